Source: an optimization exercise on an open RTL-to-GDS flow (aim: small area, a short achievable clock period and few clock cycles per item). Production flows keep margins and buffers that such runs may drop. At most, simulation tests tie the RTL to the original design; equivalence was not proved. Order is by start time. A run may have started before the one above it ended, and the first run may already hold edits. Not every run is shown, and edits may drop behaviour that the tests do not exercise. For runs 5, 6, 8, 9, 13 and 16, only the layout was checked, not whether the RTL still works. No activity file was given, so power comes from the tool's default toggle rates.

**config.mk**
```make
export PLATFORM = sky130hd
export DESIGN_NAME = sme_top
export DESIGN_NICKNAME = sme_top
export VERILOG_FILES = /design/flow/design.v
export SDC_FILE = /design/flow/constraint.sdc
export NUM_CORES = 4
export LEC_CHECK = 0
export CAP_MARGIN = 20
export CORE_MARGIN = 2
export CORE_UTILIZATION = 40
export SLEW_MARGIN = 20
```
**constraint.sdc**
```tcl
create_clock -name core_clock -period 7.0 [get_ports {clk}]
set_input_delay 1.4000 -clock core_clock [delete_from_list [all_inputs] [get_ports {clk}]]
set_output_delay 1.4000 -clock core_clock [all_outputs]
set_load 0.01 [all_outputs]
```
**design.v**
```verilog
package sme_pkg;
    localparam int STR_DEPTH = 32;
    localparam int PAT_DEPTH = 8;
    typedef logic [7:0] char_t;
    typedef logic [4:0] str_idx_t;
    typedef logic [5:0] str_len_t;
    typedef logic [3:0] pat_len_t;
    localparam char_t HEAD_ANCHOR = 8'h5e;
    localparam char_t TAIL_ANCHOR = 8'h24;
    localparam char_t WILDCARD    = 8'h2e;
    localparam char_t SEPARATOR   = 8'h5f;
    typedef struct packed {
        logic     en;
        str_idx_t addr;
        char_t    data;
    } store_wr_t;
    typedef struct packed {
        str_len_t str_len;
        pat_len_t pat_len;
        logic     head_anchor;
        logic     tail_anchor;
    } sme_job_t;
endpackage
module sme_char_store #(
    parameter int DEPTH = sme_pkg::STR_DEPTH
) (
    input  logic                           clk,
    input  logic                           reset,
    input  sme_pkg::store_wr_t             wr,
    output sme_pkg::char_t [DEPTH-1:0]     contents
);
    always_ff @(posedge clk or posedge reset)
    begin
        if (reset)
        begin
            contents <= '0;
        end
        else
        begin
            for (int i = 0; i < DEPTH; i++)
            begin
                if (wr.en && (wr.addr == 5'(i)))
                begin
                    contents[i] <= wr.data;
                end
            end
        end
    end
endmodule
module sme_loader (
    input  logic               clk,
    input  logic               reset,
    input  sme_pkg::char_t     chardata,
    input  logic               isstring,
    input  logic               ispattern,
    input  logic               busy,
    output sme_pkg::store_wr_t str_wr,
    output sme_pkg::store_wr_t pat_wr,
    output sme_pkg::sme_job_t  job,
    output logic               start
);
    typedef enum logic [1:0] {
        LD_IDLE,
        LD_STRING,
        LD_PATTERN
    } ld_state_t;
    ld_state_t state;
    logic      accept;
    logic      str_char;
    logic      pat_char;
    logic      is_head;
    logic      is_tail;
    logic      head_base;
    logic      tail_base;
    sme_pkg::str_len_t  str_base;
    sme_pkg::pat_len_t  pat_base;
    assign accept   = !busy && !start;
    assign str_char = accept && isstring;
    assign pat_char = accept && !isstring && ispattern;
    assign is_head = (chardata == sme_pkg::HEAD_ANCHOR);
    assign is_tail = (chardata == sme_pkg::TAIL_ANCHOR);
    assign str_base  = (state == LD_STRING) ? job.str_len : '0;
    assign pat_base  = (state == LD_PATTERN) ? job.pat_len : '0;
    assign head_base = (state == LD_PATTERN) && job.head_anchor;
    assign tail_base = (state == LD_PATTERN) && job.tail_anchor;
    always_comb
    begin
        str_wr.en   = str_char && (str_base < 6'(sme_pkg::STR_DEPTH));
        str_wr.addr = 5'(str_base);
        str_wr.data = chardata;
        pat_wr.en   = pat_char && !is_head && !is_tail && (pat_base < 4'(sme_pkg::PAT_DEPTH));
        pat_wr.addr = 5'(pat_base);
        pat_wr.data = chardata;
    end
    always_ff @(posedge clk or posedge reset)
    begin
        if (reset)
        begin
            state <= LD_IDLE;
            job   <= '0;
            start <= 1'b0;
        end
        else
        begin
            start <= 1'b0;
            if (str_char)
            begin
                state       <= LD_STRING;
                job.str_len <= str_wr.en ? str_base + 1'b1 : str_base;
            end
            else if (pat_char)
            begin
                state           <= LD_PATTERN;
                job.pat_len     <= pat_wr.en ? pat_base + 1'b1 : pat_base;
                job.head_anchor <= head_base || is_head;
                job.tail_anchor <= tail_base || is_tail;
            end
            else if (state == LD_PATTERN)
            begin
                state <= LD_IDLE;
                start <= 1'b1;
            end
            else
            begin
                state <= LD_IDLE;
            end
        end
    end
endmodule
module sme_matcher (
    input  logic                                      clk,
    input  logic                                      reset,
    input  logic                                      start,
    input  sme_pkg::sme_job_t                         job,
    input  sme_pkg::char_t [sme_pkg::STR_DEPTH-1:0]   str_chars,
    input  sme_pkg::char_t [sme_pkg::PAT_DEPTH-1:0]   pat_chars,
    output logic                                      busy,
    output logic                                      valid,
    output logic                                      match,
    output sme_pkg::str_idx_t                         match_index
);
    typedef enum logic [1:0] {
        M_IDLE,
        M_SCAN,
        M_REPORT
    } m_state_t;
    m_state_t             state;
    sme_pkg::str_idx_t             pos;
    sme_pkg::str_len_t             pos_ext;
    sme_pkg::str_len_t             tail_idx;
    logic [sme_pkg::PAT_DEPTH-1:0] hit_map;
    logic                 head_ok;
    logic                 tail_ok;
    logic                 pos_hit;
    logic                 last_pos;
    assign pos_ext  = {1'b0, pos};
    assign tail_idx = pos_ext + 6'(job.pat_len);
    always_comb
    begin
        sme_pkg::str_len_t sidx;
        logic     in_str;
        for (int k = 0; k < sme_pkg::PAT_DEPTH; k++)
        begin
            sidx   = pos_ext + 6'(k);
            in_str = (sidx < job.str_len);
            if (4'(k) >= job.pat_len)
            begin
                hit_map[k] = 1'b1;
            end
            else if (!in_str)
            begin
                hit_map[k] = 1'b0;
            end
            else
            begin
                hit_map[k] = (pat_chars[k] == sme_pkg::WILDCARD)
                             || (pat_chars[k] == str_chars[5'(sidx)]);
            end
        end
    end
    assign head_ok = !job.head_anchor || (pos == '0)
                     || (str_chars[5'(pos - 1'b1)] == sme_pkg::SEPARATOR);
    assign tail_ok = !job.tail_anchor || (tail_idx == job.str_len)
                     || ((tail_idx < job.str_len)
                         && (str_chars[5'(tail_idx)] == sme_pkg::SEPARATOR));
    assign pos_hit  = (&hit_map) && head_ok && tail_ok;
    assign last_pos = (pos_ext + 1'b1 >= job.str_len);
    always_ff @(posedge clk or posedge reset)
    begin
        if (reset)
        begin
            state       <= M_IDLE;
            pos         <= '0;
            match       <= 1'b0;
            match_index <= '0;
        end
        else
        begin
            case (state)
                M_IDLE:
                begin
                    if (start)
                    begin
                        state <= M_SCAN;
                        pos   <= '0;
                    end
                end
                M_SCAN:
                begin
                    if (pos_hit || last_pos)
                    begin
                        state       <= M_REPORT;
                        match       <= pos_hit;
                        match_index <= pos_hit ? pos : '0;
                    end
                    else
                    begin
                        pos <= pos + 1'b1;
                    end
                end
                M_REPORT:
                begin
                    state <= M_IDLE;
                end
                default:
                begin
                    state <= M_IDLE;
                end
            endcase
        end
    end
    assign valid = (state == M_REPORT);
    assign busy  = (state != M_IDLE);
endmodule
module sme_top (
    input  logic              clk,
    input  logic              reset,
    input  sme_pkg::char_t    chardata,
    input  logic              isstring,
    input  logic              ispattern,
    output logic              valid,
    output logic              match,
    output sme_pkg::str_idx_t match_index
);
    sme_pkg::store_wr_t             str_wr;
    sme_pkg::store_wr_t             pat_wr;
    sme_pkg::sme_job_t              job;
    logic                  start;
    logic                  busy;
    sme_pkg::char_t [sme_pkg::STR_DEPTH-1:0] str_chars;
    sme_pkg::char_t [sme_pkg::PAT_DEPTH-1:0] pat_chars;
    sme_loader loader (
        .clk       (clk),
        .reset     (reset),
        .chardata  (chardata),
        .isstring  (isstring),
        .ispattern (ispattern),
        .busy      (busy),
        .str_wr    (str_wr),
        .pat_wr    (pat_wr),
        .job       (job),
        .start     (start)
    );
    sme_char_store #(
        .DEPTH (sme_pkg::STR_DEPTH)
    ) string_store (
        .clk      (clk),
        .reset    (reset),
        .wr       (str_wr),
        .contents (str_chars)
    );
    sme_char_store #(
        .DEPTH (sme_pkg::PAT_DEPTH)
    ) pattern_store (
        .clk      (clk),
        .reset    (reset),
        .wr       (pat_wr),
        .contents (pat_chars)
    );
    sme_matcher matcher (
        .clk         (clk),
        .reset       (reset),
        .start       (start),
        .job         (job),
        .str_chars   (str_chars),
        .pat_chars   (pat_chars),
        .busy        (busy),
        .valid       (valid),
        .match       (match),
        .match_index (match_index)
    );
endmodule
```
**run.sh**
```bash
#!/bin/bash
# synth_recipe.tcl (not shown) runs the flow's synth.tcl, then flattens the netlist and writes it again
# the make line also repeats each setting of config.mk as NAME=value (left out here)
make -C /OpenROAD-flow-scripts/flow DESIGN_CONFIG=/design/flow/config.mk WORK_HOME=/design/flow/orfs CLKGATE_MAP_FILE= SYNTH_SCRIPT=/design/flow/synth_recipe.tcl finish
```
==> results of run 1 <==
[layout by cell type, fill, tap and decap left out, types with 10 or more instances in the layout]
master	netlist	final
o21ai_0	33	33
nor2b_1	32	32
and3_1	15	15
a21oi_1	63	62
inv_1	46	45
nand4b_1	36	36
a22oi_1	20	20
a41oi_1	13	13
mux2_2	343	343
nor4_1	28	27
o21a_1	18	18
xor2_1	33	32
buf_4	25	54
nand4_1	57	57
nand2b_1	20	20
mux2i_1	204	204
nand3_1	80	80
mux4_2	309	309
a32oi_1	18	18
nor2_1	104	104
clkbuf_8	0	11
xnor2_1	51	50
clkdlybuf4s50_1	0	10
nor3_1	30	30
clkbuf_16	0	43
nand2_1	267	267
a31oi_1	16	16
dfrtp_1	348	343
a22o_1	10	10
o211ai_1	16	16
ha_1	70	69
[stage by stage]
stage	power [mW]	hold slack (ns)	setup slack, ns
2_1_floorplan	7.498	0.4595	0.9416
3_3_place_gp	9.814	0.5110	1.311
3_5_place_dp	9.825	0.5150	1.233
4_1_cts	12.28	0.5286	1.208
5_1_grt	12.84	0.5394	0.7933
6_report	12.50	0.5312	0.9180
[where the power goes]
group	total [mW]	switching, mW	internal (mW)	leakage, nW
logic	7.04	4.18	2.86	7.27
clock network	2.43	0.928	1.50	0.753
registers	3.03	0.768	2.26	4.72
total	12.5	5.88	6.62	12.7
[kinds of logic (layout without fill, tap and decap cells)]
family | Yosys count | in the layout
simple gates | 722 | 722
fa+ha+maj | 71 | 71
compound gates | 294 | 294
xor+xnor | 89 | 89
mux | 857 | 857
other cells | 0 | 6
buf+inv | 246 | 214
flops | 348 | 348
[path summary, 6_finish.rpt]
kind / cells after the start / start / endpoint
worst max-delay path: 16 / matcher.pos[2]$_DFFE_PP0P_ / matcher.match_index[3]$_DFFE_PP0P_
max in group asynchronous: 3 / reset / matcher.pos[1]$_DFFE_PP0P_
worst max register to register: 16 / matcher.pos[2]$_DFFE_PP0P_ / matcher.match_index[3]$_DFFE_PP0P_
min in group asynchronous: 2 / reset / string_store.contents[200]$_DFFE_PP0P_
worst min register to register: 1 / matcher.match_index[1]$_DFFE_PP0P_ / matcher.match_index[1]$_DFFE_PP0P_
worst min-delay path: 1 / matcher.match_index[1]$_DFFE_PP0P_ / matcher.match_index[1]$_DFFE_PP0P_
[area by class of cell]
type / count / area, um^2 / area share, %
inverter: 57 / 222.7 / 0.6776
clock inverter: 17 / 284.0 / 0.8641
timing repair buffer: 81 / 725.7 / 2.208
multi-input combinational: 2033 / 20430 / 62.16
antenna: 6 / 15.01 / 0.04568
sequential: 348 / 8722 / 26.53
tap: 978 / 1224 / 3.723
clock buffer: 59 / 1246 / 3.791
[registers in the layout, summed over array words and instances, names as in the netlist]
| signal | count |
|---|---|
| string_store.contents | 256 |
| pattern_store.contents | 64 |
| loader.job | 12 |
| matcher.match_index | 5 |
| matcher.pos | 5 |
| loader.state | 2 |
| matcher.state | 2 |
| loader.start | 1 |
| matcher.match | 1 |
[worst reg2reg max path, stage by stage (launching register included)]
cell      delay (ns)
dfrtp_4         0.66
inv_1           0.73
ha_1            0.36
a21oi_1         0.11
xnor2_1         0.20
buf_4           0.30
clkinv_1        0.72
nand4_1         0.56
nand4_1         0.38
xor2_1          0.26
nand4_1         0.10
o21ai_0         0.49
o31a_1          0.27
and4_1          0.22
a21boi_2        0.12
nand2b_4        0.23
a22o_1          0.25
[routing by layer]
layer | wire length (um) | global-route usage, % | vias up
li1 | - | - | 10130
met1 | 59630 | 52.07 | 13660
met2 | 66340 | 58.35 | 2038
met3 | 17500 | 10.21 | 427
met4 | 11870 | 23.98 | 6
met5 | 38 | 0 | -
==> impl_metrics.env, run 1 <==
export IMPL_status="finished clean"
export IMPL_ys_flop_type="dfrtp_1"
export IMPL_syn_to_final_growth_pct=8.298
export IMPL_end_kind="flop"
export IMPL_synth_edf_count=0
export IMPL_cts_sinks=348
export IMPL_rrSetupSlack_ns=0.92
export IMPL_placed_area_um2=31330
export IMPL_ant_nets=0
export IMPL_place_congestion=1.065
export IMPL_num_io_pins=19
export IMPL_crit_buf_inv=3
export IMPL_critical_path_required_ns=7.48
export IMPL_min_period_ns=6.082
export IMPL_path_clk_slew_ns=0.06
export IMPL_synthSimpleGateAreaFrac_pct=12.02
export IMPL_dpl_hpwl_um=116400
export IMPL_finalSetupTns_ns=0
export IMPL_synth_cells=2627
export IMPL_fin_skew_ns=0.01808
export IMPL_holdBufCountCts=0
export IMPL_rsz0062_at_grt="false"
export IMPL_leakage_nw=12.73
export IMPL_dr_pass1_iters=6
export IMPL_start_util_pct=40.16
export IMPL_nFillCells=6986
export IMPL_io_buffers=18
export IMPL_grt_usage_pct=39.50
export IMPL_drt_vias_per_instance=7.337
export IMPL_crit_fanout=27
export IMPL_grt_overflow=0
export IMPL_drive_above_1_share_pct=32.10
export IMPL_syn_avg_cell_area_um2=11.55
export IMPL_final_cells=3579
export IMPL_postCtsResizedCells=0
export IMPL_grt_start_max_net_pins=151
export IMPL_core_rowCount=101
export IMPL_max_cap_viol_count=0
export IMPL_synth_compound_area_share_pct=6.909
export IMPL_nNetsFinal=2645
export IMPL_yosysTopAreaCellShare_pct=28.69
export IMPL_setup_viol_count_final=0
export IMPL_fin_crit_sh_pct=86.89
export IMPL_critPathLaunchType="flop"
export IMPL_slew_headroom_pct=22.76
export IMPL_crit_arrival_ns=6.56
export IMPL_worst_pin_slew_ns=1.150
export IMPL_cts_max_path_buffers=3
export IMPL_irDropWorstVdd_mv=0.2717
export IMPL_synth_largest_area_cell="dfrtp_1"
export IMPL_final_core_util_pct=43.50
export IMPL_vias=26260
export IMPL_insertion_delay_ns=0.59
export IMPL_synth_xor_xnor_area_share_pct=2.766
export IMPL_cts_tree="built"
export IMPL_grt_pass1_vias=24980
export IMPL_syn_nets=2710
export IMPL_dieArea_um2=78100
export IMPL_drtIter0Drc=4096
export IMPL_fmax_ghz=0.1644
export IMPL_cp_slowest_cell="inv_1"
export IMPL_grt_first_pass_wirelength_um=213500
export IMPL_ys_warn_count=4
export IMPL_core_area_um2=75570
export IMPL_muxShareOfSynthArea_pct=42.47
export IMPL_pwr_density_cell_nw_per_um2=380.3
export IMPL_ys_seq_elements=348
export IMPL_crit_path_max_incr_delay_ns=0.73
export IMPL_drc=0
export IMPL_synth_seq_area_share_pct=28.69
export IMPL_cts_root_buffer="clkbuf_16"
export IMPL_cts_setup_buffers=0
export IMPL_async_flop_share_pct=100.0
export IMPL_dp_cells=3497
export IMPL_worst_setup_path_type="reg2reg"
export IMPL_die_height_um=279.5
export IMPL_hold_viol=0
export IMPL_ys_types=87
export IMPL_die_w_um=279.5
export IMPL_synth_area_um2=30350
export IMPL_synth_common_cells="348 x dfrtp_1, 343 x mux2_2, 309 x mux4_2"
export IMPL_synth_top_cells_by_area="dfrtp_1 29%, mux4_2 23%, mux2_2 13%, mux2i_1 6.7%, nand2_1 3.3%"
export IMPL_detail_route_wirelength_um=155400
export IMPL_worst_path_most_repeated_cell="nand4_1"
export IMPL_synth_most_common_cell="dfrtp_1"
export IMPL_drv_slew=0
export IMPL_cp_top_family="buffers and inverters"
export IMPL_path_cells="inv_1 > ha_1 > a21oi_1 > xnor2_1 > buf_4 > clkinv_1 > nand4_1 > nand4_1 > xor2_1 > nand4_1 > o21ai_0 > o31a_1 > and4_1 > a21boi_2 > nand2b_4 > a22o_1"
export IMPL_cts_made_buffers=41
export IMPL_synth_fa_ha_area_share_pct=2.952
export IMPL_synth_comb_area_leader="multiplexers"
export IMPL_antenna_found_initial=11
export IMPL_holdCritPathClass="reg2reg"
export IMPL_cts_htree_levels=2
export IMPL_design_area_um2=32870
export IMPL_wl_per_cell_um=43.41
Testbench counts, summed over its fixed seeds: cycles 93,546, jobs 3,200.
==> inputs of run 2 (changes only) <==
==> design.v (replaced) <==
package sme_pkg;
    localparam int STR_DEPTH = 32;
    localparam int PAT_DEPTH = 8;
    typedef logic [7:0] char_t;
    typedef logic [4:0] str_idx_t;
    typedef logic [5:0] str_len_t;
    typedef logic [3:0] pat_len_t;
    localparam char_t HEAD_ANCHOR = 8'h5e;
    localparam char_t TAIL_ANCHOR = 8'h24;
    localparam char_t WILDCARD    = 8'h2e;
    localparam char_t SEPARATOR   = 8'h5f;
endpackage
module sme_char_store #(
    parameter int DEPTH = sme_pkg::STR_DEPTH
) (
    input  logic                           clk,
    input  logic                           we,
    input  logic [4:0]                     waddr,
    input  sme_pkg::char_t                 wdata,
    output sme_pkg::char_t [DEPTH-1:0]     contents
);
    always_ff @(posedge clk)
    begin
        for (int i = 0; i < DEPTH; i++)
        begin
            if (we && (waddr == 5'(i)))
            begin
                contents[i] <= wdata;
            end
        end
    end
endmodule
module sme_loader (
    input  logic               clk,
    input  logic               reset,
    input  sme_pkg::char_t     chardata,
    input  logic               isstring,
    input  logic               ispattern,
    output logic               str_char,
    output logic               pat_char,
    output sme_pkg::char_t     char_q
);
    always_ff @(posedge clk or posedge reset)
    begin
        if (reset)
        begin
            str_char <= 1'b0;
            pat_char <= 1'b0;
        end
        else
        begin
            str_char <= isstring;
            pat_char <= ispattern && !isstring;
        end
    end
    always_ff @(posedge clk)
    begin
        char_q <= chardata;
    end
endmodule
module sme_matcher (
    input  logic                                     clk,
    input  logic                                     reset,
    input  logic                                     str_char,
    input  logic                                     pat_char,
    input  sme_pkg::char_t                           char_q,
    input  sme_pkg::char_t [sme_pkg::STR_DEPTH-1:0]  str_chars,
    output logic                                     str_we,
    output sme_pkg::str_idx_t                        str_waddr,
    output logic                                     valid,
    output logic                                     match,
    output sme_pkg::str_idx_t                        match_index
);
    typedef enum logic [1:0] {
        R_IDLE,
        R_STRING,
        R_PATTERN,
        R_SLOW
    } run_t;
    run_t               run;
    sme_pkg::str_len_t  slen;
    sme_pkg::pat_len_t  plen;
    logic               head;
    logic               tail;
    logic               late;
    logic [32:0]        fvec;
    logic [31:0]        in_str;
    logic [31:0]        sep;
    logic [31:0]        eqv;
    logic [32:0]        headmask;
    logic [32:0]        tailmask;
    logic [32:0]        endmask;
    logic [32:0]        tail_vec;
    logic [32:0]        res_vec;
    logic               is_head;
    logic               is_tail;
    logic               is_wild;
    logic               in_pat;
    logic [32:0]        f_base;
    sme_pkg::pat_len_t  p_base;
    logic [32:0]        f_shift;
    logic               job_end;
    logic               res_any;
    logic [5:0]         res_pos;
    assign is_head = (char_q == sme_pkg::HEAD_ANCHOR);
    assign is_tail = (char_q == sme_pkg::TAIL_ANCHOR);
    assign is_wild = (char_q == sme_pkg::WILDCARD);
    always_comb
    begin
        for (int j = 0; j < 32; j++)
        begin
            in_str[j] = (6'(j) < slen);
            sep[j]    = (str_chars[j] == sme_pkg::SEPARATOR);
            eqv[j]    = in_str[j] && (is_wild || (str_chars[j] == char_q));
        end
        headmask[0] = 1'b1;
        for (int n = 1; n <= 32; n++)
            headmask[n] = sep[n-1];
        for (int n = 0; n <= 32; n++)
            tailmask[n] = (6'(n) == slen) || ((n < 32) && in_str[n % 32] && sep[n % 32]);
        endmask[0] = 1'b1;
        for (int n = 1; n < 32; n++)
            endmask[n] = (plen != 4'd0) || in_str[n];
        endmask[32] = (plen != 4'd0);
    end
    assign tail_vec = fvec & endmask & (tail ? tailmask : '1);
    assign res_vec  = tail_vec & (late ? headmask : '1);
    always_comb
    begin
        res_any = 1'b0;
        res_pos = '0;
        for (int n = 32; n >= 0; n--)
        begin
            if (res_vec[n])
            begin
                res_any = 1'b1;
                res_pos = 6'(n);
            end
        end
    end
    assign in_pat  = (run == R_PATTERN);
    assign f_base  = in_pat ? fvec : '1;
    assign p_base  = in_pat ? plen : '0;
    assign f_shift = {f_base[31:0] & eqv, 1'b0};
    assign job_end = in_pat && !str_char && !pat_char;
    assign str_we    = str_char && (run != R_SLOW)
                       && ((run != R_STRING) || (slen < 6'd32));
    assign str_waddr = (run == R_STRING) ? slen[4:0] : 5'd0;
    always_ff @(posedge clk or posedge reset)
    begin
        if (reset)
        begin
            run   <= R_IDLE;
            slen  <= '0;
            plen  <= '0;
            head  <= 1'b0;
            tail  <= 1'b0;
            late  <= 1'b0;
            valid <= 1'b0;
        end
        else
        begin
            valid <= 1'b0;
            if (run == R_SLOW)
            begin
                if (plen != 4'd0)
                begin
                    plen <= plen - 4'd1;
                end
                else
                begin
                    valid <= 1'b1;
                    late  <= 1'b0;
                    run   <= R_IDLE;
                end
            end
            else if (str_char)
            begin
                run <= R_STRING;
                if (run != R_STRING)
                    slen <= 6'd1;
                else if (slen < 6'd32)
                    slen <= slen + 6'd1;
            end
            else if (pat_char)
            begin
                run <= R_PATTERN;
                if (!in_pat)
                begin
                    head <= 1'b0;
                    tail <= 1'b0;
                    late <= 1'b0;
                end
                if (is_head)
                begin
                    head <= 1'b1;
                    if (p_base != 4'd0)
                        late <= 1'b1;
                end
                else if (is_tail)
                begin
                    tail <= 1'b1;
                end
                plen <= (!is_head && !is_tail && (p_base < 4'd8)) ? p_base + 4'd1 : p_base;
            end
            else if (job_end)
            begin
                if (late)
                begin
                    tail <= 1'b0;
                    run  <= R_SLOW;
                end
                else
                begin
                    valid <= 1'b1;
                    run   <= R_IDLE;
                end
            end
            else
            begin
                run <= R_IDLE;
            end
        end
    end
    always_ff @(posedge clk)
    begin
        if (run == R_SLOW)
        begin
            if (plen != 4'd0)
                fvec <= {1'b0, fvec[32:1]};
        end
        else if (!str_char && pat_char)
        begin
            if (is_head)
                fvec <= (p_base == 4'd0) ? (f_base & headmask) : f_base;
            else if (is_tail || (p_base == 4'd8))
                fvec <= f_base;
            else
                fvec <= f_shift;
        end
        else if (job_end && late)
        begin
            fvec <= tail_vec;
        end
    end
    always_ff @(posedge clk)
    begin
        match       <= res_any;
        match_index <= res_any ? 5'(res_pos - 6'(plen)) : 5'd0;
    end
endmodule
module sme_top (
    input  logic              clk,
    input  logic              reset,
    input  sme_pkg::char_t    chardata,
    input  logic              isstring,
    input  logic              ispattern,
    output logic              valid,
    output logic              match,
    output sme_pkg::str_idx_t match_index
);
    logic                                    str_char;
    logic                                    pat_char;
    sme_pkg::char_t                          char_q;
    logic                                    str_we;
    sme_pkg::str_idx_t                       str_waddr;
    sme_pkg::char_t [sme_pkg::STR_DEPTH-1:0] str_chars;
    sme_loader loader (
        .clk       (clk),
        .reset     (reset),
        .chardata  (chardata),
        .isstring  (isstring),
        .ispattern (ispattern),
        .str_char  (str_char),
        .pat_char  (pat_char),
        .char_q    (char_q)
    );
    sme_char_store #(
        .DEPTH (sme_pkg::STR_DEPTH)
    ) string_store (
        .clk      (clk),
        .we       (str_we),
        .waddr    (str_waddr),
        .wdata    (char_q),
        .contents (str_chars)
    );
    sme_matcher matcher (
        .clk         (clk),
        .reset       (reset),
        .str_char    (str_char),
        .pat_char    (pat_char),
        .char_q      (char_q),
        .str_chars   (str_chars),
        .str_we      (str_we),
        .str_waddr   (str_waddr),
        .valid       (valid),
        .match       (match),
        .match_index (match_index)
    );
endmodule
==> impl_metrics.env, run 2 <==
export IMPL_dpl_hpwl_um=34900
export IMPL_dieArea_um2=46050
export IMPL_path_clk_slew_ns=0.06
export IMPL_grt_start_max_net_pins=58
export IMPL_top_register="string_store.contents"
export IMPL_drive_above_1_share_pct=8.166
export IMPL_yosysTopAreaCellShare_pct=48.92
export IMPL_insertion_delay_ns=0.56
export IMPL_irDropWorstVdd_mv=0.1761
export IMPL_nFillCells=4050
export IMPL_holdCritPathClass="reg2reg"
export IMPL_synth_seq_area_share_pct=52.90
export IMPL_synth_area_um2=17740
export IMPL_vias=13140
export IMPL_largest_reg_flops=256
export IMPL_diodes=0
export IMPL_cts_sinks=320
export IMPL_fmax_ghz=0.2076
export IMPL_place_congestion=1.013
export IMPL_max_cap_viol_count=0
export IMPL_post_place_ws_ns=2.361
export IMPL_drt_vias_per_instance=6.018
export IMPL_crit_arrival_ns=5.24
export IMPL_slew_headroom_pct=22.46
export IMPL_wl_per_cell_um=23.92
export IMPL_detail_route_wirelength_um=52240
export IMPL_drc=0
export IMPL_pwr_density_cell_nw_per_um2=323.1
export IMPL_core_rowCount=77
export IMPL_hold_viol=0
export IMPL_ys_types=101
export IMPL_io_buffers=18
export IMPL_dp_cells=2119
export IMPL_grt_pass1_vias=12930
export IMPL_final_cell_mix="289 x edfxtp_1, 147 x xnor2_1, 114 x xor2_1"
export IMPL_syn_avg_cell_area_um2=11.16
export IMPL_synth_edf_count=289
export IMPL_min_period_ns=4.816
export IMPL_crit_fanout=28
export IMPL_setup_viol_count_final=0
export IMPL_cts_root_buffer="clkbuf_16"
export IMPL_synth_top_cells_by_area="edfxtp_1 49%, xnor2_1 7.3%, xor2_1 5.6%, o21ai_0 3.0%, dfrtp_1 2.4%"
export IMPL_cts_made_buffers=37
export IMPL_leakage_nw=6.196
export IMPL_ys_flop_type="edfxtp_1"
export IMPL_rrSetupSlack_ns=2.18
export IMPL_status="finished clean"
export IMPL_start_util_pct=40.29
export IMPL_cts_tree="built"
export IMPL_die_height_um=214.6
export IMPL_synth_largest_area_cell="edfxtp_1"
export IMPL_synth_most_common_cell="edfxtp_1"
export IMPL_final_common_cell="edfxtp_1"
export IMPL_async_flop_share_pct=5.313
export IMPL_core_area_um2=44030
export IMPL_fin_crit_sh_pct=68.80
export IMPL_worst_pin_slew_ns=1.157
export IMPL_ys_seq_elements=320
export IMPL_finalWorstSetupSlack_ns=2.184
export IMPL_critPathLaunchType="flop"
export IMPL_finalSetupTns_ns=0
export IMPL_ys_warn_count=3
export IMPL_cts_setup_buffers=0
export IMPL_num_io_pins=19
export IMPL_holdBufCountCts=0
export IMPL_die_w_um=214.6
export IMPL_cts_htree_levels=2
export IMPL_rsz0062_at_grt="false"
export IMPL_postCtsResizedCells=0
export IMPL_dr_pass1_iters=6
export IMPL_syn_nets=1613
export IMPL_drv_slew=0
export IMPL_ant_nets=0
export IMPL_drtIter0Drc=1576
export IMPL_grt_usage_pct=22.51
export IMPL_syn_to_final_growth_pct=10.63
export IMPL_critical_path_required_ns=7.42
export IMPL_nNetsFinal=1589
export IMPL_synth_cells=1590
export IMPL_synth_common_cells="289 x edfxtp_1, 147 x xnor2_1, 114 x xor2_1"
export IMPL_grt_overflow=0
export IMPL_antenna_found_initial=0
export IMPL_hold_depth=2
export IMPL_worst_setup_path_type="reg2reg"
export IMPL_cts_max_path_buffers=3
export IMPL_end_kind="flop"
export IMPL_grt_first_pass_wirelength_um=80150
export IMPL_fin_skew_ns=0.02625
export IMPL_reg2regPathDepth=15
export IMPL_final_cells=2184
export IMPL_reg_top3="string_store.contents: 256 flops, matcher.fvec: 33 flops, loader.char_q: 8 flops"
run 2: cell count changes in the layout (fill, tap and decap cells not counted), moves of 27 or more:
cell      delta
mux2i_1    -202
nand4b_1    -34
edfxtp_1   +289
mux4_2     -309
ha_1        -59
buf_4       -29
mux2_2     -343
nand2_1    -158
o221ai_1    +27
dfrtp_1    -326
o21ai_0     +74
nand3_1     -54
xor2_1      +82
xnor2_1     +97
run 2: per-layer routing:
| metal | wire length, um | vias up | track usage [%] |
|---|---|---|---|
| met1 | 23550 | 6518 | 31.53 |
| met3 | 3572 | 99 | 4.482 |
| li1 | - | 6006 | - |
| met4 | 1470 | 0 | 7.731 |
| met5 | 0 | - | 0 |
| met2 | 23650 | 521 | 34.89 |
run 2: final timing paths:
kind,from,to
setup / recovery,matcher.slen[3]$_DFFE_PP0P_,matcher.match_index[4]$_SDFF_PN0_
hold / removal,matcher.fvec[22]$_DFFE_PP_,matcher.fvec[21]$_DFFE_PP_
setup reg to reg,matcher.slen[3]$_DFFE_PP0P_,matcher.match_index[4]$_SDFF_PN0_
hold reg to reg,matcher.fvec[22]$_DFFE_PP_,matcher.fvec[21]$_DFFE_PP_
max in group asynchronous,reset,matcher.slen[0]$_DFFE_PP0P_
min in group asynchronous,reset,matcher.slen[1]$_DFFE_PP0P_
run 2: cells by family after synthesis:
logic type                 after synthesis  synth area share, %
muxes                                    2               0.1128
xor gates and xnor gates               261                12.89
adders and majority gates               11               0.8181
and+or+nand+nor                        471                15.02
DFF                                    320                52.90
buffers and inverters                  129                3.202
AOI/OAI and AO/OA                      396                15.07
run 2: layout make-up:
class                      instances  area, um^2  share of cell area, %
clock buffer                      47        1005                  5.119
tap                              592       740.7                  3.774
inverter                          23       86.33                 0.4399
timing repair buffer              43       367.9                  1.874
multi-input combinational       1141        7825                  39.87
sequential                       320        9414                  47.97
clock inverter                    18       187.7                 0.9563
run 2: critical path, cell delays in order (launching register included):
cell and delay, ns:
dfrtp_1 0.93, nand2_1 0.71, o21ai_0 0.39, o221ai_1 0.18
or3b_1 0.40, nand4_1 0.11, a31oi_1 0.15, o31ai_1 0.38
a31o_1 0.24, ha_1 0.15, inv_1 0.06, fa_1 0.41
a21o_1 0.18, a21oi_1 0.17, xor2_1 0.17, nor2_1 0.05
run 2: power breakdown:
group          internal (mW)  switching [mW]
clock network           1.13           0.780
logic                  0.668            1.20
registers               2.32           0.239
total                   4.12            2.22
run 2: metrics by stage:
step | area [um^2] | hold WS, ns | util (%) | power (mW)
3_3_place_gp | 18430 | 0.5819 | 41.87 | 4.399
2_1_floorplan | 17740 | 0.5176 | - | 3.835
3_5_place_dp | 18430 | 0.5879 | 41.87 | 4.412
4_1_cts | 19630 | 0.5773 | 44.58 | 6.338
5_1_grt | 19630 | 0.6162 | 44.58 | 6.653
6_report | 19630 | 0.5884 | 44.58 | 6.341
Testbench counts for the RTL of run 2, summed over its fixed seeds: cycles 41,751, jobs 3,200.
==> inputs of run 3 (changes only) <==
--- a/config.mk
+++ b/config.mk
@@ -7,2 +7,3 @@
 export LEC_CHECK = 0
+export ABC_CLOCK_PERIOD_IN_PS = 3000
 export CAP_MARGIN = 20
@@ -10,2 +11,3 @@
 export CORE_UTILIZATION = 40
+export SETUP_SLACK_MARGIN = 4
 export SLEW_MARGIN = 20
==> impl_metrics.env, run 3 <==
export IMPL_max_cap_viol_count=0
export IMPL_synth_area_um2=17740
export IMPL_ys_flop_type="edfxtp_1"
export IMPL_ys_seq_elements=320
export IMPL_core_rowCount=77
export IMPL_hold_viol=0
export IMPL_fmax_ghz=0.2614
export IMPL_cts_tree="built"
export IMPL_regArea_um2=9438
export IMPL_power_share_combinational_pct=35.3
export IMPL_insertion_delay_ns=0.55
export IMPL_diodes=0
export IMPL_holdCritStartpoint="matcher.fvec[22]$_DFFE_PP_"
export IMPL_final_common_cell="edfxtp_1"
export IMPL_synth_top_cells_by_area="edfxtp_1 49%, xnor2_1 7.3%, xor2_1 5.6%, o21ai_0 3.0%, dfrtp_1 2.4%"
export IMPL_power_switching_mw=2.424
export IMPL_power_sequential_fraction_pct=37.1
export IMPL_grt_first_pass_wirelength_um=83220
export IMPL_power_frac_clock_pct=27.7
export IMPL_rsz0062_at_grt="true"
export IMPL_crit_fanout=6
export IMPL_slew_headroom_pct=35.10
export IMPL_core_area_um2=44030
export IMPL_route_met3_wl_um=4246
export IMPL_crit_path_start="matcher.slen[1]$_DFFE_PP0P_"
export IMPL_die_height_um=214.6
export IMPL_wl_met1_um=23870
export IMPL_synth_common_cells="289 x edfxtp_1, 147 x xnor2_1, 114 x xor2_1"
export IMPL_cts_max_path_buffers=3
export IMPL_sw_frac_of_total_pct=35.20
export IMPL_dpl_hpwl_um=34180
export IMPL_drv_slew=0
export IMPL_fin_skew_ns=0.01709
export IMPL_cts_root_buffer="clkbuf_16"
export IMPL_cts_sinks=320
export IMPL_final_cell_mix="289 x edfxtp_1, 146 x xnor2_1, 114 x xor2_1"
export IMPL_start_util_pct=40.29
export IMPL_antenna_found_initial=0
export IMPL_path_clk_slew_ns=0.06
export IMPL_synth_cells=1590
export IMPL_syn_avg_cell_area_um2=11.16
export IMPL_num_io_pins=19
export IMPL_grt_usage_pct=23.24
export IMPL_synth_edf_count=289
export IMPL_status="finished clean"
export IMPL_setup_viol_count_final=0
export IMPL_drt_vias_per_instance=6.023
export IMPL_drtIter0Drc=1585
export IMPL_dr_pass1_iters=5
export IMPL_post_place_ws_ns=2.386
export IMPL_ys_types=101
export IMPL_top_register="string_store.contents"
export IMPL_async_flop_share_pct=5.313
export IMPL_cts_made_buffers=37
export IMPL_synth_largest_area_cell="edfxtp_1"
export IMPL_syn_to_final_growth_pct=18.44
export IMPL_grt_start_max_net_pins=61
export IMPL_min_period_ns=3.826
export IMPL_holdCritPathClass="reg2reg"
export IMPL_drc=0
export IMPL_end_kind="flop"
export IMPL_detail_route_wirelength_um=54620
export IMPL_ys_warn_count=3
export IMPL_met2WireLength_um=24350
export IMPL_pwr_density_cell_nw_per_um2=327.7
export IMPL_critPathLaunchType="flop"
export IMPL_power_internal_mw=4.463
export IMPL_largest_reg_flops=256
export IMPL_io_buffers=18
export IMPL_ant_nets=0
export IMPL_grt_pass1_vias=13560
export IMPL_reg2regPathDepth=18
export IMPL_hold_depth=2
export IMPL_worst_setup_path_type="reg2reg"
export IMPL_worst_pin_slew_ns=0.9711
export IMPL_grt_overflow=0
export IMPL_top_layer="met4"
export IMPL_reg_top3="string_store.contents: 256 flops, matcher.fvec: 33 flops, loader.char_q: 8 flops"
export IMPL_multiInputGateArea_um2=8315
export IMPL_yosysTopAreaCellShare_pct=48.92
export IMPL_fin_crit_sh_pct=54.66
export IMPL_finalWorstSetupSlack_ns=3.174
export IMPL_r2r_start="matcher.slen[1]$_DFFE_PP0P_"
export IMPL_synth_most_common_cell="edfxtp_1"
export IMPL_nNetsFinal=1682
export IMPL_syn_nets=1613
export IMPL_drive_above_1_share_pct=19.02
export IMPL_critical_path_required_ns=7.45
export IMPL_irDropWorstVdd_mv=0.1899
export IMPL_vias=13730
export IMPL_leakage_nw=6.796
export IMPL_place_congestion=0.9757
export IMPL_cts_htree_levels=2
export IMPL_wl_per_cell_um=23.96
export IMPL_dieArea_um2=46050
export IMPL_synth_seq_area_share_pct=52.90
export IMPL_nFillCells=3972
export IMPL_crit_arrival_ns=4.27
export IMPL_die_w_um=214.6
export IMPL_finalSetupTns_ns=0
-- run 3: cell counts after synthesis --
Identical to the previous run, type by type.
-- run 3: what timing repair did --
item                                    CTS  global route
hold buffers                              0             0
hold endpoints to repair                  0             0
setup buffers                            63            26
endpoints found under the setup margin  128           106
gates cloned                              3             0
pin swaps                                27            29
resized for setup                        87            45
-- run 3: power by group through the flow --
stage | combinational, mW | clock, mW | sequential [mW]
6_report | 2.43 | 1.91 | 2.55
5_1_grt | 2.60 | 2.02 | 2.57
4_1_cts | 2.23 | 1.95 | 2.55
3_5_place_dp | 1.86 | 0 | 2.61
3_3_place_gp | 1.85 | 0 | 2.61
2_1_floorplan | 1.42 | 0 | 2.48
-- run 3: layout make-up --
class,instances,area share (%)
timing repair buffer,134,5.776
clock inverter,27,1.090
sequential,320,44.91
inverter,23,0.4406
tap,592,3.525
multi-input combinational,1143,39.57
clock buffer,41,4.680
-- run 3: per-stage QoR --
| stage | total power, mW | utilization, % | instance area [um^2] | instances | hold slack, ns |
|---|---|---|---|---|---|
| after floorplan | 3.899 | - | 17840 | 1590 | 0.5176 |
| after global placement | 4.460 | 42.06 | 18520 | 2120 | 0.5756 |
| after detailed placement | 4.475 | 42.06 | 18520 | 2120 | 0.5793 |
| after CTS | 6.729 | 46.84 | 20620 | 2254 | 0.5961 |
| after global routing | 7.188 | 47.73 | 21010 | 2280 | 0.6227 |
| final | 6.886 | 47.73 | 21010 | 2280 | 0.5983 |
-- run 3: worst max-delay path, cell delays in order, from the launching register on --
cell and delay (ns):
dfrtp_4 0.53, ha_4 0.19, buf_4 0.15, nand3b_1 0.14
o21ai_1 0.10, o2111ai_2 0.23, a21o_1 0.14, or3b_1 0.35
nand4_1 0.11, a31oi_2 0.13, o31ai_2 0.28, a31o_1 0.27
ha_4 0.16, inv_2 0.04, fa_2 0.36, a21o_1 0.19
a21oi_2 0.12, xor2_1 0.16, nor2_1 0.06
-- run 3: kinds of logic after synthesis --
logic type                 synth area share (%)
adders and majority gates                0.8181
DFF                                       52.90
muxes                                    0.1128
xor gates and xnor gates                  12.89
and+or+nand+nor                           15.02
AOI/OAI and AO/OA                         15.07
buffers and inverters                     3.202
-- run 3: final timing paths --
path | endpoint | slack [ns]
max reg2reg | matcher.match_index[4]$_SDFF_PN0_ | 3.17
min reg2reg | matcher.fvec[21]$_DFFE_PP_ | 0.60
max | matcher.match_index[4]$_SDFF_PN0_ | 3.17
min in group asynchronous | loader.pat_char$_DFF_PP0_ | 1.29
min | matcher.fvec[21]$_DFFE_PP_ | 0.60
max in group asynchronous | matcher.slen[1]$_DFFE_PP0P_ | 5.12
-- run 3: per-layer routing --
metal	track usage, %	vias to the layer above
met5	0	-
met4	10.16	0
met1	31.75	6786
met2	35.53	603
li1	-	6204
met3	5.191	140
==> inputs of run 4 (changes only) <==
--- a/config.mk
+++ b/config.mk
@@ -7,3 +7,3 @@
 export LEC_CHECK = 0
-export ABC_CLOCK_PERIOD_IN_PS = 3000
+export ABC_CLOCK_PERIOD_IN_PS = 2500
 export CAP_MARGIN = 20
@@ -11,3 +11,3 @@
 export CORE_UTILIZATION = 40
-export SETUP_SLACK_MARGIN = 4
+export SETUP_SLACK_MARGIN = 4.5
 export SLEW_MARGIN = 20
==> impl_metrics.env, run 4 <==
export IMPL_io_buffers=18
export IMPL_synth_seq_area_share_pct=52.90
export IMPL_insertion_delay_ns=0.57
export IMPL_vias=14630
export IMPL_min_period_ns=3.848
export IMPL_top_register="string_store.contents"
export IMPL_slew_headroom_pct=27.84
export IMPL_worst_pin_slew_ns=1.081
export IMPL_fin_hold_ws_ns=0.6415
export IMPL_ys_seq_elements=320
export IMPL_synth_edf_count=289
export IMPL_syn_nets=1613
export IMPL_grt_usage_pct=25.50
export IMPL_async_flop_share_pct=5.313
export IMPL_rsz0062_at_grt="true"
export IMPL_nNetsFinal=1746
export IMPL_r2r_start="matcher.slen[2]$_DFFE_PP0P_"
export IMPL_max_cap_viol_count=0
export IMPL_rr_endpoint="matcher.match_index[4]$_SDFF_PN0_"
export IMPL_core_rowCount=77
export IMPL_grt_overflow=0
export IMPL_grt_first_pass_wirelength_um=89170
export IMPL_path_cells="or2_4 > a21o_1 > a222oi_1 > buf_4 > nor2b_4 > a311o_1 > o31ai_2 > a31o_1 > ha_4 > inv_2 > fa_2 > a21o_1 > a21oi_2 > xor2_1 > nor2_1"
export IMPL_drive_above_1_share_pct=26.56
export IMPL_critPathLaunchType="flop"
export IMPL_drt_vias_per_instance=6.244
export IMPL_synth_common_cells="289 x edfxtp_1, 147 x xnor2_1, 114 x xor2_1"
export IMPL_synth_top_cells_by_area="edfxtp_1 49%, xnor2_1 7.3%, xor2_1 5.6%, o21ai_0 3.0%, dfrtp_1 2.4%"
export IMPL_cp_top_family="compound AO/OA/AOI/OAI gates"
export IMPL_grt_use_met2_pct=38.48
export IMPL_reg_top3="string_store.contents: 256 flops, matcher.fvec: 33 flops, loader.char_q: 8 flops"
export IMPL_grt_start_max_net_pins=59
export IMPL_reg2regPathDepth=15
export IMPL_cp_slowest_cell="dfrtp_4"
export IMPL_cts_htree_levels=2
export IMPL_drtIter0Drc=1776
export IMPL_fmax_ghz=0.2599
export IMPL_crit_arrival_ns=4.29
export IMPL_final_cells=2343
export IMPL_hold_depth=2
export IMPL_die_height_um=214.6
export IMPL_syn_to_final_growth_pct=25.94
export IMPL_syn_avg_cell_area_um2=11.16
export IMPL_dr_pass1_iters=6
export IMPL_grt_pass1_vias=14050
export IMPL_grt_use_met3_pct=4.879
export IMPL_gr_max_usage_layer="met2"
export IMPL_ys_types=101
export IMPL_start_util_pct=40.29
export IMPL_ys_warn_count=3
export IMPL_drv_slew=0
export IMPL_cts_max_path_buffers=3
export IMPL_fin_crit_sh_pct=54.96
export IMPL_finalSetupTns_ns=0
export IMPL_final_core_util_pct=50.75
export IMPL_hold_viol=0
export IMPL_holdCritStartpoint="matcher.fvec[14]$_DFFE_PP_"
export IMPL_irDropWorstVdd_mv=0.2242
export IMPL_yosysTopAreaCellShare_pct=48.92
export IMPL_detail_route_wirelength_um=60140
export IMPL_worst_setup_path_type="reg2reg"
export IMPL_setup_viol_count_final=0
export IMPL_grt_util_met1_pct=35.49
export IMPL_final_common_cell="edfxtp_1"
export IMPL_place_congestion=1.007
export IMPL_num_io_pins=19
export IMPL_dieArea_um2=46050
export IMPL_ant_nets=0
export IMPL_synth_most_common_cell="edfxtp_1"
export IMPL_core_area_um2=44030
export IMPL_antenna_found_initial=1
export IMPL_ys_flop_type="edfxtp_1"
export IMPL_critical_path_required_ns=7.45
export IMPL_end_kind="flop"
export IMPL_die_w_um=214.6
export IMPL_power_total_mw=7.283
export IMPL_largest_reg_flops=256
export IMPL_wl_per_cell_um=25.67
export IMPL_cts_tree="built"
export IMPL_final_cell_mix="289 x edfxtp_1, 146 x xnor2_1, 120 x buf_4"
export IMPL_fin_skew_ns=0.02496
export IMPL_cts_root_buffer="clkbuf_16"
export IMPL_drc=0
export IMPL_pwr_density_cell_nw_per_um2=325.9
export IMPL_status="finished clean"
export IMPL_holdCritPathClass="reg2reg"
export IMPL_dp_cells=2117
export IMPL_cts_sinks=320
export IMPL_synth_cells=1590
export IMPL_path_clk_slew_ns=0.07
export IMPL_synth_largest_area_cell="edfxtp_1"
export IMPL_worst_path_most_repeated_cell="a21o_1"
export IMPL_holdBufCountCts=0
export IMPL_cts_made_buffers=38
export IMPL_dpl_hpwl_um=34750
export IMPL_crit_path_max_incr_delay_ns=0.53
export IMPL_crit_buf_inv=2
export IMPL_leakage_nw=7.260
export IMPL_hold_path_endpoint="matcher.fvec[13]$_DFFE_PP_"
export IMPL_crit_fanout=14
export IMPL_synth_area_um2=17740
export IMPL_rrSetupSlack_ns=3.15
export IMPL_diodes=0
-- run 4: cell counts after synthesis --
Identical to the previous run, type by type.
-- run 4: cells by family after synthesis --
| family | synth area share [%] |
|---|---|
| and+or+nand+nor | 15.02 |
| AOI/OAI and AO/OA | 15.07 |
| DFF | 52.90 |
| xor gates and xnor gates | 12.89 |
| buffers and inverters | 3.202 |
| adders and majority gates | 0.8181 |
| muxes | 0.1128 |
-- run 4: layout make-up --
| cell class | count | area (um^2) |
|---|---|---|
| clock inverter | 22 | 245.2 |
| sequential | 320 | 9437 |
| multi-input combinational | 1151 | 9010 |
| fill | 3778 | 21690 |
| timing repair buffer | 189 | 1809 |
| tap | 592 | 740.7 |
| clock buffer | 46 | 1002 |
| inverter | 23 | 98.84 |
-- run 4: report_power, final --
part	internal (mW)	switching, mW	total, mW	leakage [nW]
sequential	2.33	0.208	2.54	2.94
clock	1.18	0.806	1.98	0.609
combinational	1.13	1.63	2.76	3.71
total	4.64	2.64	7.28	7.26
-- run 4: worst register-to-register path: stages (launching register included) --
cell      delay [ns]
dfrtp_4         0.53
or2_4           0.39
a21o_1          0.27
a222oi_1        0.37
buf_4           0.22
nor2b_4         0.05
a311o_1         0.27
o31ai_2         0.32
a31o_1          0.27
ha_4            0.15
inv_2           0.04
fa_2            0.33
a21o_1          0.19
a21oi_2         0.12
xor2_1          0.15
nor2_1          0.06
-- run 4: worst max path at each step --
stage	start	endpoint	depth (start not counted)
after global placement	matcher.slen[3]$_DFFE_PP0P_	matcher.match_index[4]$_SDFF_PN0_	15
after detailed placement	matcher.slen[3]$_DFFE_PP0P_	matcher.match_index[4]$_SDFF_PN0_	15
after global routing	matcher.plen[0]$_DFFE_PP0P_	matcher.match_index[4]$_SDFF_PN0_	18
after CTS	matcher.plen[0]$_DFFE_PP0P_	matcher.match_index[4]$_SDFF_PN0_	17
final	matcher.slen[2]$_DFFE_PP0P_	matcher.match_index[4]$_SDFF_PN0_	15
after floorplan	matcher.slen[0]$_DFFE_PP0P_	matcher.match_index[4]$_SDFF_PN0_	18
-- run 4: what timing repair did --
action                     CTS  global route
pin swaps                   55            45
setup endpoints to repair  329           274
gates cloned                 9             1
resized for setup          207            91
setup buffers              120            28
-- run 4: per-stage QoR --
stage                     worst slack (ns)  area, um^2
after detailed placement             2.407       18660
after CTS                            3.324       21720
after global placement               2.553       18660
final                                3.152       22340
after floorplan                      3.497       18120
after global routing                 3.086       22340
-- run 4: layer usage --
metal | share of wire (%) | wire, um
met1 | 41 | 24920
met2 | 44 | 26320
met3 | 10 | 6035
met4 | 4.8 | 2859
met5 | 0 | 0
==> inputs of run 5 (changes only) <==
--- a/design.v
+++ b/design.v
@@ -33,4 +33,2 @@
 module sme_loader (
-    input  logic               clk,
-    input  logic               reset,
     input  sme_pkg::char_t     chardata,
@@ -40,21 +38,11 @@
     output logic               pat_char,
-    output sme_pkg::char_t     char_q
+    output logic               is_head,
+    output logic               is_tail,
+    output logic               is_wild
 );
-    always_ff @(posedge clk or posedge reset)
-    begin
-        if (reset)
-        begin
-            str_char <= 1'b0;
-            pat_char <= 1'b0;
-        end
-        else
-        begin
-            str_char <= isstring;
-            pat_char <= ispattern && !isstring;
-        end
-    end
-    always_ff @(posedge clk)
-    begin
-        char_q <= chardata;
-    end
+    assign str_char = isstring;
+    assign pat_char = ispattern && !isstring;
+    assign is_head  = (chardata == sme_pkg::HEAD_ANCHOR);
+    assign is_tail  = (chardata == sme_pkg::TAIL_ANCHOR);
+    assign is_wild  = (chardata == sme_pkg::WILDCARD);
 endmodule
@@ -65,3 +53,6 @@
     input  logic                                     pat_char,
-    input  sme_pkg::char_t                           char_q,
+    input  logic                                     is_head,
+    input  logic                                     is_tail,
+    input  logic                                     is_wild,
+    input  sme_pkg::char_t                           chardata,
     input  sme_pkg::char_t [sme_pkg::STR_DEPTH-1:0]  str_chars,
@@ -85,4 +76,4 @@
     logic               late;
-    logic [32:0]        fvec;
-    logic [31:0]        in_str;
+    logic [32:1]        fvec;
+    logic [32:0]        in_str;      
     logic [31:0]        sep;
@@ -90,13 +81,10 @@
     logic [32:0]        headmask;
-    logic [32:0]        tailmask;
+    logic [32:0]        headmask1;
     logic [32:0]        endmask;
+    logic [32:0]        tailmask;
+    logic [32:0]        f_all;
     logic [32:0]        tail_vec;
     logic [32:0]        res_vec;
-    logic               is_head;
-    logic               is_tail;
-    logic               is_wild;
     logic               in_pat;
-    logic [32:0]        f_base;
-    sme_pkg::pat_len_t  p_base;
-    logic [32:0]        f_shift;
+    logic               p_full;
     logic               job_end;
@@ -104,5 +92,2 @@
     logic [5:0]         res_pos;
-    assign is_head = (char_q == sme_pkg::HEAD_ANCHOR);
-    assign is_tail = (char_q == sme_pkg::TAIL_ANCHOR);
-    assign is_wild = (char_q == sme_pkg::WILDCARD);
     always_comb
@@ -113,4 +98,5 @@
             sep[j]    = (str_chars[j] == sme_pkg::SEPARATOR);
-            eqv[j]    = in_str[j] && (is_wild || (str_chars[j] == char_q));
+            eqv[j]    = is_wild || (str_chars[j] == chardata);
         end
+        in_str[32] = 1'b0;
         headmask[0] = 1'b1;
@@ -118,11 +104,16 @@
             headmask[n] = sep[n-1];
-        for (int n = 0; n <= 32; n++)
-            tailmask[n] = (6'(n) == slen) || ((n < 32) && in_str[n % 32] && sep[n % 32]);
+        headmask1[0] = 1'b0;
+        headmask1[1] = 1'b1;
+        for (int n = 2; n <= 32; n++)
+            headmask1[n] = sep[n-2];
         endmask[0] = 1'b1;
-        for (int n = 1; n < 32; n++)
-            endmask[n] = (plen != 4'd0) || in_str[n];
-        endmask[32] = (plen != 4'd0);
+        for (int n = 1; n <= 32; n++)
+            endmask[n] = (plen != 4'd0) ? in_str[n-1] : in_str[n];
+        for (int n = 0; n < 32; n++)
+            tailmask[n] = !in_str[n] || sep[n];
+        tailmask[32] = 1'b1;
     end
-    assign tail_vec = fvec & endmask & (tail ? tailmask : '1);
-    assign res_vec  = tail_vec & (late ? headmask : '1);
+    assign f_all    = {fvec, (plen == 4'd0)};
+    assign tail_vec = f_all & endmask & (tail ? tailmask : '1);
+    assign res_vec  = tail_vec & (late ? headmask1 : '1);
     always_comb
@@ -141,5 +132,3 @@
     assign in_pat  = (run == R_PATTERN);
-    assign f_base  = in_pat ? fvec : '1;
-    assign p_base  = in_pat ? plen : '0;
-    assign f_shift = {f_base[31:0] & eqv, 1'b0};
+    assign p_full  = (plen == 4'd8);
     assign job_end = in_pat && !str_char && !pat_char;
@@ -165,3 +154,3 @@
             begin
-                if (plen != 4'd0)
+                if (plen != 4'd1)
                 begin
@@ -173,2 +162,3 @@
                     late  <= 1'b0;
+                    head  <= 1'b0;
                     run   <= R_IDLE;
@@ -176,10 +166,2 @@
             end
-            else if (str_char)
-            begin
-                run <= R_STRING;
-                if (run != R_STRING)
-                    slen <= 6'd1;
-                else if (slen < 6'd32)
-                    slen <= slen + 6'd1;
-            end
             else if (pat_char)
@@ -187,8 +169,2 @@
                 run <= R_PATTERN;
-                if (!in_pat)
-                begin
-                    head <= 1'b0;
-                    tail <= 1'b0;
-                    late <= 1'b0;
-                end
                 if (is_head)
@@ -196,3 +172,3 @@
                     head <= 1'b1;
-                    if (p_base != 4'd0)
+                    if (plen != 4'd0)
                         late <= 1'b1;
@@ -203,21 +179,37 @@
                 end
-                plen <= (!is_head && !is_tail && (p_base < 4'd8)) ? p_base + 4'd1 : p_base;
+                else if (!p_full)
+                begin
+                    plen <= plen + 4'd1;
+                end
             end
-            else if (job_end)
+            else
             begin
-                if (late)
+                run  <= R_IDLE;
+                plen <= '0;
+                head <= 1'b0;
+                tail <= 1'b0;
+                late <= 1'b0;
+                if (str_char)
                 begin
-                    tail <= 1'b0;
-                    run  <= R_SLOW;
+                    run <= R_STRING;
+                    if (run != R_STRING)
+                        slen <= 6'd1;
+                    else if (slen < 6'd32)
+                        slen <= slen + 6'd1;
                 end
-                else
+                else if (job_end)
                 begin
-                    valid <= 1'b1;
-                    run   <= R_IDLE;
+                    if (late)
+                    begin
+                        run  <= R_SLOW;
+                        plen <= plen;
+                        head <= head;
+                        late <= 1'b1;
+                    end
+                    else
+                    begin
+                        valid <= 1'b1;
+                    end
                 end
             end
-            else
-            begin
-                run <= R_IDLE;
-            end
         end
@@ -228,13 +220,16 @@
         begin
-            if (plen != 4'd0)
-                fvec <= {1'b0, fvec[32:1]};
+            if (plen != 4'd1)
+                fvec <= {1'b0, fvec[32:2]};
         end
-        else if (!str_char && pat_char)
+        else if (pat_char)
         begin
             if (is_head)
-                fvec <= (p_base == 4'd0) ? (f_base & headmask) : f_base;
-            else if (is_tail || (p_base == 4'd8))
-                fvec <= f_base;
-            else
-                fvec <= f_shift;
+            begin
+                if (plen == 4'd0)
+                    fvec <= fvec & headmask[32:1];
+            end
+            else if (!is_tail && !p_full)
+            begin
+                fvec <= f_all[31:0] & eqv;
+            end
         end
@@ -242,3 +237,7 @@
         begin
-            fvec <= tail_vec;
+            fvec <= tail_vec[32:1];
+        end
+        else
+        begin
+            fvec <= '1;
         end
@@ -263,3 +262,5 @@
     logic                                    pat_char;
-    sme_pkg::char_t                          char_q;
+    logic                                    is_head;
+    logic                                    is_tail;
+    logic                                    is_wild;
     logic                                    str_we;
@@ -268,4 +269,2 @@
     sme_loader loader (
-        .clk       (clk),
-        .reset     (reset),
         .chardata  (chardata),
@@ -275,3 +274,5 @@
         .pat_char  (pat_char),
-        .char_q    (char_q)
+        .is_head   (is_head),
+        .is_tail   (is_tail),
+        .is_wild   (is_wild)
     );
@@ -283,3 +284,3 @@
         .waddr    (str_waddr),
-        .wdata    (char_q),
+        .wdata    (chardata),
         .contents (str_chars)
@@ -291,3 +292,6 @@
         .pat_char    (pat_char),
-        .char_q      (char_q),
+        .is_head     (is_head),
+        .is_tail     (is_tail),
+        .is_wild     (is_wild),
+        .chardata    (chardata),
         .str_chars   (str_chars),
--- a/config.mk
+++ b/config.mk
@@ -7,3 +7,2 @@
 export LEC_CHECK = 0
-export ABC_CLOCK_PERIOD_IN_PS = 2500
 export CAP_MARGIN = 20
@@ -11,3 +10,3 @@
 export CORE_UTILIZATION = 40
-export SETUP_SLACK_MARGIN = 4.5
+export SETUP_SLACK_MARGIN = 4
 export SLEW_MARGIN = 20
==> impl_metrics.env, run 5 <==
export IMPL_start_util_pct=40.30
export IMPL_rr_endpoint="matcher.match_index[4]$_SDFF_PN0_"
export IMPL_nNetsFinal=1528
export IMPL_dpl_hpwl_um=32700
export IMPL_syn_nets=1495
export IMPL_top_register="string_store.contents"
export IMPL_grt_start_max_net_pins=45
export IMPL_fmax_ghz=0.2595
export IMPL_ant_nets=0
export IMPL_crit_fanout=22
export IMPL_dieArea_um2=43640
export IMPL_crit_arrival_ns=4.31
export IMPL_holdBufCountCts=0
export IMPL_synth_top_cells_by_area="edfxtp_1 52%, xnor2_1 13%, nand4_1 3.7%, o21ai_0 2.7%, nor2_1 2.6%"
export IMPL_final_common_cell="edfxtp_1"
export IMPL_worst_setup_path_type="reg2reg"
export IMPL_insertion_delay_ns=0.54
export IMPL_reg2regPathDepth=16
export IMPL_drt_vias_per_instance=6.138
export IMPL_status="finished clean"
export IMPL_holdCritStartpoint="matcher.fvec[20]$_DFFE_PP_"
export IMPL_final_cell_mix="288 x edfxtp_1, 256 x xnor2_1, 98 x nand4_1"
export IMPL_slew_headroom_pct=33.63
export IMPL_ys_seq_elements=309
export IMPL_ys_warn_count=2
export IMPL_r2r_start="matcher.slen[4]$_DFFE_PP0P_"
export IMPL_num_io_pins=19
export IMPL_cts_made_buffers=36
export IMPL_critPathLaunchType="flop"
export IMPL_critical_path_required_ns=7.45
export IMPL_core_rowCount=75
export IMPL_synth_seq_area_share_pct=54.45
export IMPL_power_total_mw=6.059
export IMPL_cts_sinks=309
export IMPL_post_place_ws_ns=2.126
export IMPL_rsz0062_at_grt="true"
export IMPL_wl_per_cell_um=24.50
export IMPL_hold_depth=1
export IMPL_drive_above_1_share_pct=17.81
export IMPL_die_w_um=208.9
export IMPL_ys_flop_type="edfxtp_1"
export IMPL_io_buffers=18
export IMPL_cts_htree_levels=2
export IMPL_setup_viol_count_final=0
export IMPL_place_congestion=0.9457
export IMPL_fin_crit_sh_pct=55.05
export IMPL_detail_route_wirelength_um=50640
export IMPL_grt_pass1_vias=12360
export IMPL_synth_most_common_cell="edfxtp_1"
export IMPL_drtIter0Drc=1202
export IMPL_synth_cells=1471
export IMPL_async_flop_share_pct=4.854
export IMPL_pwr_density_cell_nw_per_um2=306.3
export IMPL_reg_top3="string_store.contents: 256 flops, matcher.fvec: 32 flops, matcher.slen: 6 flops"
export IMPL_syn_avg_cell_area_um2=11.42
export IMPL_nFillCells=3776
export IMPL_ys_types=82
export IMPL_core_area_um2=41670
export IMPL_grt_usage_pct=23.15
export IMPL_synth_common_cells="288 x edfxtp_1, 256 x xnor2_1, 118 x nor2_1"
export IMPL_cts_max_path_buffers=3
export IMPL_fin_hold_ws_ns=0.6446
export IMPL_finalWorstSetupSlack_ns=3.147
export IMPL_fin_skew_ns=0.01283
export IMPL_drv_slew=0
export IMPL_holdCritPathClass="reg2reg"
export IMPL_dr_pass1_iters=6
export IMPL_grt_first_pass_wirelength_um=76580
export IMPL_die_height_um=208.9
export IMPL_hold_path_endpoint="matcher.fvec[19]$_DFFE_PP_"
export IMPL_irDropWorstVdd_mv=0.1731
export IMPL_end_kind="flop"
export IMPL_largest_reg_flops=256
export IMPL_synth_edf_count=288
export IMPL_drc=0
export IMPL_synth_largest_area_cell="edfxtp_1"
export IMPL_vias=12690
export IMPL_finalSetupTns_ns=0
export IMPL_antenna_found_initial=0
export IMPL_syn_to_final_growth_pct=17.79
export IMPL_path_clk_slew_ns=0.06
export IMPL_max_cap_viol_count=0
export IMPL_min_period_ns=3.853
export IMPL_yosysTopAreaCellShare_pct=51.50
export IMPL_hold_viol=0
export IMPL_worst_pin_slew_ns=0.9944
export IMPL_grt_overflow=0
export IMPL_cts_tree="built"
export IMPL_synth_area_um2=16790
export IMPL_leakage_nw=6.005
export IMPL_crit_path_start="matcher.slen[4]$_DFFE_PP0P_"
export IMPL_rrSetupSlack_ns=3.15
export IMPL_cts_root_buffer="clkbuf_16"
-- run 5: cell types whose count changed after synthesis, moves of 35 or more --
cell,previous run,this run
xor2_1,114,2
xnor2_1,147,256
nand2_1,110,42
a31oi_1,12,49
nand4_1,61,98
nand3_1,26,61
-- run 5: layer usage --
metal / routed length [um] / part of all wire (%) / GRT usage [%] / vias to the layer above
met2: 22930 / 45 / 35.89 / 519
met3: 3747 / 7.4 / 4.794 / 128
li1: - / - / - / 5699
met5: 0 / 0 / 0 / -
met1: 21780 / 43 / 31.11 / 6341
met4: 2180 / 4.3 / 11.11 / 0
-- run 5: worst max path at each step --
stage                                                    to  depth (start not counted)
final                     matcher.match_index[4]$_SDFF_PN0_                         16
after global routing      matcher.match_index[4]$_SDFF_PN0_                         17
after CTS                 matcher.match_index[4]$_SDFF_PN0_                         15
after detailed placement  matcher.match_index[4]$_SDFF_PN0_                         15
after global placement    matcher.match_index[4]$_SDFF_PN0_                         15
after floorplan           matcher.match_index[3]$_SDFF_PN0_                         16
-- run 5: timing repair --
| item | 4_1_cts | 5_1_grt |
|---|---|---|
| setup buffers | 32 | 17 |
| endpoints found under the setup margin | 319 | 188 |
| resized for setup | 96 | 55 |
| pin swaps | 23 | 31 |
| cloned | 3 | 0 |
-- run 5: through the flow --
step           std cells  utilization [%]  instance area [um^2]
4_1_cts             2049            46.55                 19390
2_1_floorplan       1471                -                 17090
3_5_place_dp        1953            42.29                 17620
6_report            2067            47.47                 19780
3_3_place_gp        1953            42.29                 17620
5_1_grt             2066            47.47                 19780
-- run 5: layout make-up --
| type | count | area [um^2] | share of cell area [%] |
|---|---|---|---|
| multi-input combinational | 1042 | 7954 | 40.21 |
| inverter | 25 | 97.59 | 0.4934 |
| tap | 539 | 674.4 | 3.410 |
| timing repair buffer | 90 | 822.0 | 4.156 |
| clock inverter | 18 | 126.4 | 0.6389 |
| clock buffer | 43 | 948.4 | 4.795 |
| sequential | 309 | 9154 | 46.28 |
| antenna | 1 | 2.502 | 0.01265 |
-- run 5: worst max-delay path, cell delays in order (launching register included) --
cell and delay (ns):
dfrtp_2 0.44, buf_6 0.18, or4_4 0.58, o221a_2 0.29, or3_1 0.36, a211oi_2 0.25, nor3_2 0.07, buf_4 0.15
o41ai_1 0.06, nor2_1 0.12, a211oi_4 0.28, ha_4 0.20, fa_2 0.21, inv_2 0.03, a21o_1 0.16, a21oi_2 0.13
mux2i_1 0.24
-- run 5: cells by family (layout without fill, tap and decap cells) --
kind of cell	after synthesis	count (layout)	share of synthesized area [%]
and+or+nand+nor	438	441	14.96
AOI/OAI and AO/OA	329	329	13.12
DFF	309	309	54.45
xor gates and xnor gates	258	258	13.46
buffers and inverters	123	176	2.943
adders and majority gates	12	12	0.9388
muxes	2	2	0.1267
other	0	1	0
-- run 5: where the power goes --
| part | total (mW) | internal [mW] | switching (mW) |
|---|---|---|---|
| logic | 1.99 | 0.874 | 1.12 |
| clock network | 1.72 | 1.00 | 0.715 |
| registers | 2.35 | 2.19 | 0.164 |
| total | 6.06 | 4.06 | 2.00 |
==> inputs of run 6 (changes only) <==
--- a/design.v
+++ b/design.v
@@ -16,4 +16,3 @@
     input  logic                           clk,
-    input  logic                           we,
-    input  logic [4:0]                     waddr,
+    input  logic [DEPTH-1:0]               wen,
     input  sme_pkg::char_t                 wdata,
@@ -25,3 +24,3 @@
         begin
-            if (we && (waddr == 5'(i)))
+            if (wen[i])
             begin
@@ -58,4 +57,3 @@
     input  sme_pkg::char_t [sme_pkg::STR_DEPTH-1:0]  str_chars,
-    output logic                                     str_we,
-    output sme_pkg::str_idx_t                        str_waddr,
+    output logic [sme_pkg::STR_DEPTH-1:0]            str_wen,
     output logic                                     valid,
@@ -71,5 +69,5 @@
     run_t               run;
-    sme_pkg::str_len_t  slen;
+    logic [31:0]        sfill;       
+    logic [32:0]        tm_r;        
     sme_pkg::pat_len_t  plen;
-    logic               head;
     logic               tail;
@@ -78,12 +76,12 @@
     logic [32:0]        in_str;      
+    logic [32:0]        at_end;      
     logic [31:0]        sep;
     logic [31:0]        eqv;
-    logic [32:0]        headmask;
-    logic [32:0]        headmask1;
-    logic [32:0]        endmask;
+    logic [32:1]        headmask;
+    logic [32:1]        headmask1;
     logic [32:0]        tailmask;
     logic [32:0]        f_all;
-    logic [32:0]        tail_vec;
     logic [32:0]        res_vec;
     logic               in_pat;
+    logic               p_empty;
     logic               p_full;
@@ -92,2 +90,6 @@
     logic [5:0]         res_pos;
+    logic [4:0]         p_neg;
+    logic [4:0]         res_idx;
+    assign p_empty = (plen == 4'd0);
+    assign p_full  = (plen == 4'd8);
     always_comb
@@ -96,11 +98,12 @@
         begin
-            in_str[j] = (6'(j) < slen);
+            in_str[j] = sfill[j];
             sep[j]    = (str_chars[j] == sme_pkg::SEPARATOR);
-            eqv[j]    = is_wild || (str_chars[j] == chardata);
+            eqv[j]    = in_str[j] && (is_wild || (str_chars[j] == chardata));
         end
         in_str[32] = 1'b0;
-        headmask[0] = 1'b1;
+        at_end[0] = !sfill[0];
+        for (int n = 1; n <= 32; n++)
+            at_end[n] = in_str[n-1] && !in_str[n];
         for (int n = 1; n <= 32; n++)
-            headmask[n] = sep[n-1];
-        headmask1[0] = 1'b0;
+            headmask[n] = sep[n-1] && in_str[n];
         headmask1[1] = 1'b1;
@@ -108,31 +111,87 @@
             headmask1[n] = sep[n-2];
-        endmask[0] = 1'b1;
-        for (int n = 1; n <= 32; n++)
-            endmask[n] = (plen != 4'd0) ? in_str[n-1] : in_str[n];
         for (int n = 0; n < 32; n++)
-            tailmask[n] = !in_str[n] || sep[n];
-        tailmask[32] = 1'b1;
+            tailmask[n] = at_end[n] || (in_str[n] && sep[n]);
+        tailmask[32] = at_end[32];
     end
-    assign f_all    = {fvec, (plen == 4'd0)};
-    assign tail_vec = f_all & endmask & (tail ? tailmask : '1);
-    assign res_vec  = tail_vec & (late ? headmask1 : '1);
+    always_ff @(posedge clk)
+    begin
+        tm_r <= tailmask;
+    end
+    assign f_all   = {fvec, p_empty};
+    assign res_vec = f_all & (tail ? tm_r : '1);
     always_comb
     begin
-        res_any = 1'b0;
-        res_pos = '0;
-        for (int n = 32; n >= 0; n--)
+        logic [15:0] any1;
+        logic [15:0] idx1;
+        logic [7:0]  any2;
+        logic [1:0]  idx2 [8];
+        logic [3:0]  any3;
+        logic [2:0]  idx3 [4];
+        logic [1:0]  any4;
+        logic [3:0]  idx4 [2];
+        for (int i = 0; i < 16; i++)
         begin
-            if (res_vec[n])
-            begin
-                res_any = 1'b1;
-                res_pos = 6'(n);
-            end
+            any1[i] = res_vec[2*i] || res_vec[2*i+1];
+            idx1[i] = !res_vec[2*i];
+        end
+        for (int i = 0; i < 8; i++)
+        begin
+            any2[i] = any1[2*i] || any1[2*i+1];
+            idx2[i] = any1[2*i] ? {1'b0, idx1[2*i]} : {1'b1, idx1[2*i+1]};
+        end
+        for (int i = 0; i < 4; i++)
+        begin
+            any3[i] = any2[2*i] || any2[2*i+1];
+            idx3[i] = any2[2*i] ? {1'b0, idx2[2*i]} : {1'b1, idx2[2*i+1]};
+        end
+        for (int i = 0; i < 2; i++)
+        begin
+            any4[i] = any3[2*i] || any3[2*i+1];
+            idx4[i] = any3[2*i] ? {1'b0, idx3[2*i]} : {1'b1, idx3[2*i+1]};
         end
+        res_any = any4[0] || any4[1] || res_vec[32];
+        if (any4[0])
+            res_pos = {2'b00, idx4[0]};
+        else if (any4[1])
+            res_pos = {2'b01, idx4[1]};
+        else
+            res_pos = 6'd32;
     end
     assign in_pat  = (run == R_PATTERN);
-    assign p_full  = (plen == 4'd8);
     assign job_end = in_pat && !str_char && !pat_char;
-    assign str_we    = str_char && (run != R_SLOW)
-                       && ((run != R_STRING) || (slen < 6'd32));
-    assign str_waddr = (run == R_STRING) ? slen[4:0] : 5'd0;
+    always_comb
+    begin
+        logic [4:0] g;
+        logic [4:0] t;
+        logic [4:0] c;
+        case (plen)
+            4'd0:    p_neg = 5'd0;
+            4'd1:    p_neg = 5'd31;
+            4'd2:    p_neg = 5'd30;
+            4'd3:    p_neg = 5'd29;
+            4'd4:    p_neg = 5'd28;
+            4'd5:    p_neg = 5'd27;
+            4'd6:    p_neg = 5'd26;
+            4'd7:    p_neg = 5'd25;
+            default: p_neg = 5'd24;
+        endcase
+        g = res_pos[4:0] & p_neg;
+        t = res_pos[4:0] | p_neg;
+        c[0] = 1'b0;
+        c[1] = g[0];
+        c[2] = g[1] | (t[1] & g[0]);
+        c[3] = g[2] | (t[2] & g[1]) | (t[2] & t[1] & g[0]);
+        c[4] = g[3] | (t[3] & g[2]) | (t[3] & t[2] & g[1]) | (t[3] & t[2] & t[1] & g[0]);
+        res_idx = res_pos[4:0] ^ p_neg ^ c;
+    end
+    always_comb
+    begin
+        logic first;
+        logic wr;
+        first = (run != R_STRING);
+        wr    = str_char && (run != R_SLOW);
+        str_wen[0] = wr && first;
+        for (int j = 1; j < 32; j++)
+            str_wen[j] = wr && !first && sfill[j-1] && !sfill[j];
+    end
     always_ff @(posedge clk or posedge reset)
@@ -142,5 +201,4 @@
             run   <= R_IDLE;
-            slen  <= '0;
+            sfill <= '0;
             plen  <= '0;
-            head  <= 1'b0;
             tail  <= 1'b0;
@@ -154,3 +212,8 @@
             begin
-                if (plen != 4'd1)
+                if (!late)
+                begin
+                    valid <= 1'b1;
+                    run   <= R_IDLE;
+                end
+                else if (plen != 4'd1)
                 begin
@@ -160,6 +223,3 @@
                 begin
-                    valid <= 1'b1;
-                    late  <= 1'b0;
-                    head  <= 1'b0;
-                    run   <= R_IDLE;
+                    late <= 1'b0;
                 end
@@ -171,4 +231,3 @@
                 begin
-                    head <= 1'b1;
-                    if (plen != 4'd0)
+                    if (!p_empty)
                         late <= 1'b1;
@@ -188,3 +247,2 @@
                 plen <= '0;
-                head <= 1'b0;
                 tail <= 1'b0;
@@ -195,5 +253,5 @@
                     if (run != R_STRING)
-                        slen <= 6'd1;
-                    else if (slen < 6'd32)
-                        slen <= slen + 6'd1;
+                        sfill <= 32'd1;
+                    else
+                        sfill <= {sfill[30:0], 1'b1};
                 end
@@ -205,3 +263,2 @@
                         plen <= plen;
-                        head <= head;
                         late <= 1'b1;
@@ -220,4 +277,9 @@
         begin
-            if (plen != 4'd1)
-                fvec <= {1'b0, fvec[32:2]};
+            if (late)
+            begin
+                if (plen != 4'd1)
+                    fvec <= {1'b0, fvec[32:2]};
+                else
+                    fvec <= fvec & headmask1;
+            end
         end
@@ -227,6 +289,11 @@
             begin
-                if (plen == 4'd0)
-                    fvec <= fvec & headmask[32:1];
+                if (p_empty)
+                    fvec <= fvec & headmask;
+            end
+            else if (is_tail)
+            begin
+                if (p_empty)
+                    fvec <= fvec & in_str[32:1];
             end
-            else if (!is_tail && !p_full)
+            else if (!p_full)
             begin
@@ -237,3 +304,3 @@
         begin
-            fvec <= tail_vec[32:1];
+            fvec <= res_vec[32:1];
         end
@@ -247,3 +314,3 @@
         match       <= res_any;
-        match_index <= res_any ? 5'(res_pos - 6'(plen)) : 5'd0;
+        match_index <= res_any ? res_idx : 5'd0;
     end
@@ -265,4 +332,3 @@
     logic                                    is_wild;
-    logic                                    str_we;
-    sme_pkg::str_idx_t                       str_waddr;
+    logic [sme_pkg::STR_DEPTH-1:0]           str_wen;
     sme_pkg::char_t [sme_pkg::STR_DEPTH-1:0] str_chars;
@@ -282,4 +348,3 @@
         .clk      (clk),
-        .we       (str_we),
-        .waddr    (str_waddr),
+        .wen      (str_wen),
         .wdata    (chardata),
@@ -297,4 +362,3 @@
         .str_chars   (str_chars),
-        .str_we      (str_we),
-        .str_waddr   (str_waddr),
+        .str_wen     (str_wen),
         .valid       (valid),
--- a/config.mk
+++ b/config.mk
@@ -10,3 +10,3 @@
 export CORE_UTILIZATION = 40
-export SETUP_SLACK_MARGIN = 4
+export SETUP_SLACK_MARGIN = 4.5
 export SLEW_MARGIN = 20
==> impl_metrics.env, run 6 <==
export IMPL_rsz0062_at_grt="true"
export IMPL_r2r_start="matcher.fvec[10]$_DFFE_PP_"
export IMPL_antenna_found_initial=0
export IMPL_die_height_um=219.5
export IMPL_leakage_nw=7.485
export IMPL_drive_above_1_share_pct=23.56
export IMPL_final_common_cell="edfxtp_1"
export IMPL_top_register="string_store.contents"
export IMPL_die_w_um=219.5
export IMPL_syn_avg_cell_area_um2=11.82
export IMPL_synth_top_cells_by_area="edfxtp_1 47%, xnor2_1 12%, dfrtp_1 5.5%, dfxtp_1 4.2%, nand4_1 3.9%"
export IMPL_synth_area_um2=18580
export IMPL_dp_cells=2085
export IMPL_irDropWorstVdd_mv=0.1997
export IMPL_detail_route_wirelength_um=56910
export IMPL_reg_top3="string_store.contents: 256 flops, matcher.tm_r: 33 flops"
export IMPL_cts_max_path_buffers=3
export IMPL_reg2regPathDepth=11
export IMPL_largest_reg_flops=256
export IMPL_fin_crit_sh_pct=43.68
export IMPL_end_kind="flop"
export IMPL_rr_endpoint="matcher.match_index[4]$_SDFF_PN0_"
export IMPL_diodes=0
export IMPL_max_cap_viol_count=0
export IMPL_grt_pass1_vias=13390
export IMPL_core_area_um2=45580
export IMPL_crit_arrival_ns=3.50
export IMPL_ys_types=76
export IMPL_hold_viol=0
export IMPL_async_flop_share_pct=11.14
export IMPL_yosysTopAreaCellShare_pct=46.55
export IMPL_nFillCells=3773
export IMPL_grt_overflow=0
export IMPL_start_util_pct=40.76
export IMPL_ys_seq_elements=368
export IMPL_drt_vias_per_instance=5.982
export IMPL_dieArea_um2=48180
export IMPL_place_congestion=0.8495
export IMPL_syn_to_final_growth_pct=25.68
export IMPL_grt_start_max_net_pins=48
export IMPL_ys_warn_count=5
export IMPL_cts_sinks=368
export IMPL_io_buffers=18
export IMPL_post_place_ws_ns=2.608
export IMPL_final_cell_mix="288 x edfxtp_1, 257 x xnor2_1, 115 x nand4_1"
export IMPL_num_io_pins=19
export IMPL_worst_setup_path_type="reg2reg"
export IMPL_hold_path_endpoint="matcher.tm_r[32]$_DFF_P_"
export IMPL_grt_first_pass_wirelength_um=84660
export IMPL_nNetsFinal=1684
export IMPL_synth_cells=1572
export IMPL_critPathLaunchType="flop"
export IMPL_pwr_density_cell_nw_per_um2=226.0
export IMPL_dr_pass1_iters=5
export IMPL_setup_viol_count_final=0
export IMPL_drtIter0Drc=1581
export IMPL_hold_depth=0
export IMPL_drv_slew=0
export IMPL_slew_headroom_pct=36.60
export IMPL_synth_edf_count=288
export IMPL_rrSetupSlack_ns=3.94
export IMPL_cts_htree_levels=2
export IMPL_final_cells=2289
export IMPL_min_period_ns=3.058
export IMPL_holdBufCountCts=0
export IMPL_critical_path_required_ns=7.44
export IMPL_placed_area_um2=19630
export IMPL_wl_per_cell_um=24.86
export IMPL_holdCritPathClass="reg2reg"
export IMPL_holdCritStartpoint="matcher.sfill[31]$_DFFE_PP0P_"
export IMPL_grt_usage_pct=23.59
export IMPL_drc=0
export IMPL_design_area_um2=23350
export IMPL_finalSetupTns_ns=0
export IMPL_crit_path_start="matcher.fvec[10]$_DFFE_PP_"
export IMPL_cts_made_buffers=40
export IMPL_cts_tree="built"
export IMPL_fmax_ghz=0.3270
export IMPL_synth_largest_area_cell="edfxtp_1"
export IMPL_synth_seq_area_share_pct=56.28
export IMPL_crit_path_max_incr_delay_ns=0.48
export IMPL_crit_fanout=4
export IMPL_cp_slowest_cell="edfxtp_1"
export IMPL_status="finished clean"
export IMPL_path_cells="a22oi_2 > o2111ai_2 > or4_4 > a311oi_4 > nand2_2 > ha_2 > nand2b_4 > a21oi_4 > o21bai_1 > a211oi_2 > mux2i_1"
export IMPL_worst_pin_slew_ns=0.9488
export IMPL_syn_nets=1597
export IMPL_dpl_hpwl_um=29950
export IMPL_synth_most_common_cell="edfxtp_1"
export IMPL_ant_nets=0
export IMPL_fin_skew_ns=0.01498
export IMPL_ys_flop_type="edfxtp_1"
export IMPL_path_clk_slew_ns=0.06
export IMPL_synth_common_cells="288 x edfxtp_1, 257 x xnor2_1, 115 x nand4_1"
export IMPL_core_rowCount=78
export IMPL_cts_root_buffer="clkbuf_16"
export IMPL_finalWorstSetupSlack_ns=3.942
export IMPL_insertion_delay_ns=0.55
export IMPL_vias=13690
[run 6: changes by cell type after synthesis, sizes merged, moves of 28 or more]
cell	previous run	this run
nand2	42	86
clkbuf	59	88
mux2	1	29
dfxtp	6	39
nor3b	1	33
nand3	61	16
nor2	118	73
a22o	5	35
[run 6: where the power goes]
part	total, mW	switching [mW]	internal [mW]
sequential	2.47	0.0583	2.41
clock	2.14	0.866	1.27
combinational	0.667	0.379	0.288
[run 6: what timing repair did]
action | 4_1_cts | 5_1_grt
gates resized for setup | 161 | 64
pin swaps | 49 | 48
gates cloned | 17 | 2
hold endpoints to repair | 0 | 0
endpoints found under the setup margin | 338 | 263
setup buffers | 101 | 12
[run 6: worst max-delay path: cells and delay by family (launching register included)]
kind | cells | cell delay [ns]
adders and majority gates | 1 | 0.21
DFF | 1 | 0.48
and+or+nand+nor | 3 | 0.75
AOI/OAI and AO/OA | 6 | 1.24
muxes | 1 | 0.29
[run 6: cell type report]
| class | instances | area [um^2] | share of cell area (%) |
|---|---|---|---|
| repair buffers | 171 | 2297 | 9.840 |
| inverters | 15 | 60.06 | 0.2572 |
| repair inverters | 1 | 7.507 | 0.03216 |
| flip-flops and latches | 368 | 10460 | 44.79 |
| well taps | 600 | 750.7 | 3.216 |
| clock buffers | 49 | 1107 | 4.743 |
| clock inverters | 23 | 214.0 | 0.9164 |
| multi-input cells | 1062 | 8452 | 36.20 |
[run 6: logic make-up (layout without fill, tap and decap cells)]
| kind of cell | Yosys count | count (layout) | share of synthesized area [%] |
|---|---|---|---|
| mux | 32 | 32 | 1.920 |
| compound gates | 330 | 331 | 12.26 |
| flops | 368 | 368 | 56.28 |
| fa+ha+maj | 13 | 13 | 0.9160 |
| xor+xnor | 258 | 258 | 12.16 |
| buf+inv | 143 | 259 | 3.098 |
| simple gates | 428 | 428 | 13.36 |
[run 6: how the worst max path moves through the flow]
stage               cells after the start  slack (ns)                                  end
floorplan                               6        3.93            matcher.fvec[1]$_DFFE_PP_
global placement                        4        2.70  string_store.contents[12]$_DFFE_PP_
detailed placement                      7        2.61           matcher.fvec[31]$_DFFE_PP_
CTS                                    13        3.97    matcher.match_index[4]$_SDFF_PN0_
global route                           11        3.85    matcher.match_index[4]$_SDFF_PN0_
finish                                 11        3.94    matcher.match_index[4]$_SDFF_PN0_
[run 6: routing by layer]
metal	GRT usage (%)	wire, um	up-vias
met5	0	0	-
met4	8.446	2093	0
met3	4.444	4297	129
met2	37.03	25700	564
met1	32.64	24810	6864
li1	-	-	6136
[run 6: metrics by stage]
| stage | util [%] | hold slack, ns | power [mW] |
|---|---|---|---|
| global route | 51.22 | 0.5152 | 5.439 |
| CTS | 50.46 | 0.4911 | 5.257 |
| global placement | 43.06 | 0.4767 | 3.008 |
| detailed placement | 43.06 | 0.4787 | 3.012 |
| floorplan | - | 0.4183 | 2.843 |
| finish | 51.22 | 0.4862 | 5.276 |
==> inputs of run 7 (changes only) <==
--- a/design.v
+++ b/design.v
@@ -16,3 +16,4 @@
     input  logic                           clk,
-    input  logic [DEPTH-1:0]               wen,
+    input  logic                           we,
+    input  logic [4:0]                     waddr,
     input  sme_pkg::char_t                 wdata,
@@ -24,3 +25,3 @@
         begin
-            if (wen[i])
+            if (we && (waddr == 5'(i)))
             begin
@@ -57,3 +58,4 @@
     input  sme_pkg::char_t [sme_pkg::STR_DEPTH-1:0]  str_chars,
-    output logic [sme_pkg::STR_DEPTH-1:0]            str_wen,
+    output logic                                     str_we,
+    output sme_pkg::str_idx_t                        str_waddr,
     output logic                                     valid,
@@ -69,4 +71,3 @@
     run_t               run;
-    logic [31:0]        sfill;       
-    logic [32:0]        tm_r;        
+    sme_pkg::str_len_t  slen;
     sme_pkg::pat_len_t  plen;
@@ -76,3 +77,2 @@
     logic [32:0]        in_str;      
-    logic [32:0]        at_end;      
     logic [31:0]        sep;
@@ -90,4 +90,2 @@
     logic [5:0]         res_pos;
-    logic [4:0]         p_neg;
-    logic [4:0]         res_idx;
     assign p_empty = (plen == 4'd0);
@@ -98,3 +96,3 @@
         begin
-            in_str[j] = sfill[j];
+            in_str[j] = (6'(j) < slen);
             sep[j]    = (str_chars[j] == sme_pkg::SEPARATOR);
@@ -103,5 +101,2 @@
         in_str[32] = 1'b0;
-        at_end[0] = !sfill[0];
-        for (int n = 1; n <= 32; n++)
-            at_end[n] = in_str[n-1] && !in_str[n];
         for (int n = 1; n <= 32; n++)
@@ -111,12 +106,9 @@
             headmask1[n] = sep[n-2];
-        for (int n = 0; n < 32; n++)
-            tailmask[n] = at_end[n] || (in_str[n] && sep[n]);
-        tailmask[32] = at_end[32];
-    end
-    always_ff @(posedge clk)
-    begin
-        tm_r <= tailmask;
+        tailmask[0] = !in_str[0] || sep[0];
+        for (int n = 1; n < 32; n++)
+            tailmask[n] = (!p_empty && in_str[n-1] && !in_str[n]) || (in_str[n] && sep[n]);
+        tailmask[32] = !p_empty && in_str[31];
     end
     assign f_all   = {fvec, p_empty};
-    assign res_vec = f_all & (tail ? tm_r : '1);
+    assign res_vec = f_all & (tail ? tailmask : '1);
     always_comb
@@ -161,37 +153,5 @@
     assign job_end = in_pat && !str_char && !pat_char;
-    always_comb
-    begin
-        logic [4:0] g;
-        logic [4:0] t;
-        logic [4:0] c;
-        case (plen)
-            4'd0:    p_neg = 5'd0;
-            4'd1:    p_neg = 5'd31;
-            4'd2:    p_neg = 5'd30;
-            4'd3:    p_neg = 5'd29;
-            4'd4:    p_neg = 5'd28;
-            4'd5:    p_neg = 5'd27;
-            4'd6:    p_neg = 5'd26;
-            4'd7:    p_neg = 5'd25;
-            default: p_neg = 5'd24;
-        endcase
-        g = res_pos[4:0] & p_neg;
-        t = res_pos[4:0] | p_neg;
-        c[0] = 1'b0;
-        c[1] = g[0];
-        c[2] = g[1] | (t[1] & g[0]);
-        c[3] = g[2] | (t[2] & g[1]) | (t[2] & t[1] & g[0]);
-        c[4] = g[3] | (t[3] & g[2]) | (t[3] & t[2] & g[1]) | (t[3] & t[2] & t[1] & g[0]);
-        res_idx = res_pos[4:0] ^ p_neg ^ c;
-    end
-    always_comb
-    begin
-        logic first;
-        logic wr;
-        first = (run != R_STRING);
-        wr    = str_char && (run != R_SLOW);
-        str_wen[0] = wr && first;
-        for (int j = 1; j < 32; j++)
-            str_wen[j] = wr && !first && sfill[j-1] && !sfill[j];
-    end
+    assign str_we    = str_char && (run != R_SLOW)
+                       && ((run != R_STRING) || (slen < 6'd32));
+    assign str_waddr = (run == R_STRING) ? slen[4:0] : 5'd0;
     always_ff @(posedge clk or posedge reset)
@@ -201,3 +161,3 @@
             run   <= R_IDLE;
-            sfill <= '0;
+            slen  <= '0;
             plen  <= '0;
@@ -253,5 +213,5 @@
                     if (run != R_STRING)
-                        sfill <= 32'd1;
-                    else
-                        sfill <= {sfill[30:0], 1'b1};
+                        slen <= 6'd1;
+                    else if (slen < 6'd32)
+                        slen <= slen + 6'd1;
                 end
@@ -292,8 +252,3 @@
             end
-            else if (is_tail)
-            begin
-                if (p_empty)
-                    fvec <= fvec & in_str[32:1];
-            end
-            else if (!p_full)
+            else if (!is_tail && !p_full)
             begin
@@ -314,3 +269,3 @@
         match       <= res_any;
-        match_index <= res_any ? res_idx : 5'd0;
+        match_index <= res_any ? 5'(res_pos - 6'(plen)) : 5'd0;
     end
@@ -332,3 +287,4 @@
     logic                                    is_wild;
-    logic [sme_pkg::STR_DEPTH-1:0]           str_wen;
+    logic                                    str_we;
+    sme_pkg::str_idx_t                       str_waddr;
     sme_pkg::char_t [sme_pkg::STR_DEPTH-1:0] str_chars;
@@ -348,3 +304,4 @@
         .clk      (clk),
-        .wen      (str_wen),
+        .we       (str_we),
+        .waddr    (str_waddr),
         .wdata    (chardata),
@@ -362,3 +319,4 @@
         .str_chars   (str_chars),
-        .str_wen     (str_wen),
+        .str_we      (str_we),
+        .str_waddr   (str_waddr),
         .valid       (valid),
--- a/config.mk
+++ b/config.mk
@@ -10,3 +10,3 @@
 export CORE_UTILIZATION = 40
-export SETUP_SLACK_MARGIN = 4.5
+export SETUP_SLACK_MARGIN = 4
 export SLEW_MARGIN = 20
==> impl_metrics.env, run 7 <==
export IMPL_drc=0
export IMPL_path_cells="buf_12 > buf_4 > buf_4 > nand4b_1 > buf_4 > o31ai_4 > a21oi_2 > nor2b_1 > o21a_1 > o311a_1 > o311ai_4 > ha_4 > inv_2 > fa_2 > a21o_1 > a21oi_2 > a21oi_1 > a211o_1"
export IMPL_crit_path_start="matcher.slen[2]$_DFFE_PP0P_"
export IMPL_die_height_um=209.0
export IMPL_critPathLaunchType="flop"
export IMPL_cts_made_buffers=35
export IMPL_num_io_pins=19
export IMPL_finalWorstSetupSlack_ns=3.078
export IMPL_final_core_util_pct=49.86
export IMPL_largest_reg_flops=256
export IMPL_ys_seq_elements=309
export IMPL_irDropWorstVdd_mv=0.1097
export IMPL_leakage_nw=6.853
export IMPL_core_rowCount=75
export IMPL_ys_flop_type="edfxtp_1"
export IMPL_dr_pass1_iters=6
export IMPL_worst_path_most_repeated_cell="buf_4"
export IMPL_cp_slowest_cell="dfrtp_1"
export IMPL_syn_nets=1510
export IMPL_crit_buf_inv=5
export IMPL_crit_fanout=7
export IMPL_detail_route_wirelength_um=53400
export IMPL_endpoint="matcher.match_index[4]$_SDFF_PN0_"
export IMPL_synth_largest_area_cell="edfxtp_1"
export IMPL_grt_util_met1_pct=31.13
export IMPL_post_place_ws_ns=2.023
export IMPL_hold_viol=0
export IMPL_rr_endpoint="matcher.match_index[4]$_SDFF_PN0_"
export IMPL_drive_above_1_share_pct=22.26
export IMPL_setup_viol_count_final=0
export IMPL_power_total_mw=4.924
export IMPL_synth_common_cells="288 x edfxtp_1, 161 x xor2_1, 97 x xnor2_1"
export IMPL_finalSetupTns_ns=0
export IMPL_dieArea_um2=43680
export IMPL_gr_max_usage_layer="met2"
export IMPL_min_period_ns=3.922
export IMPL_fin_skew_ns=0.01310
export IMPL_critical_path_required_ns=7.41
export IMPL_place_congestion=0.9492
export IMPL_drt_vias_per_instance=6.163
export IMPL_antenna_found_initial=0
export IMPL_final_cell_mix="288 x edfxtp_1, 161 x xor2_1, 97 x xnor2_1"
export IMPL_diodes=0
export IMPL_io_buffers=18
export IMPL_yosysTopAreaCellShare_pct=51.44
export IMPL_drtIter0Drc=1262
export IMPL_synth_most_common_cell="edfxtp_1"
export IMPL_synth_top_cells_by_area="edfxtp_1 51%, xor2_1 8.4%, xnor2_1 5.1%, a21oi_1 2.6%, dfrtp_1 2.2%"
export IMPL_drv_slew=0
export IMPL_grt_use_met3_pct=3.652
export IMPL_holdCritStartpoint="matcher.fvec[32]$_DFFE_PP_"
export IMPL_core_area_um2=41760
export IMPL_final_common_cell="edfxtp_1"
export IMPL_ys_types=81
export IMPL_max_cap_viol_count=0
export IMPL_grt_usage_pct=22.69
export IMPL_reg2regPathDepth=18
export IMPL_fin_crit_sh_pct=56.03
export IMPL_synth_cells=1486
export IMPL_insertion_delay_ns=0.53
export IMPL_synth_area_um2=16810
export IMPL_grt_use_met2_pct=35.67
export IMPL_path_clk_slew_ns=0.06
export IMPL_worst_setup_path_type="reg2reg"
export IMPL_die_w_um=209.0
export IMPL_grt_first_pass_wirelength_um=76100
export IMPL_ys_warn_count=5
export IMPL_cts_root_buffer="clkbuf_16"
export IMPL_slew_headroom_pct=32.33
export IMPL_vias=13210
export IMPL_cts_sinks=309
export IMPL_async_flop_share_pct=4.854
export IMPL_cts_tree="built"
export IMPL_wl_per_cell_um=24.92
export IMPL_crit_arrival_ns=4.33
export IMPL_grt_overflow=0
export IMPL_ant_nets=0
export IMPL_rsz0062_at_grt="true"
export IMPL_r2r_start="matcher.slen[2]$_DFFE_PP0P_"
export IMPL_end_kind="flop"
export IMPL_hold_depth=2
export IMPL_cts_max_path_buffers=3
export IMPL_cts_htree_levels=2
export IMPL_grt_start_max_net_pins=59
export IMPL_path_depth=18
export IMPL_syn_to_final_growth_pct=23.85
export IMPL_synth_edf_count=288
export IMPL_crit_path_max_incr_delay_ns=0.40
export IMPL_syn_avg_cell_area_um2=11.31
export IMPL_start_util_pct=40.26
export IMPL_holdCritPathClass="reg2reg"
export IMPL_final_cells=2143
export IMPL_fmax_ghz=0.2550
export IMPL_worst_pin_slew_ns=1.001
export IMPL_synth_seq_area_share_pct=54.39
export IMPL_holdBufCountCts=0
export IMPL_rrSetupSlack_ns=3.08
export IMPL_status="finished clean"
export IMPL_pwr_density_cell_nw_per_um2=236.5
export IMPL_reg_top3="string_store.contents: 256 flops, matcher.fvec: 32 flops, matcher.slen: 6 flops"
export IMPL_top_register="string_store.contents"
export IMPL_dp_cells=1965
export IMPL_dpl_hpwl_um=31660
export IMPL_cp_top_family="compound AO/OA/AOI/OAI gates"
export IMPL_nNetsFinal=1602
export IMPL_grt_pass1_vias=12570
## run 7: cell count changes after synthesis, moves of 33 or more
cell     delta
a21oi_1    +43
dfxtp_1    -33
nand4_1    -59
nor4_1     +54
xnor2_1   -160
xor2_1    +160
## run 7: worst min-delay path, delay by kind of cell (launching register included)
| kind | cells | cell delay [ns] |
|---|---|---|
| compound gates | 1 | 0.08 |
| flops | 1 | 0.39 |
| simple gates | 1 | 0.08 |
## run 7: how the worst min path moves through the flow
stage                                      end  slack, ns
floorplan              matcher.valid$_DFF_PP0_       0.53
global placement       matcher.valid$_DFF_PP0_       0.59
detailed placement     matcher.valid$_DFF_PP0_       0.59
CTS                 matcher.fvec[32]$_DFFE_PP_       0.65
global route        matcher.fvec[32]$_DFFE_PP_       0.68
finish              matcher.fvec[32]$_DFFE_PP_       0.65
## run 7: per-stage QoR
step,hold slack (ns),cell area [um^2]
floorplan,0.5275,17280
global placement,0.5903,17750
detailed placement,0.5875,17750
CTS,0.6506,19930
global route,0.6766,20820
finish,0.6546,20820
## run 7: logic make-up after synthesis
kind of cell / share of synthesized area [%]
AO/OA/AOI/OAI: 12.30
buffers and inverters: 2.769
adder cells (fa/ha/maj): 0.9378
AND/OR/NAND/NOR: 16.16
flip-flops: 54.39
XOR/XNOR: 13.44
## run 7: routing by layer
layer	vias up	wire (um)
li1	5868	-
met1	6587	22860
met2	608	24270
met3	144	3973
met4	0	2295
met5	-	0
## run 7: repair_timing
action                                  CTS  global route
pin swaps                                27            30
gates resized for setup                 118            93
endpoints found under the setup margin  322           168
setup buffers                            51            53
gates cloned                              5             6
## run 7: layout make-up
cell class / instances / area, um^2
Inverter: 23 / 97.59
Clock inverter: 23 / 241.5
Clock buffer: 40 / 937.1
Tap cell: 539 / 674.4
Sequential cell: 309 / 9158
Timing Repair Buffer: 148 / 1610
Fill cell: 3624 / 20940
Multi-Input combinational cell: 1061 / 8103
## run 7: power breakdown
group	switching (mW)	leakage, nW	internal [mW]	total, mW
Combinational	0.554	3.44	0.364	0.918
Clock	0.755	0.569	1.12	1.87
Sequential	0.0533	2.84	2.08	2.13
Total	1.36	6.85	3.56	4.92
Testbench counts for the RTL of run 7, summed over its fixed seeds: cycles 38,551, jobs 3,200.
==> inputs of run 8 (changes only) <==
--- a/design.v
+++ b/design.v
@@ -16,4 +16,3 @@
     input  logic                           clk,
-    input  logic                           we,
-    input  logic [4:0]                     waddr,
+    input  logic [DEPTH-1:0]               wen,
     input  sme_pkg::char_t                 wdata,
@@ -25,3 +24,3 @@
         begin
-            if (we && (waddr == 5'(i)))
+            if (wen[i])
             begin
@@ -58,4 +57,3 @@
     input  sme_pkg::char_t [sme_pkg::STR_DEPTH-1:0]  str_chars,
-    output logic                                     str_we,
-    output sme_pkg::str_idx_t                        str_waddr,
+    output logic [sme_pkg::STR_DEPTH-1:0]            str_wen,
     output logic                                     valid,
@@ -71,4 +69,6 @@
     run_t               run;
-    sme_pkg::str_len_t  slen;
+    logic [31:0]        sfill;       
+    logic [32:0]        tm_r;        
     sme_pkg::pat_len_t  plen;
+    logic               pz;          
     logic               tail;
@@ -77,2 +77,3 @@
     logic [32:0]        in_str;      
+    logic [32:0]        at_end;      
     logic [31:0]        sep;
@@ -90,3 +91,5 @@
     logic [5:0]         res_pos;
-    assign p_empty = (plen == 4'd0);
+    logic [4:0]         p_neg;
+    logic [4:0]         res_idx;
+    assign p_empty = pz;
     assign p_full  = (plen == 4'd8);
@@ -96,3 +99,3 @@
         begin
-            in_str[j] = (6'(j) < slen);
+            in_str[j] = sfill[j];
             sep[j]    = (str_chars[j] == sme_pkg::SEPARATOR);
@@ -101,2 +104,5 @@
         in_str[32] = 1'b0;
+        at_end[0] = !sfill[0];
+        for (int n = 1; n <= 32; n++)
+            at_end[n] = in_str[n-1] && !in_str[n];
         for (int n = 1; n <= 32; n++)
@@ -106,9 +112,12 @@
             headmask1[n] = sep[n-2];
-        tailmask[0] = !in_str[0] || sep[0];
-        for (int n = 1; n < 32; n++)
-            tailmask[n] = (!p_empty && in_str[n-1] && !in_str[n]) || (in_str[n] && sep[n]);
-        tailmask[32] = !p_empty && in_str[31];
+        for (int n = 0; n < 32; n++)
+            tailmask[n] = at_end[n] || (in_str[n] && sep[n]);
+        tailmask[32] = at_end[32];
+    end
+    always_ff @(posedge clk)
+    begin
+        tm_r <= tailmask;
     end
     assign f_all   = {fvec, p_empty};
-    assign res_vec = f_all & (tail ? tailmask : '1);
+    assign res_vec = f_all & (tail ? tm_r : '1);
     always_comb
@@ -153,5 +162,37 @@
     assign job_end = in_pat && !str_char && !pat_char;
-    assign str_we    = str_char && (run != R_SLOW)
-                       && ((run != R_STRING) || (slen < 6'd32));
-    assign str_waddr = (run == R_STRING) ? slen[4:0] : 5'd0;
+    always_comb
+    begin
+        logic [4:0] g;
+        logic [4:0] t;
+        logic [4:0] c;
+        case (plen)
+            4'd0:    p_neg = 5'd0;
+            4'd1:    p_neg = 5'd31;
+            4'd2:    p_neg = 5'd30;
+            4'd3:    p_neg = 5'd29;
+            4'd4:    p_neg = 5'd28;
+            4'd5:    p_neg = 5'd27;
+            4'd6:    p_neg = 5'd26;
+            4'd7:    p_neg = 5'd25;
+            default: p_neg = 5'd24;
+        endcase
+        g = res_pos[4:0] & p_neg;
+        t = res_pos[4:0] | p_neg;
+        c[0] = 1'b0;
+        c[1] = g[0];
+        c[2] = g[1] | (t[1] & g[0]);
+        c[3] = g[2] | (t[2] & g[1]) | (t[2] & t[1] & g[0]);
+        c[4] = g[3] | (t[3] & g[2]) | (t[3] & t[2] & g[1]) | (t[3] & t[2] & t[1] & g[0]);
+        res_idx = res_pos[4:0] ^ p_neg ^ c;
+    end
+    always_comb
+    begin
+        logic first;
+        logic wr;
+        first = (run != R_STRING);
+        wr    = str_char && (run != R_SLOW);
+        str_wen[0] = wr && first;
+        for (int j = 1; j < 32; j++)
+            str_wen[j] = wr && !first && sfill[j-1] && !sfill[j];
+    end
     always_ff @(posedge clk or posedge reset)
@@ -161,4 +202,5 @@
             run   <= R_IDLE;
-            slen  <= '0;
+            sfill <= '0;
             plen  <= '0;
+            pz    <= 1'b1;
             tail  <= 1'b0;
@@ -201,2 +243,3 @@
                     plen <= plen + 4'd1;
+                    pz   <= 1'b0;
                 end
@@ -207,2 +250,3 @@
                 plen <= '0;
+                pz   <= 1'b1;
                 tail <= 1'b0;
@@ -213,5 +257,5 @@
                     if (run != R_STRING)
-                        slen <= 6'd1;
-                    else if (slen < 6'd32)
-                        slen <= slen + 6'd1;
+                        sfill <= 32'd1;
+                    else
+                        sfill <= {sfill[30:0], 1'b1};
                 end
@@ -223,2 +267,3 @@
                         plen <= plen;
+                        pz   <= pz;
                         late <= 1'b1;
@@ -252,3 +297,8 @@
             end
-            else if (!is_tail && !p_full)
+            else if (is_tail)
+            begin
+                if (p_empty)
+                    fvec <= fvec & in_str[32:1];
+            end
+            else if (!p_full)
             begin
@@ -269,3 +319,3 @@
         match       <= res_any;
-        match_index <= res_any ? 5'(res_pos - 6'(plen)) : 5'd0;
+        match_index <= res_any ? res_idx : 5'd0;
     end
@@ -287,4 +337,3 @@
     logic                                    is_wild;
-    logic                                    str_we;
-    sme_pkg::str_idx_t                       str_waddr;
+    logic [sme_pkg::STR_DEPTH-1:0]           str_wen;
     sme_pkg::char_t [sme_pkg::STR_DEPTH-1:0] str_chars;
@@ -304,4 +353,3 @@
         .clk      (clk),
-        .we       (str_we),
-        .waddr    (str_waddr),
+        .wen      (str_wen),
         .wdata    (chardata),
@@ -319,4 +367,3 @@
         .str_chars   (str_chars),
-        .str_we      (str_we),
-        .str_waddr   (str_waddr),
+        .str_wen     (str_wen),
         .valid       (valid),
--- a/config.mk
+++ b/config.mk
@@ -9,4 +9,6 @@
 export CORE_MARGIN = 2
-export CORE_UTILIZATION = 40
-export SETUP_SLACK_MARGIN = 4
+export CORE_UTILIZATION = 60
+export CTS_BUF_LIST = sky130_fd_sc_hd__clkbuf_4 sky130_fd_sc_hd__clkbuf_8
+export CTS_CLUSTER_SIZE = 30
+export SETUP_SLACK_MARGIN = 4.2
 export SLEW_MARGIN = 20
==> impl_metrics.env, run 8 <==
export IMPL_synth_top_cells_by_area="edfxtp_1 47%, xor2_1 11%, dfrtp_1 5.6%, dfxtp_1 4.3%, a21oi_1 2.7%"
export IMPL_path_clk_slew_ns=0.07
export IMPL_hold_viol=0
export IMPL_holdCritPathClass="reg2reg"
export IMPL_drc=0
export IMPL_synth_seq_area_share_pct=57.06
export IMPL_cts_htree_levels=2
export IMPL_ys_seq_elements=369
export IMPL_insertion_delay_ns=0.60
export IMPL_finalSetupTns_ns=0
export IMPL_largest_reg_flops=256
export IMPL_top_register="string_store.contents"
export IMPL_grt_usage_pct=32.66
export IMPL_drive_above_1_share_pct=21.02
export IMPL_synth_area_um2=18370
export IMPL_regArea_um2=10490
export IMPL_cts_made_buffers=61
export IMPL_drv_slew=0
export IMPL_pwr_density_cell_nw_per_um2=227.6
export IMPL_grt_pass1_vias=13270
export IMPL_num_io_pins=19
export IMPL_crit_buf_inv=2
export IMPL_ys_flop_type="edfxtp_1"
export IMPL_fin_hold_ws_ns=0.4954
export IMPL_worst_pin_slew_ns=0.9618
export IMPL_grt_start_max_net_pins=43
export IMPL_crit_arrival_ns=3.36
export IMPL_slew_headroom_pct=35.39
export IMPL_diodes=0
export IMPL_core_rowCount=64
export IMPL_critical_path_required_ns=7.48
export IMPL_fin_crit_sh_pct=41.07
export IMPL_path_cells="clkinvlp_4 > buf_8 > o21ai_0 > a21boi_2 > o21ai_1 > a221o_1 > a31oi_2 > ha_2 > nand2b_4 > a21oi_4 > o21ba_4 > o221ai_2 > xor2_1 > nor2_1"
export IMPL_reg_top3="string_store.contents: 256 flops, matcher.tm_r: 33 flops"
export IMPL_synth_edf_count=288
export IMPL_post_place_ws_ns=2.332
export IMPL_ys_types=64
export IMPL_ant_nets=0
export IMPL_min_period_ns=2.875
export IMPL_final_core_util_pct=72.70
export IMPL_start_util_pct=60.52
export IMPL_fin_skew_ns=0.01983
export IMPL_cts_sinks=369
export IMPL_io_buffers=18
export IMPL_critPathLaunchType="flop"
export IMPL_synth_largest_area_cell="edfxtp_1"
export IMPL_worst_setup_path_type="reg2reg"
export IMPL_rsz0062_at_grt="true"
export IMPL_cp_top_family="compound AO/OA/AOI/OAI gates"
export IMPL_dr_pass1_iters=6
export IMPL_grt_overflow=0
export IMPL_crit_path_max_incr_delay_ns=0.51
export IMPL_cts_tree="built"
export IMPL_leakage_nw=7.706
export IMPL_syn_to_final_growth_pct=20.12
export IMPL_multiInputGateArea_um2=8107
export IMPL_nFillCells=2057
export IMPL_drtIter0Drc=1349
export IMPL_core_area_um2=30350
export IMPL_finalWorstSetupSlack_ns=4.125
export IMPL_synth_cells=1564
export IMPL_antenna_found_initial=0
export IMPL_yosysTopAreaCellShare_pct=47.08
export IMPL_detail_route_wirelength_um=52450
export IMPL_place_congestion=0.9007
export IMPL_vias=13560
export IMPL_syn_nets=1589
export IMPL_final_common_cell="edfxtp_1"
export IMPL_holdBufCountCts=0
export IMPL_dieArea_um2=32030
export IMPL_cts_root_buffer="clkbuf_8"
export IMPL_cts_max_path_buffers=3
export IMPL_irDropWorstVdd_mv=0.1923
export IMPL_end_kind="flop"
export IMPL_grt_first_pass_wirelength_um=78330
export IMPL_max_cap_viol_count=0
export IMPL_syn_avg_cell_area_um2=11.74
export IMPL_status="finished clean"
export IMPL_synth_common_cells="288 x edfxtp_1, 234 x xor2_1, 98 x a21oi_1"
export IMPL_nNetsFinal=1685
export IMPL_crit_fanout=7
export IMPL_die_w_um=179.0
export IMPL_ys_warn_count=5
export IMPL_power_total_mw=5.022
export IMPL_fmax_ghz=0.3478
export IMPL_async_flop_share_pct=11.38
export IMPL_setup_viol_count_final=0
export IMPL_dpl_hpwl_um=29410
export IMPL_final_cell_mix="288 x edfxtp_1, 234 x xor2_1, 97 x a21oi_1"
export IMPL_synth_most_common_cell="edfxtp_1"
export IMPL_die_height_um=179.0
export IMPL_cp_slowest_cell="dfrtp_4"
export IMPL_wl_per_cell_um=24.93
export IMPL_drt_vias_per_instance=6.445
-- run 8: cell families (layout without fill, tap and decap cells) --
kind of cell	after synthesis	in the layout	share of synthesized area, %
xor+xnor	259	259	12.35
flops	369	369	57.06
buf+inv	116	260	2.589
simple gates	441	441	13.73
compound gates	338	338	11.62
mux	28	28	1.717
fa+ha+maj	13	13	0.9264
-- run 8: routing by layer --
metal,global-route usage [%],vias to the layer above,share of wire (%)
li1,-,6073,-
met1,44.74,6717,41
met2,53.89,634,48
met3,5.153,137,7.4
met4,9.925,0,3.1
met5,0,-,0
-- run 8: path summary, 6_finish.rpt --
| kind | startpoint | endpoint | slack, ns | depth (start not counted) |
|---|---|---|---|---|
| setup / recovery | matcher.tail$_DFFE_PP0P_ | matcher.match_index[4]$_SDFF_PN0_ | 4.12 | 14 |
| hold / removal | matcher.sfill[31]$_DFFE_PP0P_ | matcher.tm_r[32]$_DFF_P_ | 0.50 | 0 |
| setup reg to reg | matcher.tail$_DFFE_PP0P_ | matcher.match_index[4]$_SDFF_PN0_ | 4.12 | 14 |
| hold reg to reg | matcher.sfill[31]$_DFFE_PP0P_ | matcher.tm_r[32]$_DFF_P_ | 0.50 | 0 |
| max in group asynchronous | reset | matcher.tail$_DFFE_PP0P_ | 5.05 | 2 |
| min in group asynchronous | reset | matcher.sfill[6]$_DFFE_PP0P_ | 1.31 | 2 |
-- run 8: timing repair --
item	CTS	global route
pin swaps	22	30
cloned	11	3
gates resized for setup	132	57
setup buffers	55	29
endpoints found under the setup margin	345	139
-- run 8: power by group --
| group | total, mW | internal (mW) | switching (mW) |
|---|---|---|---|
| registers | 2.50 | 2.43 | 0.0687 |
| clock network | 1.92 | 1.07 | 0.845 |
| logic | 0.610 | 0.246 | 0.363 |
-- run 8: metrics by stage --
step	cell area, um^2	instances
floorplan	18580	1564
global placement	18910	1895
detailed placement	18920	1895
CTS	21550	2072
global route	22060	2104
finish	22060	2104
-- run 8: layout make-up --
class	count	area share, %
clock buffers	93	5.178
clock inverters	18	0.4650
inverters	14	0.2609
multi-input cells	1079	36.74
flip-flops and latches	369	47.52
well taps	396	2.246
repair buffers	134	7.548
repair inverters	1	0.03403
==> inputs of run 9 (changes only) <==
--- a/design.v
+++ b/design.v
@@ -71,2 +71,4 @@
     logic [32:0]        tm_r;        
+    logic               tail_next;
+    sme_pkg::str_idx_t  idx_r;
     sme_pkg::pat_len_t  plen;
@@ -116,8 +118,9 @@
     end
+    assign tail_next = (run == R_SLOW) ? tail : (pat_char && (tail || is_tail));
     always_ff @(posedge clk)
     begin
-        tm_r <= tailmask;
+        tm_r <= tail_next ? tailmask : '1;
     end
     assign f_all   = {fvec, p_empty};
-    assign res_vec = f_all & (tail ? tm_r : '1);
+    assign res_vec = f_all & tm_r;
     always_comb
@@ -319,4 +322,5 @@
         match       <= res_any;
-        match_index <= res_any ? res_idx : 5'd0;
+        idx_r       <= res_idx;
     end
+    assign match_index = match ? idx_r : 5'd0;
 endmodule
--- a/config.mk
+++ b/config.mk
@@ -9,6 +9,4 @@
 export CORE_MARGIN = 2
-export CORE_UTILIZATION = 60
-export CTS_BUF_LIST = sky130_fd_sc_hd__clkbuf_4 sky130_fd_sc_hd__clkbuf_8
-export CTS_CLUSTER_SIZE = 30
-export SETUP_SLACK_MARGIN = 4.2
+export CORE_UTILIZATION = 40
+export SETUP_SLACK_MARGIN = 4.3
 export SLEW_MARGIN = 20
==> impl_metrics.env, run 9 <==
export IMPL_status="finished clean"
export IMPL_max_cap_viol_count=0
export IMPL_crit_fanout=5
export IMPL_start_util_pct=40.29
export IMPL_drc=0
export IMPL_synth_most_common_cell="edfxtp_1"
export IMPL_final_common_cell="edfxtp_1"
export IMPL_reg_top3="string_store.contents: 256 flops, matcher.tm_r: 33 flops"
export IMPL_worst_setup_path_type="in2reg"
export IMPL_holdCritPathClass="reg2reg"
export IMPL_ant_nets=0
export IMPL_irDropWorstVdd_mv=0.1552
export IMPL_synth_largest_area_cell="edfxtp_1"
export IMPL_syn_to_final_growth_pct=22.91
export IMPL_rsz0062_at_grt="true"
export IMPL_die_height_um=217.3
export IMPL_fmax_ghz=0.3230
export IMPL_detail_route_wirelength_um=51370
export IMPL_nNetsFinal=1648
export IMPL_die_w_um=217.3
export IMPL_synth_edf_count=288
export IMPL_yosysTopAreaCellShare_pct=47.51
export IMPL_num_io_pins=19
export IMPL_drive_above_1_share_pct=21.01
export IMPL_drv_slew=0
export IMPL_cts_tree="built"
export IMPL_critical_path_required_ns=7.39
export IMPL_critPathLaunchType="primary input"
export IMPL_diodes=0
export IMPL_grt_overflow=0
export IMPL_synth_area_um2=18200
export IMPL_synth_cells=1512
export IMPL_cts_made_buffers=41
export IMPL_grt_start_max_net_pins=63
export IMPL_drt_vias_per_instance=5.850
export IMPL_syn_nets=1537
export IMPL_worst_pin_slew_ns=1.065
export IMPL_syn_avg_cell_area_um2=12.04
export IMPL_synth_seq_area_share_pct=57.57
export IMPL_cp_slowest_cell="or4b_4"
export IMPL_path_cells="buf_16 > or4b_4 > buf_6 > buf_12 > nor3_4 > buf_8 > buf_12 > a21oi_1 > or4_1 > o211ai_1"
export IMPL_ys_flop_type="edfxtp_1"
export IMPL_end_kind="flop"
export IMPL_grt_first_pass_wirelength_um=77320
export IMPL_fin_hold_ws_ns=0.5302
export IMPL_dpl_hpwl_um=29780
export IMPL_crit_path_max_incr_delay_ns=0.55
export IMPL_dieArea_um2=47230
export IMPL_setup_viol_count_final=0
export IMPL_hold_viol=0
export IMPL_core_area_um2=45190
export IMPL_cts_htree_levels=2
export IMPL_vias=13200
export IMPL_nFillCells=3801
export IMPL_ys_warn_count=5
export IMPL_dp_cells=2070
export IMPL_fin_skew_ns=0.02588
export IMPL_insertion_delay_ns=0.55
export IMPL_core_rowCount=78
export IMPL_cts_root_buffer="clkbuf_16"
export IMPL_antenna_found_initial=2
export IMPL_placed_area_um2=19060
export IMPL_finalSetupTns_ns=0
export IMPL_worst_path_most_repeated_cell="buf_12"
export IMPL_fin_crit_sh_pct=44.23
export IMPL_io_buffers=18
export IMPL_dr_pass1_iters=8
export IMPL_leakage_nw=7.894
export IMPL_grt_usage_pct=21.31
export IMPL_path_clk_slew_ns=0.06
export IMPL_async_flop_share_pct=11.38
export IMPL_cts_sinks=369
export IMPL_slew_headroom_pct=28.87
export IMPL_design_area_um2=22380
export IMPL_wl_per_cell_um=22.77
export IMPL_pwr_density_cell_nw_per_um2=232.8
export IMPL_ys_types=76
export IMPL_min_period_ns=3.096
export IMPL_ys_seq_elements=369
export IMPL_place_congestion=0.8952
export IMPL_final_cells=2256
export IMPL_synth_common_cells="288 x edfxtp_1, 202 x xor2_1, 116 x a21oi_1"
export IMPL_drtIter0Drc=1301
export IMPL_synth_top_cells_by_area="edfxtp_1 48%, xor2_1 9.7%, dfrtp_1 5.6%, dfxtp_1 4.3%, a21oi_1 3.2%"
export IMPL_grt_pass1_vias=12840
export IMPL_top_register="string_store.contents"
export IMPL_crit_arrival_ns=3.49
export IMPL_final_cell_mix="288 x edfxtp_1, 202 x xor2_1, 107 x nand2_1"
export IMPL_largest_reg_flops=256
export IMPL_cts_max_path_buffers=3
[run 9: stage by stage]
stage                     utilization, %  total power, mW  setup slack [ns]
after CTS                          48.43            5.195             3.854
after detailed placement           42.19            3.020             2.391
after floorplan                        -            2.835             3.089
final                              49.52            5.209             3.904
after global placement             42.13            3.009             2.250
after global routing               49.52            5.393             3.856
[run 9: power by group]
group | internal (mW) | switching [mW] | total [mW] | leakage (nW)
Combinational | 0.251 | 0.370 | 0.621 | 3.75
Clock | 1.25 | 0.865 | 2.12 | 0.650
Sequential | 2.42 | 0.0502 | 2.47 | 3.50
[run 9: timing repair]
action	in CTS	in global routing
setup endpoints to repair	386	151
setup buffers	64	34
gates cloned	11	1
gates resized for setup	161	61
hold buffers	0	0
pin swaps	48	27
[run 9: final cells by class]
cell class	instances	area [um^2]	share of cell area (%)
sequential	369	10480	46.85
multi-input combinational	1049	7966	35.60
timing repair buffer	148	1764	7.885
clock buffer	69	1285	5.743
tap	600	750.7	3.355
inverter	13	65.06	0.2908
clock inverter	7	45.04	0.2013
timing repair inverter	1	16.27	0.07269
[run 9: per-layer routing]
| metal | routed length (um) | global-route usage (%) | vias to the layer above |
|---|---|---|---|
| met1 | 22580 | 29.90 | 6582 |
| met5 | 21 | 0 | - |
| met3 | 3732 | 3.578 | 127 |
| met4 | 1687 | 7.991 | 4 |
| met2 | 23350 | 33.16 | 541 |
| li1 | - | - | 5944 |
[run 9: critical path: cells and delay by family]
| kind | cells | cell delay, ns |
|---|---|---|
| AND/OR/NAND/NOR | 3 | 1.21 |
| buffers and inverters | 5 | 0.70 |
| AO/OA/AOI/OAI | 2 | 0.16 |
[run 9: cells by family after synthesis]
family / count (synthesis) / synth area share [%]
mux: 3 / 0.1650
compound gates: 311 / 11.70
simple gates: 461 / 14.80
fa+ha+maj: 13 / 0.9347
xor+xnor: 260 / 12.51
flops: 369 / 57.57
buf+inv: 95 / 2.309
[run 9: worst paths after layout]
| path | startpoint | end | slack, ns | cells after the start |
|---|---|---|---|---|
| hold reg to reg | matcher.pz$_DFFE_PP1P_ | matcher.pz$_DFFE_PP1P_ | 0.53 | 2 |
| hold / removal | matcher.pz$_DFFE_PP1P_ | matcher.pz$_DFFE_PP1P_ | 0.53 | 2 |
| setup / recovery | chardata[7] | matcher.fvec[14]$_DFFE_PP_ | 3.90 | 10 |
| min in group asynchronous | reset | matcher.sfill[24]$_DFFE_PP0P_ | 1.37 | 3 |
| max in group asynchronous | reset | matcher.valid$_DFF_PP0_ | 5.17 | 3 |
| setup reg to reg | matcher.run[0]$_DFFE_PP0P_ | matcher.fvec[6]$_DFFE_PP_ | 4.22 | 6 |
==> inputs of run 10 (changes only) <==
--- a/design.v
+++ b/design.v
@@ -69,5 +69,6 @@
     run_t               run;
-    logic [31:0]        sfill;       
+    sme_pkg::str_len_t  slen;
     logic [32:0]        tm_r;        
     logic               tail_next;
+    logic               pz_next;
     sme_pkg::str_idx_t  idx_r;
@@ -77,2 +78,3 @@
     logic               late;
+    logic [3:0]         scnt;        
     logic [32:1]        fvec;
@@ -83,3 +85,3 @@
     logic [32:1]        headmask;
-    logic [32:1]        headmask1;
+    logic [32:0]        headok;
     logic [32:0]        tailmask;
@@ -101,3 +103,3 @@
         begin
-            in_str[j] = sfill[j];
+            in_str[j] = (6'(j) < slen);
             sep[j]    = (str_chars[j] == sme_pkg::SEPARATOR);
@@ -106,3 +108,3 @@
         in_str[32] = 1'b0;
-        at_end[0] = !sfill[0];
+        at_end[0] = (slen == 6'd0);
         for (int n = 1; n <= 32; n++)
@@ -111,13 +113,25 @@
             headmask[n] = sep[n-1] && in_str[n];
-        headmask1[1] = 1'b1;
-        for (int n = 2; n <= 32; n++)
-            headmask1[n] = sep[n-2];
-        for (int n = 0; n < 32; n++)
-            tailmask[n] = at_end[n] || (in_str[n] && sep[n]);
-        tailmask[32] = at_end[32];
+        headok[0] = 1'b1;
+        for (int n = 1; n <= 32; n++)
+            headok[n] = sep[n-1];
+        tailmask[0] = at_end[0] || (in_str[0] && sep[0]);
+        for (int n = 1; n < 32; n++)
+            tailmask[n] = (at_end[n] && !pz_next) || (in_str[n] && sep[n]);
+        tailmask[32] = at_end[32] && !pz_next;
     end
     assign tail_next = (run == R_SLOW) ? tail : (pat_char && (tail || is_tail));
+    assign pz_next   = (run == R_SLOW) ? pz
+                       : pat_char ? (pz && (is_head || is_tail))
+                       : !(job_end && late);
     always_ff @(posedge clk)
     begin
-        tm_r <= tail_next ? tailmask : '1;
+        if (run == R_SLOW)
+        begin
+            if (scnt != 4'd0)
+                tm_r <= {tm_r[31:0], 1'b0};
+        end
+        else if (job_end && late)
+            tm_r <= headok;
+        else
+            tm_r <= tail_next ? tailmask : '1;
     end
@@ -198,3 +212,3 @@
         for (int j = 1; j < 32; j++)
-            str_wen[j] = wr && !first && sfill[j-1] && !sfill[j];
+            str_wen[j] = wr && !first && (slen == 6'(j));
     end
@@ -205,3 +219,3 @@
             run   <= R_IDLE;
-            sfill <= '0;
+            slen  <= '0;
             plen  <= '0;
@@ -210,2 +224,3 @@
             late  <= 1'b0;
+            scnt  <= '0;
             valid <= 1'b0;
@@ -217,10 +232,5 @@
             begin
-                if (!late)
-                begin
-                    valid <= 1'b1;
-                    run   <= R_IDLE;
-                end
-                else if (plen != 4'd1)
+                if (scnt != 4'd0)
                 begin
-                    plen <= plen - 4'd1;
+                    scnt <= scnt - 4'd1;
                 end
@@ -228,3 +238,5 @@
                 begin
-                    late <= 1'b0;
+                    valid <= 1'b1;
+                    late  <= 1'b0;
+                    run   <= R_IDLE;
                 end
@@ -260,5 +272,5 @@
                     if (run != R_STRING)
-                        sfill <= 32'd1;
-                    else
-                        sfill <= {sfill[30:0], 1'b1};
+                        slen <= 6'd1;
+                    else if (slen < 6'd32)
+                        slen <= slen + 6'd1;
                 end
@@ -269,2 +281,3 @@
                         run  <= R_SLOW;
+                        scnt <= plen;
                         plen <= plen;
@@ -285,9 +298,3 @@
         begin
-            if (late)
-            begin
-                if (plen != 4'd1)
-                    fvec <= {1'b0, fvec[32:2]};
-                else
-                    fvec <= fvec & headmask1;
-            end
+            fvec <= fvec;
         end
@@ -298,10 +305,5 @@
                 if (p_empty)
-                    fvec <= fvec & headmask;
-            end
-            else if (is_tail)
-            begin
-                if (p_empty)
-                    fvec <= fvec & in_str[32:1];
+                    fvec <= headmask;
             end
-            else if (!p_full)
+            else if (!is_tail && !p_full)
             begin
@@ -312,3 +314,3 @@
         begin
-            fvec <= res_vec[32:1];
+            fvec <= fvec & tm_r[32:1];
         end
--- a/config.mk
+++ b/config.mk
@@ -9,4 +9,7 @@
 export CORE_MARGIN = 2
-export CORE_UTILIZATION = 40
-export SETUP_SLACK_MARGIN = 4.3
+export CORE_UTILIZATION = 60
+export CTS_BUF_LIST = sky130_fd_sc_hd__clkbuf_8 sky130_fd_sc_hd__clkbuf_16
+export CTS_CLUSTER_DIAMETER = 100
+export CTS_CLUSTER_SIZE = 20
+export SETUP_SLACK_MARGIN = 4.5
 export SLEW_MARGIN = 20
==> impl_metrics.env, run 10 <==
export IMPL_status="finished clean"
export IMPL_max_cap_viol_count=0
export IMPL_grt_usage_pct=34.73
export IMPL_largest_reg_flops=256
export IMPL_synth_edf_count=321
export IMPL_synth_common_cells="321 x edfxtp_1, 252 x xnor2_1, 145 x nand2_1"
export IMPL_syn_to_final_growth_pct=20.55
export IMPL_setup_viol_count_final=0
export IMPL_grt_overflow=0
export IMPL_endpoint="matcher.fvec[27]$_DFFE_PP_"
export IMPL_drc=0
export IMPL_wl_per_cell_um=28.03
export IMPL_die_w_um=175.9
export IMPL_fmax_ghz=0.3794
export IMPL_cts_made_buffers=21
export IMPL_irDropWorstVdd_mv=0.2622
export IMPL_path_clk_slew_ns=0.08
export IMPL_dieArea_um2=30920
export IMPL_io_buffers=18
export IMPL_final_cells=1990
export IMPL_holdCritPathClass="reg2reg"
export IMPL_crit_path_start="chardata[1]"
export IMPL_crit_path_max_incr_delay_ns=0.35
export IMPL_critical_path_required_ns=7.41
export IMPL_slew_headroom_pct=41.88
export IMPL_nNetsFinal=1627
export IMPL_drive_above_1_share_pct=18.37
export IMPL_start_util_pct=61.40
export IMPL_power_switching_mw=1.477
export IMPL_top_register="string_store.contents"
export IMPL_insertion_delay_ns=0.55
export IMPL_fin_skew_ns=0.02002
export IMPL_synth_top_cells_by_area="edfxtp_1 54%, xnor2_1 12%, nand4_1 4.8%, nand2_1 3.1%, dfrtp_1 2.7%"
export IMPL_ys_warn_count=5
export IMPL_diodes=0
export IMPL_core_rowCount=62
export IMPL_rr_endpoint="matcher.idx_r[4]$_DFF_P_"
export IMPL_final_common_cell="edfxtp_1"
export IMPL_drt_vias_per_instance=6.877
export IMPL_syn_avg_cell_area_um2=11.81
export IMPL_detail_route_wirelength_um=55770
export IMPL_power_share_combinational_pct=23.4
export IMPL_synth_most_common_cell="edfxtp_1"
export IMPL_async_flop_share_pct=5.764
export IMPL_pwr_density_cell_nw_per_um2=228.2
export IMPL_reg_top3="string_store.contents: 256 flops, matcher.tm_r: 33 flops, matcher.fvec: 32 flops"
export IMPL_synth_area_um2=17720
export IMPL_ys_flop_type="edfxtp_1"
export IMPL_crit_buf_inv=3
export IMPL_post_place_ws_ns=2.824
export IMPL_cts_htree_levels=1
export IMPL_drtIter0Drc=1851
export IMPL_end_kind="flop"
export IMPL_power_sequential_fraction_pct=51.7
export IMPL_dp_cells=1836
export IMPL_cts_sinks=347
export IMPL_path_cells="buf_16 > buf_6 > buf_16 > xor2_1 > nor4_1 > nand2_1 > a211oi_2 > a221o_1"
export IMPL_grt_pass1_vias=12810
export IMPL_cts_root_buffer="clkbuf_16"
export IMPL_drv_slew=0
export IMPL_nFillCells=1932
export IMPL_fin_hold_ws_ns=0.5532
export IMPL_cts_max_path_buffers=3
export IMPL_grt_start_max_net_pins=46
export IMPL_syn_nets=1529
export IMPL_crit_fanout=12
export IMPL_final_cell_mix="321 x edfxtp_1, 252 x xnor2_1, 137 x nand4_1"
export IMPL_ys_seq_elements=347
export IMPL_synth_seq_area_share_pct=57.91
export IMPL_power_total_mw=4.874
export IMPL_rrSetupSlack_ns=4.38
export IMPL_reg2regPathDepth=10
export IMPL_fin_crit_sh_pct=37.65
export IMPL_r2r_start="matcher.fvec[14]$_DFFE_PP_"
export IMPL_antenna_found_initial=0
export IMPL_path_depth=8
export IMPL_dr_pass1_iters=6
export IMPL_die_height_um=175.9
export IMPL_worst_path_most_repeated_cell="buf_16"
export IMPL_worst_pin_slew_ns=0.8708
export IMPL_num_io_pins=19
export IMPL_sw_frac_of_total_pct=30.31
export IMPL_dpl_hpwl_um=28080
export IMPL_vias=13690
export IMPL_finalWorstSetupSlack_ns=4.364
export IMPL_cp_slowest_cell="a211oi_2"
export IMPL_hold_viol=0
export IMPL_power_frac_clock_pct=24.9
export IMPL_finalSetupTns_ns=0
export IMPL_synth_cells=1501
export IMPL_leakage_nw=6.767
export IMPL_min_period_ns=2.636
export IMPL_yosysTopAreaCellShare_pct=54.40
export IMPL_ant_nets=0
export IMPL_critPathLaunchType="primary input"
export IMPL_hold_depth=2
export IMPL_synth_largest_area_cell="edfxtp_1"
export IMPL_core_area_um2=28860
export IMPL_cp_top_family="simple AND/OR/NAND/NOR gates"
export IMPL_crit_arrival_ns=3.05
export IMPL_worst_setup_path_type="in2reg"
export IMPL_power_internal_mw=3.397
export IMPL_ys_types=74
export IMPL_cts_tree="built"
export IMPL_rsz0062_at_grt="true"
export IMPL_place_congestion=0.8704
export IMPL_grt_first_pass_wirelength_um=79940
[run 10: changes by cell type in the layout (fill, tap and decap cells not counted), moves of 33 or more]
cell,previous run,this run
nor2_4,2,36
dfxtp_1,38,5
edfxtp_1,288,321
a31oi_1,12,49
a21oi_1,98,47
nand4_1,46,137
o21ai_0,15,58
xor2_1,202,9
nor4_1,50,6
xnor2_1,57,252
[run 10: cell families (layout without fill, tap and decap cells)]
kind of cell / after synthesis / count (layout) / share of synthesized area, %
AND/OR/NAND/NOR: 511 / 514 / 15.98
flip-flops: 347 / 347 / 57.91
AO/OA/AOI/OAI: 264 / 266 / 9.405
XOR/XNOR: 261 / 261 / 12.90
buffers and inverters: 102 / 202 / 2.634
adder cells (fa/ha/maj): 16 / 16 / 1.172
[run 10: worst min-delay path, stage by stage (launching register included)]
cell,delay (ns)
dfrtp_1,0.39
nand2_1,0.06
o21ai_1,0.06
[run 10: layout make-up]
type | instances | area [um^2] | area share [%]
Clock inverter | 9 | 51.30 | 0.2402
Sequential cell | 347 | 10280 | 48.11
Timing Repair Buffer | 154 | 2196 | 10.28
Inverter | 18 | 71.32 | 0.3339
Tap cell | 384 | 480.5 | 2.249
Clock buffer | 21 | 525.5 | 2.460
Multi-Input combinational cell | 1057 | 7760 | 36.33
[run 10: how the worst min path moves through the flow]
stage                                startpoint                           to  slack, ns
global route           matcher.tail$_DFFE_PP0P_     matcher.tail$_DFFE_PP0P_       0.59
global placement       matcher.tail$_DFFE_PP0P_     matcher.tail$_DFFE_PP0P_       0.51
CTS                    matcher.tail$_DFFE_PP0P_     matcher.tail$_DFFE_PP0P_       0.55
detailed placement     matcher.tail$_DFFE_PP0P_     matcher.tail$_DFFE_PP0P_       0.53
floorplan            matcher.tm_r[32]$_DFFE_PP_        matcher.match$_DFF_P_       0.45
finish              matcher.plen[0]$_DFFE_PP0P_  matcher.plen[0]$_DFFE_PP0P_       0.55
[run 10: per-layer routing]
metal	part of all wire (%)	routed length, um	vias up	GRT usage [%]
li1	-	-	5860	-
met2	44	24530	958	52.87
met5	0	0	-	0
met1	38	21380	6629	48.65
met3	13	7228	238	8.550
met4	4.7	2626	0	13.19
[run 10: power by group through the flow]
stage                     clock [mW]  sequential [mW]  combinational, mW
after floorplan                    0             2.50              0.588
after global placement             0             2.55              0.801
after detailed placement           0             2.55              0.811
after CTS                       1.22             2.51               1.04
after global routing            1.29             2.53               1.20
final                           1.21             2.52               1.14
[run 10: what timing repair did]
item,in CTS,in global routing
setup endpoints to repair,380,284
hold buffers,0,0
pin swaps,40,48
resized for setup,187,45
cloned,20,7
endpoints found under the hold margin,0,0
setup buffers,56,41
[run 10: per-stage QoR]
step / cell area (um^2) / utilization (%)
floorplan: 18060 / -
global placement: 18370 / 63.66
detailed placement: 18370 / 63.66
CTS: 20700 / 71.72
global route: 21360 / 74.02
finish: 21360 / 74.02
Testbench counts for the RTL of run 10, summed over its fixed seeds: cycles 38,551, jobs 3,200.
==> inputs of run 11 (changes only) <==
--- a/config.mk
+++ b/config.mk
@@ -13,3 +13,3 @@
 export CTS_CLUSTER_SIZE = 20
-export SETUP_SLACK_MARGIN = 4.5
+export SETUP_SLACK_MARGIN = 4.2
 export SLEW_MARGIN = 20
==> impl_metrics.env, run 11 <==
export IMPL_path_cells="buf_4 > buf_12 > xnor2_1 > nand4_1 > o21ai_0 > nand4_1 > o311ai_0"
export IMPL_hold_viol=0
export IMPL_cts_htree_levels=1
export IMPL_grt_usage_pct=30.42
export IMPL_grt_first_pass_wirelength_um=71730
export IMPL_rsz0062_at_grt="false"
export IMPL_start_util_pct=61.40
export IMPL_slew_headroom_pct=37.78
export IMPL_core_rowCount=62
export IMPL_crit_path_max_incr_delay_ns=0.44
export IMPL_vias=12580
export IMPL_drv_slew=0
export IMPL_power_total_mw=4.634
export IMPL_muxShareOfSynthArea_pct=0
export IMPL_place_congestion=0.9295
export IMPL_dpl_hpwl_um=29010
export IMPL_ys_warn_count=5
export IMPL_grt_overflow=0
export IMPL_final_common_cell="edfxtp_1"
export IMPL_synth_common_cells="321 x edfxtp_1, 252 x xnor2_1, 145 x nand2_1"
export IMPL_crit_buf_inv=2
export IMPL_wl_per_cell_um=24.68
export IMPL_reg_top3="string_store.contents: 256 flops, matcher.tm_r: 33 flops, matcher.fvec: 32 flops"
export IMPL_grt_start_max_net_pins=46
export IMPL_setup_viol_count_final=0
export IMPL_synth_top_cells_by_area="edfxtp_1 54%, xnor2_1 12%, nand4_1 4.8%, nand2_1 3.1%, dfrtp_1 2.7%"
export IMPL_crit_arrival_ns=3.09
export IMPL_detail_route_wirelength_um=46750
export IMPL_fin_skew_ns=0.02518
export IMPL_critical_path_required_ns=7.34
export IMPL_holdCritPathClass="reg2reg"
export IMPL_fmax_ghz=0.3630
export IMPL_fin_crit_sh_pct=39.36
export IMPL_cts_tree="built"
export IMPL_critPathLaunchType="primary input"
export IMPL_worst_pin_slew_ns=0.9332
export IMPL_synth_cells=1501
export IMPL_min_period_ns=2.755
export IMPL_path_clk_slew_ns=0.09
export IMPL_final_core_util_pct=67.62
export IMPL_synth_most_common_cell="edfxtp_1"
export IMPL_finalSetupTns_ns=0
export IMPL_dp_cells=1837
export IMPL_synth_edf_count=321
export IMPL_top_register="string_store.contents"
export IMPL_io_buffers=18
export IMPL_irDropWorstVdd_mv=0.1925
export IMPL_num_io_pins=19
export IMPL_crit_fanout=44
export IMPL_synth_seq_area_share_pct=57.91
export IMPL_antenna_found_initial=0
export IMPL_synth_fa_ha_area_share_pct=1.172
export IMPL_diodes=0
export IMPL_synth_area_um2=17720
export IMPL_max_cap_viol_count=0
export IMPL_drtIter0Drc=1571
export IMPL_worst_setup_path_type="in2reg"
export IMPL_syn_to_final_growth_pct=10.13
export IMPL_pwr_density_cell_nw_per_um2=237.5
export IMPL_cts_made_buffers=21
export IMPL_ys_types=74
export IMPL_leakage_nw=5.938
export IMPL_drc=0
export IMPL_cts_max_path_buffers=3
export IMPL_synth_largest_area_cell="edfxtp_1"
export IMPL_drt_vias_per_instance=6.641
export IMPL_async_flop_share_pct=5.764
export IMPL_drive_above_1_share_pct=10.07
export IMPL_synth_compound_area_share_pct=9.405
export IMPL_dr_pass1_iters=6
export IMPL_final_cell_mix="321 x edfxtp_1, 252 x xnor2_1, 138 x nand2_1"
export IMPL_die_height_um=175.9
export IMPL_grt_pass1_vias=12110
export IMPL_synth_comb_area_leader="simple AND/OR/NAND/NOR gates"
export IMPL_ys_seq_elements=347
export IMPL_cts_root_buffer="clkbuf_16"
export IMPL_status="finished clean"
export IMPL_final_cells=1894
export IMPL_nNetsFinal=1523
export IMPL_holdBufCountCts=0
export IMPL_insertion_delay_ns=0.55
export IMPL_cp_slowest_cell="o21ai_0"
export IMPL_ys_flop_type="edfxtp_1"
export IMPL_dieArea_um2=30920
export IMPL_core_area_um2=28860
export IMPL_ant_nets=0
export IMPL_synthSimpleGateAreaFrac_pct=15.98
export IMPL_cp_top_family="buffers and inverters"
export IMPL_largest_reg_flops=256
export IMPL_synth_xor_xnor_area_share_pct=12.90
export IMPL_cts_sinks=347
export IMPL_fin_hold_ws_ns=0.5566
export IMPL_end_kind="flop"
export IMPL_die_w_um=175.9
export IMPL_worst_path_most_repeated_cell="nand4_1"
export IMPL_yosysTopAreaCellShare_pct=54.40
export IMPL_syn_avg_cell_area_um2=11.81
export IMPL_syn_nets=1529
-- run 11: cell counts after synthesis --
No cell type changed its count.
-- run 11: power breakdown --
part	total, mW	internal, mW	leakage, nW	switching, mW
Combinational	0.895	0.297	2.42	0.598
Sequential	2.52	2.39	3.17	0.125
Clock	1.22	0.552	0.346	0.669
-- run 11: path summary, 6_finish.rpt --
kind,startpoint,end,slack [ns],depth (start not counted)
min reg2reg,matcher.scnt[0]$_DFFE_PP0P_,matcher.scnt[0]$_DFFE_PP0P_,0.56,1
min,matcher.scnt[0]$_DFFE_PP0P_,matcher.scnt[0]$_DFFE_PP0P_,0.56,1
max,chardata[2],matcher.fvec[1]$_DFFE_PP_,4.25,7
min in group asynchronous,reset,matcher.slen[2]$_DFFE_PP0P_,1.30,2
max in group asynchronous,reset,matcher.slen[5]$_DFFE_PP0P_,5.16,2
max reg2reg,matcher.slen[1]$_DFFE_PP0P_,string_store.contents[130]$_DFFE_PP_,4.25,5
-- run 11: per-stage QoR --
stage	setup slack (ns)	instance area, um^2
4_1_cts	4.154	19330
6_report	4.245	19510
2_1_floorplan	3.927	17760
5_1_grt	4.187	19510
3_5_place_dp	2.574	18140
3_3_place_gp	2.692	18130
-- run 11: cell families after synthesis --
| logic type | Yosys count |
|---|---|
| AO/OA/AOI/OAI | 264 |
| XOR/XNOR | 261 |
| adder cells (fa/ha/maj) | 16 |
| buffers and inverters | 102 |
| flip-flops | 347 |
| AND/OR/NAND/NOR | 511 |
-- run 11: routing by layer --
layer	up-vias	global-route usage (%)	routed length, um
met5	-	0	0
met4	0	9.056	1523
met3	115	5.649	4964
met2	696	46.72	20630
met1	6110	44.55	19630
li1	5658	-	-
-- run 11: timing repair --
action,CTS,global route
setup buffers,8,6
pin swaps,9,7
resized for setup,113,34
setup endpoints to repair,371,229
gates cloned,5,0
-- run 11: layout make-up --
cell class,instances,area (um^2)
Clock inverter,17,81.33
Multi-Input combinational cell,1056,7477
Timing Repair Buffer,51,616.8
Clock buffer,21,525.5
Sequential cell,347,10260
Tap cell,384,480.5
Inverter,18,67.56
Fill cell,2135,9344
-- run 11: worst register-to-register path, delay by kind of cell (launching register included) --
kind,cells,cell delay (ns)
AND/OR/NAND/NOR,2,0.67
adder cells (fa/ha/maj),1,0.65
flip-flops,1,0.37
buffers and inverters,2,0.72
==> inputs of run 12 (changes only) <==
--- a/config.mk
+++ b/config.mk
@@ -9,3 +9,3 @@
 export CORE_MARGIN = 2
-export CORE_UTILIZATION = 60
+export CORE_UTILIZATION = 70
 export CTS_BUF_LIST = sky130_fd_sc_hd__clkbuf_8 sky130_fd_sc_hd__clkbuf_16
@@ -13,3 +13,3 @@
 export CTS_CLUSTER_SIZE = 20
-export SETUP_SLACK_MARGIN = 4.2
+export SETUP_SLACK_MARGIN = 4.35
 export SLEW_MARGIN = 20
==> impl_metrics.env, run 12 <==
export IMPL_reg2regPathDepth=10
export IMPL_grt_start_max_net_pins=63
export IMPL_max_cap_viol_count=0
export IMPL_hold_viol=0
export IMPL_finalSetupTns_ns=0
export IMPL_pwr_density_cell_nw_per_um2=235.7
export IMPL_drtIter0Drc=1863
export IMPL_r2r_start="matcher.tm_r[18]$_DFFE_PP_"
export IMPL_power_frac_clock_pct=25.7
export IMPL_grt_overflow=0
export IMPL_critPathLaunchType="flop"
export IMPL_power_switching_mw=1.442
export IMPL_muxShareOfSynthArea_pct=0
export IMPL_crit_fanout=4
export IMPL_worst_setup_path_type="reg2out"
export IMPL_core_rowCount=58
export IMPL_min_period_ns=2.748
export IMPL_synth_xor_xnor_area_share_pct=12.90
export IMPL_ys_types=74
export IMPL_crit_arrival_ns=1.35
export IMPL_syn_avg_cell_area_um2=11.81
export IMPL_die_height_um=163.1
export IMPL_wl_per_cell_um=26.31
export IMPL_final_core_util_pct=80.50
export IMPL_path_clk_slew_ns=0.10
export IMPL_power_share_combinational_pct=20.9
export IMPL_leakage_nw=6.276
export IMPL_synth_cells=1501
export IMPL_holdCritPathClass="reg2reg"
export IMPL_final_cell_mix="321 x edfxtp_1, 252 x xnor2_1, 137 x nand4_1"
export IMPL_synth_compound_area_share_pct=9.405
export IMPL_rrSetupSlack_ns=4.34
export IMPL_synth_common_cells="321 x edfxtp_1, 252 x xnor2_1, 145 x nand2_1"
export IMPL_endpoint="match_index[2]"
export IMPL_dieArea_um2=26600
export IMPL_synth_area_um2=17720
export IMPL_detail_route_wirelength_um=49540
export IMPL_setup_viol_count_final=0
export IMPL_async_flop_share_pct=5.764
export IMPL_synth_edf_count=321
export IMPL_io_buffers=18
export IMPL_yosysTopAreaCellShare_pct=54.40
export IMPL_cts_root_buffer="clkbuf_16"
export IMPL_synth_largest_area_cell="edfxtp_1"
export IMPL_grt_usage_pct=36.08
export IMPL_power_sequential_fraction_pct=53.4
export IMPL_die_w_um=163.1
export IMPL_fin_skew_ns=0.04646
export IMPL_cts_made_buffers=21
export IMPL_slew_headroom_pct=42.89
export IMPL_ant_nets=0
export IMPL_largest_reg_flops=256
export IMPL_final_common_cell="edfxtp_1"
export IMPL_synthSimpleGateAreaFrac_pct=15.98
export IMPL_holdBufCountCts=0
export IMPL_grt_pass1_vias=12780
export IMPL_synth_most_common_cell="edfxtp_1"
export IMPL_power_internal_mw=3.308
export IMPL_synth_seq_area_share_pct=57.91
export IMPL_fin_crit_sh_pct=39.26
export IMPL_rsz0062_at_grt="true"
export IMPL_nNetsFinal=1566
export IMPL_dr_pass1_iters=6
export IMPL_irDropWorstVdd_mv=0.2434
export IMPL_antenna_found_initial=0
export IMPL_synth_fa_ha_area_share_pct=1.172
export IMPL_drive_above_1_share_pct=14.10
export IMPL_fin_hold_ws_ns=0.5466
export IMPL_insertion_delay_ns=0.55
export IMPL_drt_vias_per_instance=7.080
export IMPL_num_io_pins=19
export IMPL_ys_flop_type="edfxtp_1"
export IMPL_drc=0
export IMPL_status="finished clean"
export IMPL_ys_warn_count=5
export IMPL_sw_frac_of_total_pct=30.36
export IMPL_diodes=0
export IMPL_cts_tree="built"
export IMPL_synth_top_cells_by_area="edfxtp_1 54%, xnor2_1 12%, nand4_1 4.8%, nand2_1 3.1%, dfrtp_1 2.7%"
export IMPL_vias=13330
export IMPL_drv_slew=0
export IMPL_cts_max_path_buffers=3
export IMPL_grt_first_pass_wirelength_um=72840
export IMPL_end_kind="primary output"
export IMPL_cts_htree_levels=1
export IMPL_synth_comb_area_leader="simple AND/OR/NAND/NOR gates"
export IMPL_dpl_hpwl_um=28120
export IMPL_top_register="string_store.contents"
export IMPL_syn_to_final_growth_pct=13.74
export IMPL_ys_seq_elements=347
export IMPL_rr_endpoint="matcher.idx_r[4]$_DFF_P_"
export IMPL_core_area_um2=25040
export IMPL_critical_path_required_ns=5.60
export IMPL_syn_nets=1529
export IMPL_fmax_ghz=0.3639
export IMPL_worst_pin_slew_ns=0.8549
export IMPL_place_congestion=0.9453
export IMPL_start_util_pct=70.77
export IMPL_crit_path_start="matcher.match$_DFF_P_"
export IMPL_cts_sinks=347
export IMPL_reg_top3="string_store.contents: 256 flops, matcher.tm_r: 33 flops, matcher.fvec: 32 flops"
[run 12: cell counts after synthesis]
No cell type changed its count.
[run 12: logic make-up after synthesis]
family          count (synthesis)
compound gates                264
xor+xnor                      261
fa+ha+maj                      16
buf+inv                       102
flops                         347
simple gates                  511
[run 12: power by group through the flow]
stage          Clock (mW)  Sequential (mW)  Combinational (mW)
2_1_floorplan           0             2.50               0.576
3_3_place_gp            0             2.56               0.762
3_5_place_dp            0             2.56               0.775
4_1_cts              1.22             2.52               0.882
5_1_grt              1.29             2.54                1.04
6_report             1.22             2.54               0.990
[run 12: layout make-up]
cell class	instances	area (um^2)
Sequential cell	347	10270
Clock inverter	17	81.33
Inverter	18	67.56
Timing Repair Buffer	94	1220
Fill cell	1460	4882
Tap cell	330	412.9
Multi-Input combinational cell	1056	7580
Clock buffer	21	525.5
[run 12: critical path: stages, from the launching register on]
cell and delay, ns:
dfxtp_2 0.34, buf_6 0.11, buf_6 0.10, and2_4 0.13, buf_6 0.11
[run 12: per-stage QoR]
step	power [mW]	instance area [um^2]	std cells	setup slack [ns]
floorplan	3.077	17950	1501	3.933
global placement	3.321	18210	1783	2.625
detailed placement	3.338	18220	1783	2.525
CTS	4.621	19730	1859	4.235
global route	4.874	20150	1883	4.213
finish	4.750	20150	1883	4.252
[run 12: repair_timing]
| item | 4_1_cts | 5_1_grt |
|---|---|---|
| gates resized for setup | 128 | 53 |
| cloned | 8 | 2 |
| pin swaps | 14 | 12 |
| setup endpoints to repair | 380 | 332 |
| setup buffers | 30 | 22 |
[run 12: worst min-delay path by stage]
stage | startpoint | end | slack, ns | depth (start not counted)
2_1_floorplan | matcher.tm_r[32]$_DFFE_PP_ | matcher.match$_DFF_P_ | 0.45 | 2
3_3_place_gp | matcher.tail$_DFFE_PP0P_ | matcher.tail$_DFFE_PP0P_ | 0.51 | 1
3_5_place_dp | matcher.plen[0]$_DFFE_PP0P_ | matcher.plen[0]$_DFFE_PP0P_ | 0.52 | 2
4_1_cts | matcher.plen[0]$_DFFE_PP0P_ | matcher.plen[0]$_DFFE_PP0P_ | 0.54 | 2
5_1_grt | matcher.fvec[32]$_DFFE_PP_ | matcher.match$_DFF_P_ | 0.59 | 2
6_report | matcher.plen[0]$_DFFE_PP0P_ | matcher.plen[0]$_DFFE_PP0P_ | 0.55 | 2
[run 12: metal layers]
metal	global-route usage (%)	vias to the layer above	share of wire [%]
met1	50.27	6355	38
li1	-	5726	-
met3	8.126	239	13
met2	54.31	1012	43
met5	0	-	0
met4	17.42	0	5.6
==> inputs of run 13 (changes only) <==
--- a/design.v
+++ b/design.v
@@ -105,3 +105,3 @@
             sep[j]    = (str_chars[j] == sme_pkg::SEPARATOR);
-            eqv[j]    = in_str[j] && (is_wild || (str_chars[j] == chardata));
+            eqv[j]    = is_wild || (str_chars[j] == chardata);
         end
@@ -129,4 +129,3 @@
         begin
-            if (scnt != 4'd0)
-                tm_r <= {tm_r[31:0], 1'b0};
+            tm_r <= {tm_r[31:0], 1'b0};
         end
@@ -135,3 +134,3 @@
         else
-            tm_r <= tail_next ? tailmask : '1;
+            tm_r <= (tail_next ? tailmask : '1) & (pz_next ? '1 : {in_str[31:0], 1'b1});
     end
--- a/config.mk
+++ b/config.mk
@@ -9,3 +9,3 @@
 export CORE_MARGIN = 2
-export CORE_UTILIZATION = 70
+export CORE_UTILIZATION = 60
 export CTS_BUF_LIST = sky130_fd_sc_hd__clkbuf_8 sky130_fd_sc_hd__clkbuf_16
@@ -13,3 +13,3 @@
 export CTS_CLUSTER_SIZE = 20
-export SETUP_SLACK_MARGIN = 4.35
+export SETUP_SLACK_MARGIN = 4.2
 export SLEW_MARGIN = 20
==> impl_metrics.env, run 13 <==
export IMPL_setup_viol_count_final=0
export IMPL_insertion_delay_ns=0.55
export IMPL_hold_depth=2
export IMPL_reg_top3="string_store.contents: 256 flops, matcher.tm_r: 33 flops, matcher.fvec: 32 flops"
export IMPL_leakage_nw=6.356
export IMPL_cts_max_path_buffers=3
export IMPL_grt_first_pass_wirelength_um=75710
export IMPL_rsz0062_at_grt="true"
export IMPL_nNetsFinal=1563
export IMPL_fin_hold_ws_ns=0.4917
export IMPL_dieArea_um2=30970
export IMPL_async_flop_share_pct=5.764
export IMPL_synth_xor_xnor_area_share_pct=12.93
export IMPL_design_area_um2=19670
export IMPL_end_kind="flop"
export IMPL_ys_seq_elements=347
export IMPL_synth_cells=1536
export IMPL_path_clk_slew_ns=0.09
export IMPL_fin_skew_ns=0.02783
export IMPL_antenna_found_initial=0
export IMPL_syn_nets=1563
export IMPL_vias=12900
export IMPL_cts_sinks=347
export IMPL_synth_top_cells_by_area="edfxtp_1 49%, xnor2_1 13%, dfxtp_1 4.4%, nand4_1 3.3%, nand2_1 2.7%"
export IMPL_largest_reg_flops=256
export IMPL_start_util_pct=61.32
export IMPL_cts_htree_levels=1
export IMPL_reg2regPathDepth=6
export IMPL_die_w_um=176.0
export IMPL_synth_seq_area_share_pct=55.97
export IMPL_rrSetupSlack_ns=4.16
export IMPL_synth_area_um2=17740
export IMPL_drv_slew=0
export IMPL_synth_largest_area_cell="edfxtp_1"
export IMPL_synth_comb_area_leader="simple AND/OR/NAND/NOR gates"
export IMPL_yosysTopAreaCellShare_pct=48.74
export IMPL_pwr_density_cell_nw_per_um2=260.2
export IMPL_num_io_pins=19
export IMPL_worst_pin_slew_ns=0.9081
export IMPL_critPathLaunchType="flop"
export IMPL_synth_compound_area_share_pct=12.73
export IMPL_final_cell_mix="288 x edfxtp_1, 260 x xnor2_1, 121 x nand2_1"
export IMPL_synth_common_cells="288 x edfxtp_1, 260 x xnor2_1, 127 x nand2_1"
export IMPL_syn_to_final_growth_pct=10.86
export IMPL_max_cap_viol_count=0
export IMPL_status="finished clean"
export IMPL_power_total_mw=5.119
export IMPL_io_buffers=18
export IMPL_core_area_um2=28940
export IMPL_irDropWorstVdd_mv=0.2494
export IMPL_cts_made_buffers=21
export IMPL_final_common_cell="edfxtp_1"
export IMPL_grt_usage_pct=32.26
export IMPL_synthSimpleGateAreaFrac_pct=14.42
export IMPL_holdBufCountCts=0
export IMPL_grt_pass1_vias=12350
export IMPL_crit_fanout=9
export IMPL_placed_area_um2=18430
export IMPL_holdCritPathClass="reg2reg"
export IMPL_detail_route_wirelength_um=49470
export IMPL_critical_path_required_ns=7.48
export IMPL_synth_edf_count=288
export IMPL_drt_vias_per_instance=6.665
export IMPL_min_period_ns=2.844
export IMPL_dr_pass1_iters=6
export IMPL_ys_flop_type="edfxtp_1"
export IMPL_core_rowCount=62
export IMPL_cts_root_buffer="clkbuf_16"
export IMPL_muxShareOfSynthArea_pct=0.06346
export IMPL_grt_start_max_net_pins=59
export IMPL_worst_setup_path_type="reg2reg"
export IMPL_place_congestion=0.9938
export IMPL_diodes=0
export IMPL_ys_types=77
export IMPL_ant_nets=0
export IMPL_dp_cells=1868
export IMPL_ys_warn_count=5
export IMPL_dpl_hpwl_um=31310
export IMPL_slew_headroom_pct=38.82
export IMPL_cts_tree="built"
export IMPL_die_height_um=176.0
export IMPL_final_core_util_pct=67.98
export IMPL_fin_crit_sh_pct=40.63
export IMPL_top_register="string_store.contents"
export IMPL_drive_above_1_share_pct=11.61
export IMPL_synth_most_common_cell="edfxtp_1"
export IMPL_syn_avg_cell_area_um2=11.55
export IMPL_drtIter0Drc=1453
export IMPL_wl_per_cell_um=25.57
export IMPL_finalWorstSetupSlack_ns=4.156
export IMPL_synth_fa_ha_area_share_pct=1.100
export IMPL_drc=0
export IMPL_grt_overflow=0
export IMPL_final_cells=1935
export IMPL_finalSetupTns_ns=0
export IMPL_hold_viol=0
export IMPL_post_place_ws_ns=2.337
export IMPL_crit_arrival_ns=3.33
export IMPL_fmax_ghz=0.3516
[run 13: cell families (layout without fill, tap and decap cells)]
logic type / Yosys count / after routing
AND/OR/NAND/NOR: 469 / 472
flip-flops: 347 / 347
AO/OA/AOI/OAI: 327 / 327
XOR/XNOR: 262 / 262
buffers and inverters: 115 / 127
adder cells (fa/ha/maj): 15 / 15
multiplexers: 1 / 1
[run 13: metal layers]
layer / global-route usage, % / vias up / wire (um)
met1: 47.24 / 6321 / 21190
met2: 50.69 / 675 / 22110
met3: 4.177 / 111 / 4475
met4: 10.09 / 0 / 1695
li1: - / 5790 / -
met5: 0 / - / 0
[run 13: timing repair]
action,CTS,global route
pin swaps,8,6
cloned,5,0
setup buffers,17,7
hold endpoints to repair,0,0
endpoints found under the setup margin,369,132
gates resized for setup,78,27
[run 13: final timing paths]
| kind | from | endpoint |
|---|---|---|
| max | matcher.slen[1]$_DFFE_PP0P_ | matcher.tm_r[11]$_DFF_P_ |
| min | matcher.tm_r[10]$_DFF_P_ | matcher.tm_r[11]$_DFF_P_ |
| max reg2reg | matcher.slen[1]$_DFFE_PP0P_ | matcher.tm_r[11]$_DFF_P_ |
| min reg2reg | matcher.tm_r[10]$_DFF_P_ | matcher.tm_r[11]$_DFF_P_ |
| max in group asynchronous | reset | matcher.slen[0]$_DFFE_PP0P_ |
| min in group asynchronous | reset | matcher.valid$_DFF_PP0_ |
[run 13: worst max-delay path, cell delays in order, from the launching register on]
cell	delay, ns
dfrtp_1	0.62
ha_1	0.55
nor2_1	0.15
o21ai_0	0.76
a21oi_1	0.20
a221o_1	0.38
o21ai_1	0.12
[run 13: layout make-up]
cell class	instances	area (um^2)
fill	2128	9264
sequential	347	9935
multi-input combinational	1077	7831
clock inverter	17	81.33
inverter	28	121.4
tap	384	480.5
clock buffer	21	525.5
timing repair buffer	61	696.9
[run 13: power breakdown]
part	internal, mW	switching, mW
Sequential	2.44	0.215
Combinational	0.463	0.771
Clock	0.554	0.672
Total	3.46	1.66
==> inputs of run 14 (changes only) <==
--- a/design.v
+++ b/design.v
@@ -105,3 +105,3 @@
             sep[j]    = (str_chars[j] == sme_pkg::SEPARATOR);
-            eqv[j]    = is_wild || (str_chars[j] == chardata);
+            eqv[j]    = in_str[j] && (is_wild || (str_chars[j] == chardata));
         end
@@ -134,3 +134,3 @@
         else
-            tm_r <= (tail_next ? tailmask : '1) & (pz_next ? '1 : {in_str[31:0], 1'b1});
+            tm_r <= tail_next ? tailmask : '1;
     end
==> impl_metrics.env, run 14 <==
export IMPL_ys_seq_elements=347
export IMPL_fin_skew_ns=0.03311
export IMPL_cts_root_buffer="clkbuf_16"
export IMPL_regArea_um2=9933
export IMPL_core_area_um2=28550
export IMPL_antenna_found_initial=0
export IMPL_end_kind="flop"
export IMPL_syn_nets=1523
export IMPL_status="finished clean"
export IMPL_ant_nets=0
export IMPL_grt_first_pass_wirelength_um=71130
export IMPL_dpl_hpwl_um=28620
export IMPL_synth_largest_area_cell="edfxtp_1"
export IMPL_drt_vias_per_instance=6.519
export IMPL_crit_buf_inv=2
export IMPL_final_cell_mix="288 x edfxtp_1, 261 x xnor2_1, 145 x nand4_1"
export IMPL_yosysTopAreaCellShare_pct=50.03
export IMPL_synth_seq_area_share_pct=57.44
export IMPL_final_common_cell="edfxtp_1"
export IMPL_diodes=0
export IMPL_dieArea_um2=30190
export IMPL_critPathLaunchType="primary input"
export IMPL_hold_viol=0
export IMPL_drv_slew=0
export IMPL_crit_path_max_incr_delay_ns=0.30
export IMPL_reg_top3="string_store.contents: 256 flops, matcher.tm_r: 33 flops, matcher.fvec: 32 flops"
export IMPL_grt_pass1_vias=12140
export IMPL_io_buffers=18
export IMPL_synth_most_common_cell="edfxtp_1"
export IMPL_synth_area_um2=17290
export IMPL_grt_usage_pct=30.49
export IMPL_ys_warn_count=5
export IMPL_die_height_um=173.7
export IMPL_place_congestion=0.9312
export IMPL_wl_per_cell_um=24.08
export IMPL_cts_made_buffers=21
export IMPL_syn_avg_cell_area_um2=11.56
export IMPL_top_register="string_store.contents"
export IMPL_synth_common_cells="288 x edfxtp_1, 261 x xnor2_1, 145 x nand4_1"
export IMPL_final_core_util_pct=66.77
export IMPL_vias=12350
export IMPL_ys_types=64
export IMPL_finalWorstSetupSlack_ns=4.222
export IMPL_grt_start_max_net_pins=46
export IMPL_drive_above_1_share_pct=9.993
export IMPL_worst_setup_path_type="in2reg"
export IMPL_grt_overflow=0
export IMPL_holdBufCountCts=0
export IMPL_nFillCells=2191
export IMPL_rsz0062_at_grt="true"
export IMPL_cts_sinks=347
export IMPL_fmax_ghz=0.3599
export IMPL_multiInputGateArea_um2=7357
export IMPL_leakage_nw=6.077
export IMPL_worst_path_most_repeated_cell="buf_6"
export IMPL_path_cells="buf_6 > and4b_4 > nand2_4 > buf_6 > o21ai_0 > a41o_1"
export IMPL_async_flop_share_pct=5.764
export IMPL_nNetsFinal=1525
export IMPL_largest_reg_flops=256
export IMPL_cts_htree_levels=1
export IMPL_worst_pin_slew_ns=0.8546
export IMPL_fin_crit_sh_pct=39.69
export IMPL_core_rowCount=62
export IMPL_detail_route_wirelength_um=45630
export IMPL_cts_max_path_buffers=3
export IMPL_holdCritPathClass="reg2reg"
export IMPL_drc=0
export IMPL_crit_arrival_ns=3.08
export IMPL_max_cap_viol_count=0
export IMPL_syn_to_final_growth_pct=10.26
export IMPL_crit_fanout=25
export IMPL_finalSetupTns_ns=0
export IMPL_start_util_pct=60.56
export IMPL_synth_edf_count=288
export IMPL_synth_top_cells_by_area="edfxtp_1 50%, xnor2_1 13%, nand4_1 5.2%, dfxtp_1 4.5%, a21oi_1 2.8%"
export IMPL_cp_slowest_cell="buf_6"
export IMPL_min_period_ns=2.778
export IMPL_cts_tree="built"
export IMPL_post_place_ws_ns=2.582
export IMPL_irDropWorstVdd_mv=0.1625
export IMPL_critical_path_required_ns=7.30
export IMPL_setup_viol_count_final=0
export IMPL_dr_pass1_iters=5
export IMPL_drtIter0Drc=1247
export IMPL_path_clk_slew_ns=0.10
export IMPL_synth_cells=1495
export IMPL_pwr_density_cell_nw_per_um2=232.6
export IMPL_slew_headroom_pct=43.02
export IMPL_die_w_um=173.7
export IMPL_cp_top_family="compound AO/OA/AOI/OAI gates"
export IMPL_num_io_pins=19
export IMPL_ys_flop_type="edfxtp_1"
export IMPL_insertion_delay_ns=0.55
run 14: cell count changes in the layout (fill, tap and decap cells not counted), moves of 16 or more:
cell,previous run,this run
a21oi_1,49,95
nand4_1,94,145
o22ai_1,2,30
nor2_4,17,33
nand3_1,41,19
run 14: path summary, 6_finish.rpt:
check                                            startpoint                     endpoint  slack [ns]  depth (start not counted)
worst max-delay path                            chardata[0]   matcher.fvec[32]$_DFFE_PP_        4.22                          6
worst min-delay path               matcher.tm_r[21]$_DFF_P_     matcher.tm_r[22]$_DFF_P_        0.55                          2
worst min register to register     matcher.tm_r[21]$_DFF_P_     matcher.tm_r[22]$_DFF_P_        0.55                          2
worst max register to register  matcher.slen[1]$_DFFE_PP0P_    matcher.fvec[9]$_DFFE_PP_        4.30                          7
max in group asynchronous                             reset  matcher.slen[1]$_DFFE_PP0P_        5.10                          2
min in group asynchronous                             reset  matcher.plen[0]$_DFFE_PP0P_        1.31                          2
run 14: through the flow:
stage / hold WS, ns / total power, mW / std cells / instance area, um^2
3_3_place_gp: 0.5032 / 3.131 / 1832 / 17760
4_1_cts: 0.5434 / 4.412 / 1891 / 18950
2_1_floorplan: 0.4326 / 2.903 / 1495 / 17420
3_5_place_dp: 0.5239 / 3.145 / 1832 / 17770
5_1_grt: 0.5727 / 4.581 / 1895 / 19060
6_report: 0.5488 / 4.434 / 1895 / 19060
run 14: layer usage:
| layer | GRT usage (%) | wire, um | up-vias |
|---|---|---|---|
| met5 | 0 | 0 | - |
| met4 | 10.43 | 1690 | 0 |
| met3 | 4.649 | 3952 | 121 |
| met2 | 47.79 | 20630 | 570 |
| met1 | 43.86 | 19360 | 6075 |
| li1 | - | - | 5587 |
run 14: kinds of logic (layout without fill, tap and decap cells):
kind of cell    Yosys count  count (layout)  share of synthesized area [%]
buf+inv                 102             115                          2.700
simple gates            492             495                          15.73
flops                   347             347                          57.44
fa+ha+maj                16              16                          1.201
compound gates          274             274                          9.546
xor+xnor                264             264                          13.37
run 14: timing repair:
action / 4_1_cts / 5_1_grt
pin swaps: 8 / 8
setup endpoints to repair: 379 / 65
endpoints found under the hold margin: 0 / 0
setup buffers: 19 / 4
gates cloned: 3 / 0
gates resized for setup: 98 / 18
run 14: power by group:
part / switching, mW / internal (mW)
registers: 0.118 / 2.33
logic: 0.505 / 0.258
clock network: 0.672 / 0.552
run 14: worst min-delay path, stage by stage, from the launching register on:
cell      delay (ns)
dfxtp_1         0.34
nor2_1          0.13
a221oi_2        0.04
run 14: area by class of cell:
class / instances / area share, %
inverters: 20 / 0.3939
multi-input cells: 1049 / 38.60
clock inverters: 16 / 0.4070
well taps: 384 / 2.521
flip-flops and latches: 347 / 52.11
repair buffers: 58 / 3.210
clock buffers: 21 / 2.757
Testbench counts for the RTL of run 14, summed over its fixed seeds: cycles 38,551, jobs 3,200.
==> inputs of run 15 (changes only) <==
--- a/config.mk
+++ b/config.mk
@@ -13,3 +13,3 @@
 export CTS_CLUSTER_SIZE = 20
-export SETUP_SLACK_MARGIN = 4.2
+export SETUP_SLACK_MARGIN = 4.7
 export SLEW_MARGIN = 20
==> impl_metrics.env, run 15 <==
export IMPL_ys_flop_type="edfxtp_1"
export IMPL_rr_endpoint="matcher.idx_r[4]$_DFF_P_"
export IMPL_detail_route_wirelength_um=54890
export IMPL_synth_largest_area_cell="edfxtp_1"
export IMPL_drtIter0Drc=1769
export IMPL_drv_slew=0
export IMPL_path_clk_slew_ns=0.08
export IMPL_critPathLaunchType="primary input"
export IMPL_irDropWorstVdd_mv=0.2241
export IMPL_grt_first_pass_wirelength_um=79920
export IMPL_reg2regPathDepth=10
export IMPL_dpl_hpwl_um=28310
export IMPL_place_congestion=0.9177
export IMPL_top_register="string_store.contents"
export IMPL_power_total_mw=4.695
export IMPL_nFillCells=1840
export IMPL_synth_seq_area_share_pct=57.44
export IMPL_holdCritPathClass="reg2reg"
export IMPL_wl_per_cell_um=27.19
export IMPL_ys_seq_elements=347
export IMPL_fin_hold_ws_ns=0.5303
export IMPL_insertion_delay_ns=0.56
export IMPL_rsz0062_at_grt="true"
export IMPL_synth_area_um2=17290
export IMPL_drc=0
export IMPL_dp_cells=1831
export IMPL_r2r_start="matcher.fvec[4]$_DFFE_PP_"
export IMPL_vias=13590
export IMPL_cts_tree="built"
export IMPL_grt_pass1_vias=12910
export IMPL_io_buffers=18
export IMPL_diodes=0
export IMPL_drt_vias_per_instance=6.729
export IMPL_die_w_um=173.7
export IMPL_max_cap_viol_count=0
export IMPL_fmax_ghz=0.3861
export IMPL_hold_path_endpoint="matcher.scnt[1]$_DFFE_PP0P_"
export IMPL_fin_crit_sh_pct=37.00
export IMPL_largest_reg_flops=256
export IMPL_core_area_um2=28550
export IMPL_syn_to_final_growth_pct=23.92
export IMPL_core_rowCount=62
export IMPL_synth_top_cells_by_area="edfxtp_1 50%, xnor2_1 13%, nand4_1 5.2%, dfxtp_1 4.5%, a21oi_1 2.8%"
export IMPL_dieArea_um2=30190
export IMPL_worst_pin_slew_ns=0.8790
export IMPL_crit_arrival_ns=2.84
export IMPL_synth_common_cells="288 x edfxtp_1, 261 x xnor2_1, 145 x nand4_1"
export IMPL_start_util_pct=60.56
export IMPL_dr_pass1_iters=6
export IMPL_grt_usage_pct=35.15
export IMPL_ys_types=64
export IMPL_synth_edf_count=288
export IMPL_final_cell_mix="288 x edfxtp_1, 261 x xnor2_1, 145 x nand4_1"
export IMPL_crit_fanout=7
export IMPL_final_common_cell="edfxtp_1"
export IMPL_fin_skew_ns=0.03860
export IMPL_holdCritStartpoint="matcher.scnt[1]$_DFFE_PP0P_"
export IMPL_grt_start_max_net_pins=46
export IMPL_hold_viol=0
export IMPL_cts_sinks=347
export IMPL_synth_most_common_cell="edfxtp_1"
export IMPL_pwr_density_cell_nw_per_um2=219.2
export IMPL_cts_max_path_buffers=3
export IMPL_worst_setup_path_type="in2reg"
export IMPL_final_cells=2019
export IMPL_drive_above_1_share_pct=22.14
export IMPL_rrSetupSlack_ns=4.42
export IMPL_hold_depth=2
export IMPL_leakage_nw=7.111
export IMPL_syn_nets=1523
export IMPL_synth_cells=1495
export IMPL_final_core_util_pct=75.04
export IMPL_setup_viol_count_final=0
export IMPL_cts_made_buffers=21
export IMPL_end_kind="flop"
export IMPL_async_flop_share_pct=5.764
export IMPL_ys_warn_count=5
export IMPL_num_io_pins=19
export IMPL_finalSetupTns_ns=0
export IMPL_holdBufCountCts=0
export IMPL_status="finished clean"
export IMPL_critical_path_required_ns=7.25
export IMPL_slew_headroom_pct=41.33
export IMPL_reg_top3="string_store.contents: 256 flops, matcher.tm_r: 33 flops, matcher.fvec: 32 flops"
export IMPL_cts_htree_levels=1
export IMPL_antenna_found_initial=1
export IMPL_yosysTopAreaCellShare_pct=50.03
export IMPL_ant_nets=0
export IMPL_cts_root_buffer="clkbuf_16"
export IMPL_nNetsFinal=1648
export IMPL_grt_overflow=0
export IMPL_syn_avg_cell_area_um2=11.56
export IMPL_die_height_um=173.7
export IMPL_min_period_ns=2.590
-- run 15: cell counts after synthesis --
Identical to the previous run, type by type.
-- run 15: power breakdown --
| group | total [mW] | switching, mW | internal (mW) |
|---|---|---|---|
| Clock | 1.23 | 0.674 | 0.555 |
| Combinational | 1.04 | 0.626 | 0.413 |
| Sequential | 2.43 | 0.0975 | 2.33 |
-- run 15: final cells by class --
type                       count  area (um^2)  area share [%]
sequential                   347         9941           46.40
multi-input combinational   1052         7858           36.68
inverter                      20        78.83          0.3679
clock inverter                17        81.33          0.3796
clock buffer                  21        525.5           2.453
tap                          384        480.5           2.243
timing repair buffer         178         2459           11.48
-- run 15: repair_timing --
item	4_1_cts	5_1_grt
endpoints found under the setup margin	381	355
cloned	22	3
setup buffers	102	23
pin swaps	81	56
resized for setup	221	72
-- run 15: metal layers --
layer	vias up	track usage [%]	wire, um
met3	234	7.961	6432
met1	6527	49.11	21610
met5	-	0	0
li1	5861	-	-
met4	0	12.75	2521
met2	963	54.45	24320
-- run 15: per-stage QoR --
stage                     worst slack (ns)  instance area [um^2]
final                                4.410                 21420
after global routing                 4.345                 21420
after CTS                            4.425                 20930
after detailed placement             2.856                 18070
after global placement               2.929                 18070
after floorplan                      4.023                 17790
-- run 15: critical path: stages --
cell      delay [ns]
buf_16          0.11
nor4bb_4        0.30
buf_4           0.21
nand2_4         0.07
nand2_4         0.08
o22ai_4         0.07
buf_6           0.13
nor2_4          0.17
buf_6           0.14
buf_12          0.14
-- run 15: how the worst max path moves through the flow --
stage                                   start                    endpoint  slack [ns]  cells after the start
global route        matcher.fvec[4]$_DFFE_PP_    matcher.idx_r[4]$_DFF_P_        4.35                     10
global placement                     isstring  matcher.fvec[16]$_DFFE_PP_        2.93                      6
CTS                     matcher.match$_DFF_P_              match_index[3]        4.43                      2
detailed placement                   isstring  matcher.fvec[10]$_DFFE_PP_        2.86                      6
floorplan                         chardata[7]  matcher.fvec[10]$_DFFE_PP_        4.02                      6
finish                            chardata[6]  matcher.fvec[28]$_DFFE_PP_        4.41                     10
-- run 15: cells by family after synthesis --
kind of cell	synth area share, %
AOI/OAI and AO/OA	9.546
xor gates and xnor gates	13.37
adders and majority gates	1.201
buffers and inverters	2.700
DFF	57.44
and+or+nand+nor	15.73
==> inputs of run 16 (changes only) <==
--- a/design.v
+++ b/design.v
@@ -105,3 +105,3 @@
             sep[j]    = (str_chars[j] == sme_pkg::SEPARATOR);
-            eqv[j]    = in_str[j] && (is_wild || (str_chars[j] == chardata));
+            eqv[j]    = is_wild || (str_chars[j] == chardata);
         end
@@ -112,3 +112,3 @@
         for (int n = 1; n <= 32; n++)
-            headmask[n] = sep[n-1] && in_str[n];
+            headmask[n] = sep[n-1];
         headok[0] = 1'b1;
@@ -134,3 +134,4 @@
         else
-            tm_r <= tail_next ? tailmask : '1;
+            tm_r <= (tail_next ? tailmask : '1)
+                    & (pz_next ? {1'b0, in_str[31:1], 1'b1} : {in_str[31:0], 1'b1});
     end
--- a/config.mk
+++ b/config.mk
@@ -13,3 +13,3 @@
 export CTS_CLUSTER_SIZE = 20
-export SETUP_SLACK_MARGIN = 4.7
+export SETUP_SLACK_MARGIN = 4.4
 export SLEW_MARGIN = 20
==> impl_metrics.env, run 16 <==
export IMPL_dpl_hpwl_um=28550
export IMPL_nFillCells=1943
export IMPL_synth_common_cells="288 x edfxtp_1, 261 x xnor2_1, 110 x nand2_1"
export IMPL_drt_vias_per_instance=6.753
export IMPL_crit_path_max_incr_delay_ns=0.49
export IMPL_wl_per_cell_um=27.06
export IMPL_cts_tree="built"
export IMPL_yosysTopAreaCellShare_pct=50.00
export IMPL_fin_skew_ns=0.03917
export IMPL_grt_first_pass_wirelength_um=76560
export IMPL_core_area_um2=28550
export IMPL_async_flop_share_pct=5.764
export IMPL_crit_arrival_ns=3.17
export IMPL_vias=13280
export IMPL_drv_slew=0
export IMPL_max_cap_viol_count=0
export IMPL_antenna_found_initial=1
export IMPL_irDropWorstVdd_mv=0.2597
export IMPL_grt_start_max_net_pins=45
export IMPL_start_util_pct=60.59
export IMPL_largest_reg_flops=256
export IMPL_crit_path_start="matcher.fvec[18]$_DFFE_PP_"
export IMPL_setup_viol_count_final=0
export IMPL_synth_top_cells_by_area="edfxtp_1 50%, xnor2_1 13%, dfxtp_1 4.5%, nand4_1 3.2%, dfrtp_1 2.7%"
export IMPL_synth_edf_count=288
export IMPL_ys_types=74
export IMPL_r2r_start="matcher.fvec[18]$_DFFE_PP_"
export IMPL_cp_slowest_cell="edfxtp_1"
export IMPL_grt_pass1_vias=12440
export IMPL_ys_warn_count=5
export IMPL_ys_seq_elements=347
export IMPL_insertion_delay_ns=0.54
export IMPL_critPathLaunchType="flop"
export IMPL_syn_to_final_growth_pct=19.69
export IMPL_crit_fanout=2
export IMPL_num_io_pins=19
export IMPL_met2WireLength_um=23850
export IMPL_diodes=0
export IMPL_final_common_cell="edfxtp_1"
export IMPL_status="finished clean"
export IMPL_die_height_um=173.8
export IMPL_die_w_um=173.8
export IMPL_final_cells=1967
export IMPL_design_area_um2=20700
export IMPL_fmax_ghz=0.3634
export IMPL_slew_headroom_pct=44.29
export IMPL_worst_setup_path_type="reg2reg"
export IMPL_hold_viol=0
export IMPL_synth_cells=1479
export IMPL_path_clk_slew_ns=0.10
export IMPL_critical_path_required_ns=7.42
export IMPL_fin_hold_ws_ns=0.4790
export IMPL_cts_made_buffers=21
export IMPL_cts_root_buffer="clkbuf_16"
export IMPL_place_congestion=0.9758
export IMPL_rsz0062_at_grt="true"
export IMPL_fin_crit_sh_pct=39.31
export IMPL_placed_area_um2=17930
export IMPL_synth_seq_area_share_pct=57.41
export IMPL_top_register="string_store.contents"
export IMPL_worst_path_most_repeated_cell="buf_4"
export IMPL_cp_top_family="compound AO/OA/AOI/OAI gates"
export IMPL_wl_met1_um=20480
export IMPL_worst_pin_slew_ns=0.8320
export IMPL_syn_nets=1506
export IMPL_cts_max_path_buffers=3
export IMPL_path_cells="a22oi_2 > nand3_2 > nor2_4 > o21ai_2 > buf_4 > buf_4 > buf_4 > a21oi_1 > inv_1 > ha_1 > o21bai_1 > xnor2_1 > xnor2_1"
export IMPL_detail_route_wirelength_um=53220
export IMPL_finalSetupTns_ns=0
export IMPL_reg_top3="string_store.contents: 256 flops, matcher.tm_r: 33 flops, matcher.fvec: 32 flops"
export IMPL_dp_cells=1812
export IMPL_drive_above_1_share_pct=19.52
export IMPL_end_kind="flop"
export IMPL_pwr_density_cell_nw_per_um2=213.8
export IMPL_top_layer="met5"
export IMPL_leakage_nw=6.756
export IMPL_final_cell_mix="288 x edfxtp_1, 261 x xnor2_1, 101 x nand2_1"
export IMPL_final_core_util_pct=72.52
export IMPL_cts_htree_levels=1
export IMPL_nNetsFinal=1596
export IMPL_ant_nets=0
export IMPL_synth_most_common_cell="edfxtp_1"
export IMPL_dr_pass1_iters=6
export IMPL_synth_largest_area_cell="edfxtp_1"
export IMPL_cts_sinks=347
export IMPL_grt_usage_pct=33.71
export IMPL_holdCritPathClass="reg2reg"
export IMPL_drtIter0Drc=1687
export IMPL_dieArea_um2=30200
export IMPL_drc=0
export IMPL_route_met3_wl_um=6175
export IMPL_crit_buf_inv=4
export IMPL_min_period_ns=2.752
export IMPL_grt_overflow=0
export IMPL_core_rowCount=62
export IMPL_synth_area_um2=17300
export IMPL_io_buffers=18
export IMPL_ys_flop_type="edfxtp_1"
export IMPL_holdCritStartpoint="matcher.tm_r[31]$_DFF_P_"
export IMPL_holdBufCountCts=0
export IMPL_syn_avg_cell_area_um2=11.70
run 16: changes by cell type after synthesis, moves of 15 or more:
cell      before  now
nand3_1       21   37
a21oi_1       96   79
buf_2         55   30
nand4_1      145   88
o22ai_1       31    6
a31oi_1       32    9
clkbuf_1      24   39
run 16: metal layers:
metal	vias to the layer above	GRT usage, %
li1	5713	-
met1	6431	46.92
met2	895	53.52
met3	242	7.018
met4	2	10.89
met5	-	0
run 16: kinds of logic after synthesis:
kind of cell               count (synthesis)  synth area share (%)
adders and majority gates                 15                 1.128
buffers and inverters                    106                 2.626
DFF                                      347                 57.41
muxes                                      1               0.05787
xor gates and xnor gates                 264                 13.37
and+or+nand+nor                          460                 14.57
AOI/OAI and AO/OA                        286                 10.84
run 16: path summary, 6_finish.rpt:
path	end	slack (ns)	cells past startpoint
hold reg to reg	matcher.tm_r[32]$_DFF_P_	0.48	2
setup / recovery	matcher.idx_r[4]$_DFF_P_	4.25	13
setup reg to reg	matcher.idx_r[4]$_DFF_P_	4.25	13
hold / removal	matcher.tm_r[32]$_DFF_P_	0.48	2
max in group asynchronous	matcher.run[0]$_DFFE_PP0P_	5.13	2
min in group asynchronous	matcher.tail$_DFFE_PP0P_	1.32	2
run 16: stage by stage:
stage                     setup WS, ns  total power [mW]
after CTS                        4.353             4.319
after floorplan                  3.523             2.806
after global placement           2.219             2.983
after detailed placement         2.155             2.990
final                            4.248             4.426
after global routing             4.138             4.556
run 16: final cells by class:
type / count / area [um^2] / area share (%)
sequential: 347 / 9936 / 47.99
multi-input combinational: 1033 / 7812 / 37.73
timing repair buffer: 146 / 1799 / 8.690
clock buffer: 21 / 525.5 / 2.538
tap: 384 / 480.5 / 2.321
inverter: 20 / 77.57 / 0.3747
clock inverter: 16 / 72.57 / 0.3505
run 16: worst register-to-register path, delay by kind of cell, from the launching register on:
family                   cells  cell delay, ns
AO/OA/AOI/OAI                4            0.90
XOR/XNOR                     2            0.25
adder cells (fa/ha/maj)      1            0.21
buffers and inverters        4            0.46
flip-flops                   1            0.49
AND/OR/NAND/NOR              2            0.34
run 16: report_power, final:
part / internal [mW] / switching [mW]
Clock: 0.550 / 0.665
Combinational: 0.351 / 0.472
Sequential: 2.31 / 0.0768
run 16: repair_timing:
item	CTS	global route
setup endpoints to repair	379	198
gates cloned	17	7
setup buffers	64	30
gates resized for setup	164	78
pin swaps	38	47
==> inputs of run 17 (changes only) <==
--- a/design.v
+++ b/design.v
@@ -105,3 +105,3 @@
             sep[j]    = (str_chars[j] == sme_pkg::SEPARATOR);
-            eqv[j]    = is_wild || (str_chars[j] == chardata);
+            eqv[j]    = in_str[j] && (is_wild || (str_chars[j] == chardata));
         end
@@ -112,3 +112,3 @@
         for (int n = 1; n <= 32; n++)
-            headmask[n] = sep[n-1];
+            headmask[n] = sep[n-1] && in_str[n];
         headok[0] = 1'b1;
@@ -134,4 +134,3 @@
         else
-            tm_r <= (tail_next ? tailmask : '1)
-                    & (pz_next ? {1'b0, in_str[31:1], 1'b1} : {in_str[31:0], 1'b1});
+            tm_r <= tail_next ? tailmask : '1;
     end
--- a/config.mk
+++ b/config.mk
@@ -9,3 +9,3 @@
 export CORE_MARGIN = 2
-export CORE_UTILIZATION = 60
+export CORE_UTILIZATION = 70
 export CTS_BUF_LIST = sky130_fd_sc_hd__clkbuf_8 sky130_fd_sc_hd__clkbuf_16
==> impl_metrics.env, run 17 <==
export IMPL_synth_cells=1495
export IMPL_final_cell_mix="288 x edfxtp_1, 261 x xnor2_1, 145 x nand4_1"
export IMPL_die_w_um=161.2
export IMPL_regArea_um2=9936
export IMPL_worst_pin_slew_ns=0.9684
export IMPL_rsz0062_at_grt="true"
export IMPL_vias=12950
export IMPL_final_common_cell="edfxtp_1"
export IMPL_ys_seq_elements=347
export IMPL_multiInputGateArea_um2=7630
export IMPL_ant_nets=0
export IMPL_synth_compound_area_share_pct=9.546
export IMPL_hold_viol=0
export IMPL_antenna_found_initial=0
export IMPL_dpl_hpwl_um=27200
export IMPL_fin_crit_sh_pct=37.98
export IMPL_grt_pass1_vias=12370
export IMPL_cp_slowest_cell="dfrtp_1"
export IMPL_final_core_util_pct=80.79
export IMPL_yosysTopAreaCellShare_pct=50.03
export IMPL_ys_types=64
export IMPL_grt_start_max_net_pins=58
export IMPL_synth_most_common_cell="edfxtp_1"
export IMPL_drv_slew=0
export IMPL_slew_headroom_pct=35.31
export IMPL_muxShareOfSynthArea_pct=0
export IMPL_syn_nets=1523
export IMPL_top_register="string_store.contents"
export IMPL_setup_viol_count_final=0
export IMPL_crit_path_max_incr_delay_ns=0.66
export IMPL_detail_route_wirelength_um=46400
export IMPL_dr_pass1_iters=10
export IMPL_synth_top_cells_by_area="edfxtp_1 50%, xnor2_1 13%, nand4_1 5.2%, dfxtp_1 4.5%, a21oi_1 2.8%"
export IMPL_io_buffers=18
export IMPL_diodes=0
export IMPL_path_cells="nor2b_1 > nand3_1 > o2111ai_1 > o211ai_1"
export IMPL_drive_above_1_share_pct=13.77
export IMPL_cts_htree_levels=1
export IMPL_reg_top3="string_store.contents: 256 flops, matcher.tm_r: 33 flops, matcher.fvec: 32 flops"
export IMPL_async_flop_share_pct=5.764
export IMPL_largest_reg_flops=256
export IMPL_cts_max_path_buffers=3
export IMPL_wl_per_cell_um=24.89
export IMPL_synth_largest_area_cell="edfxtp_1"
export IMPL_crit_arrival_ns=2.95
export IMPL_nNetsFinal=1553
export IMPL_crit_fanout=16
export IMPL_final_cells=1864
export IMPL_place_congestion=0.9325
export IMPL_synth_fa_ha_area_share_pct=1.201
export IMPL_grt_first_pass_wirelength_um=70440
export IMPL_synth_xor_xnor_area_share_pct=13.37
export IMPL_nFillCells=1370
export IMPL_crit_buf_inv=0
export IMPL_syn_avg_cell_area_um2=11.56
export IMPL_grt_overflow=0
export IMPL_cts_root_buffer="clkbuf_16"
export IMPL_grt_usage_pct=35.15
export IMPL_synthSimpleGateAreaFrac_pct=15.73
export IMPL_dieArea_um2=25970
export IMPL_irDropWorstVdd_mv=0.2382
export IMPL_ys_warn_count=5
export IMPL_finalWorstSetupSlack_ns=4.342
export IMPL_cts_made_buffers=21
export IMPL_holdBufCountCts=0
export IMPL_ys_flop_type="edfxtp_1"
export IMPL_min_period_ns=2.658
export IMPL_synth_edf_count=288
export IMPL_syn_to_final_growth_pct=13.32
export IMPL_start_util_pct=71.30
export IMPL_cts_sinks=347
export IMPL_status="finished clean"
export IMPL_path_clk_slew_ns=0.09
export IMPL_drtIter0Drc=1849
export IMPL_synth_area_um2=17290
export IMPL_synth_seq_area_share_pct=57.44
export IMPL_synth_common_cells="288 x edfxtp_1, 261 x xnor2_1, 145 x nand4_1"
export IMPL_placed_area_um2=17830
export IMPL_num_io_pins=19
export IMPL_worst_setup_path_type="reg2reg"
export IMPL_synth_comb_area_leader="simple AND/OR/NAND/NOR gates"
export IMPL_cts_tree="built"
export IMPL_cp_top_family="simple AND/OR/NAND/NOR gates"
export IMPL_core_rowCount=57
export IMPL_leakage_nw=6.266
export IMPL_fmax_ghz=0.3762
export IMPL_die_height_um=161.2
export IMPL_dp_cells=1771
export IMPL_fin_skew_ns=0.02075
export IMPL_insertion_delay_ns=0.55
export IMPL_finalSetupTns_ns=0
export IMPL_post_place_ws_ns=2.944
export IMPL_critPathLaunchType="flop"
export IMPL_pwr_density_cell_nw_per_um2=228.7
export IMPL_end_kind="flop"
export IMPL_drc=0
export IMPL_drt_vias_per_instance=6.947
export IMPL_holdCritPathClass="reg2reg"
export IMPL_max_cap_viol_count=0
export IMPL_critical_path_required_ns=7.29
export IMPL_design_area_um2=19590
export IMPL_core_area_um2=24250
-- run 17: path summary, 6_finish.rpt --
check                                       startpoint                           to  slack [ns]  cells past startpoint
setup / recovery           matcher.slen[5]$_DFFE_PP0P_   matcher.fvec[20]$_DFFE_PP_        4.34                      4
hold / removal             matcher.scnt[1]$_DFFE_PP0P_  matcher.scnt[1]$_DFFE_PP0P_        0.56                      2
setup reg to reg           matcher.slen[5]$_DFFE_PP0P_   matcher.fvec[20]$_DFFE_PP_        4.34                      4
hold reg to reg            matcher.scnt[1]$_DFFE_PP0P_  matcher.scnt[1]$_DFFE_PP0P_        0.56                      2
max in group asynchronous                        reset  matcher.scnt[1]$_DFFE_PP0P_        5.17                      2
min in group asynchronous                        reset  matcher.slen[1]$_DFFE_PP0P_        1.32                      2
-- run 17: metrics by stage --
step	hold WS [ns]	power, mW
after floorplan	0.4326	2.918
after global placement	0.4918	3.128
after detailed placement	0.5023	3.144
after CTS	0.5351	4.398
after global routing	0.5594	4.605
final	0.5558	4.480
-- run 17: area by class of cell --
cell class | instances | area share, %
flip-flops and latches | 347 | 50.72
well taps | 324 | 2.069
inverters | 20 | 0.4024
multi-input cells | 1053 | 38.95
clock inverters | 17 | 0.4152
clock buffers | 21 | 2.683
repair buffers | 82 | 4.765
-- run 17: worst register-to-register path, delay by kind of cell, from the launching register on --
family           cells  cell delay [ns]
AND/OR/NAND/NOR      2             1.20
AO/OA/AOI/OAI        2             0.55
flip-flops           1             0.66
-- run 17: logic make-up (layout without fill, tap and decap cells) --
logic type                 Yosys count  count (layout)
adders and majority gates           16              16
DFF                                347             347
AOI/OAI and AO/OA                  274             280
and+or+nand+nor                    492             493
buffers and inverters              102             140
xor gates and xnor gates           264             264
-- run 17: timing repair --
action | 4_1_cts | 5_1_grt
resized for setup | 131 | 36
setup buffers | 27 | 19
pin swaps | 17 | 21
cloned | 9 | 0
setup endpoints to repair | 380 | 137
-- run 17: layer usage --
metal  global-route usage [%]  part of all wire [%]  routed length, um
met1                    49.48                    39              18020
met2                    54.37                    45              20710
met3                    7.807                    11               5278
met4                    13.35                   5.2               2392
met5                        0                     0                  0
-- run 17: power by group --
part	internal, mW	switching (mW)
Clock	0.553	0.667
Combinational	0.286	0.555
Sequential	2.33	0.0908
Testbench counts for the RTL of run 17, summed over its fixed seeds: cycles 38,551, jobs 3,200.
==> inputs of run 18 (changes only) <==
--- a/config.mk
+++ b/config.mk
@@ -9,3 +9,3 @@
 export CORE_MARGIN = 2
-export CORE_UTILIZATION = 70
+export CORE_UTILIZATION = 60
 export CTS_BUF_LIST = sky130_fd_sc_hd__clkbuf_8 sky130_fd_sc_hd__clkbuf_16
==> impl_metrics.env, run 18 <==
export IMPL_status="finished clean"
export IMPL_power_internal_mw=3.177
export IMPL_end_kind="flop"
export IMPL_holdBufCountCts=0
export IMPL_fmax_ghz=0.3839
export IMPL_synth_seq_area_share_pct=57.44
export IMPL_nNetsFinal=1539
export IMPL_synth_largest_area_cell="edfxtp_1"
export IMPL_synth_cells=1495
export IMPL_drt_vias_per_instance=6.570
export IMPL_crit_path_start="matcher.slen[1]$_DFFE_PP0P_"
export IMPL_ys_seq_elements=347
export IMPL_irDropWorstVdd_mv=0.2312
export IMPL_syn_to_final_growth_pct=12.93
export IMPL_rrSetupSlack_ns=4.39
export IMPL_crit_buf_inv=3
export IMPL_cts_htree_levels=1
export IMPL_rr_endpoint="matcher.fvec[24]$_DFFE_PP_"
export IMPL_path_cells="buf_4 > clkinvlp_4 > ha_4 > inv_1 > nor2_1 > o21ai_1 > a32oi_1 > nand2_1"
export IMPL_top_register="string_store.contents"
export IMPL_dr_pass1_iters=7
export IMPL_insertion_delay_ns=0.54
export IMPL_crit_arrival_ns=3.02
export IMPL_path_clk_slew_ns=0.09
export IMPL_antenna_found_initial=0
export IMPL_syn_nets=1523
export IMPL_path_depth=8
export IMPL_die_w_um=173.7
export IMPL_pwr_density_cell_nw_per_um2=230.0
export IMPL_cts_max_path_buffers=3
export IMPL_sw_frac_of_total_pct=29.26
export IMPL_rsz0062_at_grt="true"
export IMPL_vias=12540
export IMPL_cp_top_family="buffers and inverters"
export IMPL_power_share_combinational_pct=18.8
export IMPL_grt_overflow=0
export IMPL_final_cell_mix="288 x edfxtp_1, 261 x xnor2_1, 145 x nand4_1"
export IMPL_worst_setup_path_type="reg2reg"
export IMPL_reg2regPathDepth=8
export IMPL_cts_made_buffers=21
export IMPL_dieArea_um2=30190
export IMPL_die_height_um=173.7
export IMPL_ys_warn_count=5
export IMPL_crit_path_max_incr_delay_ns=0.43
export IMPL_detail_route_wirelength_um=46780
export IMPL_critPathLaunchType="flop"
export IMPL_synth_common_cells="288 x edfxtp_1, 261 x xnor2_1, 145 x nand4_1"
export IMPL_core_rowCount=62
export IMPL_diodes=0
export IMPL_ys_types=64
export IMPL_cts_sinks=347
export IMPL_leakage_nw=6.195
export IMPL_grt_first_pass_wirelength_um=70810
export IMPL_holdCritPathClass="reg2reg"
export IMPL_wl_per_cell_um=24.51
export IMPL_r2r_start="matcher.slen[1]$_DFFE_PP0P_"
export IMPL_cp_slowest_cell="o21ai_1"
export IMPL_synth_edf_count=288
export IMPL_drtIter0Drc=1400
export IMPL_io_buffers=18
export IMPL_hold_viol=0
export IMPL_yosysTopAreaCellShare_pct=50.03
export IMPL_synth_area_um2=17290
export IMPL_dpl_hpwl_um=27690
export IMPL_syn_avg_cell_area_um2=11.56
export IMPL_critical_path_required_ns=7.42
export IMPL_reg_top3="string_store.contents: 256 flops, matcher.tm_r: 33 flops, matcher.fvec: 32 flops"
export IMPL_grt_start_max_net_pins=49
export IMPL_synth_most_common_cell="edfxtp_1"
export IMPL_power_switching_mw=1.314
export IMPL_regArea_um2=9938
export IMPL_worst_pin_slew_ns=1.122
export IMPL_fin_skew_ns=0.01824
export IMPL_design_area_um2=19520
export IMPL_nFillCells=2107
export IMPL_drv_slew=0
export IMPL_multiInputGateArea_um2=7591
export IMPL_synth_top_cells_by_area="edfxtp_1 50%, xnor2_1 13%, nand4_1 5.2%, dfxtp_1 4.5%, a21oi_1 2.8%"
export IMPL_setup_viol_count_final=0
export IMPL_core_area_um2=28550
export IMPL_power_sequential_fraction_pct=53.9
export IMPL_grt_usage_pct=30.46
export IMPL_finalSetupTns_ns=0
export IMPL_crit_fanout=18
export IMPL_endpoint="matcher.fvec[24]$_DFFE_PP_"
export IMPL_max_cap_viol_count=0
export IMPL_power_frac_clock_pct=27.3
export IMPL_num_io_pins=19
export IMPL_grt_pass1_vias=12080
export IMPL_slew_headroom_pct=25.03
export IMPL_final_common_cell="edfxtp_1"
export IMPL_ant_nets=0
export IMPL_drive_above_1_share_pct=13.25
export IMPL_drc=0
export IMPL_largest_reg_flops=256
export IMPL_async_flop_share_pct=5.764
export IMPL_ys_flop_type="edfxtp_1"
export IMPL_cts_tree="built"
export IMPL_place_congestion=0.9146
export IMPL_min_period_ns=2.605
export IMPL_fin_crit_sh_pct=37.22
export IMPL_cts_root_buffer="clkbuf_16"
export IMPL_placed_area_um2=17910
export IMPL_start_util_pct=60.56
run 18: final cells by class:
cell class                 instances  area share (%)
inverter                          20          0.4037
clock buffer                      21           2.692
tap                              384           2.461
multi-input combinational       1051           38.88
sequential                       347           50.90
timing repair buffer              70           4.281
clock inverter                    16          0.3781
run 18: worst register-to-register path: stages, from the launching register on:
cell and delay (ns):
dfrtp_1 0.34, buf_4 0.29, clkinvlp_4 0.38, ha_4 0.36, inv_1 0.29, nor2_1 0.12, o21ai_1 0.43, a32oi_1 0.18
nand2_1 0.08
run 18: through the flow:
stage	std cells	hold slack, ns	util [%]	setup slack, ns	power [mW]
6_report	1909	0.5320	68.39	4.395	4.491
5_1_grt	1909	0.5776	68.39	4.321	4.642
4_1_cts	1891	0.5259	67.26	4.401	4.428
3_5_place_dp	1831	0.5100	62.72	2.618	3.159
3_3_place_gp	1831	0.4932	62.72	2.683	3.153
2_1_floorplan	1495	0.4326	-	4.023	2.918
run 18: cell families (layout without fill, tap and decap cells):
logic type,Yosys count,in the layout,synth area share (%)
fa+ha+maj,16,16,1.201
buf+inv,102,127,2.700
xor+xnor,264,264,13.37
flops,347,347,57.44
compound gates,274,276,9.546
simple gates,492,495,15.73
run 18: power by group through the flow:
stage,combinational (mW),sequential (mW),clock (mW)
after global routing,0.901,2.43,1.31
after CTS,0.778,2.42,1.23
after global placement,0.693,2.46,0
final,0.846,2.42,1.23
after detailed placement,0.697,2.46,0
after floorplan,0.494,2.42,0
run 18: how the worst min path moves through the flow:
stage | cells after the start | start | endpoint
floorplan | 2 | matcher.tm_r[32]$_DFF_P_ | matcher.match$_DFF_P_
global placement | 2 | matcher.scnt[1]$_DFFE_PP0P_ | matcher.scnt[1]$_DFFE_PP0P_
detailed placement | 2 | matcher.scnt[1]$_DFFE_PP0P_ | matcher.scnt[1]$_DFFE_PP0P_
CTS | 2 | matcher.tm_r[15]$_DFF_P_ | matcher.tm_r[16]$_DFF_P_
global route | 2 | matcher.tm_r[21]$_DFF_P_ | matcher.tm_r[22]$_DFF_P_
finish | 2 | matcher.tm_r[15]$_DFF_P_ | matcher.tm_r[16]$_DFF_P_
run 18: layer usage:
| layer | vias up | global-route usage, % | wire [um] |
|---|---|---|---|
| li1 | 5616 | - | - |
| met1 | 6074 | 44.25 | 19820 |
| met2 | 694 | 46.18 | 20160 |
| met3 | 159 | 5.197 | 4511 |
| met4 | 0 | 11.76 | 2298 |
| met5 | - | 0 | 0 |
run 18: timing repair:
action,in CTS,in global routing
resized for setup,133,47
setup endpoints to repair,381,161
setup buffers,18,17
pin swaps,12,22
gates cloned,5,1
==> inputs of run 19 (changes only) <==
--- a/config.mk
+++ b/config.mk
@@ -11,4 +11,4 @@
 export CTS_BUF_LIST = sky130_fd_sc_hd__clkbuf_8 sky130_fd_sc_hd__clkbuf_16
-export CTS_CLUSTER_DIAMETER = 100
-export CTS_CLUSTER_SIZE = 20
+export CTS_CLUSTER_DIAMETER = 110
+export CTS_CLUSTER_SIZE = 25
 export SETUP_SLACK_MARGIN = 4.4
==> impl_metrics.env, run 19 <==
export IMPL_final_core_util_pct=67.76
export IMPL_path_cells="a22oi_2 > nand3_4 > a311oi_4 > a221oi_1 > a311oi_2 > ha_2 > a21oi_2 > o31ai_2 > xnor2_1 > xnor2_1"
export IMPL_start_util_pct=60.56
export IMPL_cts_sinks=347
export IMPL_muxShareOfSynthArea_pct=0
export IMPL_crit_arrival_ns=3.11
export IMPL_worst_path_most_repeated_cell="xnor2_1"
export IMPL_drt_vias_per_instance=6.526
export IMPL_pwr_density_cell_nw_per_um2=223.6
export IMPL_critical_path_required_ns=7.46
export IMPL_placed_area_um2=17910
export IMPL_largest_reg_flops=256
export IMPL_grt_start_max_net_pins=49
export IMPL_dieArea_um2=30190
export IMPL_die_height_um=173.7
export IMPL_syn_to_final_growth_pct=11.89
export IMPL_final_common_cell="edfxtp_1"
export IMPL_nFillCells=2134
export IMPL_critPathLaunchType="flop"
export IMPL_synth_most_common_cell="edfxtp_1"
export IMPL_cts_root_buffer="clkbuf_16"
export IMPL_fin_skew_ns=0.02410
export IMPL_diodes=0
export IMPL_final_cells=1901
export IMPL_cts_made_buffers=17
export IMPL_grt_first_pass_wirelength_um=70570
export IMPL_crit_fanout=5
export IMPL_core_rowCount=62
export IMPL_synth_common_cells="288 x edfxtp_1, 261 x xnor2_1, 145 x nand4_1"
export IMPL_top_register="string_store.contents"
export IMPL_rsz0062_at_grt="true"
export IMPL_cts_tree="built"
export IMPL_fin_crit_sh_pct=37.93
export IMPL_synth_compound_area_share_pct=9.546
export IMPL_drc=0
export IMPL_final_cell_mix="288 x edfxtp_1, 261 x xnor2_1, 145 x nand4_1"
export IMPL_r2r_start="matcher.fvec[4]$_DFFE_PP_"
export IMPL_cts_htree_levels=1
export IMPL_cts_max_path_buffers=3
export IMPL_dp_cells=1831
export IMPL_hold_depth=2
export IMPL_io_buffers=18
export IMPL_grt_overflow=0
export IMPL_end_kind="flop"
export IMPL_insertion_delay_ns=0.54
export IMPL_worst_pin_slew_ns=1.155
export IMPL_reg_top3="string_store.contents: 256 flops, matcher.tm_r: 33 flops, matcher.fvec: 32 flops"
export IMPL_ant_nets=0
export IMPL_post_place_ws_ns=2.618
export IMPL_dr_pass1_iters=6
export IMPL_worst_setup_path_type="reg2reg"
export IMPL_antenna_found_initial=1
export IMPL_detail_route_wirelength_um=46590
export IMPL_hold_viol=0
export IMPL_setup_viol_count_final=0
export IMPL_synth_edf_count=288
export IMPL_holdCritPathClass="reg2reg"
export IMPL_crit_path_max_incr_delay_ns=0.46
export IMPL_min_period_ns=2.655
export IMPL_drv_slew=0
export IMPL_wl_per_cell_um=24.51
export IMPL_ys_warn_count=5
export IMPL_synth_fa_ha_area_share_pct=1.201
export IMPL_max_cap_viol_count=0
export IMPL_synth_comb_area_leader="simple AND/OR/NAND/NOR gates"
export IMPL_holdCritStartpoint="matcher.tm_r[15]$_DFF_P_"
export IMPL_reg2regPathDepth=10
export IMPL_finalSetupTns_ns=0
export IMPL_ys_seq_elements=347
export IMPL_synth_seq_area_share_pct=57.44
export IMPL_synth_largest_area_cell="edfxtp_1"
export IMPL_synthSimpleGateAreaFrac_pct=15.73
export IMPL_grt_usage_pct=30.36
export IMPL_cp_slowest_cell="edfxtp_1"
export IMPL_syn_avg_cell_area_um2=11.56
export IMPL_status="finished clean"
export IMPL_slew_headroom_pct=22.83
export IMPL_core_area_um2=28550
export IMPL_irDropWorstVdd_mv=0.1999
export IMPL_finalWorstSetupSlack_ns=4.345
export IMPL_place_congestion=0.9146
export IMPL_leakage_nw=6.096
export IMPL_drive_above_1_share_pct=12.52
export IMPL_fmax_ghz=0.3767
export IMPL_grt_pass1_vias=12060
export IMPL_num_io_pins=19
export IMPL_design_area_um2=19340
export IMPL_synth_area_um2=17290
export IMPL_vias=12410
export IMPL_async_flop_share_pct=5.764
export IMPL_ys_flop_type="edfxtp_1"
export IMPL_die_w_um=173.7
export IMPL_ys_types=64
export IMPL_synth_cells=1495
export IMPL_drtIter0Drc=1421
export IMPL_nNetsFinal=1535
export IMPL_synth_xor_xnor_area_share_pct=13.37
export IMPL_dpl_hpwl_um=27690
export IMPL_syn_nets=1523
export IMPL_yosysTopAreaCellShare_pct=50.03
export IMPL_path_clk_slew_ns=0.11
export IMPL_synth_top_cells_by_area="edfxtp_1 50%, xnor2_1 13%, nand4_1 5.2%, dfxtp_1 4.5%, a21oi_1 2.8%"
export IMPL_crit_path_start="matcher.fvec[4]$_DFFE_PP_"
-- run 19: changes by cell type in the layout (fill, tap and decap cells not counted), sizes merged --
cell | previous run | this run
clkbuf | 22 | 18
clkdlybuf4s15 | 1 | 0
inv | 34 | 30
dlygate4sd2 | 1 | 2
-- run 19: timing repair --
action | CTS | global route
cloned | 5 | 1
hold buffers | 0 | 0
resized for setup | 132 | 41
setup endpoints to repair | 381 | 203
pin swaps | 13 | 11
endpoints found under the hold margin | 0 | 0
setup buffers | 24 | 11
-- run 19: kinds of logic after synthesis --
kind of cell,after synthesis
AND/OR/NAND/NOR,492
flip-flops,347
AO/OA/AOI/OAI,274
XOR/XNOR,264
buffers and inverters,102
adder cells (fa/ha/maj),16
-- run 19: final timing paths --
kind	slack, ns	end
max	4.35	matcher.idx_r[4]$_DFF_P_
min	0.53	matcher.tm_r[16]$_DFF_P_
max reg2reg	4.35	matcher.idx_r[4]$_DFF_P_
min reg2reg	0.53	matcher.tm_r[16]$_DFF_P_
max in group asynchronous	5.16	matcher.run[0]$_DFFE_PP0P_
min in group asynchronous	1.32	matcher.scnt[2]$_DFFE_PP0P_
-- run 19: final cells by class --
cell class                      instances  area [um^2]  area share, %
Inverter                               20        78.83         0.4075
Clock inverter                         12        46.29         0.2393
Tap cell                              384        480.5          2.484
Clock buffer                           17        425.4          2.199
Multi-Input combinational cell       1051         7564          39.10
Sequential cell                       347         9932          51.35
Timing Repair Buffer                   70        817.0          4.224
-- run 19: layer usage --
metal	track usage [%]	wire [um]	vias to the layer above
met1	43.82	19780	5992
met4	10.89	2097	0
met5	0	0	-
met3	4.912	4498	156
li1	-	-	5594
met2	46.96	20220	663
-- run 19: through the flow --
step | power [mW] | hold slack [ns]
finish | 4.324 | 0.5332
detailed placement | 3.159 | 0.5100
global placement | 3.153 | 0.4932
global route | 4.471 | 0.5803
CTS | 4.286 | 0.5288
floorplan | 2.918 | 0.4326
-- run 19: report_power, final --
group          leakage, nW  internal, mW  switching [mW]
Sequential            3.18          2.33          0.0885
Clock                0.272         0.448           0.626
Combinational         2.64         0.282           0.552
Total                 6.10          3.06            1.27
-- run 19: critical path, delay by kind of cell (launching register included) --
kind,cells,cell delay (ns)
flip-flops,1,0.46
XOR/XNOR,2,0.30
AND/OR/NAND/NOR,1,0.19
adder cells (fa/ha/maj),1,0.28
AO/OA/AOI/OAI,6,1.35
==> inputs of run 20 (changes only) <==
--- a/config.mk
+++ b/config.mk
@@ -11,5 +11,5 @@
 export CTS_BUF_LIST = sky130_fd_sc_hd__clkbuf_8 sky130_fd_sc_hd__clkbuf_16
-export CTS_CLUSTER_DIAMETER = 110
-export CTS_CLUSTER_SIZE = 25
-export SETUP_SLACK_MARGIN = 4.4
+export CTS_CLUSTER_DIAMETER = 100
+export CTS_CLUSTER_SIZE = 20
+export SETUP_SLACK_MARGIN = 4.5
 export SLEW_MARGIN = 20
==> impl_metrics.env, run 20 <==
export IMPL_pwr_density_cell_nw_per_um2=225.8
export IMPL_hold_viol=0
export IMPL_synth_edf_count=288
export IMPL_synth_top_cells_by_area="edfxtp_1 50%, xnor2_1 13%, nand4_1 5.2%, dfxtp_1 4.5%, a21oi_1 2.8%"
export IMPL_reg2regPathDepth=8
export IMPL_synth_most_common_cell="edfxtp_1"
export IMPL_cts_tree="built"
export IMPL_rrSetupSlack_ns=4.36
export IMPL_final_cell_mix="288 x edfxtp_1, 261 x xnor2_1, 145 x nand4_1"
export IMPL_ys_flop_type="edfxtp_1"
export IMPL_die_height_um=173.7
export IMPL_worst_setup_path_type="reg2out"
export IMPL_crit_arrival_ns=1.24
export IMPL_grt_usage_pct=31.75
export IMPL_grt_overflow=0
export IMPL_yosysTopAreaCellShare_pct=50.03
export IMPL_num_io_pins=19
export IMPL_wl_per_cell_um=26.01
export IMPL_crit_path_start="matcher.match$_DFF_P_"
export IMPL_die_w_um=173.7
export IMPL_min_period_ns=2.640
export IMPL_nNetsFinal=1584
export IMPL_final_common_cell="edfxtp_1"
export IMPL_synth_compound_area_share_pct=9.546
export IMPL_end_kind="primary output"
export IMPL_fin_skew_ns=0.03280
export IMPL_insertion_delay_ns=0.55
export IMPL_synth_seq_area_share_pct=57.44
export IMPL_nFillCells=2098
export IMPL_synth_largest_area_cell="edfxtp_1"
export IMPL_max_cap_viol_count=0
export IMPL_ys_warn_count=5
export IMPL_drive_above_1_share_pct=16.17
export IMPL_dpl_hpwl_um=28180
export IMPL_start_util_pct=60.56
export IMPL_synthSimpleGateAreaFrac_pct=15.73
export IMPL_cts_sinks=347
export IMPL_ys_seq_elements=347
export IMPL_antenna_found_initial=0
export IMPL_top_register="string_store.contents"
export IMPL_r2r_start="matcher.fvec[10]$_DFFE_PP_"
export IMPL_rr_endpoint="matcher.idx_r[2]$_DFF_P_"
export IMPL_worst_path_most_repeated_cell="buf_6"
export IMPL_crit_fanout=5
export IMPL_place_congestion=0.9317
export IMPL_syn_to_final_growth_pct=17.08
export IMPL_fin_crit_sh_pct=37.71
export IMPL_cts_made_buffers=21
export IMPL_path_cells="buf_6 > and2_4 > buf_6"
export IMPL_path_clk_slew_ns=0.10
export IMPL_leakage_nw=6.559
export IMPL_synth_area_um2=17290
export IMPL_worst_pin_slew_ns=0.9722
export IMPL_synth_xor_xnor_area_share_pct=13.37
export IMPL_drt_vias_per_instance=6.662
export IMPL_holdBufCountCts=0
export IMPL_irDropWorstVdd_mv=0.2165
export IMPL_detail_route_wirelength_um=50850
export IMPL_cp_slowest_cell="dfxtp_2"
export IMPL_ant_nets=0
export IMPL_finalSetupTns_ns=0
export IMPL_holdCritStartpoint="matcher.scnt[1]$_DFFE_PP0P_"
export IMPL_synth_fa_ha_area_share_pct=1.201
export IMPL_grt_start_max_net_pins=51
export IMPL_hold_depth=2
export IMPL_core_area_um2=28550
export IMPL_grt_pass1_vias=12350
export IMPL_async_flop_share_pct=5.764
export IMPL_muxShareOfSynthArea_pct=0
export IMPL_reg_top3="string_store.contents: 256 flops, matcher.tm_r: 33 flops, matcher.fvec: 32 flops"
export IMPL_largest_reg_flops=256
export IMPL_fmax_ghz=0.3789
export IMPL_synth_cells=1495
export IMPL_synth_comb_area_leader="simple AND/OR/NAND/NOR gates"
export IMPL_crit_path_max_incr_delay_ns=0.35
export IMPL_setup_viol_count_final=0
export IMPL_rsz0062_at_grt="true"
export IMPL_core_rowCount=62
export IMPL_slew_headroom_pct=35.05
export IMPL_dieArea_um2=30190
export IMPL_drc=0
export IMPL_io_buffers=18
export IMPL_vias=13020
export IMPL_dr_pass1_iters=9
export IMPL_ys_types=64
export IMPL_critical_path_required_ns=5.60
export IMPL_hold_path_endpoint="matcher.scnt[1]$_DFFE_PP0P_"
export IMPL_syn_avg_cell_area_um2=11.56
export IMPL_diodes=0
export IMPL_grt_first_pass_wirelength_um=73430
export IMPL_drv_slew=0
export IMPL_cts_root_buffer="clkbuf_16"
export IMPL_holdCritPathClass="reg2reg"
export IMPL_power_total_mw=4.570
export IMPL_critPathLaunchType="flop"
export IMPL_synth_common_cells="288 x edfxtp_1, 261 x xnor2_1, 145 x nand4_1"
export IMPL_status="finished clean"
export IMPL_cts_max_path_buffers=3
export IMPL_cts_htree_levels=1
export IMPL_syn_nets=1523
export IMPL_drtIter0Drc=1772
-- run 20: metrics by stage --
step                      instance area (um^2)  setup WS [ns]  std cells  hold slack, ns  utilization, %
after detailed placement                 18030          2.783       1831          0.5079           63.18
final                                    20240          4.360       1955          0.5186           70.90
after global placement                   18030          2.874       1831          0.4960           63.18
after global routing                     20240          4.326       1955          0.5664           70.90
after floorplan                          17740          4.023       1495          0.4326               -
after CTS                                19670          4.314       1923          0.5266           68.89
-- run 20: timing repair --
item	CTS	global route
setup endpoints to repair	381	155
resized for setup	136	57
pin swaps	28	27
cloned	9	7
setup buffers	45	25
-- run 20: layout make-up --
class                      count  area, um^2  area share [%]
sequential                   347        9940           49.11
multi-input combinational   1051        7650           37.79
timing repair buffer         115        1485           7.338
clock buffer                  21       525.5           2.596
tap                          384       480.5           2.374
clock inverter                17       81.33          0.4018
inverter                      20       78.83          0.3894
-- run 20: critical path: cells and delay by family, from the launching register on --
kind / cells / cell delay (ns)
buffers and inverters: 2 / 0.22
and+or+nand+nor: 1 / 0.13
DFF: 1 / 0.35
-- run 20: power breakdown --
group | switching, mW | internal, mW
clock network | 0.686 | 0.555
logic | 0.550 | 0.331
registers | 0.117 | 2.33
total | 1.35 | 3.22
-- run 20: worst max-delay path by stage --
stage | depth (start not counted) | slack, ns | endpoint
4_1_cts | 3 | 4.31 | match_index[2]
2_1_floorplan | 6 | 4.02 | matcher.fvec[10]$_DFFE_PP_
3_3_place_gp | 8 | 2.87 | matcher.tm_r[22]$_DFF_P_
3_5_place_dp | 8 | 2.78 | matcher.tm_r[22]$_DFF_P_
6_report | 3 | 4.36 | match_index[2]
5_1_grt | 3 | 4.33 | match_index[2]
-- run 20: layer usage --
layer  vias up  track usage, %  wire length (um)
met5         -               0                 0
met4         0           11.17              2000
met3       168           5.658              5423
met2       802           49.49             23030
met1      6329           45.25             20390
li1       5725               -                 -
-- run 20: logic make-up (layout without fill, tap and decap cells) --
logic type                 after synthesis  after routing
AOI/OAI and AO/OA                      274            277
xor gates and xnor gates               264            264
adders and majority gates               16             16
buffers and inverters                  102            173
DFF                                    347            347
and+or+nand+nor                        492            494

-- port drivers added, routing unchanged --
How much do the figures lean on ideal ports? The routed layouts below were timed once more, with nothing changed but the port constraints. Step 1 assumes that a clkbuf_16 drives the clock port and a buf_2 every other input. Step 2 also shifts input and output timing later by t, the mid clock arrival at the registers, as if the neighbouring blocks saw the same clock. a / b / c = no drivers / after step 1 / after step 2; a / b = the first two.
| run | t (ns) | setup WS [ns] | latest minus earliest clock arrival (ns) | cell pins on the clock port's net |
|---|---|---|---|---|
| run 1 | 0.647 | 0.918 / 0.918 / 0.918 | 0.018 / 0.019 | 1 |
| run 2 | 0.605 | 2.184 / 2.184 / 2.184 | 0.027 / 0.027 | 1 |
| run 3 | 0.603 | 3.174 / 3.174 / 3.174 | 0.017 / 0.017 | 1 |
| run 4 | 0.615 | 3.152 / 3.152 / 3.152 | 0.024 / 0.025 | 1 |
| run 5 | 0.593 | 3.147 / 3.147 / 3.147 | 0.016 / 0.017 | 1 |
| run 6 | 0.599 | 3.942 / 3.942 / 3.680 | 0.016 / 0.015 | 1 |
| run 7 | 0.575 | 3.078 / 3.078 / 3.078 | 0.013 / 0.014 | 1 |
| run 8 | 0.643 | 4.125 / 4.018 / 3.375 | 0.020 / 0.020 | 1 |
| run 9 | 0.596 | 3.904 / 3.816 / 3.220 | 0.027 / 0.026 | 1 |
| run 10 | 0.588 | 4.364 / 4.288 / 3.700 | 0.028 / 0.028 | 1 |
| run 11 | 0.586 | 4.245 / 4.246 / 3.680 | 0.028 / 0.028 | 1 |
| run 12 | 0.587 | 4.252 / 4.200 / 3.709 | 0.055 / 0.054 | 1 |
| run 13 | 0.586 | 4.156 / 4.156 / 3.672 | 0.027 / 0.028 | 1 |
| run 14 | 0.591 | 4.222 / 4.237 / 3.646 | 0.034 / 0.034 | 1 |
| run 15 | 0.595 | 4.410 / 4.205 / 3.610 | 0.040 / 0.039 | 1 |
| run 16 | 0.580 | 4.248 / 4.106 / 3.526 | 0.041 / 0.041 | 1 |
| run 17 | 0.585 | 4.342 / 4.342 / 3.767 | 0.022 / 0.022 | 1 |
| run 18 | 0.589 | 4.395 / 4.365 / 3.806 | 0.019 / 0.019 | 1 |
| run 19 | 0.576 | 4.345 / 4.345 / 3.848 | 0.024 / 0.024 | 1 |
| run 20 | 0.587 | 4.360 / 4.311 / 3.739 | 0.033 / 0.033 | 1 |
After both steps setup and hold are still met in every run listed. For run 15, which loses most, drivers alone change the setup slack by -0.205 ns; drivers and shift together by -0.800 ns.
